What follows belongs to an exercise in optimizing a design on an open flow for small area; a production flow would make more cautious choices. Where RTL was checked, it was by simulation tests only, not by an equivalence proof against the original. Order is by start time. A run may have started before the one above it ended, and the first run may already hold edits. Some runs may be left out. An edit can pass the tests and still lose a function that they never use. No functional check of the RTL was part of runs 6 and 7. In runs 1 to 10 and 12 to 21 the design's own scripts or RTL, not TritonCTS, make the clock network. No driver is modelled on the clock port, so clock power and skew are understated where the tree is cut down; a real chip needs a root buffer or a tree. Power figures rest on the tool's default switching activity, not on a simulated workload.

<file path="design.v">
`default_nettype none
package cordic_pkg;
    typedef logic signed [8-1:0] angle_t;
endpackage
`default_nettype wire
`default_nettype none
module cordic_lut (
    input  logic [7:0]  a,
    output logic [15:0] q_n
);
    logic n25, n26, n27, n28, n29, n30, n31, n32, n33, n34, n35, n36;
    logic n37, n38, n39, n40, n41, n42, n43, n44, n45, n46, n47, n48;
    logic n49, n50, n51, n52, n53, n54, n55, n56, n57, n58, n59, n60;
    logic n61, n62, n63, n64, n65, n66, n67, n68, n69, n70, n71, n72;
    logic n73, n74, n75, n76, n77, n78, n79, n80, n81, n82, n83, n84;
    logic n85, n86, n87, n88, n89, n90, n91, n92, n93, n94, n95, n96;
    logic n97, n98, n99, n100, n101, n102, n103, n104, n105, n106, n107, n108;
    logic n109, n110, n111, n112, n113, n114, n115, n116, n117, n118, n119, n120;
    logic n121, n122, n123, n124, n125, n126, n127, n128, n129, n130, n131, n132;
    logic n133, n134, n135, n136, n137, n138, n139, n140, n141, n142, n143, n144;
    logic n145, n146, n147, n148, n150, n151, n152, n153, n154, n155, n156, n157;
    logic n158, n159, n160, n161, n162, n163, n164, n165, n166, n167, n168, n169;
    logic n171, n172, n173, n174, n175, n176, n177, n178, n179, n180, n181, n182;
    logic n183, n184, n185, n186, n187, n188, n190, n191, n192, n193, n194, n195;
    logic n196, n197, n198, n199, n201, n202, n203, n204, n205, n206, n207, n208;
    logic n209, n210, n211, n212, n214, n215, n216, n219, n220, n221, n222, n223;
    logic n224, n225, n226, n227, n228, n229, n230, n231, n233, n234, n235, n236;
    logic n237, n238, n239, n240, n241, n242, n243, n244, n245, n246, n248, n249;
    logic n250, n251, n252, n253, n254, n255, n256, n257, n258, n259, n260, n261;
    logic n262, n263, n264, n265, n266, n267, n268, n269, n270, n271, n272, n273;
    logic n274, n275, n276, n277, n279, n280, n281, n282, n283, n284, n285, n286;
    logic n287, n288, n289, n290, n291, n292, n293, n294, n295, n296, n297, n299;
    logic n301, n302, n303, n304, n305, n306, n307, n308, n309, n310, n312, n313;
    logic n314, n315, n316, n317, n319, n320, n321, n322;
    assign n25 = a[0] & a[7];
    assign n26 = ~a[1] & ~n25;
    assign n27 = ~a[0] & ~a[7];
    assign n28 = a[2] & a[3];
    assign n29 = ~n27 & ~n28;
    assign n30 = n26 & ~n29;
    assign n31 = ~n25 & ~n27;
    assign n32 = a[4] & a[5];
    assign n33 = ~a[1] & ~n32;
    assign n34 = ~a[1] & ~a[2];
    assign n35 = a[1] & a[2];
    assign n36 = ~n34 & ~n35;
    assign n37 = a[3] & a[4];
    assign n38 = ~n36 & n37;
    assign n39 = ~n33 & n38;
    assign n40 = a[5] & ~n37;
    assign n41 = n36 & n40;
    assign n42 = ~a[2] & ~n37;
    assign n43 = a[5] & ~n42;
    assign n44 = ~a[3] & ~a[4];
    assign n45 = ~n43 & n44;
    assign n46 = ~n41 & ~n45;
    assign n47 = ~n39 & n46;
    assign n48 = n31 & ~n47;
    assign n49 = a[1] & ~n27;
    assign n50 = a[2] & ~a[5];
    assign n51 = ~n49 & n50;
    assign n52 = a[1] & ~a[2];
    assign n53 = n25 & n52;
    assign n54 = ~a[1] & n27;
    assign n55 = ~n53 & ~n54;
    assign n56 = ~n51 & n55;
    assign n57 = ~a[2] & n44;
    assign n58 = n56 & ~n57;
    assign n59 = ~n47 & ~n58;
    assign n60 = ~a[4] & ~a[5];
    assign n61 = a[3] & ~n60;
    assign n62 = a[1] & a[5];
    assign n63 = a[0] & n62;
    assign n64 = ~a[2] & ~n32;
    assign n65 = ~n63 & ~n64;
    assign n66 = n61 & n65;
    assign n67 = ~n31 & ~n66;
    assign n68 = ~n59 & n67;
    assign n69 = ~n48 & ~n68;
    assign n70 = n30 & ~n69;
    assign n71 = n32 & ~n63;
    assign n72 = ~a[3] & ~n71;
    assign n73 = a[5] & n31;
    assign n74 = ~a[2] & n32;
    assign n75 = ~n73 & ~n74;
    assign n76 = ~n72 & n75;
    assign n77 = ~a[1] & ~a[4];
    assign n78 = a[2] & ~n44;
    assign n79 = ~n77 & ~n78;
    assign n80 = n73 & n79;
    assign n81 = ~a[6] & n56;
    assign n82 = ~n80 & n81;
    assign n83 = ~n76 & n82;
    assign n84 = ~n70 & n83;
    assign n85 = ~n26 & ~n62;
    assign n86 = ~n27 & ~n85;
    assign n87 = n37 & ~n86;
    assign n88 = ~a[4] & a[5];
    assign n89 = ~n25 & n88;
    assign n90 = ~a[1] & a[5];
    assign n91 = ~n89 & ~n90;
    assign n92 = ~n87 & n91;
    assign n93 = ~a[3] & n49;
    assign n94 = ~a[3] & a[4];
    assign n95 = ~n53 & ~n94;
    assign n96 = ~n93 & n95;
    assign n97 = ~a[2] & a[5];
    assign n98 = ~n50 & ~n97;
    assign n99 = n96 & n98;
    assign n100 = n92 & n99;
    assign n101 = ~a[6] & ~n60;
    assign n102 = ~n56 & n101;
    assign n103 = ~n100 & ~n102;
    assign n104 = a[3] & ~n103;
    assign n105 = ~a[2] & a[6];
    assign n106 = a[3] & ~n105;
    assign n107 = a[1] & a[7];
    assign n108 = ~n106 & n107;
    assign n109 = ~a[1] & a[2];
    assign n110 = a[6] & ~a[7];
    assign n111 = n109 & n110;
    assign n112 = a[2] & ~a[3];
    assign n113 = ~n111 & ~n112;
    assign n114 = ~n108 & n113;
    assign n115 = n60 & ~n114;
    assign n116 = a[6] & n31;
    assign n117 = a[6] & n32;
    assign n118 = ~n116 & ~n117;
    assign n119 = ~n115 & n118;
    assign n120 = ~n104 & n119;
    assign n121 = a[3] & ~a[4];
    assign n122 = ~n39 & ~n121;
    assign n123 = n43 & ~n122;
    assign n124 = a[2] & a[4];
    assign n125 = ~n62 & n124;
    assign n126 = n34 & n44;
    assign n127 = ~a[6] & ~n126;
    assign n128 = ~n125 & n127;
    assign n129 = ~n123 & n128;
    assign n130 = ~a[3] & n62;
    assign n131 = ~n124 & n130;
    assign n132 = ~n45 & n131;
    assign n133 = n129 & ~n132;
    assign n134 = ~a[2] & ~a[3];
    assign n135 = a[0] & ~n28;
    assign n136 = ~n134 & ~n135;
    assign n137 = n60 & ~n136;
    assign n138 = n33 & ~n137;
    assign n139 = a[1] & n137;
    assign n140 = a[6] & ~n139;
    assign n141 = ~n138 & n140;
    assign n142 = ~n133 & ~n141;
    assign n143 = n62 & n142;
    assign n144 = ~n28 & n60;
    assign n145 = ~n134 & n144;
    assign n146 = n116 & n145;
    assign n147 = ~n143 & ~n146;
    assign n148 = ~n120 & n147;
    assign q_n[0] = ~n84 & ~n148;
    assign n150 = ~a[7] & q_n[0];
    assign n151 = ~n142 & n150;
    assign n152 = ~n90 & n94;
    assign n153 = ~n64 & ~n94;
    assign n154 = ~n135 & n153;
    assign n155 = ~n152 & ~n154;
    assign n156 = a[1] & ~a[3];
    assign n157 = n50 & n156;
    assign n158 = a[3] & n62;
    assign n159 = ~a[6] & ~n158;
    assign n160 = ~n157 & n159;
    assign n161 = ~n155 & n160;
    assign n162 = a[0] & n133;
    assign n163 = ~a[1] & a[3];
    assign n164 = ~n156 & ~n163;
    assign n165 = n162 & n164;
    assign n166 = ~n161 & ~n165;
    assign n167 = ~n60 & ~n166;
    assign n168 = ~n141 & ~n167;
    assign n169 = ~n150 & n168;
    assign q_n[1] = ~n151 & ~n169;
    assign n171 = n142 & ~n161;
    assign n172 = ~n150 & n171;
    assign n173 = ~a[1] & n154;
    assign n174 = n60 & ~n173;
    assign n175 = a[6] & ~n174;
    assign n176 = ~a[0] & ~a[1];
    assign n177 = n105 & ~n176;
    assign n178 = ~n175 & ~n177;
    assign n179 = ~n61 & ~n126;
    assign n180 = n178 & n179;
    assign n181 = n32 & ~n34;
    assign n182 = ~n36 & n175;
    assign n183 = ~n181 & ~n182;
    assign n184 = ~n180 & n183;
    assign n185 = n172 & n184;
    assign n186 = n124 & n129;
    assign n187 = ~n184 & ~n186;
    assign n188 = ~n172 & n187;
    assign q_n[2] = ~n185 & ~n188;
    assign n190 = ~n105 & ~n184;
    assign n191 = ~n185 & ~n190;
    assign n192 = a[5] & ~a[6];
    assign n193 = n44 & n192;
    assign n194 = ~a[4] & ~a[6];
    assign n195 = a[3] & ~n194;
    assign n196 = ~n193 & ~n195;
    assign n197 = ~n191 & ~n196;
    assign n198 = n191 & n196;
    assign n199 = ~n117 & ~n198;
    assign q_n[3] = n197 | ~n199;
    assign n201 = ~a[3] & n191;
    assign n202 = ~a[4] & n201;
    assign n203 = ~n192 & n202;
    assign n204 = a[3] & n192;
    assign n205 = a[4] & ~a[5];
    assign n206 = a[6] & n205;
    assign n207 = ~n204 & ~n206;
    assign n208 = ~n191 & ~n207;
    assign n209 = a[4] & n192;
    assign n210 = a[3] & n206;
    assign n211 = ~n209 & ~n210;
    assign n212 = ~n208 & n211;
    assign q_n[4] = n203 | ~n212;
    assign n214 = ~a[5] & a[6];
    assign n215 = ~n203 & ~n214;
    assign n216 = n202 & n214;
    assign q_n[5] = ~n215 & ~n216;
    assign q_n[7] = ~a[6] | ~n215;
    assign n219 = n130 & ~n136;
    assign n220 = ~a[6] & ~n219;
    assign n221 = ~n32 & ~n60;
    assign n222 = ~a[3] & ~n221;
    assign n223 = a[1] & ~n88;
    assign n224 = ~a[0] & ~n223;
    assign n225 = ~n222 & n224;
    assign n226 = ~a[5] & ~n225;
    assign n227 = ~a[2] & ~n226;
    assign n228 = n220 & n227;
    assign n229 = ~n32 & ~n228;
    assign n230 = ~a[6] & n229;
    assign n231 = n201 & n230;
    assign q_n[6] = q_n[7] & ~n231;
    assign n233 = ~n96 & ~q_n[4];
    assign n234 = ~n74 & ~n92;
    assign n235 = a[6] & ~n30;
    assign n236 = ~n234 & n235;
    assign n237 = ~n233 & n236;
    assign n238 = a[4] & n54;
    assign n239 = ~a[6] & ~n238;
    assign n240 = n69 & n239;
    assign n241 = n117 & n134;
    assign n242 = ~n112 & ~n206;
    assign n243 = ~n50 & n54;
    assign n244 = ~n242 & n243;
    assign n245 = ~n241 & ~n244;
    assign n246 = ~n240 & n245;
    assign q_n[8] = n237 | ~n246;
    assign n248 = ~a[0] & ~n44;
    assign n249 = a[1] & ~n248;
    assign n250 = n226 & ~n249;
    assign n251 = ~n79 & n135;
    assign n252 = ~a[0] & ~n121;
    assign n253 = n90 & ~n252;
    assign n254 = ~n251 & n253;
    assign n255 = ~n39 & n220;
    assign n256 = ~n254 & n255;
    assign n257 = ~n250 & n256;
    assign n258 = ~n66 & n257;
    assign n259 = ~a[1] & n124;
    assign n260 = ~a[6] & ~n259;
    assign n261 = ~n94 & ~n157;
    assign n262 = ~n260 & n261;
    assign n263 = ~n100 & n262;
    assign n264 = a[7] & ~n263;
    assign n265 = ~n258 & n264;
    assign n266 = a[2] & ~n176;
    assign n267 = ~n78 & ~n266;
    assign n268 = ~n162 & ~n267;
    assign n269 = n43 & ~n268;
    assign n270 = a[5] & ~n266;
    assign n271 = ~a[5] & n266;
    assign n272 = n94 & ~n271;
    assign n273 = ~n270 & n272;
    assign n274 = ~n178 & ~n273;
    assign n275 = ~n269 & n274;
    assign n276 = ~n257 & ~n275;
    assign n277 = ~a[7] & ~n276;
    assign q_n[9] = ~n265 & ~n277;
    assign n279 = ~a[3] & ~n174;
    assign n280 = n28 & n174;
    assign n281 = a[6] & ~n134;
    assign n282 = ~n221 & n281;
    assign n283 = ~n280 & n282;
    assign n284 = ~n279 & n283;
    assign n285 = n269 & ~n284;
    assign n286 = n32 & n256;
    assign n287 = ~n230 & ~n286;
    assign n288 = ~n50 & ~n112;
    assign n289 = ~n225 & ~n288;
    assign n290 = ~n287 & ~n289;
    assign n291 = ~n269 & n284;
    assign n292 = ~n290 & ~n291;
    assign n293 = ~n285 & n292;
    assign n294 = a[7] & ~n276;
    assign n295 = ~n264 & ~n294;
    assign n296 = n293 & ~n295;
    assign n297 = ~n293 & n295;
    assign q_n[10] = n296 | n297;
    assign n299 = q_n[2] & ~n245;
    assign q_n[14] = ~a[7] & ~n299;
    assign n301 = ~a[3] & ~n229;
    assign n302 = ~n269 & n301;
    assign n303 = a[3] & n229;
    assign n304 = ~n35 & n60;
    assign n305 = a[6] & ~n304;
    assign n306 = ~n303 & ~n305;
    assign n307 = ~n302 & n306;
    assign n308 = ~q_n[14] & ~n307;
    assign n309 = ~n146 & n307;
    assign n310 = q_n[14] & n309;
    assign q_n[11] = n308 | n310;
    assign n312 = a[4] & ~a[6];
    assign n313 = n302 & ~n312;
    assign n314 = ~n194 & ~n302;
    assign n315 = ~n313 & ~n314;
    assign n316 = q_n[14] & ~n315;
    assign n317 = ~q_n[14] & n315;
    assign q_n[12] = ~n316 & ~n317;
    assign n319 = a[5] & ~n126;
    assign n320 = ~a[6] & ~n319;
    assign n321 = ~q_n[14] & n320;
    assign n322 = q_n[14] & ~n320;
    assign q_n[13] = ~n321 & ~n322;
    assign q_n[15] = ~a[7];
endmodule
`default_nettype wire
`default_nettype none
`timescale 1ns/1ps
module cordic_sincos (
    input  logic               clk,
    input  logic               rst_n,
    input  cordic_pkg::angle_t angle,
    output cordic_pkg::angle_t sine,
    output cordic_pkg::angle_t cosine
);
    localparam int DEPTH = 14;
    localparam int DLY_N = DEPTH - 1;
    logic [8*DLY_N-1:0] dly;
    logic [7:0]         folded;
    assign folded = {dly[7], dly[6:0] ^ {7{dly[7]}}};
    always_ff @(posedge clk) begin
        dly <= {dly[8*(DLY_N-1)-1:8], folded, angle};
    end
    logic [15:0] lut_n;
    logic [15:0] res_n;
    cordic_lut u_lut (
        .a(dly[8*DLY_N-1 -: 8]),
        .q_n(lut_n)
    );
    always_ff @(posedge clk) begin
        res_n <= lut_n;
    end
    logic [3:0] cnt;
    logic       valid;
    assign valid = (cnt == 4'(DEPTH));
    always_ff @(posedge clk or negedge rst_n) begin
        if (!rst_n) begin
            cnt <= 4'd0;
        end else if (!valid) begin
            cnt <= cnt + 4'd1;
        end
    end
    assign sine   = valid ? ~res_n[15:8] : 8'h00;
    assign cosine = valid ? ~res_n[7:0]  : 8'h00;
endmodule
`default_nettype wire
</file>
<file path="flow/run.sh">
#!/bin/bash
# Own layout flow: the standard layout, except that
#  - the clock tree is two levels of small buffers (flow/pre_cts.tcl);
#  - ports are buffered with the smallest buffer.
# Registers, their names and cell types are those of the standard synthesis.
set -euo pipefail
HERE=$(pwd)

# the standard synthesis script with only the ABC script swapped
sed -e 's|log_cmd abc {\*}\$abc_args|log_cmd abc -script '"$HERE"'/flow/abc_area_only.script {*}[lrange $abc_args 2 end]|' \
    "$FLOW_HOME/scripts/synth.tcl" > "$HERE/synth_area.tcl"
grep -q 'abc_area_only.script' "$HERE/synth_area.tcl"
sed -e 's|source \$::env(SCRIPTS_DIR)/synth.tcl|source '"$HERE"'/synth_area.tcl|' \
    "$HERE/synth_recipe.tcl" > "$HERE/own_synth.tcl"
grep -q 'synth_area.tcl' "$HERE/own_synth.tcl"

bash "$HERE/standard.sh" \
    "SYNTH_SCRIPT=$HERE/own_synth.tcl" \
    "ADDER_MAP_FILE=" \
    "PRE_CTS_TCL=$HERE/flow/pre_cts.tcl" \
    "BUFFER_PORTS_ARGS=-buffer_cell sky130_fd_sc_hd__buf_1" \
    finish > "$HERE/flow_make.log" 2>&1
</file>
<file path="flow/abc_area_only.script">
strash
dch
amap
topo
stime -c
</file>
<file path="flow/manual_cts.tcl">
# Replaces clock_tree_synthesis with a one-level tree: the clock port drives a few
# clock buffers, each of which drives one spatial group of the flip-flops.
# MANUAL_CTS_CELL: the buffer cell; MANUAL_CTS_GROUPS: how many buffers.
proc manual_cts_groups { items k axis } {
  # split items ({x y iterm}) into k groups of near-equal size, recursively
  # cutting along the longer side
  if { $k <= 1 } { return [list $items] }
  set xs [lsort -integer [lmap i $items {lindex $i 0}]]
  set ys [lsort -integer [lmap i $items {lindex $i 1}]]
  set w [expr {[lindex $xs end] - [lindex $xs 0]}]
  set h [expr {[lindex $ys end] - [lindex $ys 0]}]
  set idx [expr {$w >= $h ? 0 : 1}]
  set sorted [lsort -integer -index $idx $items]
  set k1 [expr {$k / 2}]
  set n1 [expr {([llength $sorted] * $k1 + $k / 2) / $k}]
  set a [lrange $sorted 0 [expr {$n1 - 1}]]
  set b [lrange $sorted $n1 end]
  return [concat [manual_cts_groups $a $k1 0] [manual_cts_groups $b [expr {$k - $k1}] 0]]
}

proc manual_clock_tree { cell k {rcell ""} {r 0} } {
  set db [ord::get_db]
  set block [ord::get_db_block]
  set clk [$block findNet clk]
  set master [$db findMaster $cell]
  set items {}
  foreach it [$clk getITerms] {
    set inst [$it getInst]
    set bb [$inst getBBox]
    lappend items [list [expr {([$bb xMin] + [$bb xMax]) / 2}] [expr {([$bb yMin] + [$bb yMax]) / 2}] $it]
  }
  set groups [manual_cts_groups $items $k 0]
  set i 0
  set leaves {}
  foreach g $groups {
    set inst [odb::dbInst_create $block $master "clkbuf_manual_$i"]
    set net [odb::dbNet_create $block "clknet_manual_$i"]
    $net setSigType CLOCK
    set sx 0; set sy 0
    foreach item $g {
      set it [lindex $item 2]
      $it disconnect
      $it connect $net
      incr sx [lindex $item 0]; incr sy [lindex $item 1]
    }
    set n [llength $g]
    [$inst findITerm A] connect $clk
    [$inst findITerm X] connect $net
    $inst setLocation [expr {$sx / $n}] [expr {$sy / $n}]
    $inst setPlacementStatus PLACED
    puts "manual clock tree: $cell clkbuf_manual_$i drives $n sinks"
    lappend leaves $inst
    incr i
  }
  if { $r > 0 } {
    # second level: the clock port drives r root buffers, each driving a group of leaves
    set rmaster [$db findMaster $rcell]
    set litems {}
    foreach inst $leaves {
      set loc [$inst getLocation]
      lappend litems [list [lindex $loc 0] [lindex $loc 1] [$inst findITerm A]]
    }
    set j 0
    foreach g [manual_cts_groups $litems $r 0] {
      set inst [odb::dbInst_create $block $rmaster "clkbuf_root_$j"]
      set net [odb::dbNet_create $block "clknet_root_$j"]
      $net setSigType CLOCK
      set sx 0; set sy 0
      foreach item $g {
        set it [lindex $item 2]
        $it disconnect
        $it connect $net
        incr sx [lindex $item 0]; incr sy [lindex $item 1]
      }
      set n [llength $g]
      [$inst findITerm A] connect $clk
      [$inst findITerm X] connect $net
      $inst setLocation [expr {$sx / $n}] [expr {$sy / $n}]
      $inst setPlacementStatus PLACED
      puts "manual clock tree: $rcell clkbuf_root_$j drives $n leaf buffers"
      incr j
    }
  }
  global_connect
}
</file>
<file path="flow/pre_cts.tcl">
# Stands in for TritonCTS: a two-level tree of small buffers (see manual_cts.tcl)
source [file join [file dirname [info script]] manual_cts.tcl]
rename clock_tree_synthesis triton_clock_tree_synthesis
proc clock_tree_synthesis { args } {
  manual_clock_tree sky130_fd_sc_hd__buf_4 12 sky130_fd_sc_hd__buf_4 2
}
</file>
<file path="standard.sh">
#!/bin/bash
# synth_recipe.tcl (not shown) runs the flow's synth.tcl, then flattens the netlist and writes it again
# the make line also repeats each setting of config.mk as NAME=value (left out here)
make -C /OpenROAD-flow-scripts/flow DESIGN_CONFIG=/design/flow/config.mk WORK_HOME=/design/flow/orfs CLKGATE_MAP_FILE= SYNTH_SCRIPT=/design/flow/synth_recipe.tcl "${@:-finish}"
</file>
<file path="config.mk">
export PLATFORM = sky130hd
export DESIGN_NAME = cordic_sincos
export DESIGN_NICKNAME = cordic_sincos
export VERILOG_FILES = /design/flow/design.v
export SDC_FILE = /design/flow/constraint.sdc
export NUM_CORES = 4
export LEC_CHECK = 0
export CAP_MARGIN = 5
export CORE_MARGIN = 2
export CORE_UTILIZATION = 55
export SLEW_MARGIN = 5
</file>
<file path="constraint.sdc">
create_clock -name core_clock -period 4.0 [get_ports {clk}]
set_input_delay 0.8000 -clock core_clock [delete_from_list [all_inputs] [get_ports {clk}]]
set_output_delay 0.8000 -clock core_clock [all_outputs]
set_load 0.01 [all_outputs]
</file>
==> flow_metrics.env, run 1 <==
export IMPL_status="complete, no violations"
export IMPL_synth_most_common_cell="dfxtp_1"
export IMPL_worstSetupStartpointType="flop"
export IMPL_drc_errors=0
export IMPL_cp_max_fo=10
export IMPL_coreArea_um2=6386
export IMPL_clkLatencyLatePin_ns=0.33
export IMPL_worstMarginPinSlew_ns=0.6994
export IMPL_grt_pass1_vias=2791
export IMPL_grt_overflow_total=0
export IMPL_yosysTopAreaCell="dfxtp_1"
export IMPL_netlist_area_um2=3641
export IMPL_antenna_found_initial=0
export IMPL_rows=29
export IMPL_ys_seq_area_share_pct=68.73
export IMPL_cp_required_ns=4.19
export IMPL_clk_pin_slew_worst_paths_ns=0.10
export IMPL_synth_top_cells_by_count="dfxtp_1, nor2_1, clkinv_1"
export IMPL_finalCritPeriodShare_pct=89.27
export IMPL_cp_arrival_ns=3.76
export IMPL_power_static_leakage_nw=1.818
export IMPL_timing_hold_ws_ns=0.3047
export IMPL_final_nets=462
export IMPL_fmax_ghz=0.2801
export IMPL_ys_async_sr_fraction_pct=3.226
export IMPL_wl_per_cell_um=16.28
export IMPL_hp_class="in2async"
export IMPL_gp_congestion=1.023
export IMPL_synth_edf_count=0
export IMPL_finalSetupTns_ns=0
export IMPL_syn_area_per_cell_um2=10.20
export IMPL_synth_warnings=1
export IMPL_io_pin_count=26
export IMPL_start_util_pct=57.01
export IMPL_area_delta_synth_final_pct=19.83
export IMPL_drt_wl_total_um=8580
export IMPL_diodes=0
export IMPL_avgViaCountPerCell=5.381
export IMPL_portBuffers=25
export IMPL_slowest_stage="dfxtp_1"
export IMPL_dieWidth_um=85.37
export IMPL_track_usage_pct=24.10
export IMPL_synthFlopType="dfxtp_1"
export IMPL_via_count=2836
export IMPL_grt_pass1_wl_um=13850
export IMPL_die_h_um=85.37
export IMPL_cap_violations=0
export IMPL_netlist_area_leader_share_pct=65.98
export IMPL_rsz0062_at_grt="no"
export IMPL_cp_num_buf_inv=6
export IMPL_drive_gt1_share_pct=16.89
export IMPL_crit_type="reg2reg"
export IMPL_synth_nets=367
export IMPL_synth_lib_cells_used_distinct=33
export IMPL_cp_slowest_stage_delay_ns=0.35
export IMPL_hold_viol_final=0
export IMPL_firstDrtPassIters=4
export IMPL_synth_seq_cells=124
export IMPL_finalSetupViolations=0
export IMPL_yosys_top_cells_area="dfxtp_1, nor2_1, a21oi_1, clkinv_1, dfrtp_1"
export IMPL_ant_nets=0
export IMPL_skew_ns=0.02674
export IMPL_grt_max_degree=18
export IMPL_holdBufCountCts=0
export IMPL_ir_drop_mv=0.4198
export IMPL_relSlewSlack_pct=53.24
export IMPL_netlist_instances=357
export IMPL_hpwl_um=6374
export IMPL_cp_end_kind="flop"
export IMPL_min_period_ns=3.571
export IMPL_slew_violations=0
export IMPL_drt_iter0_markers=210
export IMPL_power_density_nw_per_um2=516.5
export IMPL_path_delay_family="simple AND/OR/NAND/NOR gates"
export IMPL_dieArea_um2=7287
metrics by stage:
step	setup slack, ns	utilization, %	total power (W)	std cells	instance area (µm²)
after global placement	0.3528	66.34	0.001748	513	4237
after CTS	0.2268	67.99	0.002148	527	4342
after detailed placement	0.2398	66.34	0.001750	513	4237
after global routing	0.07515	68.32	0.002374	527	4363
final	0.4294	68.32	0.002253	527	4363
after floorplan	0.3836	-	0.001578	357	3641
routing by layer:
metal / routed length, µm / vias to the layer above / GRT usage [%]
li1: - / 1395 / -
met1: 3552 / 1287 / 31.16
met2: 3996 / 126 / 40.13
met3: 728 / 28 / 4.767
met4: 302 / 0 / 8.947
met5: 0 / - / 0
repair_timing:
item                                    CTS  global route
resized for setup                         0             8
endpoints found under the setup margin    0             3
hold endpoints to repair                  0             0
setup buffers                             0             0
layout by cell type, fill, tap and decap left out, drive strengths merged, types with 2 or more instances in the layout:
cell type  instances
o21a               4
nor2b              2
nand3              2
o41ai              2
o22ai              3
nor3               8
o221ai             6
nor4               4
dfxtp            120
buf               93
a21oi             24
o31ai              4
nor2              80
o21ai             18
clkinv            30
a211oi             2
inv                2
a31oi              5
o211ai             3
dfrtp              4
nand2             19
a311oi             2
where the power goes:
group          internal, W  switching [W]  total [W]
Clock             0.000179       0.000343   0.000522
Sequential         0.00134      0.0000348    0.00138
Combinational     0.000148       0.000204   0.000353
logic make-up after synthesis:
group | after synthesis | share of synthesized area [%]
AOI/OAI and AO/OA | 84 | 14.98
DFF | 124 | 68.73
and+or+nand+nor | 117 | 12.99
buffers and inverters | 32 | 3.299
worst reg2reg max path, cell delays in order (launching register included):
cell	delay, ns
dfxtp_1	0.35
clkinv_1	0.13
buf_4	0.21
nor2_1	0.20
clkinv_1	0.11
a21oi_1	0.12
nor3_1	0.09
clkinv_1	0.08
a21oi_1	0.04
nor2_1	0.08
nor2_1	0.05
nor2_1	0.08
a21oi_1	0.05
nor2b_1	0.15
a311oi_1	0.25
a31oi_1	0.10
nand2_1	0.12
clkinv_1	0.10
nor4_2	0.20
nand2_1	0.11
o21ai_0	0.16
inv_2	0.09
nand2_1	0.12
o221ai_1	0.14
o21ai_0	0.18
o311ai_0	0.14
layout make-up:
type | instances | area (µm²)
fill | 502 | 2023
tap | 77 | 96.34
buffer | 14 | 105.1
timing repair buffer | 79 | 499.2
inverter | 32 | 120.1
sequential | 124 | 2504
multi-input combinational | 201 | 1039
flip-flops by register name (all words and copies together) (netlist names):
signal,flops
cnt,4
res_n,16
dly,104
worst paths after layout:
check | from | slack [ns] | to | cells after the start
hold reg to reg | dly[76] | 0.32 | dly[84] | 0
setup / recovery | dly[98] | 0.43 | res_n[8] | 25
hold / removal | rst_n | 0.30 | cnt[1] | 1
max in group asynchronous | rst_n | 3.52 | cnt[0] | 1
min in group core_clock | dly[76] | 0.32 | dly[84] | 0
setup reg to reg | dly[98] | 0.43 | res_n[8] | 25
==> inputs of run 2 (changes only) <==
--- a/config.mk
+++ b/config.mk
@@ -10,2 +10,3 @@
 export CORE_UTILIZATION = 55
+export GPL_TIMING_DRIVEN = 0
 export SLEW_MARGIN = 5
==> run 2 against run 1 <==
Net effect:
- still clean on timing, DRC and antenna
- sequential share of layout area rose by 4.6 points
- via count fell by 7.5%
- total power fell by 4.1%
- final cell count fell by 9.9%
- wire length fell by 16%
- register-to-register slack got worse by 0.12 ns
- first-iteration DRC count rose by 51%
- fmax fell by 3.3%
- critical path depth fell by 8
- synthesized cell count did not move
- critical path type unchanged
- largest cell class unchanged
==> flow_metrics.env, run 2 <==
export IMPL_status="complete, no violations"
export IMPL_seq_power_share_pct=64.4
export IMPL_worstHoldStart="dly[90]"
export IMPL_diodes=0
export IMPL_worstSetupStartpointType="flop"
export IMPL_p_switching_w=0.0005420
export IMPL_netlist_area_leader_share_pct=65.98
export IMPL_holdBufCountCts=0
export IMPL_avgViaCountPerCell=5.524
export IMPL_hp_class="reg2reg"
export IMPL_via_count=2624
export IMPL_clkLatencyLatePin_ns=0.31
export IMPL_cap_violations=0
export IMPL_busiest_layer="met2"
export IMPL_finalSetupTns_ns=0
export IMPL_crit_start="dly[97]"
export IMPL_final_common_cell="dfxtp_1"
export IMPL_grt_pass1_wl_um=11540
export IMPL_rows=29
export IMPL_synth_edf_count=0
export IMPL_pwr_share_clk_pct=23.0
export IMPL_fin_util_pct=63.66
export IMPL_hpwl_um=4902
export IMPL_antenna_found_initial=0
export IMPL_wl_per_cell_um=15.20
export IMPL_ant_nets=0
export IMPL_top_register="dly"
export IMPL_power_density_nw_per_um2=531.5
export IMPL_start_util_pct=57.01
export IMPL_ys_seq_area_share_pct=68.73
export IMPL_synth_top_cells_by_count="dfxtp_1, nor2_1, clkinv_1"
export IMPL_synth_nets=367
export IMPL_cp_end_kind="flop"
export IMPL_dieArea_um2=7287
export IMPL_cp_required_ns=4.18
export IMPL_largest_reg_flops=104
export IMPL_power_frac_comb_pct=12.5
export IMPL_cp_endpoint="res_n[12]"
export IMPL_slew_violations=0
export IMPL_netlist_instances=357
export IMPL_r2r_start="dly[97]"
export IMPL_hold_viol_final=0
export IMPL_drt_iter0_markers=318
export IMPL_synthFlopType="dfxtp_1"
export IMPL_relSlewSlack_pct=45.17
export IMPL_clk_pin_slew_worst_paths_ns=0.10
export IMPL_synth_lib_cells_used_distinct=33
export IMPL_grt_pass1_vias=2407
export IMPL_synth_warnings=1
export IMPL_yosysTopAreaCell="dfxtp_1"
export IMPL_dp_slack_ns=-0.4384
export IMPL_io_pin_count=26
export IMPL_portBuffers=25
export IMPL_netlist_area_um2=3641
export IMPL_track_usage_pct=19.38
export IMPL_coreArea_um2=6386
export IMPL_r2r_end="res_n[12]"
export IMPL_sw_frac_of_total_pct=25.08
export IMPL_reg_largest_list="dly x104, res_n x16, cnt x4"
export IMPL_synth_seq_cells=124
export IMPL_met3_usage_pct=2.626
export IMPL_syn_area_per_cell_um2=10.20
export IMPL_ir_drop_mv=0.4034
export IMPL_die_h_um=85.37
export IMPL_worstHoldPathCells=0
export IMPL_ys_async_sr_fraction_pct=3.226
export IMPL_crit_type="reg2reg"
export IMPL_worstMarginPinSlew_ns=0.8204
export IMPL_grt_max_degree=19
export IMPL_skew_ns=0.01833
export IMPL_gp_congestion=0.9589
export IMPL_drt_wl_total_um=7222
export IMPL_drive_gt1_share_pct=12.06
export IMPL_final_cell_mix="dfxtp_1, nor2_1, buf_1"
export IMPL_final_nets=410
export IMPL_finalSetupViolations=0
export IMPL_min_period_ns=3.692
export IMPL_power_static_leakage_nw=1.590
export IMPL_cp_max_fo=7
export IMPL_yosys_top_cells_area="dfxtp_1, nor2_1, a21oi_1, clkinv_1, dfrtp_1"
export IMPL_drc_errors=0
export IMPL_grt_overflow_total=0
export IMPL_met2_usage_pct=33.03
export IMPL_power_internal_w=0.001619
export IMPL_cp_arrival_ns=3.87
export IMPL_r2r_slack_ns=0.31
export IMPL_rr_worst_depth=17
export IMPL_fmax_ghz=0.2709
export IMPL_finalCritPeriodShare_pct=92.30
export IMPL_synth_most_common_cell="dfxtp_1"
export IMPL_dieWidth_um=85.37
export IMPL_area_delta_synth_final_pct=11.65
export IMPL_worst_slack_ns=0.3081
export IMPL_use_met1_pct=25.86
export IMPL_firstDrtPassIters=5
[run 2: cell counts after synthesis]
No cell type changed its count.
[run 2: how the worst min path moves through the flow]
stage                           to
after floorplan           dly[100]
after global placement     dly[78]
after detailed placement   dly[39]
after CTS                  dly[98]
after global routing        cnt[3]
final                      dly[98]
[run 2: repair_timing]
action                     4_1_cts  5_1_grt
gates resized for setup         13       28
setup buffers                    0        2
setup endpoints to repair       10       10
[run 2: layout make-up]
type | count | area [µm²]
Buffer | 14 | 105.1
Fill cell | 540 | 2321
Inverter | 32 | 132.6
Multi-Input combinational cell | 201 | 1102
Sequential cell | 124 | 2520
Tap cell | 77 | 96.34
Timing Repair Buffer | 27 | 108.9
[run 2: cells by family (layout without fill, tap and decap cells)]
group	after synthesis	count (layout)	share of synthesized area, %
AO/OA/AOI/OAI	84	84	14.98
buffers and inverters	32	73	3.299
flip-flops	124	124	68.73
AND/OR/NAND/NOR	117	117	12.99
[run 2: worst max-delay path: stages, from the launching register on]
cell      delay (ns)
dfxtp_4         0.40
clkinv_2        0.15
o22ai_2         0.27
nor3_2          0.10
o21a_1          0.19
or4_1           0.44
a41oi_2         0.28
nor2_1          0.09
nand2_1         0.08
a31oi_1         0.11
nand2_1         0.12
clkinv_1        0.13
nor4_2          0.24
o31ai_1         0.14
o21ai_0         0.43
clkinv_1        0.19
nor2_1          0.13
a21oi_1         0.05
[run 2: power by group through the flow]
stage,Sequential (W),Combinational (W),Clock [W]
5_1_grt,0.00140,0.000302,0.000574
4_1_cts,0.00142,0.000246,0.000395
3_3_place_gp,0.00142,0.000246,0
2_1_floorplan,0.00140,0.000176,0
6_report,0.00139,0.000271,0.000498
3_5_place_dp,0.00142,0.000243,0
[run 2: per-stage QoR]
step	power (W)	hold WS, ns	area [µm²]	instances
after floorplan	0.001578	0.3096	3641	357
after global placement	0.001662	0.3095	3831	459
after detailed placement	0.001664	0.3121	3831	459
after CTS	0.002065	0.3120	3960	473
after global routing	0.002278	0.3174	4065	475
final	0.002161	0.3144	4065	475
[run 2: per-layer routing]
layer	routed length, µm	share of wire, %
met2	3475	48
met1	2952	41
met5	0	0
met3	613	8.5
met4	180	2.5
==> inputs of run 3 (changes only) <==
--- a/flow/run.sh
+++ b/flow/run.sh
@@ -2,3 +2,4 @@
 # Own layout flow: the standard layout, except that
-#  - the clock tree is two levels of small buffers (flow/pre_cts.tcl);
+#  - the clock tree is two levels of small buffers (flow/pre_cts.tcl), with
+#    useful skew on the delay line -> table -> result register path;
 #  - ports are buffered with the smallest buffer.
==> flow/manual_cts.tcl (replaced) <==
# A two-level clock tree of small buffers, built by hand in place of TritonCTS.
# The clock port drives a few root buffers; each root drives a group of leaf
# buffers, each leaf one spatial group of flip-flops. Two register groups get
# useful skew for the one long register-to-register path (last delay stage ->
# table logic -> result register), which no port path crosses:
#  - early sinks (the last delay stage) hang on the root nets directly;
#  - late sinks (the result register) get leaves fed from a normal leaf's net.

proc mcts_center { inst } {
  set bb [$inst getBBox]
  return [list [expr {([$bb xMin] + [$bb xMax]) / 2}] [expr {([$bb yMin] + [$bb yMax]) / 2}]]
}

# split items ({x y payload}) into k groups of near-equal size, recursively
# cutting across the longer side
proc mcts_groups { items k } {
  if { $k <= 1 || [llength $items] <= 1 } { return [list $items] }
  set xs [lsort -integer [lmap i $items {lindex $i 0}]]
  set ys [lsort -integer [lmap i $items {lindex $i 1}]]
  set w [expr {[lindex $xs end] - [lindex $xs 0]}]
  set h [expr {[lindex $ys end] - [lindex $ys 0]}]
  set idx [expr {$w >= $h ? 0 : 1}]
  set sorted [lsort -integer -index $idx $items]
  set k1 [expr {$k / 2}]
  set n1 [expr {([llength $sorted] * $k1 + $k / 2) / $k}]
  return [concat [mcts_groups [lrange $sorted 0 [expr {$n1 - 1}]] $k1] \
                 [mcts_groups [lrange $sorted $n1 end] [expr {$k - $k1}]]]
}

proc mcts_nearest { xy cands } {
  # cands: list of {x y payload}; returns the payload nearest to xy
  set best ""
  set bd -1
  foreach c $cands {
    set d [expr {abs([lindex $c 0] - [lindex $xy 0]) + abs([lindex $c 1] - [lindex $xy 1])}]
    if { $bd < 0 || $d < $bd } { set bd $d; set best [lindex $c 2] }
  }
  return $best
}

# drive the iterms in group (items {x y iterm}) from a new buffer of master
# whose input is on net in_net; returns {x y inst out_net}
proc mcts_buffer { block master name group in_net } {
  set inst [odb::dbInst_create $block $master "clkbuf_$name"]
  set net [odb::dbNet_create $block "clknet_$name"]
  $net setSigType CLOCK
  set sx 0; set sy 0
  foreach item $group {
    set it [lindex $item 2]
    $it disconnect
    $it connect $net
    incr sx [lindex $item 0]; incr sy [lindex $item 1]
  }
  set n [llength $group]
  set x [expr {$sx / $n}]
  set y [expr {$sy / $n}]
  [$inst findITerm A] connect $in_net
  [$inst findITerm X] connect $net
  $inst setLocation $x $y
  $inst setPlacementStatus PLACED
  puts "manual clock tree: clkbuf_$name ([$master getName]) drives $n pins"
  return [list $x $y $inst $net]
}

proc manual_clock_tree { leaf_cell n_leaves root_cell n_roots early_re late_re n_late } {
  set db [ord::get_db]
  set block [ord::get_db_block]
  set clk [$block findNet clk]
  set leaf_master [$db findMaster $leaf_cell]
  set root_master [$db findMaster $root_cell]
  set normal {}
  set early {}
  set late {}
  foreach it [$clk getITerms] {
    set inst [$it getInst]
    set item [concat [mcts_center $inst] [list $it]]
    set name [$inst getName]
    if { [regexp $early_re $name] } {
      lappend early $item
    } elseif { [regexp $late_re $name] } {
      lappend late $item
    } else {
      lappend normal $item
    }
  }
  puts "manual clock tree: [llength $normal] normal, [llength $early] early, [llength $late] late sinks"
  # normal leaves, first on the clock net, moved under the roots below
  set leaves {}
  set i 0
  foreach g [mcts_groups $normal $n_leaves] {
    lappend leaves [mcts_buffer $block $leaf_master "leaf_$i" $g $clk]
    incr i
  }
  # late leaves, fed from the nearest normal leaf's output net
  set j 0
  foreach g [mcts_groups $late $n_late] {
    set sx 0; set sy 0
    foreach item $g { incr sx [lindex $item 0]; incr sy [lindex $item 1] }
    set xy [list [expr {$sx / [llength $g]}] [expr {$sy / [llength $g]}]]
    set src [mcts_nearest $xy [lmap l $leaves {list [lindex $l 0] [lindex $l 1] [lindex $l 3]}]]
    mcts_buffer $block $leaf_master "late_$j" $g $src
    incr j
  }
  # roots: each drives a group of normal leaves and the early sinks nearest to it
  set litems [lmap l $leaves {list [lindex $l 0] [lindex $l 1] [[lindex $l 2] findITerm A]}]
  set rgroups [mcts_groups $litems $n_roots]
  set centers {}
  set k 0
  foreach g $rgroups {
    set sx 0; set sy 0
    foreach item $g { incr sx [lindex $item 0]; incr sy [lindex $item 1] }
    lappend centers [list [expr {$sx / [llength $g]}] [expr {$sy / [llength $g]}] $k]
    incr k
  }
  foreach e $early {
    set r [mcts_nearest [lrange $e 0 1] $centers]
    lset rgroups $r [concat [lindex $rgroups $r] [list $e]]
  }
  set k 0
  foreach g $rgroups {
    mcts_buffer $block $root_master "root_$k" $g $clk
    incr k
  }
  global_connect
}
==> flow/pre_cts.tcl (replaced) <==
# Stands in for TritonCTS: a two-level tree of small buffers (see manual_cts.tcl).
# Early sinks: the last delay stage (dly[96..103]); late sinks: the result register.
source [file join [file dirname [info script]] manual_cts.tcl]
rename clock_tree_synthesis triton_clock_tree_synthesis
proc clock_tree_synthesis { args } {
  manual_clock_tree sky130_fd_sc_hd__buf_4 10 sky130_fd_sc_hd__buf_4 2 \
    {^dly\\\[(9[6-9]|10[0-3])\\\]} {^res_n} 2
}
==> run 3 against run 2 <==
Net effect:
- clock skew grew 0.34 ns
- register-to-register slack gained 0.13 ns
- area after synthesis is the same
- still clean on timing, DRC and antenna
- via count grew 0.19%
- largest cell class unchanged
- largest power group unchanged
- critical path type unchanged
==> flow_metrics.env, run 3 <==
export IMPL_cp_cell_sequence="clkinv_1 > nor2_2 > clkinv_1 > nor3_1 > nor3_1 > clkinv_1 > a21oi_1 > nor2_1 > nor2_1 > nor2_1 > a21oi_1 > nor2b_1 > a311oi_1 > a31oi_1 > nand2_1 > clkinv_1 > nor4_2 > nand2_1 > o21ai_0 > inv_2 > nand2_1 > o221ai_1 > o21ai_0 > o311ai_0"
export IMPL_cap_violations=0
export IMPL_clk_pin_slew_worst_paths_ns=0.11
export IMPL_dp_slack_ns=-0.4384
export IMPL_final_cell_mix="dfxtp_1, nor2_1, clkinv_1, buf_1, a21oi_1"
export IMPL_slowest_stage="dfxtp_1"
export IMPL_top_register="dly"
export IMPL_synth_top_cells_by_count="dfxtp_1, nor2_1, clkinv_1"
export IMPL_worst_slack_ns=0.4379
export IMPL_rsz0062_at_grt="no"
export IMPL_pwr_share_clk_pct=23.6
export IMPL_power_internal_w=0.001613
export IMPL_ys_seq_area_share_pct=68.73
export IMPL_r2r_end="res_n[8]"
export IMPL_dp_cells=459
export IMPL_dieWidth_um=85.37
export IMPL_r2r_slack_ns=0.44
export IMPL_status="complete, no violations"
export IMPL_diodes=0
export IMPL_ir_drop_mv=0.4162
export IMPL_rows=29
export IMPL_netlist_area_leader_share_pct=65.98
export IMPL_start_util_pct=57.01
export IMPL_netlist_area_um2=3641
export IMPL_grt_max_degree=19
export IMPL_synth_lib_cells_used_distinct=33
export IMPL_worstHoldPathCells=1
export IMPL_cp_slowest_stage_delay_ns=0.46
export IMPL_synth_edf_count=0
export IMPL_slew_violations=0
export IMPL_grt_pass1_wl_um=11690
export IMPL_holdBufCountCts=0
export IMPL_sw_frac_of_total_pct=25.34
export IMPL_netlist_instances=357
export IMPL_via_count=2629
export IMPL_hpwl_um=4902
export IMPL_firstDrtPassIters=7
export IMPL_power_w=0.002160
export IMPL_p_switching_w=0.0005475
export IMPL_avgViaCountPerCell=5.558
export IMPL_hp_class="reg2reg"
export IMPL_dieArea_um2=7287
export IMPL_synth_warnings=1
export IMPL_seq_power_share_pct=64.5
export IMPL_track_usage_pct=19.65
export IMPL_worstMarginPinSlew_ns=1.038
export IMPL_cp_end_kind="flop"
export IMPL_yosysTopAreaCell="dfxtp_1"
export IMPL_ant_nets=0
export IMPL_critPathMostFrequentCell="clkinv_1"
export IMPL_coreArea_um2=6386
export IMPL_crit_cells=24
export IMPL_final_common_cell="dfxtp_1"
export IMPL_wl_per_cell_um=15.24
export IMPL_drc_errors=0
export IMPL_finalCritPeriodShare_pct=89.05
export IMPL_cp_required_ns=4.33
export IMPL_hold_viol_final=0
export IMPL_power_static_leakage_nw=1.565
export IMPL_portBuffers=25
export IMPL_power_frac_comb_pct=11.9
export IMPL_drive_gt1_share_pct=8.333
export IMPL_grt_pass1_vias=2382
export IMPL_worstHoldStart="dly[103]"
export IMPL_worstSetupStartpointType="flop"
export IMPL_cp_num_buf_inv=5
export IMPL_area_delta_synth_final_pct=9.725
export IMPL_cp_arrival_ns=3.89
export IMPL_rr_worst_depth=24
export IMPL_cp_max_fo=5
export IMPL_final_nets=408
export IMPL_drt_iter0_markers=242
export IMPL_synth_most_common_cell="dfxtp_1"
export IMPL_io_pin_count=26
export IMPL_grt_overflow_total=0
export IMPL_fmax_ghz=0.2807
export IMPL_reg_largest_list="dly x104, res_n x16, cnt x4"
export IMPL_crit_type="reg2reg"
export IMPL_ys_async_sr_fraction_pct=3.226
export IMPL_min_period_ns=3.562
export IMPL_antenna_found_initial=0
export IMPL_synthFlopType="dfxtp_1"
export IMPL_syn_area_per_cell_um2=10.20
export IMPL_gp_congestion=0.9589
export IMPL_largest_reg_flops=104
export IMPL_r2r_start="dly[96]"
export IMPL_skew_ns=0.3550
export IMPL_die_h_um=85.37
export IMPL_synth_nets=367
export IMPL_instances_no_fill=473
export IMPL_clkLatencyLatePin_ns=0.49
export IMPL_finalSetupViolations=0
export IMPL_path_delay_family="simple AND/OR/NAND/NOR gates"
export IMPL_relSlewSlack_pct=28.98
export IMPL_whs_endpoint="res_n[15]"
export IMPL_synth_seq_cells=124
export IMPL_power_density_nw_per_um2=540.7
export IMPL_yosys_top_cells_area="dfxtp_1, nor2_1, a21oi_1, clkinv_1, dfrtp_1"
export IMPL_fin_util_pct=62.56
export IMPL_drt_wl_total_um=7210
## run 3: worst register-to-register path, cell delays in order (launching register included)
cell and delay (ns):
dfxtp_1 0.46, clkinv_1 0.23, nor2_2 0.21, clkinv_1 0.10
nor3_1 0.25, nor3_1 0.12, clkinv_1 0.08, a21oi_1 0.04
nor2_1 0.09, nor2_1 0.05, nor2_1 0.10, a21oi_1 0.06
nor2b_1 0.17, a311oi_1 0.29, a31oi_1 0.11, nand2_1 0.11
clkinv_1 0.12, nor4_2 0.22, nand2_1 0.11, o21ai_0 0.17
inv_2 0.10, nand2_1 0.12, o221ai_1 0.14, o21ai_0 0.16
o311ai_0 0.14
## run 3: cells by family after synthesis
group           count (synthesis)  synth area share [%]
compound gates                 84                 14.98
buf+inv                        32                 3.299
flops                         124                 68.73
simple gates                  117                 12.99
## run 3: metrics by stage
step           hold slack [ns]  instance area (µm²)  TNS, ns
6_report                0.1868                 3995        0
3_3_place_gp            0.3095                 3831   -3.127
2_1_floorplan           0.3096                 3641        0
3_5_place_dp            0.3121                 3831   -1.995
5_1_grt                 0.1795                 3995        0
4_1_cts                 0.3120                 3960        0
## run 3: routing by layer
layer	vias to the layer above	wire, µm	track usage [%]
li1	1300	-	-
met1	1205	3102	27.06
met2	113	3559	34.59
met3	11	423	0.9728
met4	0	124	4.040
met5	-	0	0
## run 3: worst max-delay path by stage
| stage | endpoint | from | slack, ns |
|---|---|---|---|
| 6_report | res_n[8] | dly[96] | 0.44 |
| 3_5_place_dp | res_n[8] | dly[97] | -0.44 |
| 2_1_floorplan | res_n[8] | dly[97] | 0.38 |
| 3_3_place_gp | res_n[8] | dly[97] | -0.54 |
| 5_1_grt | res_n[8] | dly[98] | 0.09 |
| 4_1_cts | res_n[8] | dly[103] | 0.003 |
## run 3: layout make-up
cell class / count / area, µm²
inverters: 32 / 130.1
plain buffers: 14 / 105.1
well taps: 77 / 96.34
multi-input cells: 201 / 1056
repair buffers: 25 / 93.84
fillers: 556 / 2391
flip-flops and latches: 124 / 2514
## run 3: repair_timing
action,in CTS,in global routing
cloned,0,0
setup buffers,0,0
hold endpoints to repair,0,0
endpoints found under the setup margin,10,4
resized for setup,13,9
## run 3: power by group through the flow
stage	logic (W)	registers [W]	clock network, W
floorplan	0.000176	0.00140	0
global route	0.000288	0.00140	0.000585
finish	0.000257	0.00139	0.000509
CTS	0.000246	0.00142	0.000395
detailed placement	0.000243	0.00142	0
global placement	0.000246	0.00142	0
==> inputs of run 4 (changes only) <==
--- a/config.mk
+++ b/config.mk
@@ -11,2 +11,3 @@
 export GPL_TIMING_DRIVEN = 0
+export SETUP_SLACK_MARGIN = -0.1
 export SLEW_MARGIN = 5
==> run 4 against run 3 <==
Net effect:
- synthesized cell count stayed put
- worst hold slack lost 0.0016 ns
- sequential share of layout area up 0.28 points
- cell area decreased by 0.44%
- sequential cell count unchanged
- die area stayed put
- via count down 0.15%
- clock skew hardly changed
- combinational power down 2%
==> flow_metrics.env, run 4 <==
export IMPL_status="complete, no violations"
export IMPL_synth_nets=367
export IMPL_cp_arrival_ns=3.99
export IMPL_largest_reg_flops=104
export IMPL_drc_errors=0
export IMPL_rr_worst_depth=24
export IMPL_nFillCells=552
export IMPL_synth_warnings=1
export IMPL_yosysTopAreaCell="dfxtp_1"
export IMPL_power_w=0.002156
export IMPL_fin_util_pct=62.28
export IMPL_start_util_pct=57.01
export IMPL_antenna_found_initial=0
export IMPL_syn_area_per_cell_um2=10.20
export IMPL_firstDrtPassIters=7
export IMPL_timing_hold_ws_ns=0.1852
export IMPL_grt_max_degree=19
export IMPL_top_register="dly"
export IMPL_r2r_end="res_n[8]"
export IMPL_gp_congestion=0.9589
export IMPL_ant_nets=0
export IMPL_synthFlopType="dfxtp_1"
export IMPL_whs_endpoint="res_n[15]"
export IMPL_cp_required_ns=4.33
export IMPL_avgViaCountPerCell=5.550
export IMPL_grt_overflow_total=0
export IMPL_final_cell_mix="dfxtp_1, nor2_1, clkinv_1"
export IMPL_synth_most_common_cell="dfxtp_1"
export IMPL_clk_pin_slew_worst_paths_ns=0.11
export IMPL_cap_violations=0
export IMPL_cp_end_kind="flop"
export IMPL_area_delta_synth_final_pct=9.244
export IMPL_holdBufCountCts=0
export IMPL_netlist_instances=357
export IMPL_netlist_area_um2=3641
export IMPL_worstHoldStart="dly[103]"
export IMPL_drt_wl_total_um=7127
export IMPL_final_nets=408
export IMPL_grt_pass1_vias=2384
export IMPL_hpwl_um=4902
export IMPL_finalSetupViolations=0
export IMPL_power_density_nw_per_um2=542.1
export IMPL_worstHoldPathCells=1
export IMPL_grt_pass1_wl_um=11660
export IMPL_reg_largest_list="dly x104, res_n x16, cnt x4"
export IMPL_r2r_start="dly[96]"
export IMPL_drive_gt1_share_pct=7.323
export IMPL_r2r_slack_ns=0.34
export IMPL_clkLatencyLatePin_ns=0.49
export IMPL_synth_edf_count=0
export IMPL_finalSetupTns_ns=0
export IMPL_skew_ns=0.3550
export IMPL_synth_lib_cells_used_distinct=33
export IMPL_seqCellArea_um2=2514
export IMPL_final_common_cell="dfxtp_1"
export IMPL_diodes=0
export IMPL_hp_class="reg2reg"
export IMPL_netlist_area_leader_share_pct=65.98
export IMPL_dieArea_um2=7287
export IMPL_rows=29
export IMPL_io_pin_count=26
export IMPL_coreArea_um2=6386
export IMPL_worstSetupStartpointType="flop"
export IMPL_via_count=2625
export IMPL_dp_cells=459
export IMPL_crit_type="reg2reg"
export IMPL_wl_per_cell_um=15.07
export IMPL_min_period_ns=3.662
export IMPL_power_static_leakage_nw=1.563
export IMPL_yosys_top_cells_area="dfxtp_1, nor2_1, a21oi_1, clkinv_1, dfrtp_1"
export IMPL_fmax_ghz=0.2730
export IMPL_drt_iter0_markers=251
export IMPL_ys_seq_area_share_pct=68.73
export IMPL_portBuffers=25
export IMPL_ys_async_sr_fraction_pct=3.226
export IMPL_track_usage_pct=19.60
export IMPL_synth_top_cells_by_count="dfxtp_1, nor2_1, clkinv_1"
export IMPL_multi_input_area_um2=1042
export IMPL_cp_max_fo=5
export IMPL_synth_seq_cells=124
export IMPL_hold_viol_final=0
export IMPL_die_h_um=85.37
export IMPL_finalCritPeriodShare_pct=91.56
export IMPL_slew_violations=0
export IMPL_instances_no_fill=473
export IMPL_dieWidth_um=85.37
export IMPL_relSlewSlack_pct=38.83
export IMPL_worstMarginPinSlew_ns=0.8945
export IMPL_ir_drop_mv=0.4159
run 4: changes by cell type in the layout (fill, tap and decap cells not counted):
cell        change
nor4_2          -1
a41oi_2         -1
clkinv_1        +2
a41oi_1         +1
clkinvlp_4      -1
inv_2           -1
nor4_1          +1
run 4: worst max-delay path by stage:
stage	from	endpoint	slack (ns)	depth (start not counted)
final	dly[96]	res_n[8]	0.34	24
after global routing	dly[100]	res_n[8]	-0.09	22
after CTS	dly[100]	res_n[8]	-0.09	22
after detailed placement	dly[97]	res_n[8]	-0.44	20
after global placement	dly[97]	res_n[8]	-0.54	20
after floorplan	dly[97]	res_n[8]	0.38	19
run 4: cells by family after synthesis:
| logic type | Yosys count | share of synthesized area [%] |
|---|---|---|
| simple gates | 117 | 12.99 |
| compound gates | 84 | 14.98 |
| buf+inv | 32 | 3.299 |
| flops | 124 | 68.73 |
run 4: critical path: stages, from the launching register on:
cell and delay [ns]:
dfxtp_1 0.47, clkinv_1 0.22, nor2_2 0.21, clkinv_1 0.11
nor3_1 0.24, nor3_1 0.12, clkinv_1 0.08, a21oi_1 0.04
nor2_1 0.09, nor2_1 0.05, nor2_1 0.10, a21oi_1 0.06
nor2b_1 0.16, a311oi_1 0.28, a31oi_1 0.11, nand2_1 0.11
clkinv_1 0.09, nor4_1 0.26, nand2_1 0.11, o21ai_0 0.16
clkinv_1 0.20, nand2_1 0.14, o221ai_1 0.14, o21ai_0 0.15
o311ai_0 0.14
run 4: power breakdown:
part           switching (W)  total (W)  internal [W]
logic               0.000164   0.000252     0.0000876
registers          0.0000492    0.00139       0.00134
clock network       0.000332   0.000511      0.000179
run 4: per-stage QoR:
stage	area, µm²	setup WS (ns)
finish	3978	0.3376
global route	3978	-0.09141
CTS	3953	-0.09491
detailed placement	3831	-0.4384
global placement	3831	-0.5362
floorplan	3641	0.3836
run 4: cell type report:
class,count,area share [%]
sequential,124,63.20
multi-input combinational,201,26.20
inverter,32,3.177
buffer,14,2.642
tap,77,2.422
timing repair buffer,25,2.359
run 4: what timing repair did:
action,4_1_cts,5_1_grt
endpoints found under the setup margin,8,1
gates cloned,0,0
gates resized for setup,11,7
setup buffers,0,0
run 4: routing by layer:
layer	part of all wire (%)	vias to the layer above	wire [µm]	track usage [%]
li1	-	1297	-	-
met4	2.4	0	171	4.040
met3	6.2	21	440	0.9728
met1	44	1190	3107	26.90
met2	48	117	3407	34.59
met5	0	-	0	0
==> inputs of run 5 (changes only) <==
--- a/config.mk
+++ b/config.mk
@@ -11,3 +11,3 @@
 export GPL_TIMING_DRIVEN = 0
-export SETUP_SLACK_MARGIN = -0.1
+export SETUP_SLACK_MARGIN = -0.2
 export SLEW_MARGIN = 5
==> run 5 against run 4 <==
Net effect:
- still clean on timing, DRC and antenna
- clock power barely moved
- register-to-register slack lost 0.11 ns
- sequential cell count is the same
- via count is 1.4% lower
- final cell count did not move
- global-route usage about the same
- die area unchanged
- total power is 0.11% lower
- sequential power is essentially flat
- combinational power hardly changed
- largest power group unchanged
- highest routed layer unchanged
==> flow_metrics.env, run 5 <==
export IMPL_status="complete, no violations"
export IMPL_busiest_layer="met2"
export IMPL_cp_slowest_stage_delay_ns=0.51
export IMPL_fmax_ghz=0.2648
export IMPL_use_met1_pct=26.96
export IMPL_die_h_um=85.37
export IMPL_io_pin_count=26
export IMPL_antenna_found_initial=0
export IMPL_holdBufCountCts=0
export IMPL_path_delay_family="simple AND/OR/NAND/NOR gates"
export IMPL_power_density_nw_per_um2=542.9
export IMPL_syn_area_per_cell_um2=10.20
export IMPL_cp_cell_sequence="clkinvlp_4 > nor2_2 > clkinv_1 > nor3_1 > nor3_1 > clkinv_1 > a21oi_1 > nor2_1 > nor2_1 > nor2_1 > a21oi_1 > nor2b_1 > a311oi_1 > a31oi_1 > nand2_1 > clkinv_1 > nor4_1 > nand2_1 > o21ai_0 > clkinv_1 > nand2_1 > o221ai_1 > o21ai_0 > o311ai_0"
export IMPL_worstSetupStartpointType="flop"
export IMPL_skew_ns=0.3520
export IMPL_hpwl_um=4902
export IMPL_final_cell_mix="dfxtp_1, nor2_1, clkinv_1"
export IMPL_rows=29
export IMPL_synth_most_common_cell="dfxtp_1"
export IMPL_top_register="dly"
export IMPL_ir_drop_mv=0.4159
export IMPL_track_usage_pct=19.58
export IMPL_cp_max_fo=6
export IMPL_cp_num_buf_inv=5
export IMPL_finalCritPeriodShare_pct=94.43
export IMPL_met2_usage_pct=34.52
export IMPL_power_w=0.002154
export IMPL_yosys_top_cells_area="dfxtp_1, nor2_1, a21oi_1, clkinv_1, dfrtp_1"
export IMPL_cap_violations=0
export IMPL_worst_slack_ns=0.2229
export IMPL_fin_util_pct=62.13
export IMPL_portBuffers=25
export IMPL_drive_gt1_share_pct=6.566
export IMPL_finalSetupViolations=0
export IMPL_nFillCells=548
export IMPL_worstMarginPinSlew_ns=0.8605
export IMPL_synthFlopType="dfxtp_1"
export IMPL_ys_seq_area_share_pct=68.73
export IMPL_synth_lib_cells_used_distinct=33
export IMPL_grt_pass1_vias=2389
export IMPL_netlist_area_um2=3641
export IMPL_synth_seq_cells=124
export IMPL_firstDrtPassIters=5
export IMPL_avgViaCountPerCell=5.469
export IMPL_final_common_cell="dfxtp_1"
export IMPL_synth_nets=367
export IMPL_drt_iter0_markers=215
export IMPL_hold_viol_final=0
export IMPL_cp_end_kind="flop"
export IMPL_grt_pass1_wl_um=11650
export IMPL_drt_wl_total_um=7116
export IMPL_yosysTopAreaCell="dfxtp_1"
export IMPL_cp_arrival_ns=4.11
export IMPL_final_nets=408
export IMPL_crit_type="reg2reg"
export IMPL_dieArea_um2=7287
export IMPL_drc_errors=0
export IMPL_largest_reg_flops=104
export IMPL_netlist_area_leader_share_pct=65.98
export IMPL_netlist_instances=357
export IMPL_power_static_leakage_nw=1.555
export IMPL_min_period_ns=3.777
export IMPL_wl_per_cell_um=15.04
export IMPL_timing_hold_ws_ns=0.2817
export IMPL_grt_overflow_total=0
export IMPL_relSlewSlack_pct=41.15
export IMPL_synth_edf_count=0
export IMPL_rr_worst_depth=24
export IMPL_met3_usage_pct=0.8755
export IMPL_synth_top_cells_by_count="dfxtp_1, nor2_1, clkinv_1"
export IMPL_start_util_pct=57.01
export IMPL_via_count=2587
export IMPL_clk_pin_slew_worst_paths_ns=0.10
export IMPL_area_delta_synth_final_pct=8.969
export IMPL_synth_warnings=1
export IMPL_ant_nets=0
export IMPL_ys_async_sr_fraction_pct=3.226
export IMPL_slew_violations=0
export IMPL_dp_slack_ns=-0.4384
export IMPL_reg_largest_list="dly x104, res_n x16, cnt x4"
export IMPL_cp_required_ns=4.33
export IMPL_gp_congestion=0.9589
export IMPL_coreArea_um2=6386
export IMPL_clkLatencyLatePin_ns=0.49
export IMPL_crit_cells=24
export IMPL_slowest_stage="dfxtp_1"
export IMPL_critPathMostFrequentCell="clkinv_1"
export IMPL_diodes=0
export IMPL_dieWidth_um=85.37
export IMPL_hp_class="in2async"
export IMPL_grt_max_degree=19
==> run 5: cell counts after synthesis <==
Identical to the previous run, type by type.
==> run 5: repair_timing <==
item                                    4_1_cts  5_1_grt
setup buffers                                 0        0
endpoints found under the setup margin        6        2
gates resized for setup                       8        5
pin swaps                                     0        0
==> run 5: report_power, final <==
part / leakage (nW) / total, W / internal (W) / switching, W
logic: 0.435 / 0.000251 / 0.0000871 / 0.000164
clock network: 0.0673 / 0.000509 / 0.000179 / 0.000330
registers: 1.05 / 0.00139 / 0.00134 / 0.0000491
==> run 5: final timing paths <==
path,to,from,slack (ns)
worst min-delay path,cnt[1],rst_n,0.28
min in group core_clock,res_n[15],dly[103],0.29
worst max-delay path,res_n[8],dly[103],0.22
worst min register to register,res_n[15],dly[103],0.29
max in group asynchronous,cnt[2],rst_n,3.54
worst max register to register,res_n[8],dly[103],0.22
==> run 5: stage by stage <==
stage | cell area [µm²] | instances | TNS, ns
floorplan | 3641 | 357 | 0
finish | 3968 | 473 | 0
detailed placement | 3831 | 459 | -1.995
global route | 3968 | 473 | -0.2644
global placement | 3831 | 459 | -3.127
CTS | 3948 | 473 | -0.1744
==> run 5: cells by family after synthesis <==
group | share of synthesized area, %
buffers and inverters | 3.299
AND/OR/NAND/NOR | 12.99
flip-flops | 68.73
AO/OA/AOI/OAI | 14.98
==> run 5: cell type report <==
cell class / instances / area (µm²) / share of cell area, %
Timing Repair Buffer: 25 / 93.84 / 2.365
Tap cell: 77 / 96.34 / 2.428
Buffer: 14 / 105.1 / 2.649
Sequential cell: 124 / 2510 / 63.26
Inverter: 32 / 127.6 / 3.217
Multi-Input combinational cell: 201 / 1035 / 26.08
==> run 5: routing by layer <==
metal  vias to the layer above  wire (µm)
li1                       1297          -
met4                         0        203
met3                        22        381
met5                         -          0
met1                      1175       3129
met2                        93       3402
==> run 5: worst register-to-register path: stages, from the launching register on <==
cell and delay, ns:
dfxtp_1 0.51, clkinvlp_4 0.26, nor2_2 0.23, clkinv_1 0.10, nor3_1 0.24, nor3_1 0.12
clkinv_1 0.08, a21oi_1 0.04, nor2_1 0.09, nor2_1 0.05, nor2_1 0.10, a21oi_1 0.06
nor2b_1 0.16, a311oi_1 0.28, a31oi_1 0.11, nand2_1 0.11, clkinv_1 0.09, nor4_1 0.26
nand2_1 0.11, o21ai_0 0.16, clkinv_1 0.21, nand2_1 0.15, o221ai_1 0.14, o21ai_0 0.15
o311ai_0 0.14
==> inputs of run 6 (changes only) <==
--- a/design.v
+++ b/design.v
@@ -362,10 +362,12 @@
     end
-    logic [3:0] cnt;
+    logic [3:0] run;
+    logic       run_fb;
     logic       valid;
-    assign valid = (cnt == 4'(DEPTH));
+    assign run_fb = run[3] ? (~run[0] & (run[2] | run[1])) : run[0];
+    assign valid  = (run == 4'b0000);
     always_ff @(posedge clk or negedge rst_n) begin
         if (!rst_n) begin
-            cnt <= 4'd0;
-        end else if (!valid) begin
-            cnt <= cnt + 4'd1;
+            run <= 4'b0011;
+        end else begin
+            run <= {run[2:0], run_fb};
         end
==> run 6 against run 5 <==
Net effect:
- final cell count shrank 1.1%
- worst hold slack lost 0.0083 ns
- highest routed layer unchanged
- core utilization grew 0.22 points
- area after synthesis shrank 0.55%
- synthesized cell count shrank 1.4%
- total power grew 0.45%
- sequential share of layout area grew 0.20 points
- critical endpoint unchanged
- fmax grew 0.29%
- clock power is essentially flat
==> flow_metrics.env, run 6 <==
export IMPL_status="complete, no violations"
export IMPL_avgViaCountPerCell=5.568
export IMPL_drt_iter0_markers=294
export IMPL_cp_required_ns=4.37
export IMPL_worstSetupStartpointType="flop"
export IMPL_synth_nets=362
export IMPL_area_delta_synth_final_pct=9.330
export IMPL_top_register="dly"
export IMPL_relSlewSlack_pct=50.82
export IMPL_fin_util_pct=62.34
export IMPL_track_usage_pct=20.79
export IMPL_final_common_cell="dfxtp_1"
export IMPL_gp_congestion=1.004
export IMPL_synth_seq_cells=124
export IMPL_drive_gt1_share_pct=7.928
export IMPL_rows=29
export IMPL_cp_arrival_ns=4.13
export IMPL_power_frac_comb_pct=12.0
export IMPL_r2r_slack_ns=0.23
export IMPL_drt_wl_total_um=7306
export IMPL_synth_top_cells_by_count="dfxtp_1, nor2_1, clkinv_1"
export IMPL_synth_fa_ha_area_share_pct=0
export IMPL_drc_errors=0
export IMPL_final_nets=403
export IMPL_io_pin_count=26
export IMPL_busiest_layer="met2"
export IMPL_coreArea_um2=6350
export IMPL_hold_viol_final=0
export IMPL_cp_max_fo=12
export IMPL_clkLatencyLatePin_ns=0.51
export IMPL_die_h_um=85.14
export IMPL_met3_usage_pct=2.043
export IMPL_synthFlopType="dfxtp_1"
export IMPL_antenna_found_initial=0
export IMPL_synth_lib_cells_used_distinct=34
export IMPL_ir_drop_mv=0.4770
export IMPL_synthMuxAreaShare_pct=0
export IMPL_syn_area_per_cell_um2=10.29
export IMPL_largest_reg_flops=104
export IMPL_clk_pin_slew_worst_paths_ns=0.12
export IMPL_start_util_pct=57.02
export IMPL_power_static_leakage_nw=1.562
export IMPL_synth_warnings=1
export IMPL_grt_max_degree=19
export IMPL_final_cell_mix="dfxtp_1, nor2_1, clkinv_1, buf_1, a21oi_1"
export IMPL_grt_pass1_vias=2554
export IMPL_portBuffers=25
export IMPL_synthXorXnorAreaFrac_pct=0
export IMPL_dieWidth_um=85.14
export IMPL_instances_no_fill=468
export IMPL_p_switching_w=0.0005499
export IMPL_dp_slack_ns=-0.8568
export IMPL_power_w=0.002164
export IMPL_ys_async_sr_fraction_pct=3.226
export IMPL_power_internal_w=0.001614
export IMPL_synth_most_common_cell="dfxtp_1"
export IMPL_via_count=2606
export IMPL_hpwl_um=5102
export IMPL_dp_cells=454
export IMPL_crit_type="reg2reg"
export IMPL_finalInstanceArea_um2=3959
export IMPL_min_period_ns=3.766
export IMPL_finalCritPeriodShare_pct=94.16
export IMPL_skew_ns=0.3733
export IMPL_worst_slack_ns=0.2337
export IMPL_cp_end_kind="flop"
export IMPL_grt_pass1_wl_um=12320
export IMPL_yosys_top_cells_area="dfxtp_1, nor2_1, a21oi_1, clkinv_1, o21ai_0"
export IMPL_holdBufCountCts=0
export IMPL_pwr_share_clk_pct=23.6
export IMPL_synth_compound_area_share_pct=14.62
export IMPL_slew_violations=0
export IMPL_cts_setup_buffers=0
export IMPL_worstMarginPinSlew_ns=0.7191
export IMPL_wl_per_cell_um=15.61
export IMPL_grt_overflow_total=0
export IMPL_hp_class="in2async"
export IMPL_ant_nets=0
export IMPL_netlist_area_leader_share_pct=66.34
export IMPL_netlist_instances=352
export IMPL_sw_frac_of_total_pct=25.42
export IMPL_firstDrtPassIters=5
export IMPL_met2_usage_pct=36.51
export IMPL_synth_comb_area_leader="compound AO/OA/AOI/OAI gates"
export IMPL_diodes=0
export IMPL_dieArea_um2=7249
export IMPL_ys_seq_area_share_pct=69.18
export IMPL_synthSimpleGateAreaFrac_pct=13.10
export IMPL_reg_largest_list="dly x104, res_n x16, run x4"
export IMPL_cap_violations=0
export IMPL_seq_power_share_pct=64.5
export IMPL_use_met1_pct=27.93
export IMPL_finalSetupViolations=0
export IMPL_netlist_area_um2=3621
export IMPL_power_density_nw_per_um2=546.5
export IMPL_yosysTopAreaCell="dfxtp_1"
export IMPL_nFillCells=539
export IMPL_synth_edf_count=0
export IMPL_place_area_um2=3811
export IMPL_fmax_ghz=0.2655
==> run 6: per-stage QoR <==
stage	hold slack, ns	TNS [ns]
after floorplan	0.3096	0
after global placement	0.3096	-8.609
after detailed placement	0.3121	-5.975
after CTS	0.3121	-0.3184
after global routing	0.2606	-0.3657
final	0.2734	0
==> run 6: power by group through the flow <==
stage / Clock, W / Sequential [W] / Combinational, W
floorplan: 0 / 0.00140 / 0.000178
CTS: 0.000395 / 0.00142 / 0.000253
global route: 0.000580 / 0.00141 / 0.000292
detailed placement: 0 / 0.00142 / 0.000249
global placement: 0 / 0.00142 / 0.000251
finish: 0.000510 / 0.00139 / 0.000259
==> run 6: logic make-up (layout without fill, tap and decap cells) <==
family,count (synthesis),after routing
flops,124,124
simple gates,117,117
buf+inv,30,69
compound gates,81,81
==> run 6: area by class of cell <==
cell class | count | area (µm²) | area share (%)
timing repair buffer | 25 | 93.84 | 2.370
inverter | 30 | 123.9 | 3.129
sequential | 124 | 2512 | 63.46
multi-input combinational | 198 | 1027 | 25.95
buffer | 14 | 105.1 | 2.655
tap | 77 | 96.34 | 2.434
==> run 6: path summary, 6_finish.rpt <==
kind	cells past startpoint	from	to
min in group core_clock	1	dly[103]	res_n[15]
hold / removal	1	rst_n	run[3]
hold reg to reg	1	dly[103]	res_n[15]
setup reg to reg	20	dly[101]	res_n[8]
max in group asynchronous	1	rst_n	run[1]
setup / recovery	20	dly[101]	res_n[8]
==> run 6: repair_timing <==
item | in CTS | in global routing
pin swaps | 0 | 0
setup endpoints to repair | 10 | 4
resized for setup | 10 | 7
==> run 6: routing by layer <==
layer	up-vias	part of all wire (%)
li1	1274	-
met1	1192	43
met2	115	48
met3	25	7.0
met4	0	2.6
met5	-	0
==> run 6: critical path, cell delays in order, from the launching register on <==
cell        delay (ns)
dfxtp_1           0.46
clkinvlp_4        0.30
nor2_1            0.40
nor2_1            0.13
nor3_1            0.35
o21a_1            0.18
or4_1             0.12
a41oi_1           0.06
or2_0             0.28
nor2_1            0.19
o31ai_2           0.12
nor2_1            0.22
nor3_2            0.07
nand2_1           0.11
o21ai_0           0.19
inv_2             0.14
nor2_1            0.05
a21oi_1           0.12
o221ai_1          0.16
o21ai_0           0.18
o311ai_0          0.14
==> inputs of run 7 (changes only) <==
==> flow/abc_area_only.script (replaced) <==
strash
dch
map -a
topo
stime -c
==> run 7 against run 6 <==
Net effect:
- cell area decreased by 0.63%
- sequential cell count unchanged
- clock skew shrank 0.022 ns
- worst hold slack lost 0.030 ns
- area after synthesis grew 0.48%
- via count hardly changed
- critical path depth decreased by 4
- setup slack better by 0.012 ns
- critical path type unchanged
- largest power group unchanged
- global-route usage is 0.29 points higher
- combinational power rose by 32%
- sequential power rose by 4%
==> flow_metrics.env, run 7 <==
export IMPL_hold_viol_final=0
export IMPL_synth_top_cells_by_count="dfxtp_1, nor2_1, clkinv_1"
export IMPL_cp_num_buf_inv=2
export IMPL_drive_gt1_share_pct=4.020
export IMPL_multi_input_area_um2=1021
export IMPL_dp_cells=461
export IMPL_synth_seq_cells=124
export IMPL_firstDrtPassIters=5
export IMPL_r2r_start="dly[101]"
export IMPL_hpwl_um=5331
export IMPL_netlist_instances=359
export IMPL_yosys_top_cells_area="dfxtp_1, nor2_1, clkinv_1, a21oi_1, nand2_1"
export IMPL_netlist_area_um2=3638
export IMPL_crit_type="reg2reg"
export IMPL_via_count=2608
export IMPL_portBuffers=25
export IMPL_finalSetupViolations=0
export IMPL_grt_pass1_vias=2474
export IMPL_slew_violations=0
export IMPL_seqCellArea_um2=2505
export IMPL_crit_cells=16
export IMPL_top_register="dly"
export IMPL_hp_class="reg2reg"
export IMPL_worst_slack_ns=0.2459
export IMPL_timing_hold_ws_ns=0.2438
export IMPL_path_delay_family="simple AND/OR/NAND/NOR gates"
export IMPL_reg_largest_list="dly x104, res_n x16, run x4"
export IMPL_track_usage_pct=21.08
export IMPL_rr_worst_depth=16
export IMPL_drc_errors=0
export IMPL_synth_nets=369
export IMPL_slowest_stage="nor2_1"
export IMPL_io_pin_count=26
export IMPL_min_period_ns=3.754
export IMPL_drt_wl_total_um=7644
export IMPL_power_static_leakage_nw=1.580
export IMPL_worstSetupStartpointType="flop"
export IMPL_synth_lib_cells_used_distinct=28
export IMPL_synth_warnings=1
export IMPL_gp_congestion=0.9397
export IMPL_final_nets=410
export IMPL_crit_start="dly[101]"
export IMPL_finalSetupTns_ns=0
export IMPL_finalCritPeriodShare_pct=93.85
export IMPL_grt_max_degree=19
export IMPL_netlist_area_leader_share_pct=66.02
export IMPL_diodes=0
export IMPL_area_delta_synth_final_pct=8.115
export IMPL_ys_async_sr_fraction_pct=3.226
export IMPL_dieWidth_um=85.34
export IMPL_syn_area_per_cell_um2=10.14
export IMPL_post_cts_resized=0
export IMPL_cp_required_ns=4.38
export IMPL_cp_endpoint="res_n[8]"
export IMPL_r2r_end="res_n[8]"
export IMPL_cp_cell_sequence="clkinv_1 > nor2_1 > clkinv_1 > nor2_1 > nor3_1 > a2111oi_0 > o21a_1 > a31oi_1 > nand2_1 > nand3_1 > nand2_1 > nor2_1 > nand2_1 > nand3_1 > o2111ai_1 > nand2_1"
export IMPL_start_util_pct=56.97
export IMPL_dieArea_um2=7282
export IMPL_drt_iter0_markers=268
export IMPL_ys_seq_area_share_pct=68.84
export IMPL_clk_pin_slew_worst_paths_ns=0.11
export IMPL_status="complete, no violations"
export IMPL_r2r_slack_ns=0.25
export IMPL_cp_max_fo=10
export IMPL_synth_most_common_cell="dfxtp_1"
export IMPL_cp_end_kind="flop"
export IMPL_rows=29
export IMPL_largest_reg_flops=104
export IMPL_worstMarginPinSlew_ns=0.8324
export IMPL_cp_slowest_stage_delay_ns=0.67
export IMPL_yosysTopAreaCell="dfxtp_1"
export IMPL_nFillCells=530
export IMPL_dp_slack_ns=0.06481
export IMPL_synthFlopType="dfxtp_1"
export IMPL_skew_ns=0.3518
export IMPL_fmax_ghz=0.2664
export IMPL_holdBufCountCts=0
export IMPL_power_density_nw_per_um2=585.0
export IMPL_clkLatencyLatePin_ns=0.50
export IMPL_instances_no_fill=475
export IMPL_cp_arrival_ns=4.14
export IMPL_wl_per_cell_um=16.09
export IMPL_relSlewSlack_pct=43.07
export IMPL_cts_setup_buffers=0
export IMPL_critPathMostFrequentCell="nand2_1"
export IMPL_antenna_found_initial=0
export IMPL_die_h_um=85.34
export IMPL_ir_drop_mv=0.4716
export IMPL_coreArea_um2=6386
export IMPL_avgViaCountPerCell=5.491
export IMPL_final_cell_mix="dfxtp_1, nor2_1, clkinv_1"
export IMPL_grt_pass1_wl_um=12270
export IMPL_power_w=0.002301
export IMPL_synth_edf_count=0
export IMPL_grt_overflow_total=0
export IMPL_ant_nets=0
export IMPL_cap_violations=0
export IMPL_final_common_cell="dfxtp_1"
==> run 7: cell count changes after synthesis, moves of 3 or more <==
cell      before  now
xor2_1         0   10
nand2_1       14   29
nand3_1        1    9
o221ai_1       5    1
nor2_1        84   72
o31ai_1        5    2
o211ai_1       2    5
==> run 7: how the worst min path moves through the flow <==
stage / startpoint / to / slack (ns) / cells past startpoint
3_5_place_dp: dly[39] / dly[47] / 0.31 / 0
2_1_floorplan: dly[92] / dly[100] / 0.31 / 0
4_1_cts: dly[39] / dly[47] / 0.31 / 0
6_report: dly[103] / res_n[15] / 0.24 / 1
3_3_place_gp: dly[69] / dly[77] / 0.31 / 0
5_1_grt: dly[103] / res_n[15] / 0.24 / 1
==> run 7: cell type report <==
cell class	instances	area share [%]
well taps	77	2.449
inverters	30	2.863
plain buffers	14	2.672
repair buffers	25	2.385
flip-flops and latches	124	63.68
multi-input cells	205	25.95
==> run 7: where the power goes <==
part           internal, W  switching (W)
Sequential         0.00138      0.0000636
Clock             0.000179       0.000338
Combinational     0.000112       0.000229
==> run 7: per-layer routing <==
layer / up-vias / GRT usage [%] / wire (µm)
met5: - / 0 / 0
li1: 1274 / - / -
met1: 1206 / 28.98 / 3359
met4: 0 / 5.195 / 157
met3: 11 / 0.8755 / 412
met2: 117 / 36.86 / 3714
==> run 7: cell families (layout without fill, tap and decap cells) <==
kind of cell    Yosys count  in the layout  share of synthesized area (%)
buf+inv                  30             69                          3.095
xor+xnor                 11             11                          2.648
flops                   124            124                          68.84
simple gates            122            122                          13.38
compound gates           72             72                          12.04
==> run 7: metrics by stage <==
step                      util (%)  cell area (µm²)
after floorplan                  -             3638
final                        61.60             3934
after CTS                    61.60             3934
after global placement       59.95             3829
after global routing         61.60             3934
after detailed placement     59.95             3829
==> inputs of run 8 (changes only) <==
==> design.v (replaced) <==
`default_nettype none
package cordic_pkg;
    typedef logic signed [8-1:0] angle_t;
endpackage
`default_nettype wire
`default_nettype none
module cordic_lut (
    input  logic [7:0]  a,
    output logic [15:0] q_n
);
    logic n25, n26, n27, n28, n29, n30, n31, n32, n33, n34, n35, n36;
    logic n37, n38, n39, n40, n41, n42, n43, n44, n45, n46, n47, n48;
    logic n49, n51, n52, n53, n54, n55, n56, n57, n58, n59, n60, n61;
    logic n62, n63, n64, n65, n67, n68, n70, n71, n72, n73, n74, n75;
    logic n76, n77, n78, n79, n80, n81, n82, n83, n84, n85, n86, n87;
    logic n88, n89, n90, n91, n92, n93, n94, n95, n96, n97, n98, n99;
    logic n100, n101, n102, n103, n104, n105, n106, n107, n108, n109, n110, n111;
    logic n112, n113, n114, n115, n116, n117, n118, n119, n120, n121, n122, n123;
    logic n124, n125, n126, n128, n129, n130, n131, n132, n133, n134, n135, n136;
    logic n137, n138, n139, n140, n141, n142, n143, n144, n146, n147, n148, n149;
    logic n150, n151, n152, n153, n154, n155, n156, n157, n158, n159, n160, n162;
    logic n163, n164, n165, n166, n167, n168, n169, n170, n171, n172, n173, n174;
    logic n175, n176, n177, n178, n179, n180, n181, n182, n183, n184, n185, n186;
    logic n187, n188, n189, n190, n191, n192, n193, n194, n195, n196, n197, n198;
    logic n199, n201, n202, n203, n205, n206, n207, n208, n209, n210, n211, n212;
    logic n213, n214, n215, n216, n217, n218, n219, n220, n221, n222, n223, n224;
    logic n225, n226, n227, n228, n229, n230, n231, n233, n234, n235, n236, n238;
    logic n239, n240, n241, n242, n243, n244, n245, n246, n248, n249, n250, n251;
    logic n252, n254, n256, n257, n258, n259, n260, n261, n262, n263, n264, n265;
    logic n267, n268, n269, n270, n271, n272;
    assign n25 = ~a[0] & ~a[1];
    assign n26 = ~a[2] & a[3];
    assign n27 = n25 & ~n26;
    assign n28 = ~a[2] & ~a[4];
    assign n29 = n27 & n28;
    assign n30 = ~a[6] & ~n29;
    assign n31 = ~a[4] & ~a[5];
    assign n32 = ~a[0] & ~n31;
    assign n33 = ~a[1] & n32;
    assign n34 = a[2] & ~n33;
    assign n35 = a[3] & n34;
    assign n36 = a[4] & a[5];
    assign n37 = a[0] & a[1];
    assign n38 = n31 & n37;
    assign n39 = ~a[3] & ~n38;
    assign n40 = ~n34 & n39;
    assign n41 = ~n36 & ~n40;
    assign n42 = ~n35 & n41;
    assign n43 = ~n30 & ~n42;
    assign n44 = ~a[3] & ~a[4];
    assign n45 = n43 & n44;
    assign n46 = ~a[5] & n45;
    assign n47 = ~a[6] & n46;
    assign n48 = a[5] & a[6];
    assign n49 = ~n45 & n48;
    assign q_n[6] = ~n47 & ~n49;
    assign n51 = a[2] & ~n31;
    assign n52 = n44 & ~n51;
    assign n53 = ~a[2] & a[5];
    assign n54 = a[1] & a[2];
    assign n55 = ~n53 & ~n54;
    assign n56 = n52 & n55;
    assign n57 = ~a[1] & ~a[2];
    assign n58 = ~n36 & ~n57;
    assign n59 = a[3] & ~n53;
    assign n60 = n58 & n59;
    assign n61 = ~a[3] & ~n58;
    assign n62 = ~a[6] & ~n61;
    assign n63 = ~n60 & n62;
    assign n64 = ~n56 & ~n63;
    assign n65 = ~a[7] & ~n64;
    assign q_n[7] = q_n[6] | n65;
    assign n67 = a[6] & ~n46;
    assign n68 = ~n47 & ~n67;
    assign q_n[5] = q_n[7] & ~n68;
    assign n70 = ~a[0] & a[6];
    assign n71 = a[3] & a[4];
    assign n72 = ~n55 & n71;
    assign n73 = ~a[1] & n72;
    assign n74 = ~a[6] & ~n73;
    assign n75 = a[5] & ~n25;
    assign n76 = ~n37 & n75;
    assign n77 = a[2] & ~a[3];
    assign n78 = n76 & n77;
    assign n79 = n74 & ~n78;
    assign n80 = a[5] & ~n44;
    assign n81 = ~n71 & n80;
    assign n82 = a[2] & n81;
    assign n83 = ~a[2] & ~n81;
    assign n84 = ~n82 & ~n83;
    assign n85 = ~n25 & ~n84;
    assign n86 = n79 & ~n85;
    assign n87 = ~a[0] & a[1];
    assign n88 = n64 & n87;
    assign n89 = n86 & n88;
    assign n90 = ~a[1] & a[3];
    assign n91 = ~n31 & ~n90;
    assign n92 = ~n86 & ~n88;
    assign n93 = n91 & ~n92;
    assign n94 = ~n89 & n93;
    assign n95 = ~n70 & ~n94;
    assign n96 = ~n53 & ~n71;
    assign n97 = a[1] & ~n96;
    assign n98 = a[4] & ~n53;
    assign n99 = ~n28 & ~n77;
    assign n100 = ~n98 & n99;
    assign n101 = ~n97 & ~n100;
    assign n102 = ~n32 & ~n101;
    assign n103 = n95 & ~n102;
    assign n104 = ~q_n[5] & n103;
    assign n105 = a[3] & ~a[5];
    assign n106 = n54 & n105;
    assign n107 = ~a[2] & ~a[3];
    assign n108 = n31 & ~n107;
    assign n109 = a[6] & ~n108;
    assign n110 = ~a[1] & a[5];
    assign n111 = ~a[4] & n110;
    assign n112 = ~a[2] & n111;
    assign n113 = ~n109 & ~n112;
    assign n114 = a[2] & n36;
    assign n115 = ~n113 & ~n114;
    assign n116 = ~n106 & ~n115;
    assign n117 = n103 & n116;
    assign n118 = a[2] & n37;
    assign n119 = ~a[3] & a[5];
    assign n120 = ~n105 & ~n119;
    assign n121 = n118 & n120;
    assign n122 = ~a[6] & ~n121;
    assign n123 = ~a[0] & ~n36;
    assign n124 = ~n116 & n123;
    assign n125 = ~n122 & ~n124;
    assign n126 = ~n117 & n125;
    assign q_n[0] = ~n104 & ~n126;
    assign n128 = ~a[0] & n44;
    assign n129 = n51 & ~n128;
    assign n130 = ~a[3] & a[4];
    assign n131 = ~n25 & ~n110;
    assign n132 = n130 & n131;
    assign n133 = ~n129 & ~n132;
    assign n134 = n30 & n133;
    assign n135 = ~n125 & ~n134;
    assign n136 = ~a[5] & n107;
    assign n137 = ~a[4] & n136;
    assign n138 = ~a[1] & ~n36;
    assign n139 = ~n137 & n138;
    assign n140 = a[1] & n137;
    assign n141 = ~n139 & ~n140;
    assign n142 = ~n79 & n141;
    assign n143 = n135 & ~n142;
    assign n144 = ~n135 & n142;
    assign q_n[1] = n143 | n144;
    assign n146 = ~a[4] & ~n118;
    assign n147 = ~n105 & ~n118;
    assign n148 = a[4] & ~n147;
    assign n149 = ~n146 & ~n148;
    assign n150 = q_n[7] & ~n149;
    assign n151 = n79 & ~n150;
    assign n152 = ~n34 & ~n36;
    assign n153 = n32 & n57;
    assign n154 = n152 & ~n153;
    assign n155 = a[6] & ~n154;
    assign n156 = ~a[5] & ~a[6];
    assign n157 = a[3] & ~n156;
    assign n158 = ~a[4] & ~n157;
    assign n159 = ~n43 & n158;
    assign n160 = ~n155 & ~n159;
    assign q_n[2] = ~n151 & n160;
    assign n162 = a[5] & ~a[6];
    assign n163 = ~a[2] & a[4];
    assign n164 = ~a[1] & n163;
    assign n165 = n162 & ~n164;
    assign n166 = n43 & ~n165;
    assign n167 = n31 & n54;
    assign n168 = n77 & n152;
    assign n169 = ~n27 & n86;
    assign n170 = n25 & n77;
    assign n171 = n116 & ~n170;
    assign n172 = ~n169 & n171;
    assign n173 = ~n168 & ~n172;
    assign n174 = n77 & ~n173;
    assign n175 = ~a[5] & n25;
    assign n176 = n28 & n175;
    assign n177 = n120 & n163;
    assign n178 = ~n176 & ~n177;
    assign n179 = ~n174 & n178;
    assign n180 = ~n167 & n179;
    assign n181 = ~n74 & ~n180;
    assign n182 = n116 & n179;
    assign n183 = n76 & ~n182;
    assign n184 = ~a[4] & n120;
    assign n185 = a[0] & ~n119;
    assign n186 = ~n184 & ~n185;
    assign n187 = a[2] & n71;
    assign n188 = a[1] & ~n187;
    assign n189 = ~n186 & n188;
    assign n190 = n25 & ~n184;
    assign n191 = n74 & ~n190;
    assign n192 = ~n189 & n191;
    assign n193 = ~n183 & n192;
    assign n194 = ~n181 & ~n193;
    assign n195 = ~n146 & n194;
    assign n196 = ~n36 & ~n195;
    assign n197 = ~n71 & ~n196;
    assign n198 = ~n43 & n165;
    assign n199 = ~n197 & n198;
    assign q_n[3] = n166 | n199;
    assign n201 = ~n156 & ~n196;
    assign n202 = n45 & ~n162;
    assign n203 = ~n201 & ~n202;
    assign q_n[4] = q_n[7] & ~n203;
    assign n205 = n85 & n91;
    assign n206 = ~n187 & ~n205;
    assign n207 = ~a[5] & ~n206;
    assign n208 = ~n90 & ~n175;
    assign n209 = ~a[0] & ~n98;
    assign n210 = ~a[2] & ~n209;
    assign n211 = ~n208 & ~n210;
    assign n212 = n71 & ~n87;
    assign n213 = a[5] & ~n163;
    assign n214 = ~n170 & n213;
    assign n215 = ~n212 & n214;
    assign n216 = n37 & n44;
    assign n217 = a[6] & ~n216;
    assign n218 = ~n215 & n217;
    assign n219 = ~n211 & n218;
    assign n220 = ~n207 & n219;
    assign n221 = ~n97 & ~n111;
    assign n222 = a[2] & ~n221;
    assign n223 = ~n71 & n97;
    assign n224 = ~n52 & ~n223;
    assign n225 = ~n222 & n224;
    assign n226 = a[0] & ~n225;
    assign n227 = ~a[0] & ~n44;
    assign n228 = ~n72 & n227;
    assign n229 = ~n82 & n228;
    assign n230 = n79 & ~n229;
    assign n231 = ~n226 & n230;
    assign q_n[8] = n220 | n231;
    assign n233 = ~n176 & q_n[8];
    assign n234 = a[7] & ~n233;
    assign n235 = n194 & ~n234;
    assign n236 = ~n194 & n234;
    assign q_n[9] = ~n235 & ~n236;
    assign n238 = ~n194 & q_n[8];
    assign n239 = a[7] & ~n238;
    assign n240 = ~n95 & n136;
    assign n241 = ~n79 & n130;
    assign n242 = ~n173 & ~n241;
    assign n243 = ~n240 & n242;
    assign n244 = ~n239 & ~n243;
    assign n245 = ~n234 & ~n239;
    assign n246 = n243 & ~n245;
    assign q_n[10] = ~n244 & ~n246;
    assign n248 = n238 & n243;
    assign n249 = n42 & n248;
    assign n250 = a[7] & n64;
    assign n251 = ~n65 & ~n250;
    assign n252 = ~n248 & n251;
    assign q_n[11] = ~n249 & ~n252;
    assign n254 = a[2] & n45;
    assign q_n[14] = ~a[7] & ~n254;
    assign n256 = n44 & ~q_n[11];
    assign n257 = ~a[6] & ~n71;
    assign n258 = ~n256 & n257;
    assign n259 = q_n[14] & ~n258;
    assign n260 = ~a[3] & q_n[11];
    assign n261 = ~a[4] & n260;
    assign n262 = ~a[4] & ~q_n[14];
    assign n263 = ~n260 & ~n262;
    assign n264 = ~a[6] & ~n263;
    assign n265 = ~n261 & n264;
    assign q_n[12] = ~n259 & ~n265;
    assign n267 = n156 & ~q_n[14];
    assign n268 = ~n261 & n267;
    assign n269 = n162 & n261;
    assign n270 = ~a[6] & ~n80;
    assign n271 = q_n[14] & ~n270;
    assign n272 = ~n269 & ~n271;
    assign q_n[13] = ~n268 & n272;
    assign q_n[15] = ~a[7];
endmodule
`default_nettype wire
`default_nettype none
`timescale 1ns/1ps
module cordic_sincos (
    input  logic               clk,
    input  logic               rst_n,
    input  cordic_pkg::angle_t angle,
    output cordic_pkg::angle_t sine,
    output cordic_pkg::angle_t cosine
);
    localparam int DEPTH = 14;
    localparam int DLY_N = DEPTH - 1;
    logic [8*DLY_N-1:0] dly;
    logic [7:0]         folded;
    assign folded = {dly[7], dly[7] ? 7'd0 - dly[6:0] : dly[6:0]};
    always_ff @(posedge clk) begin
        dly <= {dly[8*(DLY_N-1)-1:8], folded, angle};
    end
    logic [15:0] lut_n;
    logic [15:0] res_n;
    cordic_lut u_lut (
        .a(dly[8*DLY_N-1 -: 8]),
        .q_n(lut_n)
    );
    always_ff @(posedge clk) begin
        res_n <= lut_n;
    end
    logic [3:0] run;
    logic       run_fb;
    logic       valid;
    assign run_fb = run[3] ? (~run[0] & (run[2] | run[1])) : run[0];
    assign valid  = (run == 4'b0000);
    always_ff @(posedge clk or negedge rst_n) begin
        if (!rst_n) begin
            run <= 4'b0011;
        end else begin
            run <= {run[2:0], run_fb};
        end
    end
    assign sine   = valid ? ~res_n[15:8] : 8'h00;
    assign cosine = valid ? ~res_n[7:0]  : 8'h00;
endmodule
`default_nettype wire
==> run 8 against run 7 <==
Net effect:
- clock skew rose by 0.0093 ns
- die area fell by 2.2%
- cell area fell by 2.1%
- fmax rose by 2.1%
- combinational power fell by 4%
- critical path depth rose by 3
- global-route usage fell by 2.1 points
- core utilization fell by 0.62 points
- sequential cell count did not move
- total power fell by 1.1%
- final cell count fell by 2.3%
- still clean
==> flow_metrics.env, run 8 <==
export IMPL_io_pin_count=26
export IMPL_antenna_found_initial=0
export IMPL_drc_errors=0
export IMPL_cp_required_ns=4.39
export IMPL_clk_pin_slew_worst_paths_ns=0.10
export IMPL_hpwl_um=4643
export IMPL_holdBufCountCts=0
export IMPL_relSlewSlack_pct=61.44
export IMPL_synth_nets=358
export IMPL_slew_violations=0
export IMPL_grt_max_degree=17
export IMPL_finalCritPeriodShare_pct=91.92
export IMPL_track_usage_pct=19.01
export IMPL_ant_nets=0
export IMPL_dieWidth_um=84.39
export IMPL_cap_violations=0
export IMPL_ys_async_sr_fraction_pct=3.226
export IMPL_grt_pass1_wl_um=11070
export IMPL_worstMarginPinSlew_ns=0.5770
export IMPL_nFillCells=559
export IMPL_p_switching_w=0.0006043
export IMPL_netlist_area_um2=3555
export IMPL_grt_overflow_total=0
export IMPL_yosys_top_cells_area="dfxtp_1, nor2_1, clkinv_1, o21ai_0, nand2_1"
export IMPL_power_density_nw_per_um2=591.0
export IMPL_finalSetupTns_ns=0
export IMPL_cp_max_fo=10
export IMPL_finalSetupViolations=0
export IMPL_status="complete, no violations"
export IMPL_diodes=0
export IMPL_hold_viol_final=0
export IMPL_pwr_share_clk_pct=22.4
export IMPL_r2r_slack_ns=0.32
export IMPL_largest_reg_flops=104
export IMPL_portBuffers=25
export IMPL_drt_wl_total_um=6488
export IMPL_dieArea_um2=7122
export IMPL_synth_most_common_cell="dfxtp_1"
export IMPL_seq_power_share_pct=63.2
export IMPL_multi_input_area_um2=914.6
export IMPL_cp_end_kind="flop"
export IMPL_netlist_instances=348
export IMPL_fin_util_pct=60.98
export IMPL_cp_arrival_ns=4.07
export IMPL_reg_largest_list="dly x104, res_n x16, run x4"
export IMPL_gp_congestion=0.9453
export IMPL_synth_seq_cells=124
export IMPL_drive_gt1_share_pct=4.393
export IMPL_worstSetupStartpointType="flop"
export IMPL_wl_per_cell_um=13.98
export IMPL_hp_class="reg2reg"
export IMPL_drt_iter0_markers=233
export IMPL_post_cts_resized=0
export IMPL_avgViaCountPerCell=5.151
export IMPL_ir_drop_mv=0.5597
export IMPL_die_h_um=84.39
export IMPL_synth_edf_count=0
export IMPL_rows=29
export IMPL_yosysTopAreaCell="dfxtp_1"
export IMPL_firstDrtPassIters=4
export IMPL_coreArea_um2=6314
export IMPL_netlist_area_leader_share_pct=67.58
export IMPL_syn_area_per_cell_um2=10.21
export IMPL_power_internal_w=0.001671
export IMPL_crit_type="reg2reg"
export IMPL_min_period_ns=3.677
export IMPL_final_nets=399
export IMPL_grt_pass1_vias=2313
export IMPL_power_static_leakage_nw=1.536
export IMPL_start_util_pct=56.30
export IMPL_synth_lib_cells_used_distinct=25
export IMPL_cts_setup_buffers=0
export IMPL_r2r_start="dly[101]"
export IMPL_worstHoldStart="dly[103]"
export IMPL_area_delta_synth_final_pct=8.307
export IMPL_fmax_ghz=0.2720
export IMPL_sw_frac_of_total_pct=26.56
export IMPL_ys_seq_area_share_pct=70.47
export IMPL_power_frac_comb_pct=14.4
export IMPL_synth_warnings=1
export IMPL_final_cell_mix="dfxtp_1, nor2_1, clkinv_1"
export IMPL_final_common_cell="dfxtp_1"
export IMPL_clkLatencyLatePin_ns=0.50
export IMPL_synthFlopType="dfxtp_1"
export IMPL_via_count=2390
export IMPL_crit_start="dly[101]"
export IMPL_top_register="dly"
export IMPL_seqCellArea_um2=2505
export IMPL_synth_top_cells_by_count="dfxtp_1, nor2_1, clkinv_1"
export IMPL_skew_ns=0.3612
## run 8: cell types whose count changed after synthesis, moves of 3 or more
| cell | previous run | this run |
|---|---|---|
| o21ai_0 | 18 | 25 |
| xnor2_1 | 1 | 5 |
| clkinv_1 | 30 | 36 |
| o211ai_1 | 5 | 2 |
| nor2_1 | 72 | 60 |
| xor2_1 | 10 | 4 |
| nor3_1 | 10 | 6 |
## run 8: final cells by class
type | count | area share, %
inverters | 36 | 3.510
well taps | 77 | 2.502
repair buffers | 25 | 2.437
plain buffers | 14 | 2.730
flip-flops and latches | 124 | 65.06
multi-input cells | 188 | 23.76
## run 8: worst paths after layout
| check | end | depth (start not counted) |
|---|---|---|
| worst min register to register | res_n[15] | 1 |
| worst max-delay path | res_n[13] | 19 |
| max in group asynchronous | run[1] | 1 |
| worst min-delay path | res_n[15] | 1 |
| min in group asynchronous | run[3] | 1 |
| worst max register to register | res_n[13] | 19 |
## run 8: per-stage QoR
step                      setup WS [ns]  power (W)  hold WS (ns)  instances  area (µm²)
after CTS                        0.1276   0.002190        0.3121        464        3850
final                            0.3233   0.002275        0.1323        464        3850
after global placement         -0.07507   0.001793        0.3099        450        3745
after floorplan                   1.031   0.001681        0.3096        348        3555
after global routing           -0.06297   0.002407        0.1325        464        3850
after detailed placement         0.1338   0.001792        0.3121        450        3745
## run 8: critical path: stages (launching register included)
cell and delay, ns:
dfxtp_1 0.56, clkinv_1 0.38, nor2_1 0.43, nand2_1 0.12
a31oi_1 0.36, clkinv_1 0.17, a311oi_1 0.22, a21oi_1 0.09
clkinv_1 0.06, nand2_1 0.07, nand3_1 0.09, a21oi_1 0.07
nor2_1 0.32, clkinv_1 0.19, nand3_1 0.12, or2_2 0.11
nand2_1 0.10, nor2_1 0.18, nor4_1 0.07, a221oi_1 0.22
## run 8: kinds of logic (layout without fill, tap and decap cells)
family / after synthesis / in the layout / share of synthesized area [%]
AND/OR/NAND/NOR: 111 / 111 / 12.64
flip-flops: 124 / 124 / 70.47
AO/OA/AOI/OAI: 68 / 68 / 10.88
XOR/XNOR: 9 / 9 / 2.217
buffers and inverters: 36 / 75 / 3.801
## run 8: layer usage
layer | global-route usage [%] | share of wire [%]
met4 | 6.349 | 4.2
met2 | 34.78 | 49
met5 | 0 | 0
met1 | 23.93 | 43
met3 | 1.278 | 3.6
## run 8: power by group through the flow
stage                     clock (W)  sequential, W  combinational [W]
after floorplan                   0        0.00145           0.000236
after global placement            0        0.00146           0.000328
after detailed placement          0        0.00147           0.000324
after CTS                  0.000395        0.00147           0.000325
after global routing       0.000585        0.00145           0.000369
final                      0.000510        0.00144           0.000327
==> inputs of run 9 (changes only) <==
==> flow/abc_area_only.script (replaced) <==
strash
map -a
topo
stime -c
--- a/flow/manual_cts.tcl
+++ b/flow/manual_cts.tcl
@@ -64,3 +64,3 @@
 
-proc manual_clock_tree { leaf_cell n_leaves root_cell n_roots early_re late_re n_late } {
+proc manual_clock_tree { leaf_cell n_leaves root_cell n_roots early_re late_re n_late {late_cell ""} } {
   set db [ord::get_db]
@@ -70,2 +70,4 @@
   set root_master [$db findMaster $root_cell]
+  if { $late_cell eq "" } { set late_cell $leaf_cell }
+  set late_master [$db findMaster $late_cell]
   set normal {}
@@ -100,3 +102,3 @@
     set src [mcts_nearest $xy [lmap l $leaves {list [lindex $l 0] [lindex $l 1] [lindex $l 3]}]]
-    mcts_buffer $block $leaf_master "late_$j" $g $src
+    mcts_buffer $block $late_master "late_$j" $g $src
     incr j
@@ -125 +127,57 @@
 }
+
+# Largest slew (rise or fall, max corner) over the flip-flop clock pins on net.
+proc mcts_net_ff_slew { net } {
+  set mx 0.0
+  foreach p [get_pins -quiet -of_objects [get_nets [$net getName]] -filter "direction == input"] {
+    if { [get_property $p lib_pin_name] ne "CLK" } { continue }
+    foreach s [list [get_property $p slew_max_rise] [get_property $p slew_max_fall]] {
+      if { $s > $mx } { set mx $s }
+    }
+  }
+  return $mx
+}
+
+proc mcts_fix_slew { target_ns max_new max_port } {
+  set block [ord::get_db_block]
+  set clk [$block findNet clk]
+  set added 0
+  set_propagated_clock [all_clocks]
+  while { $added < $max_new } {
+    estimate_parasitics -placement
+    set worst ""
+    set worst_slew $target_ns
+    foreach net [$block getNets] {
+      if { ![string match "clknet_*" [$net getName]] } { continue }
+      set s [mcts_net_ff_slew $net]
+      if { $s > $worst_slew } { set worst_slew $s; set worst $net }
+    }
+    if { $worst eq "" } { break }
+    set drv ""
+    foreach it [$worst getITerms] {
+      if { [$it isOutputSignal] } { set drv [$it getInst] }
+    }
+    set in_net [[$drv findITerm A] getNet]
+    if { $in_net eq $clk && [llength [$clk getITerms]] >= $max_port } {
+      puts "manual clock tree: [$worst getName] slew $worst_slew, but the clock port drives $max_port pins already"
+      break
+    }
+    set items {}
+    foreach it [$worst getITerms] {
+      if { [$it isOutputSignal] } { continue }
+      lappend items [concat [mcts_center [$it getInst]] [list $it]]
+    }
+    if { [llength $items] < 2 } { break }
+    set halves [mcts_groups $items 2]
+    puts "manual clock tree: [$worst getName] slew [format %.3f $worst_slew] ns, splitting its [llength $items] loads"
+    mcts_buffer $block [$drv getMaster] "split_$added" [lindex $halves 1] $in_net
+    # move the first half's buffer to that half's centre
+    set sx 0; set sy 0
+    foreach item [lindex $halves 0] { incr sx [lindex $item 0]; incr sy [lindex $item 1] }
+    set n [llength [lindex $halves 0]]
+    $drv setLocation [expr {$sx / $n}] [expr {$sy / $n}]
+    incr added
+  }
+  global_connect
+  return $added
+}
==> flow/pre_cts.tcl (replaced) <==
# Stands in for TritonCTS: a two-level tree of small buffers (see manual_cts.tcl).
# Early sinks: the last delay stage (dly[96..103]); late sinks: the result
# register. Clock nets whose flip-flop pins would see a slew over 118 ps are
# then split.
source [file join [file dirname [info script]] manual_cts.tcl]
rename clock_tree_synthesis triton_clock_tree_synthesis
proc clock_tree_synthesis { args } {
  manual_clock_tree sky130_fd_sc_hd__buf_4 9 sky130_fd_sc_hd__buf_4 2 \
    {^dly\\\[(9[6-9]|10[0-3])\\\]} {^res_n} 2
  mcts_fix_slew 0.118 6 4
}
==> run 9 against run 8 <==
Net effect:
- core utilization increased by 1.2 points
- sequential cell count unchanged
- global-route usage decreased by 0.95 points
- clock skew decreased by 0.0061 ns
- register-to-register slack got worse by 0.18 ns
- area after synthesis increased by 2.0%
- via count increased by 6.2%
- wire length increased by 1.4%
- first-iteration DRC count increased by 43%
- sequential share of layout area decreased by 1.5 points
- critical path type unchanged
==> flow_metrics.env, run 9 <==
export IMPL_cp_cell_sequence="clkinv_1 > nor2_1 > clkinv_1 > o21ai_0 > nand2_1 > o21ai_0 > a21oi_1 > nand2_1 > o211ai_1 > o21ai_0 > clkinv_1 > o21ai_0 > a31oi_1 > o22ai_1 > nand3_1 > mux2_2 > or2_2 > a31oi_1 > a31oi_1"
export IMPL_crit_cells=19
export IMPL_hp_class="reg2reg"
export IMPL_cp_arrival_ns=4.19
export IMPL_path_delay_family="compound AO/OA/AOI/OAI gates"
export IMPL_cp_max_fo=11
export IMPL_netlist_area_um2=3625
export IMPL_use_met1_pct=24.21
export IMPL_io_pin_count=26
export IMPL_grt_pass1_wl_um=10810
export IMPL_finalCritPeriodShare_pct=96.35
export IMPL_status="complete, no violations"
export IMPL_dieWidth_um=85.18
export IMPL_ys_seq_area_share_pct=69.11
export IMPL_fmax_ghz=0.2595
export IMPL_met3_usage_pct=1.362
export IMPL_final_common_cell="dfxtp_1"
export IMPL_synth_edf_count=0
export IMPL_power_w=0.002204
export IMPL_grt_overflow_total=0
export IMPL_synth_seq_cells=124
export IMPL_ant_nets=0
export IMPL_rows=29
export IMPL_cp_required_ns=4.33
export IMPL_largest_reg_flops=104
export IMPL_relSlewSlack_pct=61.66
export IMPL_ir_drop_mv=0.4503
export IMPL_gp_congestion=0.9545
export IMPL_finalSetupViolations=0
export IMPL_synth_top_cells_by_count="dfxtp_1, nor2_1, clkinv_1"
export IMPL_drt_wl_total_um=6579
export IMPL_synth_most_common_cell="dfxtp_1"
export IMPL_yosysTopAreaCell="dfxtp_1"
export IMPL_slowest_stage="dfxtp_1"
export IMPL_synth_warnings=1
export IMPL_seq_power_share_pct=63.3
export IMPL_crit_type="reg2reg"
export IMPL_clkLatencyLatePin_ns=0.46
export IMPL_skew_ns=0.3550
export IMPL_top_register="dly"
export IMPL_die_h_um=85.18
export IMPL_finalSetupTns_ns=0
export IMPL_slew_violations=0
export IMPL_final_cell_mix="dfxtp_1, nor2_1, clkinv_1"
export IMPL_ys_async_sr_fraction_pct=3.226
export IMPL_firstDrtPassIters=5
export IMPL_grt_max_degree=17
export IMPL_cap_violations=0
export IMPL_met2_usage_pct=31.61
export IMPL_netlist_area_leader_share_pct=66.28
export IMPL_coreArea_um2=6350
export IMPL_nFillCells=532
export IMPL_power_internal_w=0.001643
export IMPL_busiest_layer="met2"
export IMPL_clk_pin_slew_worst_paths_ns=0.08
export IMPL_portBuffers=25
export IMPL_yosys_top_cells_area="dfxtp_1, nor2_1, clkinv_1, o21ai_0, nand2_1"
export IMPL_antenna_found_initial=0
export IMPL_start_util_pct=57.08
export IMPL_hold_viol_final=0
export IMPL_sw_frac_of_total_pct=25.47
export IMPL_pwr_share_clk_pct=25.2
export IMPL_final_nets=411
export IMPL_diodes=0
export IMPL_reg_largest_list="dly x104, res_n x16, run x4"
export IMPL_synthFlopType="dfxtp_1"
export IMPL_worstSetupStartpointType="flop"
export IMPL_rr_worst_depth=19
export IMPL_cp_end_kind="flop"
export IMPL_power_frac_comb_pct=11.5
export IMPL_worstMarginPinSlew_ns=0.5733
export IMPL_drt_iter0_markers=333
export IMPL_cp_num_buf_inv=3
export IMPL_hpwl_um=4473
export IMPL_via_count=2538
export IMPL_worstHoldPathCells=1
export IMPL_power_density_nw_per_um2=558.5
export IMPL_min_period_ns=3.854
export IMPL_drc_errors=0
export IMPL_area_delta_synth_final_pct=8.871
export IMPL_dieArea_um2=7256
export IMPL_avgViaCountPerCell=5.332
export IMPL_drive_gt1_share_pct=6.516
export IMPL_synth_lib_cells_used_distinct=27
export IMPL_netlist_instances=358
export IMPL_cp_slowest_stage_delay_ns=0.60
export IMPL_grt_pass1_vias=2344
export IMPL_p_switching_w=0.0005614
export IMPL_track_usage_pct=18.06
export IMPL_instances_no_fill=476
export IMPL_dp_cells=460
export IMPL_power_static_leakage_nw=1.569
export IMPL_synth_nets=368
export IMPL_syn_area_per_cell_um2=10.12
export IMPL_wl_per_cell_um=13.82
export IMPL_critPathMostFrequentCell="o21ai_0"
-- run 9: kinds of logic (layout without fill, tap and decap cells) --
kind of cell           count (synthesis)  after routing  synth area share (%)
buffers and inverters                 40             81                 4.142
flip-flops                           124            124                 69.11
AO/OA/AOI/OAI                         81             81                 12.98
XOR/XNOR                               6              6                 1.450
AND/OR/NAND/NOR                      106            106                 12.01
multiplexers                           1              1                0.3106
-- run 9: final timing paths --
| kind | start | end | slack, ns |
|---|---|---|---|
| setup / recovery | dly[101] | res_n[12] | 0.15 |
| hold / removal | dly[103] | res_n[15] | 0.12 |
| setup reg to reg | dly[101] | res_n[12] | 0.15 |
| hold reg to reg | dly[103] | res_n[15] | 0.12 |
| max in group asynchronous | rst_n | run[0] | 3.46 |
| min in group asynchronous | rst_n | run[3] | 0.29 |
-- run 9: power by group through the flow --
stage	registers (W)	clock network (W)	logic (W)
after floorplan	0.00141	0	0.000181
after global placement	0.00142	0	0.000251
after detailed placement	0.00142	0	0.000249
after CTS	0.00140	0.000572	0.000250
after global routing	0.00141	0.000621	0.000282
final	0.00140	0.000555	0.000253
-- run 9: worst register-to-register path, delay by kind of cell, from the launching register on --
kind	cells	cell delay (ns)
mux	1	0.34
simple gates	5	0.89
flops	1	0.60
buf+inv	3	0.63
compound gates	10	1.64
-- run 9: repair_timing --
item	4_1_cts	5_1_grt
hold buffers	0	0
gates resized for setup	0	5
endpoints found under the setup margin	0	2
setup buffers	0	0
-- run 9: through the flow --
stage / hold slack, ns / util [%] / instance area, µm² / setup WS, ns
floorplan: 0.3096 / - / 3625 / 0.6393
global placement: 0.3097 / 60.08 / 3815 / -0.3729
detailed placement: 0.3121 / 60.08 / 3815 / -0.1872
CTS: 0.1360 / 61.97 / 3935 / 0.1047
global route: 0.1187 / 62.15 / 3946 / -0.1776
finish: 0.1151 / 62.15 / 3946 / 0.1460
-- run 9: area by class of cell --
class	instances	area, µm²	area share (%)
plain buffers	16	120.1	3.044
inverters	40	157.7	3.995
multi-input cells	194	969.7	24.57
flip-flops and latches	124	2509	63.57
well taps	77	96.34	2.441
repair buffers	25	93.84	2.378
-- run 9: routing by layer --
| layer | up-vias | share of wire (%) |
|---|---|---|
| met3 | 23 | 6.4 |
| met2 | 105 | 45 |
| met1 | 1135 | 45 |
| met4 | 0 | 3.4 |
| li1 | 1275 | - |
| met5 | - | 0 |
==> inputs of run 10 (changes only) <==
==> flow/abc_area_only.script (replaced) <==
strash
dch -f
map -a
topo
stime -c
==> run 10 against run 9 <==
Net effect:
- still clean on timing, DRC and antenna
- highest routed layer unchanged
- wire length shrank 4.0%
- worst hold slack improved by 0.046 ns
- register-to-register slack barely moved
- sequential power increased by 3%
- synthesized cell count fell by 7.5%
- area after synthesis fell by 2.7%
- largest cell class unchanged
- first-iteration DRC count shrank 11%
- sequential share of layout area rose by 1.8 points
- global-route usage fell by 0.25 points
- critical path type unchanged
==> flow_metrics.env, run 10 <==
export IMPL_synth_lib_cells_used_distinct=30
export IMPL_cp_cell_sequence="clkinv_1 > nor2_1 > nand2_1 > clkinv_1 > a21oi_1 > nand2_1 > clkinv_1 > nand2_1 > a21oi_1 > o21ai_0 > o21ai_0 > a311oi_1 > o211ai_1 > o21ai_0 > clkinv_1 > a22oi_1 > nor3_1 > a21oi_1"
export IMPL_instances_no_fill=448
export IMPL_pwr_share_clk_pct=22.4
export IMPL_clkLatencyLatePin_ns=0.43
export IMPL_antenna_found_initial=0
export IMPL_crit_type="reg2reg"
export IMPL_synth_seq_cells=124
export IMPL_power_static_leakage_nw=1.507
export IMPL_largest_reg_flops=104
export IMPL_final_cell_mix="dfxtp_1, nor2_1, clkinv_1"
export IMPL_grt_pass1_wl_um=10430
export IMPL_final_common_cell="dfxtp_1"
export IMPL_rows=29
export IMPL_whs_endpoint="res_n[15]"
export IMPL_start_util_pct=56.17
export IMPL_dieArea_um2=7067
export IMPL_diodes=0
export IMPL_cap_violations=0
export IMPL_drive_gt1_share_pct=5.930
export IMPL_cp_end_kind="flop"
export IMPL_r2r_end="res_n[12]"
export IMPL_top_register="dly"
export IMPL_grt_overflow_total=0
export IMPL_worstMarginPinSlew_ns=0.5254
export IMPL_hp_class="reg2reg"
export IMPL_path_delay_family="compound AO/OA/AOI/OAI gates"
export IMPL_final_nets=383
export IMPL_drc_errors=0
export IMPL_min_period_ns=3.850
export IMPL_via_count=2388
export IMPL_worstHoldPathCells=1
export IMPL_synth_edf_count=0
export IMPL_syn_area_per_cell_um2=10.65
export IMPL_worstSetupStartpointType="flop"
export IMPL_yosysTopAreaCell="dfxtp_1"
export IMPL_io_pin_count=26
export IMPL_sw_frac_of_total_pct=25.91
export IMPL_portBuffers=25
export IMPL_yosys_top_cells_area="dfxtp_1, nor2_1, o21ai_0, clkinv_1, a21oi_1"
export IMPL_holdBufCountCts=0
export IMPL_skew_ns=0.3211
export IMPL_wl_per_cell_um=14.10
export IMPL_drt_iter0_markers=295
export IMPL_relSlewSlack_pct=64.60
export IMPL_synth_most_common_cell="dfxtp_1"
export IMPL_finalSetupViolations=0
export IMPL_cp_max_fo=9
export IMPL_fmax_ghz=0.2597
export IMPL_ir_drop_mv=0.4579
export IMPL_critPathMostFrequentCell="clkinv_1"
export IMPL_grt_pass1_vias=2234
export IMPL_coreArea_um2=6277
export IMPL_p_switching_w=0.0005905
export IMPL_netlist_area_um2=3526
export IMPL_track_usage_pct=17.81
export IMPL_post_cts_resized=0
export IMPL_finalCritPeriodShare_pct=96.25
export IMPL_drt_wl_total_um=6319
export IMPL_dp_cells=433
export IMPL_dieWidth_um=84.07
export IMPL_cts_setup_buffers=0
export IMPL_fin_util_pct=61.07
export IMPL_cp_required_ns=4.35
export IMPL_synth_nets=341
export IMPL_rr_worst_depth=18
export IMPL_worstHoldStart="dly[103]"
export IMPL_area_delta_synth_final_pct=8.730
export IMPL_dp_slack_ns=-0.1144
export IMPL_hold_viol_final=0
export IMPL_die_h_um=84.07
export IMPL_worst_slack_ns=0.1500
export IMPL_slew_violations=0
export IMPL_r2r_slack_ns=0.15
export IMPL_cp_slowest_stage_delay_ns=0.57
export IMPL_cp_arrival_ns=4.20
export IMPL_power_internal_w=0.001688
export IMPL_gp_congestion=0.9129
export IMPL_netlist_area_leader_share_pct=68.13
export IMPL_hpwl_um=4388
export IMPL_timing_hold_ws_ns=0.1610
export IMPL_synth_warnings=1
export IMPL_seq_power_share_pct=63.2
export IMPL_status="complete, no violations"
export IMPL_power_density_nw_per_um2=594.3
export IMPL_ys_async_sr_fraction_pct=3.226
export IMPL_reg_largest_list="dly x104, res_n x16, run x4"
export IMPL_avgViaCountPerCell=5.330
export IMPL_clk_pin_slew_worst_paths_ns=0.09
export IMPL_slowest_stage="dfxtp_1"
export IMPL_cp_num_buf_inv=4
export IMPL_synth_top_cells_by_count="dfxtp_1, nor2_1, clkinv_1"
export IMPL_grt_max_degree=17
export IMPL_ant_nets=0
export IMPL_synthFlopType="dfxtp_1"
export IMPL_r2r_start="dly[99]"
export IMPL_ys_seq_area_share_pct=71.04
export IMPL_power_frac_comb_pct=14.4
export IMPL_power_w=0.002278
export IMPL_netlist_instances=331
export IMPL_firstDrtPassIters=5
==> run 10: worst max-delay path by stage <==
| stage | start | to | slack (ns) | cells past startpoint |
|---|---|---|---|---|
| 6_report | dly[99] | res_n[12] | 0.15 | 18 |
| 5_1_grt | dly[99] | res_n[12] | -0.19 | 18 |
| 4_1_cts | dly[101] | res_n[12] | 0.21 | 20 |
| 3_5_place_dp | dly[101] | res_n[12] | -0.11 | 20 |
| 3_3_place_gp | dly[101] | res_n[12] | -0.15 | 20 |
| 2_1_floorplan | dly[101] | res_n[12] | 0.95 | 21 |
==> run 10: per-layer routing <==
metal	up-vias	GRT usage, %	routed length [µm]
met4	0	6.305	199
met2	99	31.31	3057
met3	19	1.583	410
li1	1187	-	-
met5	-	0	0
met1	1083	22.88	2652
==> run 10: per-stage QoR <==
stage | area, µm² | TNS, ns
3_3_place_gp | 3716 | -0.1782
6_report | 3834 | 0
4_1_cts | 3829 | 0
5_1_grt | 3834 | -0.1853
2_1_floorplan | 3526 | 0
3_5_place_dp | 3716 | -0.1144
==> run 10: final cells by class <==
class | instances | area (µm²)
Sequential cell | 124 | 2506
Fill cell | 545 | 2444
Multi-Input combinational cell | 175 | 900.9
Inverter | 32 | 123.9
Buffer | 15 | 112.6
Tap cell | 77 | 96.34
Timing Repair Buffer | 25 | 93.84
==> run 10: cell families (layout without fill, tap and decap cells) <==
kind of cell,Yosys count,in the layout,share of synthesized area (%)
XOR/XNOR,8,8,1.987
flip-flops,124,124,71.04
buffers and inverters,32,72,3.407
AND/OR/NAND/NOR,92,92,10.68
AO/OA/AOI/OAI,75,75,12.88
==> run 10: power groups by stage <==
stage                     clock (W)  sequential [W]  combinational, W
final                      0.000511         0.00144          0.000327
after global routing       0.000578         0.00145          0.000364
after CTS                  0.000531         0.00144          0.000324
after detailed placement          0         0.00147          0.000323
after global placement            0         0.00147          0.000326
after floorplan                   0         0.00145          0.000233
==> inputs of run 11 (changes only) <==
--- a/design.v
+++ b/design.v
@@ -292,3 +292,3 @@
     localparam int DEPTH = 14;
-    localparam int DLY_N = DEPTH - 1;
+    localparam int DLY_N = DEPTH;
     logic [8*DLY_N-1:0] dly;
@@ -299,11 +299,2 @@
     end
-    logic [15:0] lut_n;
-    logic [15:0] res_n;
-    cordic_lut u_lut (
-        .a(dly[8*DLY_N-1 -: 8]),
-        .q_n(lut_n)
-    );
-    always_ff @(posedge clk) begin
-        res_n <= lut_n;
-    end
     logic [3:0] run;
@@ -320,4 +311,9 @@
     end
-    assign sine   = valid ? ~res_n[15:8] : 8'h00;
-    assign cosine = valid ? ~res_n[7:0]  : 8'h00;
+    logic [15:0] lut_n;
+    cordic_lut u_lut (
+        .a(dly[8*DLY_N-1 -: 8]),
+        .q_n(lut_n)
+    );
+    assign sine   = valid ? ~lut_n[15:8] : 8'h00;
+    assign cosine = valid ? ~lut_n[7:0]  : 8'h00;
 endmodule
==> flow/abc_area_only.script (replaced) <==
strash
dch
map
topo
stime -c
==> flow/pre_cts.tcl (replaced) <==
# Stands in for TritonCTS: a two-level tree of small buffers (see manual_cts.tcl),
# without skew. Clock nets whose flip-flop pins would see a slew over 118 ps
# are then split.
source [file join [file dirname [info script]] manual_cts.tcl]
rename clock_tree_synthesis triton_clock_tree_synthesis
proc clock_tree_synthesis { args } {
  manual_clock_tree sky130_fd_sc_hd__buf_4 10 sky130_fd_sc_hd__buf_4 2 {^$} {^$} 0
  mcts_fix_slew 0.118 6 4
}
==> run 11 against run 10 <==
Net effect:
- the flow now stops in 4_1_cts
- synthesized cell count grew 0.60%
- area after synthesis shrank 2.6%
==> flow_metrics.env, run 11 <==
export IMPL_status="stopped before the end"
export IMPL_failing_step="4_1_cts"
export IMPL_error_line="Error: cts.tcl, 36 divide by zero"
export IMPL_yosysTopAreaCell="dfxtp_1"
export IMPL_synth_fa_ha_area_share_pct=0
export IMPL_netlist_area_um2=3436
export IMPL_portBuffers=25
export IMPL_synth_edf_count=0
export IMPL_gp_congestion=0.9923
export IMPL_dieWidth_um=83.04
export IMPL_synthXorXnorAreaFrac_pct=1.784
export IMPL_ys_seq_area_share_pct=68.24
export IMPL_synth_warnings=1
export IMPL_synth_top_cells_by_count="dfxtp_1, nand2_1, nor2_1"
export IMPL_syn_area_per_cell_um2=10.32
export IMPL_synthFlopType="dfxtp_1"
export IMPL_netlist_instances=333
export IMPL_rows=28
export IMPL_synthMuxAreaShare_pct=0
export IMPL_netlist_area_leader_share_pct=65.26
export IMPL_synth_most_common_cell="dfxtp_1"
export IMPL_ys_async_sr_fraction_pct=3.448
export IMPL_synth_compound_area_share_pct=15.04
export IMPL_hpwl_um=4223
export IMPL_synthSimpleGateAreaFrac_pct=12.09
export IMPL_yosys_top_cells_area="dfxtp_1, o21ai_0, a21oi_1, nand2_1, nor2_1"
export IMPL_synth_lib_cells_used_distinct=29
export IMPL_synth_comb_area_leader="compound AO/OA/AOI/OAI gates"
export IMPL_synth_seq_cells=116
export IMPL_synth_nets=343
export IMPL_io_pin_count=26
export IMPL_start_util_pct=57.35
export IMPL_dp_cells=433
export IMPL_die_h_um=83.04
==> run 11: how the worst max path moves through the flow <==
stage,end,depth (start not counted)
2_1_floorplan,sine[4],12
3_3_place_gp,sine[4],13
3_5_place_dp,sine[4],13
==> run 11: cell families after synthesis <==
| logic type | Yosys count |
|---|---|
| flip-flops | 116 |
| AND/OR/NAND/NOR | 97 |
| AO/OA/AOI/OAI | 87 |
| buffers and inverters | 26 |
| XOR/XNOR | 7 |
==> run 11: power groups by stage <==
stage                     registers [W]  logic, W  clock network, W
after floorplan                 0.00133  0.000228                 0
after global placement          0.00134  0.000314                 0
after detailed placement        0.00135  0.000312                 0
==> run 11: stage by stage <==
step	area (µm²)	utilization (%)	setup TNS (ns)	total power, W	worst slack (ns)
2_1_floorplan	3436	-	0	0.001554	0.5913
3_3_place_gp	3623	60.48	-1.063	0.001658	-0.3827
3_5_place_dp	3623	60.48	-0.8422	0.001660	-0.3350
==> inputs of run 12 (changes only) <==
--- a/flow/manual_cts.tcl
+++ b/flow/manual_cts.tcl
@@ -97,3 +97,4 @@
   set j 0
-  foreach g [mcts_groups $late $n_late] {
+  if { [llength $late] == 0 } { set n_late 0 }
+  foreach g [lrange [mcts_groups $late $n_late] 0 [expr {$n_late - 1}]] {
     set sx 0; set sy 0
==> run 12 against run 11 <==
Net effect:
- area after synthesis stayed put
- now clean on timing, DRC and antenna
- synthesized cell count stayed put
==> flow_metrics.env, run 12 <==
export IMPL_status="complete, no violations"
export IMPL_cp_end_kind="output port"
export IMPL_ys_seq_area_share_pct=68.24
export IMPL_diodes=0
export IMPL_min_period_ns=3.897
export IMPL_cp_required_ns=3.20
export IMPL_avgViaCountPerCell=5.582
export IMPL_slew_violations=0
export IMPL_synth_edf_count=0
export IMPL_yosys_top_cells_area="dfxtp_1, o21ai_0, a21oi_1, nand2_1, nor2_1"
export IMPL_drt_wl_total_um=6196
export IMPL_cap_violations=0
export IMPL_place_area_um2=3623
export IMPL_area_delta_synth_final_pct=10.23
export IMPL_synth_lib_cells_used_distinct=29
export IMPL_cp_slowest_stage_delay_ns=0.42
export IMPL_holdBufCountCts=0
export IMPL_finalSetupViolations=0
export IMPL_final_common_cell="dfxtp_1"
export IMPL_drive_gt1_share_pct=10.27
export IMPL_grt_pass1_wl_um=10690
export IMPL_nFillCells=498
export IMPL_finalCritPeriodShare_pct=97.43
export IMPL_rows=28
export IMPL_gp_congestion=0.9923
export IMPL_synth_nets=343
export IMPL_yosysTopAreaCell="dfxtp_1"
export IMPL_worstMarginPinSlew_ns=0.5105
export IMPL_dieWidth_um=83.04
export IMPL_power_density_nw_per_um2=556.5
export IMPL_hp_class="in2async"
export IMPL_sw_frac_of_total_pct=27.19
export IMPL_cp_num_buf_inv=2
export IMPL_portBuffers=25
export IMPL_seq_power_share_pct=62.9
export IMPL_power_static_leakage_nw=1.477
export IMPL_clk_pin_slew_worst_paths_ns=0.10
export IMPL_netlist_area_um2=3436
export IMPL_path_delay_family="compound AO/OA/AOI/OAI gates"
export IMPL_relSlewSlack_pct=65.65
export IMPL_crit_type="reg2out"
export IMPL_cp_max_fo=10
export IMPL_power_w=0.002108
export IMPL_cts_setup_buffers=0
export IMPL_grt_max_degree=18
export IMPL_synth_seq_cells=116
export IMPL_top_register="dly"
export IMPL_fmax_ghz=0.2566
export IMPL_critPathMostFrequentCell="a31oi_1"
export IMPL_grt_pass1_vias=2388
export IMPL_skew_ns=0.03888
export IMPL_reg_largest_list="dly x112, run x4"
export IMPL_via_count=2484
export IMPL_synth_warnings=1
export IMPL_synthFlopType="dfxtp_1"
export IMPL_slowest_stage="dfxtp_2"
export IMPL_ys_async_sr_fraction_pct=3.448
export IMPL_track_usage_pct=17.94
export IMPL_final_cell_mix="dfxtp_1, nand2_1, nor2_1"
export IMPL_netlist_area_leader_share_pct=65.26
export IMPL_antenna_found_initial=0
export IMPL_worstSetupStartpointType="flop"
export IMPL_grt_overflow_total=0
export IMPL_hpwl_um=4223
export IMPL_p_switching_w=0.0005731
export IMPL_netlist_instances=333
export IMPL_drc_errors=0
export IMPL_drt_iter0_markers=316
export IMPL_largest_reg_flops=112
export IMPL_synth_top_cells_by_count="dfxtp_1, nand2_1, nor2_1"
export IMPL_cp_arrival_ns=3.10
export IMPL_wl_per_cell_um=13.92
export IMPL_dieArea_um2=6895
export IMPL_firstDrtPassIters=4
export IMPL_syn_area_per_cell_um2=10.32
export IMPL_power_frac_comb_pct=15.7
export IMPL_ant_nets=0
export IMPL_coreArea_um2=5991
export IMPL_ir_drop_mv=0.3879
export IMPL_finalSetupTns_ns=0
export IMPL_power_internal_w=0.001535
export IMPL_io_pin_count=26
export IMPL_finalInstanceArea_um2=3787
export IMPL_start_util_pct=57.35
export IMPL_pwr_share_clk_pct=21.4
export IMPL_die_h_um=83.04
export IMPL_hold_viol_final=0
export IMPL_clkLatencyLatePin_ns=0.32
export IMPL_synth_most_common_cell="dfxtp_1"
export IMPL_final_nets=382
export IMPL_cp_cell_sequence="nor2_2 > clkinv_1 > nand3_1 > a41oi_1 > o21bai_1 > a31oi_1 > o2bb2ai_2 > nand4_1 > a31oi_1 > nand2_1 > a21oi_1 > buf_1"
-- run 12: cell counts after synthesis --
Identical to the previous run, type by type.
-- run 12: what timing repair did --
action,4_1_cts,5_1_grt
gates resized for setup,10,17
setup endpoints to repair,7,7
pin swaps,0,1
hold endpoints to repair,0,0
-- run 12: final cells by class --
class                      instances  area, µm²  share of cell area, %
inverter                          26      110.1                  2.907
buffer                            12      90.09                  2.379
multi-input combinational        191       1036                  27.35
sequential                       116       2364                  62.41
tap                               75      93.84                  2.478
timing repair buffer              25      93.84                  2.478
-- run 12: kinds of logic after synthesis --
family	synth area share (%)
DFF	68.24
and+or+nand+nor	12.09
AOI/OAI and AO/OA	15.04
buffers and inverters	2.840
xor gates and xnor gates	1.784
-- run 12: power by group through the flow --
stage / Combinational [W] / Clock [W] / Sequential (W)
4_1_cts: 0.000318 / 0.000475 / 0.00132
3_3_place_gp: 0.000314 / 0 / 0.00134
3_5_place_dp: 0.000312 / 0 / 0.00135
2_1_floorplan: 0.000228 / 0 / 0.00133
6_report: 0.000331 / 0.000451 / 0.00133
5_1_grt: 0.000373 / 0.000517 / 0.00134
-- run 12: routing by layer --
layer | GRT usage (%) | part of all wire (%)
met1 | 23.13 | 42
met2 | 28.89 | 45
met3 | 3.082 | 8.7
met4 | 9.538 | 4.3
met5 | 0 | 0
-- run 12: final timing paths --
check,start,to,slack [ns],cells after the start
hold reg to reg,dly[53],dly[61],0.29,0
min in group core_clock,dly[53],dly[61],0.29,0
max in group asynchronous,rst_n,run[0],3.47,1
setup reg to reg,dly[1],dly[14],2.48,8
setup / recovery,dly[105],sine[4],0.10,12
hold / removal,rst_n,run[2],0.28,1
-- run 12: metrics by stage --
step | setup WS (ns) | utilization (%) | cells | hold WS (ns)
floorplan | 0.5913 | - | 333 | 0.3096
global placement | -0.3827 | 60.48 | 433 | 0.3097
detailed placement | -0.3350 | 60.48 | 433 | 0.3121
CTS | -0.1968 | 62.41 | 445 | 0.2663
global route | -0.2006 | 63.22 | 445 | 0.2743
finish | 0.1029 | 63.22 | 445 | 0.2791
==> inputs of run 13 (changes only) <==
==> design.v (replaced) <==
`default_nettype none
package cordic_pkg;
    typedef logic signed [8-1:0] angle_t;
endpackage
`default_nettype wire
`default_nettype none
module cordic_lut (
    input  logic [7:0]  a,
    output logic [15:0] q_n
);
    logic n25, n26, n27, n28, n29, n30, n31, n32, n33, n34, n35, n36;
    logic n37, n38, n39, n40, n41, n42, n43, n44, n45, n46, n47, n48;
    logic n49, n50, n51, n52, n53, n54, n55, n56, n57, n58, n59, n60;
    logic n61, n62, n63, n64, n65, n66, n67, n68, n69, n70, n71, n72;
    logic n73, n74, n75, n76, n77, n78, n79, n80, n81, n82, n83, n84;
    logic n85, n86, n87, n88, n89, n90, n91, n92, n93, n94, n95, n96;
    logic n97, n98, n99, n100, n101, n102, n103, n104, n105, n106, n107, n108;
    logic n109, n110, n111, n112, n113, n114, n115, n116, n117, n118, n119, n121;
    logic n123, n124, n126, n128, n129, n130, n131, n132, n133, n134, n135, n136;
    logic n137, n138, n139, n140, n141, n142, n143, n144, n146, n147, n148, n149;
    logic n150, n151, n152, n153, n154, n155, n156, n157, n158, n159, n160, n162;
    logic n163, n164, n165, n166, n167, n168, n169, n170, n171, n172, n173, n174;
    logic n175, n176, n177, n178, n179, n180, n181, n182, n183, n184, n185, n186;
    logic n187, n188, n189, n190, n191, n192, n193, n194, n195, n196, n197, n198;
    logic n200, n201, n202, n204, n205, n206, n207, n208, n209, n210, n211, n212;
    logic n213, n214, n215, n216, n217, n218, n219, n220, n221, n222, n223, n224;
    logic n225, n226, n227, n228, n229, n230, n232, n233, n234, n235, n237, n238;
    logic n239, n240, n241, n242, n243, n244, n245, n247, n248, n249, n250, n251;
    logic n253, n255, n256, n257, n258, n259, n260, n261, n262, n263, n264, n266;
    logic n267, n268, n269, n270, n271;
    assign n25 = a[1] & a[2];
    assign n26 = a[3] & ~a[5];
    assign n27 = n25 & n26;
    assign n28 = ~a[4] & ~a[5];
    assign n29 = ~a[2] & ~a[3];
    assign n30 = n28 & ~n29;
    assign n31 = a[6] & ~n30;
    assign n32 = a[4] & a[5];
    assign n33 = ~a[1] & ~n32;
    assign n34 = a[5] & n33;
    assign n35 = ~a[2] & n34;
    assign n36 = ~n31 & ~n35;
    assign n37 = a[2] & n32;
    assign n38 = ~n36 & ~n37;
    assign n39 = ~n27 & ~n38;
    assign n40 = ~a[0] & a[6];
    assign n41 = ~a[2] & a[5];
    assign n42 = ~n25 & ~n41;
    assign n43 = a[3] & a[4];
    assign n44 = ~n42 & n43;
    assign n45 = ~a[1] & n44;
    assign n46 = ~a[6] & ~n45;
    assign n47 = ~a[0] & ~a[1];
    assign n48 = a[0] & a[1];
    assign n49 = a[5] & ~n48;
    assign n50 = ~n47 & n49;
    assign n51 = a[2] & ~a[3];
    assign n52 = n50 & n51;
    assign n53 = n46 & ~n52;
    assign n54 = ~a[3] & ~a[4];
    assign n55 = a[5] & ~n54;
    assign n56 = ~n43 & n55;
    assign n57 = a[2] & n56;
    assign n58 = ~a[2] & ~n56;
    assign n59 = ~n57 & ~n58;
    assign n60 = ~n47 & ~n59;
    assign n61 = n53 & ~n60;
    assign n62 = a[2] & ~n28;
    assign n63 = n54 & ~n62;
    assign n64 = n42 & n63;
    assign n65 = ~a[1] & ~a[2];
    assign n66 = ~n32 & ~n65;
    assign n67 = a[3] & ~n41;
    assign n68 = n66 & n67;
    assign n69 = ~a[3] & ~n66;
    assign n70 = ~a[6] & ~n69;
    assign n71 = ~n68 & n70;
    assign n72 = ~n64 & ~n71;
    assign n73 = ~a[0] & a[1];
    assign n74 = n72 & n73;
    assign n75 = ~n61 & ~n74;
    assign n76 = ~a[1] & a[3];
    assign n77 = ~n28 & ~n76;
    assign n78 = n61 & n74;
    assign n79 = n77 & ~n78;
    assign n80 = ~n75 & n79;
    assign n81 = ~n40 & ~n80;
    assign n82 = ~a[0] & ~n28;
    assign n83 = ~n41 & ~n43;
    assign n84 = a[1] & ~n83;
    assign n85 = a[4] & ~n41;
    assign n86 = ~a[2] & ~a[4];
    assign n87 = ~n51 & ~n86;
    assign n88 = ~n85 & n87;
    assign n89 = ~n84 & ~n88;
    assign n90 = ~n82 & ~n89;
    assign n91 = n81 & ~n90;
    assign n92 = n39 & n91;
    assign n93 = a[2] & n48;
    assign n94 = ~a[3] & a[5];
    assign n95 = ~n26 & ~n94;
    assign n96 = n93 & n95;
    assign n97 = ~a[6] & ~n96;
    assign n98 = ~a[0] & ~n32;
    assign n99 = ~n39 & n98;
    assign n100 = ~n97 & ~n99;
    assign n101 = ~n92 & n100;
    assign n102 = ~a[2] & a[3];
    assign n103 = n47 & ~n102;
    assign n104 = n86 & n103;
    assign n105 = ~a[6] & ~n104;
    assign n106 = ~a[1] & n82;
    assign n107 = a[2] & ~n106;
    assign n108 = a[3] & n107;
    assign n109 = n28 & n48;
    assign n110 = ~a[3] & ~n109;
    assign n111 = ~n107 & n110;
    assign n112 = ~n32 & ~n111;
    assign n113 = ~n108 & n112;
    assign n114 = ~n105 & ~n113;
    assign n115 = n54 & n114;
    assign n116 = ~a[5] & n115;
    assign n117 = ~a[6] & n116;
    assign n118 = a[5] & a[6];
    assign n119 = ~n115 & n118;
    assign q_n[6] = ~n117 & ~n119;
    assign n121 = ~a[7] & ~n72;
    assign q_n[7] = q_n[6] | n121;
    assign n123 = a[6] & ~n116;
    assign n124 = ~n117 & ~n123;
    assign q_n[5] = q_n[7] & ~n124;
    assign n126 = n91 & ~q_n[5];
    assign q_n[0] = ~n101 & ~n126;
    assign n128 = ~a[3] & a[4];
    assign n129 = a[0] & ~n94;
    assign n130 = ~a[1] & ~n129;
    assign n131 = n128 & ~n130;
    assign n132 = ~a[0] & n54;
    assign n133 = n62 & ~n132;
    assign n134 = n105 & ~n133;
    assign n135 = ~n131 & n134;
    assign n136 = ~n100 & ~n135;
    assign n137 = ~a[5] & n29;
    assign n138 = ~a[4] & n137;
    assign n139 = n33 & ~n138;
    assign n140 = a[1] & n138;
    assign n141 = ~n139 & ~n140;
    assign n142 = ~n53 & n141;
    assign n143 = ~n136 & n142;
    assign n144 = n136 & ~n142;
    assign q_n[1] = n143 | n144;
    assign n146 = ~a[4] & ~n93;
    assign n147 = ~n26 & ~n93;
    assign n148 = a[4] & ~n147;
    assign n149 = ~n146 & ~n148;
    assign n150 = q_n[7] & ~n149;
    assign n151 = n53 & ~n150;
    assign n152 = ~n32 & ~n107;
    assign n153 = n65 & n82;
    assign n154 = n152 & ~n153;
    assign n155 = a[6] & ~n154;
    assign n156 = ~a[5] & ~a[6];
    assign n157 = a[3] & ~n156;
    assign n158 = ~a[4] & ~n157;
    assign n159 = ~n114 & n158;
    assign n160 = ~n155 & ~n159;
    assign q_n[2] = ~n151 & n160;
    assign n162 = a[5] & ~a[6];
    assign n163 = ~a[2] & a[4];
    assign n164 = ~a[1] & n163;
    assign n165 = n162 & ~n164;
    assign n166 = n114 & ~n165;
    assign n167 = n51 & n152;
    assign n168 = n61 & ~n103;
    assign n169 = n47 & n51;
    assign n170 = n39 & ~n169;
    assign n171 = ~n168 & n170;
    assign n172 = ~n167 & ~n171;
    assign n173 = n51 & ~n172;
    assign n174 = ~a[5] & n47;
    assign n175 = n86 & n174;
    assign n176 = n95 & n163;
    assign n177 = ~n175 & ~n176;
    assign n178 = ~n173 & n177;
    assign n179 = n39 & n178;
    assign n180 = n50 & ~n179;
    assign n181 = ~a[4] & n95;
    assign n182 = ~n129 & ~n181;
    assign n183 = a[2] & n43;
    assign n184 = a[1] & ~n183;
    assign n185 = ~n182 & n184;
    assign n186 = n47 & ~n181;
    assign n187 = n46 & ~n186;
    assign n188 = ~n185 & n187;
    assign n189 = ~n180 & n188;
    assign n190 = n25 & n28;
    assign n191 = n178 & ~n190;
    assign n192 = ~n46 & ~n191;
    assign n193 = ~n189 & ~n192;
    assign n194 = ~n146 & n193;
    assign n195 = ~n32 & ~n194;
    assign n196 = ~n43 & ~n195;
    assign n197 = ~n114 & n165;
    assign n198 = ~n196 & n197;
    assign q_n[3] = n166 | n198;
    assign n200 = ~n156 & ~n195;
    assign n201 = n115 & ~n162;
    assign n202 = ~n200 & ~n201;
    assign q_n[4] = q_n[7] & ~n202;
    assign n204 = n60 & n77;
    assign n205 = ~n183 & ~n204;
    assign n206 = ~a[5] & ~n205;
    assign n207 = ~n76 & ~n174;
    assign n208 = ~a[0] & ~n85;
    assign n209 = ~a[2] & ~n208;
    assign n210 = ~n207 & ~n209;
    assign n211 = a[0] & n43;
    assign n212 = a[5] & ~n163;
    assign n213 = ~n169 & n212;
    assign n214 = ~n211 & n213;
    assign n215 = n48 & n54;
    assign n216 = a[6] & ~n215;
    assign n217 = ~n214 & n216;
    assign n218 = ~n210 & n217;
    assign n219 = ~n206 & n218;
    assign n220 = ~n34 & ~n84;
    assign n221 = a[2] & ~n220;
    assign n222 = ~n43 & n84;
    assign n223 = ~n63 & ~n222;
    assign n224 = ~n221 & n223;
    assign n225 = a[0] & ~n224;
    assign n226 = ~a[0] & ~n54;
    assign n227 = ~n44 & n226;
    assign n228 = ~n57 & n227;
    assign n229 = n53 & ~n228;
    assign n230 = ~n225 & n229;
    assign q_n[8] = n219 | n230;
    assign n232 = ~n175 & q_n[8];
    assign n233 = a[7] & ~n232;
    assign n234 = ~n193 & ~n233;
    assign n235 = n193 & n233;
    assign q_n[9] = n234 | n235;
    assign n237 = ~n193 & q_n[8];
    assign n238 = a[7] & ~n237;
    assign n239 = ~n81 & n137;
    assign n240 = ~n53 & n128;
    assign n241 = ~n172 & ~n240;
    assign n242 = ~n239 & n241;
    assign n243 = ~n233 & n242;
    assign n244 = ~n238 & ~n243;
    assign n245 = n238 & n242;
    assign q_n[10] = ~n244 & ~n245;
    assign n247 = n237 & n242;
    assign n248 = n113 & n247;
    assign n249 = a[7] & n72;
    assign n250 = ~n121 & ~n249;
    assign n251 = ~n247 & n250;
    assign q_n[11] = ~n248 & ~n251;
    assign n253 = a[2] & n115;
    assign q_n[14] = ~a[7] & ~n253;
    assign n255 = n54 & ~q_n[11];
    assign n256 = ~a[6] & ~n43;
    assign n257 = ~n255 & n256;
    assign n258 = q_n[14] & ~n257;
    assign n259 = ~a[3] & q_n[11];
    assign n260 = ~a[4] & n259;
    assign n261 = ~a[4] & ~q_n[14];
    assign n262 = ~n259 & ~n261;
    assign n263 = ~a[6] & ~n262;
    assign n264 = ~n260 & n263;
    assign q_n[12] = ~n258 & ~n264;
    assign n266 = n162 & n260;
    assign n267 = n156 & ~q_n[14];
    assign n268 = ~n260 & n267;
    assign n269 = ~a[6] & ~n55;
    assign n270 = q_n[14] & ~n269;
    assign n271 = ~n268 & ~n270;
    assign q_n[13] = ~n266 & n271;
    assign q_n[15] = ~a[7];
endmodule
`default_nettype wire
`default_nettype none
`timescale 1ns/1ps
module cordic_sincos (
    input  logic               clk,
    input  logic               rst_n,
    input  cordic_pkg::angle_t angle,
    output cordic_pkg::angle_t sine,
    output cordic_pkg::angle_t cosine
);
    localparam int DEPTH = 14;
    localparam int DLY_N = DEPTH;
    logic [8*DLY_N-1:0] dly;
    logic [7:0]         folded;
    assign folded = {dly[7], dly[7] ? 7'd0 - dly[6:0] : dly[6:0]};
    always_ff @(posedge clk) begin
        dly <= {dly[8*(DLY_N-1)-1:8], folded, angle};
    end
    logic [3:0] run;
    logic       run_fb;
    logic       valid;
    assign run_fb = run[3] ? (~run[0] & (run[2] | run[1])) : run[0];
    assign valid  = (run == 4'b0000);
    always_ff @(posedge clk or negedge rst_n) begin
        if (!rst_n) begin
            run <= 4'b0011;
        end else begin
            run <= {run[2:0], run_fb};
        end
    end
    logic [15:0] lut_n;
    cordic_lut u_lut (
        .a(dly[8*DLY_N-1 -: 8]),
        .q_n(lut_n)
    );
    assign sine   = valid ? ~lut_n[15:8] : 8'h00;
    assign cosine = valid ? ~lut_n[7:0]  : 8'h00;
endmodule
`default_nettype wire
--- a/config.mk
+++ b/config.mk
@@ -11,3 +11,3 @@
 export GPL_TIMING_DRIVEN = 0
-export SETUP_SLACK_MARGIN = -0.2
+export SETUP_SLACK_MARGIN = -0.1
 export SLEW_MARGIN = 5
==> run 13 against run 12 <==
Net effect:
- still clean on timing, DRC and antenna
- global-route usage rose by 0.44 points
- cell area shrank 0.66%
- sequential share of layout area grew 0.25 points
- clock skew decreased by 0.032 ns
- worst hold slack improved by 0.038 ns
- die area shrank 0.13%
- clock power down 2%
- area after synthesis down 0.15%
- synthesized cell count down 0.90%
- critical path depth is 1 higher
- combinational power up 2%
==> flow_metrics.env, run 13 <==
export IMPL_wl_per_cell_um=14.46
export IMPL_diodes=0
export IMPL_start_util_pct=57.27
export IMPL_min_period_ns=3.889
export IMPL_netlist_area_leader_share_pct=65.35
export IMPL_skew_ns=0.007261
export IMPL_largest_reg_flops=112
export IMPL_crit_type="reg2out"
export IMPL_synth_warnings=1
export IMPL_portBuffers=25
export IMPL_crit_start="dly[108]"
export IMPL_synth_nets=340
export IMPL_drt_wl_total_um=6392
export IMPL_io_pin_count=26
export IMPL_finalCritPeriodShare_pct=97.22
export IMPL_pwr_share_clk_pct=21.0
export IMPL_synth_most_common_cell="dfxtp_1"
export IMPL_sw_frac_of_total_pct=26.96
export IMPL_dieWidth_um=82.98
export IMPL_timing_hold_ws_ns=0.3170
export IMPL_ys_seq_area_share_pct=68.34
export IMPL_grt_overflow_total=0
export IMPL_worstMarginPinSlew_ns=0.6316
export IMPL_cts_setup_buffers=0
export IMPL_ir_drop_mv=0.3880
export IMPL_grt_max_degree=18
export IMPL_worstSetupStartpointType="flop"
export IMPL_dieArea_um2=6886
export IMPL_final_nets=379
export IMPL_cp_cell_sequence="nand2_1 > o21ai_0 > a21oi_1 > a21boi_2 > nand4_1 > nand2_1 > o22ai_1 > a21oi_2 > nand4_1 > a31oi_1 > nand2_1 > a21oi_1 > buf_1"
export IMPL_power_density_nw_per_um2=559.4
export IMPL_hp_class="in2async"
export IMPL_clkLatencyLatePin_ns=0.29
export IMPL_hpwl_um=4348
export IMPL_r2r_slack_ns=2.38
export IMPL_final_cell_mix="dfxtp_1, nand2_1, nor2_1"
export IMPL_power_static_leakage_nw=1.474
export IMPL_cp_slowest_stage_delay_ns=0.49
export IMPL_finalInstanceArea_um2=3762
export IMPL_synth_lib_cells_used_distinct=32
export IMPL_cp_required_ns=3.20
export IMPL_seqCellArea_um2=2357
export IMPL_critPathMostFrequentCell="nand2_1"
export IMPL_slew_violations=0
export IMPL_holdBufCountCts=0
export IMPL_status="complete, no violations"
export IMPL_reg_largest_list="dly x112, run x4"
export IMPL_fmax_ghz=0.2571
export IMPL_area_delta_synth_final_pct=9.665
export IMPL_cp_max_fo=12
export IMPL_ant_nets=0
export IMPL_multi_input_area_um2=1021
export IMPL_p_switching_w=0.0005676
export IMPL_avgViaCountPerCell=5.645
export IMPL_antenna_found_initial=0
export IMPL_gp_congestion=0.9369
export IMPL_netlist_area_um2=3431
export IMPL_seq_power_share_pct=63.0
export IMPL_finalSetupTns_ns=0
export IMPL_relSlewSlack_pct=57.50
export IMPL_drc_errors=0
export IMPL_synthFlopType="dfxtp_1"
export IMPL_via_count=2495
export IMPL_hold_viol_final=0
export IMPL_die_h_um=82.98
export IMPL_final_common_cell="dfxtp_1"
export IMPL_coreArea_um2=5991
export IMPL_ys_async_sr_fraction_pct=3.448
export IMPL_netlist_instances=330
export IMPL_synth_seq_cells=116
export IMPL_yosysTopAreaCell="dfxtp_1"
export IMPL_slowest_stage="dfxtp_2"
export IMPL_place_area_um2=3618
export IMPL_track_usage_pct=18.38
export IMPL_yosys_top_cells_area="dfxtp_1, nand2_1, a21oi_1, nor2_1, o21ai_0"
export IMPL_cp_end_kind="output port"
export IMPL_clk_pin_slew_worst_paths_ns=0.10
export IMPL_power_frac_comb_pct=16.1
export IMPL_grt_pass1_vias=2345
export IMPL_cap_violations=0
export IMPL_drt_iter0_markers=289
export IMPL_synth_edf_count=0
export IMPL_instances_no_fill=442
export IMPL_grt_pass1_wl_um=10860
export IMPL_r2r_start="dly[0]"
export IMPL_dp_cells=430
export IMPL_rows=28
export IMPL_top_register="dly"
export IMPL_firstDrtPassIters=5
export IMPL_synth_top_cells_by_count="dfxtp_1, nand2_1, nor2_1"
export IMPL_cp_arrival_ns=3.09
export IMPL_drive_gt1_share_pct=9.264
export IMPL_finalSetupViolations=0
export IMPL_power_internal_w=0.001537
export IMPL_nFillCells=490
export IMPL_syn_area_per_cell_um2=10.40
-- run 13: cell types whose count changed after synthesis, sizes merged, moves of 2 or more --
cell	previous run	this run
o211ai	7	4
nor2	36	34
o21ai	28	23
o2111ai	0	2
-- run 13: area by class of cell --
cell class / instances / area share [%]
tap: 75 / 2.494
inverter: 26 / 2.827
timing repair buffer: 25 / 2.494
multi-input combinational: 188 / 27.14
buffer: 12 / 2.394
sequential: 116 / 62.65
-- run 13: path summary, 6_finish.rpt --
check | depth (start not counted) | end
worst max-delay path | 13 | sine[4]
worst min-delay path | 1 | run[2]
worst max register to register | 8 | dly[14]
worst min register to register | 0 | dly[91]
max in group asynchronous | 1 | run[1]
min in group core_clock | 0 | dly[91]
-- run 13: critical path, delay by kind of cell (launching register included) --
| family | cells | cell delay (ns) |
|---|---|---|
| AOI/OAI and AO/OA | 7 | 1.33 |
| buffers and inverters | 1 | 0.18 |
| DFF | 1 | 0.49 |
| and+or+nand+nor | 5 | 0.80 |
-- run 13: metal layers --
layer / GRT usage (%) / part of all wire, % / routed length (µm) / vias up
li1: - / - / - / 1208
met1: 24.00 / 42 / 2696 / 1125
met2: 31.52 / 46 / 2954 / 133
met3: 2.286 / 7.8 / 498 / 29
met4: 6.408 / 3.8 / 242 / 0
met5: 0 / 0 / 0 / -
-- run 13: what timing repair did --
item | CTS | global route
pin swaps | 0 | 0
gates cloned | 0 | 0
resized for setup | 12 | 13
endpoints found under the setup margin | 9 | 9
-- run 13: logic make-up after synthesis --
logic type | count (synthesis) | share of synthesized area [%]
buffers and inverters | 26 | 2.845
XOR/XNOR | 8 | 2.042
AO/OA/AOI/OAI | 84 | 14.81
AND/OR/NAND/NOR | 96 | 11.96
flip-flops | 116 | 68.34
-- run 13: power groups by stage --
stage / registers [W] / clock network, W / logic, W
3_5_place_dp: 0.00135 / 0 / 0.000319
4_1_cts: 0.00132 / 0.000465 / 0.000325
5_1_grt: 0.00134 / 0.000504 / 0.000375
2_1_floorplan: 0.00132 / 0 / 0.000233
3_3_place_gp: 0.00134 / 0 / 0.000319
6_report: 0.00133 / 0.000441 / 0.000338
-- run 13: stage by stage --
step	utilization, %	power (W)	setup slack [ns]
detailed placement	60.40	0.001667	-0.4459
CTS	62.30	0.002115	-0.08368
floorplan	-	0.001558	0.5320
global placement	60.40	0.001662	-0.5599
finish	62.80	0.002105	0.1111
global route	62.80	0.002218	-0.09843
==> inputs of run 14 (changes only) <==
--- a/config.mk
+++ b/config.mk
@@ -11,3 +11,3 @@
 export GPL_TIMING_DRIVEN = 0
-export SETUP_SLACK_MARGIN = -0.1
+export SETUP_SLACK_MARGIN = -0.15
 export SLEW_MARGIN = 5
==> run 14 against run 13 <==
Net effect:
- still clean
- final cell count stayed put
- global-route usage stayed put
- core utilization hardly changed
- register-to-register slack hardly changed
- fmax hardly changed
- via count is 0.16% lower
- area after synthesis stayed put
- cell area hardly changed
- clock skew is 0.00069 ns lower
- total power hardly changed
- setup slack better by 0.0030 ns
- critical endpoint unchanged
==> flow_metrics.env, run 14 <==
export IMPL_slowest_stage="dfxtp_2"
export IMPL_place_area_um2=3618
export IMPL_final_nets=379
export IMPL_nFillCells=491
export IMPL_cts_setup_buffers=0
export IMPL_finalSetupTns_ns=0
export IMPL_instances_no_fill=442
export IMPL_cp_num_buf_inv=1
export IMPL_final_common_cell="dfxtp_1"
export IMPL_ys_async_sr_fraction_pct=3.448
export IMPL_critPathMostFrequentCell="a31oi_1"
export IMPL_clkLatencyLatePin_ns=0.29
export IMPL_ir_drop_mv=0.3880
export IMPL_largest_reg_flops=112
export IMPL_cp_cell_sequence="and2_2 > o21ai_1 > nand3_1 > a41oi_1 > o21bai_1 > a31oi_1 > o2bb2ai_2 > nand4_1 > a31oi_1 > nand2_1 > a21oi_1 > buf_1"
export IMPL_multi_input_area_um2=1021
export IMPL_portBuffers=25
export IMPL_synth_top_cells_by_count="dfxtp_1, nand2_1, nor2_1"
export IMPL_area_delta_synth_final_pct=9.592
export IMPL_rows=28
export IMPL_grt_overflow_total=0
export IMPL_syn_area_per_cell_um2=10.40
export IMPL_post_cts_resized=10
export IMPL_dieWidth_um=82.98
export IMPL_gp_congestion=0.9369
export IMPL_antenna_found_initial=0
export IMPL_clk_pin_slew_worst_paths_ns=0.10
export IMPL_wl_per_cell_um=14.53
export IMPL_hold_viol_final=0
export IMPL_dieArea_um2=6886
export IMPL_die_h_um=82.98
export IMPL_coreArea_um2=5991
export IMPL_yosys_top_cells_area="dfxtp_1, nand2_1, a21oi_1, nor2_1, o21ai_0"
export IMPL_avgViaCountPerCell=5.636
export IMPL_netlist_instances=330
export IMPL_via_count=2491
export IMPL_drc_errors=0
export IMPL_synth_seq_cells=116
export IMPL_skew_ns=0.006570
export IMPL_cp_required_ns=3.20
export IMPL_worstMarginPinSlew_ns=0.6316
export IMPL_power_density_nw_per_um2=559.9
export IMPL_netlist_area_leader_share_pct=65.35
export IMPL_grt_pass1_wl_um=10860
export IMPL_status="complete, no violations"
export IMPL_holdBufCountCts=0
export IMPL_reg_largest_list="dly x112, run x4"
export IMPL_drive_gt1_share_pct=9.264
export IMPL_netlist_area_um2=3431
export IMPL_min_period_ns=3.886
export IMPL_grt_max_degree=18
export IMPL_cp_max_fo=17
export IMPL_synth_nets=340
export IMPL_synth_warnings=1
export IMPL_power_w=0.002105
export IMPL_path_delay_family="compound AO/OA/AOI/OAI gates"
export IMPL_fmax_ghz=0.2573
export IMPL_crit_type="reg2out"
export IMPL_synthFlopType="dfxtp_1"
export IMPL_firstDrtPassIters=5
export IMPL_diodes=0
export IMPL_hpwl_um=4348
export IMPL_cp_end_kind="output port"
export IMPL_track_usage_pct=18.38
export IMPL_fin_util_pct=62.76
export IMPL_slew_violations=0
export IMPL_finalSetupViolations=0
export IMPL_seqCellArea_um2=2355
export IMPL_finalCritPeriodShare_pct=97.15
export IMPL_worstSetupStartpointType="flop"
export IMPL_relSlewSlack_pct=57.50
export IMPL_io_pin_count=26
export IMPL_synth_most_common_cell="dfxtp_1"
export IMPL_cp_arrival_ns=3.09
export IMPL_cap_violations=0
export IMPL_ys_seq_area_share_pct=68.34
export IMPL_ant_nets=0
export IMPL_start_util_pct=57.27
export IMPL_finalInstanceArea_um2=3760
export IMPL_cp_slowest_stage_delay_ns=0.55
export IMPL_synth_edf_count=0
export IMPL_drt_wl_total_um=6422
export IMPL_power_static_leakage_nw=1.474
export IMPL_yosysTopAreaCell="dfxtp_1"
export IMPL_dp_cells=430
export IMPL_top_register="dly"
export IMPL_final_cell_mix="dfxtp_1, nand2_1, nor2_1"
export IMPL_drt_iter0_markers=289
export IMPL_synth_lib_cells_used_distinct=32
export IMPL_hp_class="in2async"
export IMPL_grt_pass1_vias=2345
run 14: metal layers:
layer	part of all wire, %	up-vias	global-route usage [%]
met5	0	-	0
met4	3.6	0	6.408
met3	7.3	26	2.286
met2	46	121	31.52
met1	43	1139	24.00
li1	-	1205	-
run 14: final timing paths:
check                      endpoint      from  slack, ns  cells after the start
min                          run[2]     rst_n       0.32                      1
max reg2reg                 dly[14]    dly[0]       2.38                      8
min in group core_clock     dly[91]   dly[83]       0.33                      0
min reg2reg                 dly[91]   dly[83]       0.33                      0
max                         sine[4]  dly[107]       0.11                     12
max in group asynchronous    run[1]     rst_n       3.44                      1
run 14: through the flow:
step / hold slack [ns] / setup WS (ns)
final: 0.3180 / 0.1142
after global routing: 0.3070 / -0.1213
after CTS: 0.3040 / -0.1250
after detailed placement: 0.3121 / -0.4459
after global placement: 0.3096 / -0.5599
after floorplan: 0.3096 / 0.5320
run 14: kinds of logic after synthesis:
family,count (synthesis),share of synthesized area [%]
xor+xnor,8,2.042
simple gates,96,11.96
buf+inv,26,2.845
compound gates,84,14.81
flops,116,68.34
run 14: power breakdown:
group          switching (W)  internal (W)
registers          0.0000592       0.00127
clock network       0.000287      0.000154
logic               0.000222      0.000116
run 14: area by class of cell:
| cell class | instances | area share, % |
|---|---|---|
| buffer | 12 | 2.396 |
| inverter | 26 | 2.829 |
| multi-input combinational | 188 | 27.15 |
| sequential | 116 | 62.63 |
| tap | 75 | 2.496 |
| timing repair buffer | 25 | 2.496 |
==> inputs of run 15 (changes only) <==
==> design.v (replaced) <==
`default_nettype none
package cordic_pkg;
    typedef logic signed [8-1:0] angle_t;
endpackage
`default_nettype wire
`default_nettype none
module cordic_lut (
    input  logic [7:0]  a,
    output logic [15:0] q_n
);
    logic n25, n26, n27, n28, n29, n30, n31, n32, n33, n34, n35, n36;
    logic n37, n38, n39, n40, n41, n42, n43, n44, n45, n46, n47, n48;
    logic n49, n50, n51, n52, n53, n54, n55, n56, n57, n58, n60, n61;
    logic n62, n63, n64, n65, n66, n67, n68, n69, n70, n71, n72, n73;
    logic n74, n75, n76, n77, n78, n79, n80, n81, n83, n84, n86, n87;
    logic n88, n89, n90, n91, n92, n93, n94, n95, n96, n97, n98, n99;
    logic n100, n101, n102, n103, n104, n105, n106, n107, n108, n109, n110, n111;
    logic n112, n113, n114, n115, n116, n117, n118, n119, n120, n121, n122, n123;
    logic n124, n125, n126, n127, n128, n129, n130, n131, n132, n133, n134, n135;
    logic n136, n137, n138, n139, n140, n141, n142, n143, n144, n145, n146, n147;
    logic n148, n149, n150, n151, n152, n153, n154, n155, n156, n157, n158, n159;
    logic n160, n161, n162, n163, n164, n165, n166, n167, n168, n169, n170, n171;
    logic n172, n173, n174, n175, n176, n177, n178, n179, n180, n181, n182, n183;
    logic n184, n185, n186, n187, n188, n189, n190, n191, n192, n193, n194, n196;
    logic n197, n198, n199, n200, n201, n202, n203, n204, n205, n206, n207, n208;
    logic n209, n210, n211, n212, n213, n214, n215, n216, n217, n218, n219, n220;
    logic n221, n222, n223, n224, n225, n227, n228, n229, n230, n231, n232, n233;
    logic n234, n235, n236, n237, n238, n239, n240, n241, n242, n243, n244, n245;
    logic n246, n248, n249, n250, n251, n252, n253, n254, n255, n256, n257, n258;
    logic n259, n260, n261, n262, n263, n264, n265, n266, n267, n268, n269, n270;
    logic n271, n272, n273, n274, n275, n276, n277, n278, n279, n280, n281, n282;
    logic n283, n284, n285, n286, n287, n288, n289, n290, n291, n292, n293, n294;
    logic n295, n296, n297, n298, n299, n300, n301, n302, n303, n304, n305, n306;
    logic n307, n308, n309, n310, n311, n312, n313, n314, n315, n316, n317, n319;
    logic n320, n321, n322, n323, n324, n325, n326, n327, n329, n330, n331, n332;
    logic n333, n334, n335, n336, n337, n338, n339, n340, n341, n342, n343, n344;
    logic n345, n346, n347, n348, n349, n350, n351, n352, n353, n354, n355, n356;
    logic n357, n358, n359, n360, n361, n362, n363, n364, n365, n366, n367, n368;
    logic n369, n370, n371, n372, n373, n374, n375, n376, n377, n378, n379, n380;
    logic n381, n382, n383, n384, n385, n386, n387, n388, n389, n391, n392, n393;
    logic n394, n395, n396, n397, n398, n400, n401, n402, n403, n404, n405, n406;
    logic n407, n408, n409, n410, n411, n412, n413, n414, n415, n416, n417, n418;
    logic n419, n420, n421, n422, n424, n425, n426, n427, n428, n430, n432, n433;
    logic n434, n435, n436, n437, n438, n439, n440, n441, n442, n443, n444, n445;
    logic n446, n447, n448, n449, n450, n451, n453, n454, n455, n456, n457, n458;
    logic n459, n460, n461, n462, n463, n464, n465, n466, n467, n468;
    assign n25 = ~a[3] & ~a[4];
    assign n26 = ~a[4] & ~a[5];
    assign n27 = ~a[0] & ~n26;
    assign n28 = ~a[1] & n27;
    assign n29 = ~a[0] & ~a[1];
    assign n30 = ~n26 & n29;
    assign n31 = ~n28 & ~n30;
    assign n32 = a[2] & n31;
    assign n33 = a[3] & n32;
    assign n34 = a[4] & a[5];
    assign n35 = a[0] & a[1];
    assign n36 = n26 & n35;
    assign n37 = ~a[3] & ~n36;
    assign n38 = ~n32 & n37;
    assign n39 = ~n34 & ~n38;
    assign n40 = ~n33 & n39;
    assign n41 = ~n33 & ~n34;
    assign n42 = ~n38 & n41;
    assign n43 = ~n40 & ~n42;
    assign n44 = ~a[2] & ~a[4];
    assign n45 = ~a[2] & a[3];
    assign n46 = n29 & ~n45;
    assign n47 = n44 & n46;
    assign n48 = ~a[6] & ~n47;
    assign n49 = n43 & ~n48;
    assign n50 = n29 & n44;
    assign n51 = ~a[6] & ~n50;
    assign n52 = n43 & ~n51;
    assign n53 = ~n49 & ~n52;
    assign n54 = n25 & ~n53;
    assign n55 = ~a[5] & n54;
    assign n56 = ~a[6] & n55;
    assign n57 = a[5] & a[6];
    assign n58 = ~n54 & n57;
    assign q_n[6] = ~n56 & ~n58;
    assign n60 = a[1] & a[2];
    assign n61 = ~a[2] & a[5];
    assign n62 = ~n60 & ~n61;
    assign n63 = a[2] & ~n26;
    assign n64 = n25 & ~n63;
    assign n65 = n62 & n64;
    assign n66 = ~a[5] & n25;
    assign n67 = ~n60 & n66;
    assign n68 = ~n65 & ~n67;
    assign n69 = ~a[1] & ~a[2];
    assign n70 = ~n34 & ~n69;
    assign n71 = a[3] & ~n61;
    assign n72 = a[3] & ~a[5];
    assign n73 = ~a[2] & ~n72;
    assign n74 = a[3] & ~n73;
    assign n75 = ~n71 & ~n74;
    assign n76 = n70 & ~n75;
    assign n77 = ~a[3] & ~n70;
    assign n78 = ~a[6] & ~n77;
    assign n79 = ~n76 & n78;
    assign n80 = n68 & ~n79;
    assign n81 = ~a[7] & ~n80;
    assign q_n[7] = q_n[6] | n81;
    assign n83 = a[6] & ~n55;
    assign n84 = ~n56 & ~n83;
    assign q_n[5] = q_n[7] & ~n84;
    assign n86 = ~a[0] & a[6];
    assign n87 = a[3] & a[4];
    assign n88 = ~n62 & n87;
    assign n89 = ~a[1] & n88;
    assign n90 = a[5] & n87;
    assign n91 = n69 & n90;
    assign n92 = ~n89 & ~n91;
    assign n93 = ~a[6] & n92;
    assign n94 = a[5] & ~n29;
    assign n95 = ~n35 & n94;
    assign n96 = a[0] & a[5];
    assign n97 = ~a[1] & n96;
    assign n98 = ~a[0] & a[1];
    assign n99 = a[5] & n98;
    assign n100 = ~n97 & ~n99;
    assign n101 = a[5] & ~n35;
    assign n102 = ~n29 & n101;
    assign n103 = ~n95 & n100;
    assign n104 = ~n102 & n103;
    assign n105 = a[2] & ~a[3];
    assign n106 = ~n104 & n105;
    assign n107 = n93 & ~n106;
    assign n108 = a[5] & ~n25;
    assign n109 = ~n87 & n108;
    assign n110 = a[2] & n109;
    assign n111 = ~a[2] & ~n109;
    assign n112 = ~n110 & ~n111;
    assign n113 = ~n29 & ~n112;
    assign n114 = a[2] & ~n109;
    assign n115 = ~a[2] & ~n87;
    assign n116 = n108 & n115;
    assign n117 = ~n29 & ~n116;
    assign n118 = ~n114 & n117;
    assign n119 = ~n113 & ~n118;
    assign n120 = n107 & n119;
    assign n121 = n80 & n98;
    assign n122 = n120 & n121;
    assign n123 = ~a[1] & a[3];
    assign n124 = ~n26 & ~n123;
    assign n125 = ~n120 & ~n121;
    assign n126 = n124 & ~n125;
    assign n127 = ~n122 & n126;
    assign n128 = ~n122 & n124;
    assign n129 = ~n125 & n128;
    assign n130 = ~n127 & ~n129;
    assign n131 = ~n86 & n130;
    assign n132 = ~n61 & ~n87;
    assign n133 = a[1] & ~n132;
    assign n134 = a[4] & ~n61;
    assign n135 = ~n44 & ~n105;
    assign n136 = ~n134 & n135;
    assign n137 = ~n133 & ~n136;
    assign n138 = ~n27 & ~n137;
    assign n139 = n131 & ~n138;
    assign n140 = ~q_n[5] & n139;
    assign n141 = a[2] & n35;
    assign n142 = ~a[3] & a[5];
    assign n143 = ~n72 & ~n142;
    assign n144 = n141 & n143;
    assign n145 = ~a[6] & ~n144;
    assign n146 = n60 & n72;
    assign n147 = ~a[1] & a[5];
    assign n148 = ~a[4] & n147;
    assign n149 = ~a[1] & ~n34;
    assign n150 = a[5] & n149;
    assign n151 = ~n148 & ~n150;
    assign n152 = ~a[2] & ~n151;
    assign n153 = ~a[4] & a[5];
    assign n154 = n69 & n153;
    assign n155 = ~n152 & ~n154;
    assign n156 = ~a[2] & ~a[3];
    assign n157 = n26 & ~n156;
    assign n158 = a[6] & ~n157;
    assign n159 = n155 & ~n158;
    assign n160 = a[2] & n34;
    assign n161 = ~n159 & ~n160;
    assign n162 = ~n146 & ~n161;
    assign n163 = ~n26 & ~n34;
    assign n164 = ~n73 & ~n163;
    assign n165 = a[6] & ~n164;
    assign n166 = ~n146 & n155;
    assign n167 = ~n165 & n166;
    assign n168 = ~n162 & ~n167;
    assign n169 = ~a[0] & ~n34;
    assign n170 = n168 & n169;
    assign n171 = ~n145 & ~n170;
    assign n172 = n139 & ~n168;
    assign n173 = n171 & ~n172;
    assign n174 = ~n140 & ~n173;
    assign n175 = n98 & ~n143;
    assign n176 = n124 & ~n175;
    assign n177 = n120 & n176;
    assign n178 = ~a[4] & n33;
    assign n179 = a[4] & n142;
    assign n180 = ~a[6] & ~n179;
    assign n181 = ~a[0] & ~n180;
    assign n182 = n72 & n124;
    assign n183 = ~a[3] & a[4];
    assign n184 = n96 & ~n183;
    assign n185 = ~n149 & n184;
    assign n186 = ~n182 & ~n185;
    assign n187 = ~n181 & n186;
    assign n188 = ~n120 & ~n187;
    assign n189 = ~n178 & ~n188;
    assign n190 = ~n177 & n189;
    assign n191 = ~n168 & n190;
    assign n192 = n171 & ~n191;
    assign n193 = ~q_n[5] & n190;
    assign n194 = ~n192 & ~n193;
    assign q_n[0] = n174 | n194;
    assign n196 = ~a[0] & n25;
    assign n197 = n63 & ~n196;
    assign n198 = ~n29 & ~n147;
    assign n199 = n183 & n198;
    assign n200 = ~n29 & n183;
    assign n201 = ~n97 & n200;
    assign n202 = a[0] & ~n142;
    assign n203 = ~a[1] & ~n202;
    assign n204 = n183 & ~n203;
    assign n205 = ~n199 & ~n201;
    assign n206 = ~n204 & n205;
    assign n207 = ~n197 & n206;
    assign n208 = n48 & n207;
    assign n209 = ~a[6] & n207;
    assign n210 = n53 & n209;
    assign n211 = n48 & ~n197;
    assign n212 = n206 & n211;
    assign n213 = ~n208 & ~n210;
    assign n214 = ~n212 & n213;
    assign n215 = ~n171 & n214;
    assign n216 = ~a[5] & n156;
    assign n217 = ~a[4] & n216;
    assign n218 = ~a[2] & n66;
    assign n219 = ~n217 & ~n218;
    assign n220 = n149 & n219;
    assign n221 = a[1] & ~n219;
    assign n222 = ~n220 & ~n221;
    assign n223 = ~n107 & n222;
    assign n224 = n215 & ~n223;
    assign n225 = ~n215 & n223;
    assign q_n[1] = n224 | n225;
    assign n227 = ~a[4] & ~n141;
    assign n228 = ~n72 & ~n141;
    assign n229 = a[4] & ~n228;
    assign n230 = ~n227 & ~n229;
    assign n231 = q_n[7] & ~n230;
    assign n232 = n107 & ~n231;
    assign n233 = ~n32 & ~n34;
    assign n234 = n27 & n69;
    assign n235 = ~a[2] & ~n31;
    assign n236 = ~n234 & ~n235;
    assign n237 = n233 & n236;
    assign n238 = a[6] & ~n237;
    assign n239 = ~a[5] & ~a[6];
    assign n240 = a[3] & ~n239;
    assign n241 = ~a[4] & ~n240;
    assign n242 = ~a[6] & n26;
    assign n243 = ~n25 & ~n242;
    assign n244 = ~n241 & n243;
    assign n245 = n53 & ~n244;
    assign n246 = ~n238 & ~n245;
    assign q_n[2] = ~n232 & n246;
    assign n248 = a[5] & ~a[6];
    assign n249 = ~a[2] & a[4];
    assign n250 = ~a[1] & n249;
    assign n251 = n248 & ~n250;
    assign n252 = ~n53 & ~n251;
    assign n253 = n26 & n60;
    assign n254 = n105 & n233;
    assign n255 = ~n46 & n120;
    assign n256 = n29 & n105;
    assign n257 = ~n168 & ~n256;
    assign n258 = ~n255 & n257;
    assign n259 = ~n254 & ~n258;
    assign n260 = n105 & ~n259;
    assign n261 = ~a[3] & n29;
    assign n262 = ~n163 & n261;
    assign n263 = a[2] & n29;
    assign n264 = ~n262 & ~n263;
    assign n265 = n120 & n264;
    assign n266 = n168 & ~n261;
    assign n267 = a[2] & n262;
    assign n268 = ~n266 & ~n267;
    assign n269 = ~n265 & n268;
    assign n270 = n105 & n269;
    assign n271 = ~n260 & ~n270;
    assign n272 = ~a[5] & n29;
    assign n273 = n44 & n272;
    assign n274 = ~a[5] & n50;
    assign n275 = ~n273 & ~n274;
    assign n276 = n143 & n249;
    assign n277 = a[4] & ~n142;
    assign n278 = n73 & n277;
    assign n279 = ~n276 & ~n278;
    assign n280 = n275 & n279;
    assign n281 = n271 & n280;
    assign n282 = ~n253 & n281;
    assign n283 = ~n93 & ~n282;
    assign n284 = ~n168 & n281;
    assign n285 = ~n104 & ~n284;
    assign n286 = ~a[4] & n143;
    assign n287 = ~n202 & ~n286;
    assign n288 = ~a[4] & ~n72;
    assign n289 = ~a[0] & ~n288;
    assign n290 = ~n142 & ~n289;
    assign n291 = ~n287 & n290;
    assign n292 = a[2] & n87;
    assign n293 = a[1] & ~n292;
    assign n294 = n291 & n293;
    assign n295 = n29 & ~n286;
    assign n296 = n29 & ~n291;
    assign n297 = ~n295 & ~n296;
    assign n298 = n93 & n297;
    assign n299 = ~n294 & n298;
    assign n300 = n93 & ~n294;
    assign n301 = n297 & n300;
    assign n302 = ~n299 & ~n301;
    assign n303 = ~n285 & ~n302;
    assign n304 = ~n283 & ~n303;
    assign n305 = ~n227 & n304;
    assign n306 = ~n34 & ~n305;
    assign n307 = ~n87 & ~n306;
    assign n308 = n53 & n251;
    assign n309 = ~n307 & n308;
    assign n310 = ~n252 & ~n309;
    assign n311 = ~n69 & n90;
    assign n312 = n53 & ~n311;
    assign n313 = ~a[6] & n153;
    assign n314 = ~n305 & n313;
    assign n315 = n312 & ~n314;
    assign n316 = ~n312 & n314;
    assign n317 = ~n315 & ~n316;
    assign q_n[3] = ~n310 & n317;
    assign n319 = ~n239 & ~n306;
    assign n320 = n54 & ~n248;
    assign n321 = ~n319 & ~n320;
    assign n322 = q_n[7] & ~n321;
    assign n323 = a[6] & n305;
    assign n324 = ~a[5] & ~n54;
    assign n325 = ~n323 & n324;
    assign n326 = q_n[7] & ~n314;
    assign n327 = ~n325 & n326;
    assign q_n[4] = n322 | n327;
    assign n329 = ~n119 & n124;
    assign n330 = ~n292 & ~n329;
    assign n331 = ~a[5] & ~n330;
    assign n332 = ~n123 & ~n272;
    assign n333 = ~a[0] & ~n134;
    assign n334 = ~a[2] & ~n333;
    assign n335 = ~n332 & ~n334;
    assign n336 = n25 & n35;
    assign n337 = a[6] & ~n336;
    assign n338 = a[5] & ~n249;
    assign n339 = ~n256 & n338;
    assign n340 = n87 & ~n98;
    assign n341 = n339 & ~n340;
    assign n342 = n337 & ~n341;
    assign n343 = ~n335 & n342;
    assign n344 = a[0] & n87;
    assign n345 = n339 & ~n344;
    assign n346 = n337 & ~n345;
    assign n347 = ~n335 & n346;
    assign n348 = ~n343 & ~n347;
    assign n349 = ~n331 & ~n348;
    assign n350 = ~n207 & ~n305;
    assign n351 = ~a[1] & a[2];
    assign n352 = ~n99 & ~n351;
    assign n353 = ~n75 & ~n352;
    assign n354 = n153 & ~n351;
    assign n355 = a[6] & ~n354;
    assign n356 = ~n336 & n355;
    assign n357 = a[4] & ~a[5];
    assign n358 = n29 & ~n142;
    assign n359 = ~n357 & n358;
    assign n360 = ~n182 & ~n359;
    assign n361 = n356 & n360;
    assign n362 = ~n353 & n361;
    assign n363 = ~n350 & n362;
    assign n364 = ~n349 & ~n363;
    assign n365 = ~n133 & n151;
    assign n366 = a[2] & ~n365;
    assign n367 = ~n87 & n133;
    assign n368 = ~n64 & ~n367;
    assign n369 = ~n366 & n368;
    assign n370 = a[0] & ~n369;
    assign n371 = ~a[0] & ~n25;
    assign n372 = ~n88 & n371;
    assign n373 = ~n110 & n372;
    assign n374 = n107 & ~n373;
    assign n375 = ~n370 & n374;
    assign n376 = n60 & n87;
    assign n377 = ~n25 & ~n376;
    assign n378 = a[0] & n377;
    assign n379 = a[5] & ~n115;
    assign n380 = ~n292 & n379;
    assign n381 = ~a[0] & ~n377;
    assign n382 = ~n380 & ~n381;
    assign n383 = ~n378 & n382;
    assign n384 = ~n60 & ~n69;
    assign n385 = ~n87 & n96;
    assign n386 = n384 & n385;
    assign n387 = n107 & ~n386;
    assign n388 = ~n383 & n387;
    assign n389 = ~n375 & ~n388;
    assign q_n[8] = ~n364 | ~n389;
    assign n391 = n275 & q_n[8];
    assign n392 = a[7] & ~n391;
    assign n393 = n304 & ~n392;
    assign n394 = ~n304 & n392;
    assign n395 = ~n393 & ~n394;
    assign n396 = ~n304 & ~n392;
    assign n397 = n304 & n392;
    assign n398 = ~n396 & ~n397;
    assign q_n[9] = n395 | ~n398;
    assign n400 = ~n304 & q_n[8];
    assign n401 = a[7] & ~n400;
    assign n402 = ~n131 & n216;
    assign n403 = ~n107 & n183;
    assign n404 = ~n259 & ~n403;
    assign n405 = ~n402 & n404;
    assign n406 = a[2] & ~a[4];
    assign n407 = ~a[3] & ~n406;
    assign n408 = ~n107 & n407;
    assign n409 = n269 & ~n408;
    assign n410 = ~n405 & ~n409;
    assign n411 = ~n401 & n410;
    assign n412 = ~n392 & ~n401;
    assign n413 = ~n410 & ~n412;
    assign n414 = ~n411 & ~n413;
    assign n415 = n401 & n410;
    assign n416 = ~n392 & ~n410;
    assign n417 = ~n401 & n416;
    assign n418 = ~n415 & ~n417;
    assign n419 = ~n401 & ~n416;
    assign n420 = n401 & ~n410;
    assign n421 = ~n419 & ~n420;
    assign n422 = ~n414 & n418;
    assign q_n[10] = n421 | ~n422;
    assign n424 = n400 & ~n410;
    assign n425 = ~n43 & n424;
    assign n426 = a[7] & n80;
    assign n427 = ~n81 & ~n426;
    assign n428 = ~n424 & n427;
    assign q_n[11] = ~n425 & ~n428;
    assign n430 = a[2] & n54;
    assign q_n[14] = ~a[7] & ~n430;
    assign n432 = ~a[6] & ~n87;
    assign n433 = n25 & ~q_n[11];
    assign n434 = n432 & ~n433;
    assign n435 = q_n[14] & ~n434;
    assign n436 = ~a[3] & q_n[11];
    assign n437 = ~a[4] & n436;
    assign n438 = n25 & q_n[11];
    assign n439 = ~n437 & ~n438;
    assign n440 = ~a[4] & ~q_n[14];
    assign n441 = ~n436 & ~n440;
    assign n442 = ~a[6] & ~n441;
    assign n443 = n439 & n442;
    assign n444 = ~n435 & ~n443;
    assign n445 = ~q_n[14] & ~n432;
    assign n446 = a[4] & q_n[11];
    assign n447 = a[3] & ~q_n[14];
    assign n448 = n432 & ~n447;
    assign n449 = ~n433 & n448;
    assign n450 = ~n446 & n449;
    assign n451 = ~n445 & ~n450;
    assign q_n[12] = n444 | ~n451;
    assign n453 = n239 & ~q_n[14];
    assign n454 = n439 & n453;
    assign n455 = ~a[6] & ~n108;
    assign n456 = q_n[14] & ~n455;
    assign n457 = n248 & ~n439;
    assign n458 = ~n456 & ~n457;
    assign n459 = ~n454 & n458;
    assign n460 = a[7] & n439;
    assign n461 = ~a[5] & ~n460;
    assign n462 = a[5] & n439;
    assign n463 = ~a[6] & ~n462;
    assign n464 = ~n461 & n463;
    assign n465 = ~n456 & ~n464;
    assign n466 = ~n454 & ~n456;
    assign n467 = ~n457 & n466;
    assign n468 = ~n459 & ~n465;
    assign q_n[13] = n467 | ~n468;
    assign q_n[15] = ~a[7];
endmodule
`default_nettype wire
`default_nettype none
`timescale 1ns/1ps
module cordic_sincos (
    input  logic               clk,
    input  logic               rst_n,
    input  cordic_pkg::angle_t angle,
    output cordic_pkg::angle_t sine,
    output cordic_pkg::angle_t cosine
);
    localparam int DEPTH = 14;
    localparam int DLY_N = DEPTH;
    logic [8*DLY_N-1:0] dly;
    logic [7:0]         folded;
    assign folded = {dly[7], dly[7] ? 7'd0 - dly[6:0] : dly[6:0]};
    always_ff @(posedge clk) begin
        dly <= {dly[8*(DLY_N-1)-1:8], folded, angle};
    end
    logic [3:0] run;
    logic       run_fb;
    logic       valid;
    assign run_fb = run[3] ? (~run[0] & (run[2] | run[1])) : run[0];
    assign valid  = (run == 4'b0000);
    always_ff @(posedge clk or negedge rst_n) begin
        if (!rst_n) begin
            run <= 4'b0011;
        end else begin
            run <= {run[2:0], run_fb};
        end
    end
    logic [15:0] lut_n;
    cordic_lut u_lut (
        .a(dly[8*DLY_N-1 -: 8]),
        .q_n(lut_n)
    );
    assign sine   = valid ? ~lut_n[15:8] : 8'h00;
    assign cosine = valid ? ~lut_n[7:0]  : 8'h00;
endmodule
`default_nettype wire
==> flow/abc_area_only.script (replaced) <==
strash
dch -f
map
topo
stime -c
==> run 15 against run 14 <==
Net effect:
- combinational power is essentially flat
- fmax shrank 0.30%
- sequential power is essentially flat
- total power grew 0.37%
- still clean on timing, DRC and antenna
- register-to-register slack gained 0.03 ns
==> flow_metrics.env, run 15 <==
export IMPL_portBuffers=25
export IMPL_ys_async_sr_fraction_pct=3.448
export IMPL_reg_largest_list="dly x112, run x4"
export IMPL_worstMarginPinSlew_ns=1.009
export IMPL_ys_seq_area_share_pct=68.29
export IMPL_synth_lib_cells_used_distinct=31
export IMPL_netlist_area_um2=3433
export IMPL_hp_class="in2async"
export IMPL_hold_viol_final=0
export IMPL_crit_type="reg2out"
export IMPL_relSlewSlack_pct=32.12
export IMPL_multi_input_area_um2=1011
export IMPL_holdBufCountCts=0
export IMPL_skew_ns=0.03361
export IMPL_grt_pass1_wl_um=10850
export IMPL_yosysTopAreaCell="dfxtp_1"
export IMPL_cp_arrival_ns=3.10
export IMPL_netlist_instances=334
export IMPL_coreArea_um2=5991
export IMPL_dp_slack_ns=0.1047
export IMPL_power_internal_w=0.001535
export IMPL_drc_errors=0
export IMPL_worstSetupStartpointType="flop"
export IMPL_finalCritPeriodShare_pct=97.43
export IMPL_ir_drop_mv=0.4033
export IMPL_cp_end_kind="output port"
export IMPL_clk_pin_slew_worst_paths_ns=0.09
export IMPL_clkLatencyLatePin_ns=0.31
export IMPL_synth_top_cells_by_count="dfxtp_1, nand2_1, nor2_1"
export IMPL_cp_required_ns=3.20
export IMPL_power_frac_comb_pct=15.8
export IMPL_grt_max_degree=19
export IMPL_yosys_top_cells_area="dfxtp_1, nand2_1, nor2_1, a21oi_1, o21ai_0"
export IMPL_via_count=2518
export IMPL_grt_pass1_vias=2360
export IMPL_largest_reg_flops=112
export IMPL_cp_max_fo=17
export IMPL_cts_setup_buffers=0
export IMPL_p_switching_w=0.0005782
export IMPL_drt_wl_total_um=6414
export IMPL_top_register="dly"
export IMPL_nFillCells=512
export IMPL_dp_cells=434
export IMPL_hpwl_um=4363
export IMPL_slew_violations=0
export IMPL_drive_gt1_share_pct=8.356
export IMPL_synth_warnings=1
export IMPL_synth_most_common_cell="dfxtp_1"
export IMPL_sw_frac_of_total_pct=27.37
export IMPL_status="complete, no violations"
export IMPL_track_usage_pct=18.47
export IMPL_instances_no_fill=446
export IMPL_netlist_area_leader_share_pct=65.31
export IMPL_antenna_found_initial=0
export IMPL_start_util_pct=57.31
export IMPL_finalInstanceArea_um2=3754
export IMPL_final_nets=383
export IMPL_dieArea_um2=6891
export IMPL_final_common_cell="dfxtp_1"
export IMPL_diodes=0
export IMPL_synth_edf_count=0
export IMPL_ant_nets=0
export IMPL_min_period_ns=3.897
export IMPL_firstDrtPassIters=5
export IMPL_power_density_nw_per_um2=562.9
export IMPL_die_h_um=83.01
export IMPL_rows=28
export IMPL_place_area_um2=3621
export IMPL_pwr_share_clk_pct=21.4
export IMPL_avgViaCountPerCell=5.646
export IMPL_gp_congestion=0.9334
export IMPL_fmax_ghz=0.2566
export IMPL_io_pin_count=26
export IMPL_final_cell_mix="dfxtp_1, nand2_1, nor2_1"
export IMPL_seq_power_share_pct=62.8
export IMPL_synthFlopType="dfxtp_1"
export IMPL_syn_area_per_cell_um2=10.28
export IMPL_synth_nets=344
export IMPL_finalSetupViolations=0
export IMPL_cap_violations=0
export IMPL_synth_seq_cells=116
export IMPL_wl_per_cell_um=14.38
export IMPL_timing_hold_ws_ns=0.2978
export IMPL_seqCellArea_um2=2352
export IMPL_dieWidth_um=83.01
export IMPL_power_static_leakage_nw=1.462
export IMPL_worst_slack_ns=0.1026
export IMPL_area_delta_synth_final_pct=9.329
export IMPL_drt_iter0_markers=224
export IMPL_grt_overflow_total=0
export IMPL_finalSetupTns_ns=0
run 15: critical path, cell delays in order, from the launching register on:
cell and delay [ns]:
dfxtp_2 0.58, clkinvlp_4 0.28, nor2_1 0.28, nor2_1 0.16
clkinv_1 0.09, o22ai_1 0.10, nand3_1 0.11, o211ai_1 0.12
o2bb2ai_1 0.32, nand3_1 0.15, nand2_1 0.15, a41oi_1 0.11
a21oi_1 0.16, buf_1 0.17
run 15: layout make-up:
class | instances | share of cell area (%)
inverters | 25 | 3.000
repair buffers | 25 | 2.500
well taps | 75 | 2.500
multi-input cells | 193 | 26.93
plain buffers | 12 | 2.400
flip-flops and latches | 116 | 62.67
run 15: metrics by stage:
| stage | utilization (%) | total power (W) |
|---|---|---|
| 2_1_floorplan | - | 0.001562 |
| 3_3_place_gp | 60.44 | 0.001669 |
| 3_5_place_dp | 60.44 | 0.001669 |
| 4_1_cts | 61.97 | 0.002121 |
| 5_1_grt | 62.66 | 0.002230 |
| 6_report | 62.66 | 0.002113 |
run 15: layer usage:
layer	wire length, µm	share of wire (%)	GRT usage [%]	vias to the layer above
met5	0	0	0	-
met4	249	3.9	7.899	0
met3	458	7.1	2.386	25
met2	2977	46	31.89	136
met1	2729	43	23.23	1131
li1	-	-	-	1226
run 15: what timing repair did:
item,in CTS,in global routing
endpoints found under the setup margin,2,12
pin swaps,0,0
gates resized for setup,2,13
run 15: path summary, 6_finish.rpt:
check	to	depth (start not counted)	slack [ns]	startpoint
worst max-delay path	sine[5]	13	0.10	dly[107]
worst min-delay path	run[2]	1	0.30	rst_n
worst max register to register	dly[14]	6	2.41	dly[1]
worst min register to register	dly[34]	0	0.30	dly[26]
max in group asynchronous	run[1]	1	3.45	rst_n
min in group core_clock	dly[34]	0	0.30	dly[26]
run 15: power by group through the flow:
stage | Combinational [W] | Clock [W] | Sequential, W
floorplan | 0.000236 | 0 | 0.00133
global placement | 0.000324 | 0 | 0.00134
detailed placement | 0.000321 | 0 | 0.00135
CTS | 0.000323 | 0.000476 | 0.00132
global route | 0.000374 | 0.000518 | 0.00134
finish | 0.000335 | 0.000451 | 0.00133
run 15: cells by family after synthesis:
logic type / count (synthesis) / share of synthesized area [%]
AO/OA/AOI/OAI: 82 / 14.47
XOR/XNOR: 6 / 1.531
AND/OR/NAND/NOR: 105 / 12.97
flip-flops: 116 / 68.29
buffers and inverters: 25 / 2.733
==> inputs of run 16 (changes only) <==
==> flow/abc_area_only.script (replaced) <==
strash
dch
map
topo
stime -c
==> run 16 against run 15 <==
Net effect:
- highest routed layer unchanged
- critical path depth did not move
- wire length rose by 4.1%
- die area barely moved
- combinational power fell by 3%
- first-iteration DRC count rose by 0.45%
- via count fell by 1.2%
- clock power fell by 2%
- synthesized cell count rose by 1.8%
- critical endpoint is now cosine[3]
- global-route usage rose by 1.0 points
- largest power group unchanged
==> flow_metrics.env, run 16 <==
export IMPL_synth_edf_count=0
export IMPL_worst_slack_ns=0.1101
export IMPL_min_period_ns=3.890
export IMPL_start_util_pct=57.29
export IMPL_dieArea_um2=6888
export IMPL_drt_iter0_markers=225
export IMPL_crit_type="reg2out"
export IMPL_avgViaCountPerCell=5.502
export IMPL_finalSetupTns_ns=0
export IMPL_diodes=0
export IMPL_slew_violations=0
export IMPL_synth_nets=350
export IMPL_drive_gt1_share_pct=7.427
export IMPL_dieWidth_um=83.00
export IMPL_hold_viol_final=0
export IMPL_yosysTopAreaCell="dfxtp_1"
export IMPL_via_count=2487
export IMPL_seq_power_share_pct=63.3
export IMPL_clk_pin_slew_worst_paths_ns=0.10
export IMPL_drt_wl_total_um=6676
export IMPL_grt_pass1_wl_um=11360
export IMPL_synth_warnings=1
export IMPL_synth_top_cells_by_count="dfxtp_1, nor2_1, nand2_1"
export IMPL_worstSetupStartpointType="flop"
export IMPL_cp_required_ns=3.20
export IMPL_yosys_top_cells_area="dfxtp_1, nor2_1, a21oi_1, nand2_1, o21ai_0"
export IMPL_dp_slack_ns=-0.3415
export IMPL_netlist_area_um2=3432
export IMPL_largest_reg_flops=112
export IMPL_track_usage_pct=19.48
export IMPL_rows=28
export IMPL_pwr_share_clk_pct=21.1
export IMPL_post_cts_resized=6
export IMPL_ir_drop_mv=0.4579
export IMPL_cp_max_fo=10
export IMPL_p_switching_w=0.0005656
export IMPL_final_nets=389
export IMPL_final_cell_mix="dfxtp_1, nor2_1, nand2_1"
export IMPL_holdBufCountCts=0
export IMPL_synth_lib_cells_used_distinct=30
export IMPL_power_density_nw_per_um2=559.6
export IMPL_cp_end_kind="output port"
export IMPL_antenna_found_initial=0
export IMPL_clkLatencyLatePin_ns=0.28
export IMPL_netlist_area_leader_share_pct=65.33
export IMPL_finalSetupViolations=0
export IMPL_cp_arrival_ns=3.09
export IMPL_finalInstanceArea_um2=3744
export IMPL_power_frac_comb_pct=15.6
export IMPL_top_register="dly"
export IMPL_io_pin_count=26
export IMPL_hpwl_um=4811
export IMPL_power_internal_w=0.001529
export IMPL_coreArea_um2=5991
export IMPL_place_area_um2=3620
export IMPL_sw_frac_of_total_pct=27.00
export IMPL_nFillCells=539
export IMPL_seqCellArea_um2=2357
export IMPL_area_delta_synth_final_pct=9.078
export IMPL_wl_per_cell_um=14.77
export IMPL_ant_nets=0
export IMPL_power_static_leakage_nw=1.474
export IMPL_fmax_ghz=0.2571
export IMPL_cap_violations=0
export IMPL_portBuffers=25
export IMPL_hp_class="in2async"
export IMPL_gp_congestion=0.9787
export IMPL_drc_errors=0
export IMPL_final_common_cell="dfxtp_1"
export IMPL_syn_area_per_cell_um2=10.09
export IMPL_synthFlopType="dfxtp_1"
export IMPL_ys_seq_area_share_pct=68.32
export IMPL_grt_pass1_vias=2511
export IMPL_relSlewSlack_pct=37.55
export IMPL_synth_seq_cells=116
export IMPL_firstDrtPassIters=4
export IMPL_multi_input_area_um2=987.2
export IMPL_netlist_instances=340
export IMPL_die_h_um=83.00
export IMPL_synth_most_common_cell="dfxtp_1"
export IMPL_worstMarginPinSlew_ns=0.9282
export IMPL_status="complete, no violations"
export IMPL_ys_async_sr_fraction_pct=3.448
export IMPL_cts_setup_buffers=0
export IMPL_grt_max_degree=19
export IMPL_skew_ns=0.01025
export IMPL_reg_largest_list="dly x112, run x4"
export IMPL_grt_overflow_total=0
export IMPL_finalCritPeriodShare_pct=97.25
run 16: changes by cell type after synthesis, sizes merged, moves of 3 or more:
cell / delta
nor2: +10
a21oi: +4
a31oi: -4
clkinv: +4
nor3: -4
xor2: -3
run 16: worst paths after layout:
kind                       startpoint         to  slack [ns]  depth (start not counted)
max                          dly[110]  cosine[3]        0.11                         13
min                             rst_n     run[3]        0.32                          1
max reg2reg                    dly[1]    dly[14]        2.39                          8
min reg2reg                   dly[69]    dly[77]        0.33                          0
max in group asynchronous       rst_n     run[0]        3.43                          1
min in group core_clock       dly[69]    dly[77]        0.33                          0
run 16: cell type report:
class | count | share of cell area (%)
plain buffers | 12 | 2.406
inverters | 29 | 3.242
multi-input cells | 195 | 26.37
flip-flops and latches | 116 | 62.97
well taps | 75 | 2.507
repair buffers | 25 | 2.507
run 16: power groups by stage:
stage               clock network (W)  registers [W]  logic (W)
floorplan                           0        0.00133   0.000226
CTS                          0.000463        0.00133   0.000319
global route                 0.000513        0.00134   0.000366
detailed placement                  0        0.00135   0.000316
finish                       0.000442        0.00133   0.000326
global placement                    0        0.00134   0.000316
run 16: layer usage:
metal  vias to the layer above  track usage [%]  routed length (µm)
li1                       1228                -                   -
met1                      1150            24.92                2870
met2                        92            34.16                3211
met3                        17            2.684                 404
met4                         0            6.110                 190
met5                         -                0                   0
run 16: worst max-delay path, stage by stage, from the launching register on:
cell and delay, ns:
dfxtp_1 0.60, clkinvlp_4 0.35, o31ai_2 0.22, a21oi_1 0.20, nand3_1 0.14, nand4_1 0.11
a31oi_1 0.19, nor2_1 0.07, a21oi_1 0.30, nand2_1 0.16, nand3_1 0.12, nand2_1 0.07
a21oi_1 0.12, buf_1 0.17
run 16: cell families (layout without fill, tap and decap cells):
group / after synthesis / count (layout) / synth area share, %
compound gates: 82 / 82 / 14.04
buf+inv: 29 / 66 / 3.172
flops: 116 / 116 / 68.32
xor+xnor: 5 / 5 / 1.276
simple gates: 108 / 108 / 13.20
run 16: metrics by stage:
stage               utilization [%]  std cells  hold WS (ns)  total power [W]
floorplan                         -        340        0.3096         0.001552
global placement              60.42        440        0.3095         0.001660
detailed placement            60.42        440        0.3121         0.001666
CTS                           62.07        452        0.3037         0.002108
global route                  62.49        452        0.2999         0.002219
finish                        62.49        452        0.3234         0.002095
==> inputs of run 17 (changes only) <==
--- a/config.mk
+++ b/config.mk
@@ -11,2 +11,3 @@
 export GPL_TIMING_DRIVEN = 0
+export PLACE_DENSITY = 0.75
 export SETUP_SLACK_MARGIN = -0.15
==> run 17 against run 16 <==
Net effect:
- still clean
- area after synthesis unchanged
- global-route usage up 1.0 points
- sequential power hardly changed
- core utilization increased by 0.063 points
- critical endpoint is now cosine[0]
- largest cell class unchanged
==> flow_metrics.env, run 17 <==
export IMPL_status="complete, no violations"
export IMPL_dp_slack_ns=-0.2730
export IMPL_post_cts_resized=7
export IMPL_netlist_area_um2=3432
export IMPL_cp_slowest_stage_delay_ns=0.49
export IMPL_grt_overflow_total=0
export IMPL_firstDrtPassIters=5
export IMPL_rr_worst_depth=8
export IMPL_crit_cells=12
export IMPL_p_switching_w=0.0005852
export IMPL_gp_congestion=0.9641
export IMPL_skew_ns=0.03192
export IMPL_sw_frac_of_total_pct=27.66
export IMPL_power_internal_w=0.001530
export IMPL_hp_class="in2async"
export IMPL_crit_type="reg2out"
export IMPL_final_nets=389
export IMPL_diodes=0
export IMPL_critPathMostFrequentCell="nand2_1"
export IMPL_clkLatencyLatePin_ns=0.32
export IMPL_synth_top_cells_by_count="dfxtp_1, nor2_1, nand2_1"
export IMPL_coreArea_um2=5991
export IMPL_relSlewSlack_pct=39.94
export IMPL_ys_seq_area_share_pct=68.32
export IMPL_synth_warnings=1
export IMPL_power_frac_comb_pct=15.5
export IMPL_top_register="dly"
export IMPL_nFillCells=485
export IMPL_clk_pin_slew_worst_paths_ns=0.10
export IMPL_worstMarginPinSlew_ns=0.8927
export IMPL_synth_lib_cells_used_distinct=30
export IMPL_start_util_pct=57.29
export IMPL_drt_iter0_markers=161
export IMPL_wl_per_cell_um=15.43
export IMPL_synthFlopType="dfxtp_1"
export IMPL_ir_drop_mv=0.4057
export IMPL_final_cell_mix="dfxtp_1, nor2_1, nand2_1"
export IMPL_power_w=0.002115
export IMPL_netlist_instances=340
export IMPL_seq_power_share_pct=62.8
export IMPL_cp_max_fo=18
export IMPL_final_common_cell="dfxtp_1"
export IMPL_power_density_nw_per_um2=564.5
export IMPL_portBuffers=25
export IMPL_reg_largest_list="dly x112, run x4"
export IMPL_fmax_ghz=0.2563
export IMPL_path_delay_family="compound AO/OA/AOI/OAI gates"
export IMPL_track_usage_pct=20.50
export IMPL_io_pin_count=26
export IMPL_synth_edf_count=0
export IMPL_instances_no_fill=452
export IMPL_dieWidth_um=83.00
export IMPL_cp_num_buf_inv=2
export IMPL_hpwl_um=5008
export IMPL_worstSetupStartpointType="flop"
export IMPL_pwr_share_clk_pct=21.7
export IMPL_hold_viol_final=0
export IMPL_r2r_start="dly[1]"
export IMPL_slew_violations=0
export IMPL_die_h_um=83.00
export IMPL_drt_wl_total_um=6976
export IMPL_synth_most_common_cell="dfxtp_1"
export IMPL_finalSetupViolations=0
export IMPL_cp_required_ns=3.20
export IMPL_rows=28
export IMPL_r2r_end="dly[14]"
export IMPL_cts_setup_buffers=0
export IMPL_grt_pass1_wl_um=11650
export IMPL_antenna_found_initial=0
export IMPL_avgViaCountPerCell=5.619
export IMPL_area_delta_synth_final_pct=9.187
export IMPL_yosys_top_cells_area="dfxtp_1, nor2_1, a21oi_1, nand2_1, o21ai_0"
export IMPL_cp_end_kind="output port"
export IMPL_netlist_area_leader_share_pct=65.33
export IMPL_drive_gt1_share_pct=8.753
export IMPL_drc_errors=0
export IMPL_cp_arrival_ns=3.10
export IMPL_cp_cell_sequence="clkinv_2 > nand2_1 > a21oi_1 > nand2_1 > nand2_1 > o21ai_1 > or2_2 > nand3_1 > a21o_2 > a21oi_1 > a32o_1 > buf_1"
export IMPL_synth_seq_cells=116
export IMPL_ys_async_sr_fraction_pct=3.448
export IMPL_r2r_slack_ns=2.35
export IMPL_largest_reg_flops=112
export IMPL_yosysTopAreaCell="dfxtp_1"
export IMPL_dieArea_um2=6888
export IMPL_ant_nets=0
export IMPL_syn_area_per_cell_um2=10.09
export IMPL_holdBufCountCts=0
export IMPL_cap_violations=0
export IMPL_dp_cells=440
export IMPL_min_period_ns=3.902
export IMPL_synth_nets=350
export IMPL_slowest_stage="dfxtp_4"
export IMPL_via_count=2540
export IMPL_finalCritPeriodShare_pct=97.55
export IMPL_grt_max_degree=19
export IMPL_worst_slack_ns=0.09793
export IMPL_grt_pass1_vias=2414
export IMPL_power_static_leakage_nw=1.479
## run 17: cell counts after synthesis
No cell type changed its count.
## run 17: kinds of logic after synthesis
| kind of cell | share of synthesized area, % |
|---|---|
| AO/OA/AOI/OAI | 14.04 |
| XOR/XNOR | 1.276 |
| buffers and inverters | 3.172 |
| flip-flops | 68.32 |
| AND/OR/NAND/NOR | 13.20 |
## run 17: cell type report
type | instances | area [µm²] | area share [%]
Sequential cell | 116 | 2359 | 62.94
Multi-Input combinational cell | 195 | 992.2 | 26.48
Inverter | 29 | 118.9 | 3.172
Timing Repair Buffer | 25 | 93.84 | 2.504
Tap cell | 75 | 93.84 | 2.504
Buffer | 12 | 90.09 | 2.404
## run 17: power by group through the flow
| stage | clock network, W | registers, W | logic, W |
|---|---|---|---|
| after floorplan | 0 | 0.00133 | 0.000226 |
| after global placement | 0 | 0.00135 | 0.000318 |
| after detailed placement | 0 | 0.00135 | 0.000316 |
| after CTS | 0.000481 | 0.00133 | 0.000319 |
| after global routing | 0.000521 | 0.00134 | 0.000365 |
| final | 0.000460 | 0.00133 | 0.000327 |
## run 17: how the worst max path moves through the flow
stage	startpoint	end	slack (ns)
after floorplan	dly[109]	cosine[0]	0.62
after global placement	dly[109]	cosine[0]	-0.35
after detailed placement	dly[109]	cosine[0]	-0.27
after CTS	dly[108]	cosine[0]	-0.03
after global routing	dly[107]	sine[5]	-0.15
final	dly[109]	cosine[0]	0.1
## run 17: per-layer routing
metal	vias to the layer above	routed length [µm]	share of wire, %	GRT usage, %
met2	135	3388	49	35.92
li1	1231	-	-	-
met4	0	163	2.3	4.918
met1	1162	2873	41	27.07
met3	12	550	7.9	2.584
met5	-	0	0	0
## run 17: worst reg2reg max path, stage by stage, from the launching register on
cell	delay (ns)
dfxtp_1	0.33
nor2_1	0.11
clkinv_1	0.09
nor2_1	0.11
clkinv_1	0.09
o21ai_0	0.29
nand2_1	0.14
o21ai_0	0.25
xnor2_1	0.16
## run 17: metrics by stage
stage                     hold slack [ns]  instance area [µm²]  utilization [%]  setup TNS [ns]
after floorplan                    0.3096                 3432                -               0
after CTS                          0.2737                 3716            62.03        -0.05569
after global routing               0.2876                 3747            62.55         -0.3490
final                              0.2890                 3747            62.55               0
after global placement             0.3095                 3620            60.42          -1.469
after detailed placement           0.3121                 3620            60.42          -1.056
==> inputs of run 18 (changes only) <==
--- a/config.mk
+++ b/config.mk
@@ -9,5 +9,4 @@
 export CORE_MARGIN = 2
-export CORE_UTILIZATION = 55
+export CORE_UTILIZATION = 45
 export GPL_TIMING_DRIVEN = 0
-export PLACE_DENSITY = 0.75
 export SETUP_SLACK_MARGIN = -0.15
==> run 18 against run 17 <==
Net effect:
- worst hold slack better by 0.024 ns
- sequential cell count stayed put
- die area is 21% higher
- critical endpoint unchanged
- cell area is 0.90% higher
- sequential power hardly changed
- setup slack better by 0.017 ns
- largest cell class unchanged
==> flow_metrics.env, run 18 <==
export IMPL_synthSimpleGateAreaFrac_pct=13.20
export IMPL_crit_start="dly[108]"
export IMPL_r2r_slack_ns=2.45
export IMPL_dp_cells=464
export IMPL_cp_cell_sequence="clkinvlp_4 > nand2_1 > a21oi_1 > nand2_1 > nand2_1 > o21ai_0 > or2_2 > nand3_1 > a21o_2 > a21oi_1 > a32o_1 > buf_1"
export IMPL_cp_arrival_ns=3.09
export IMPL_finalSetupViolations=0
export IMPL_synth_most_common_cell="dfxtp_1"
export IMPL_hp_class="in2async"
export IMPL_syn_area_per_cell_um2=10.09
export IMPL_cap_violations=0
export IMPL_coreArea_um2=7331
export IMPL_area_delta_synth_final_pct=10.17
export IMPL_firstDrtPassIters=4
export IMPL_pwr_share_clk_pct=21.2
export IMPL_start_util_pct=46.82
export IMPL_gp_congestion=0.9090
export IMPL_dieArea_um2=8341
export IMPL_reg_largest_list="dly x112, run x4"
export IMPL_instances_no_fill=476
export IMPL_clkLatencyLatePin_ns=0.29
export IMPL_synth_edf_count=0
export IMPL_ys_async_sr_fraction_pct=3.448
export IMPL_rr_worst_depth=8
export IMPL_yosys_top_cells_area="dfxtp_1, nor2_1, a21oi_1, nand2_1, o21ai_0"
export IMPL_cp_endpoint="cosine[0]"
export IMPL_nFillCells=689
export IMPL_fmax_ghz=0.2574
export IMPL_worstMarginPinSlew_ns=1.016
export IMPL_slew_violations=0
export IMPL_cp_required_ns=3.20
export IMPL_grt_pass1_vias=2226
export IMPL_drt_iter0_markers=135
export IMPL_drt_wl_total_um=6222
export IMPL_synthFlopType="dfxtp_1"
export IMPL_diodes=0
export IMPL_avgViaCountPerCell=5.185
export IMPL_portBuffers=25
export IMPL_power_w=0.002094
export IMPL_netlist_instances=340
export IMPL_power_static_leakage_nw=1.475
export IMPL_skew_ns=0.007586
export IMPL_worstSetupStartpointType="flop"
export IMPL_seq_power_share_pct=63.2
export IMPL_sw_frac_of_total_pct=26.92
export IMPL_finalInstanceArea_um2=3781
export IMPL_synth_comb_area_leader="compound AO/OA/AOI/OAI gates"
export IMPL_grt_overflow_total=0
export IMPL_io_pin_count=26
export IMPL_worst_slack_ns=0.1149
export IMPL_power_frac_comb_pct=15.5
export IMPL_top_register="dly"
export IMPL_status="complete, no violations"
export IMPL_track_usage_pct=14.89
export IMPL_finalCritPeriodShare_pct=97.13
export IMPL_critPathMostFrequentCell="nand2_1"
export IMPL_netlist_area_um2=3432
export IMPL_synth_warnings=1
export IMPL_synth_top_cells_by_count="dfxtp_1, nor2_1, nand2_1"
export IMPL_ys_seq_area_share_pct=68.32
export IMPL_r2r_end="dly[14]"
export IMPL_ir_drop_mv=0.3224
export IMPL_crit_type="reg2out"
export IMPL_timing_hold_ws_ns=0.3129
export IMPL_die_h_um=91.33
export IMPL_netlist_area_leader_share_pct=65.33
export IMPL_slowest_stage="dfxtp_4"
export IMPL_final_common_cell="dfxtp_1"
export IMPL_cp_end_kind="output port"
export IMPL_relSlewSlack_pct=31.62
export IMPL_grt_pass1_wl_um=10490
export IMPL_synth_lib_cells_used_distinct=30
export IMPL_dieWidth_um=91.33
export IMPL_drc_errors=0
export IMPL_dp_slack_ns=-0.1697
export IMPL_synth_nets=350
export IMPL_wl_per_cell_um=13.07
export IMPL_synthXorXnorAreaFrac_pct=1.276
export IMPL_ant_nets=0
export IMPL_cts_setup_buffers=0
export IMPL_min_period_ns=3.885
export IMPL_cp_slowest_stage_delay_ns=0.48
export IMPL_clk_pin_slew_worst_paths_ns=0.10
export IMPL_cp_max_fo=16
export IMPL_rows=31
export IMPL_synth_fa_ha_area_share_pct=0
export IMPL_via_count=2468
export IMPL_synth_seq_cells=116
export IMPL_p_switching_w=0.0005636
export IMPL_largest_reg_flops=112
export IMPL_hold_viol_final=0
export IMPL_place_area_um2=3650
export IMPL_synthMuxAreaShare_pct=0
export IMPL_final_nets=389
export IMPL_final_cell_mix="dfxtp_1, nor2_1, nand2_1"
export IMPL_antenna_found_initial=0
export IMPL_power_internal_w=0.001530
export IMPL_yosysTopAreaCell="dfxtp_1"
export IMPL_drive_gt1_share_pct=8.223
export IMPL_grt_max_degree=19
export IMPL_synth_compound_area_share_pct=14.04
export IMPL_r2r_start="dly[0]"
export IMPL_power_density_nw_per_um2=553.7
export IMPL_hpwl_um=4385
-- run 18: what timing repair did --
item,4_1_cts,5_1_grt
setup endpoints to repair,11,10
hold buffers,0,0
resized for setup,5,12
-- run 18: kinds of logic (layout without fill, tap and decap cells) --
family,after synthesis,after routing
AO/OA/AOI/OAI,82,82
AND/OR/NAND/NOR,108,108
flip-flops,116,116
buffers and inverters,29,66
XOR/XNOR,5,5
-- run 18: power groups by stage --
stage / registers (W) / clock network, W / logic [W]
floorplan: 0.00133 / 0 / 0.000226
global placement: 0.00134 / 0 / 0.000318
finish: 0.00132 / 0.000445 / 0.000325
detailed placement: 0.00135 / 0 / 0.000313
global route: 0.00134 / 0.000519 / 0.000365
CTS: 0.00132 / 0.000475 / 0.000315
-- run 18: worst max-delay path: cells and delay by family, from the launching register on --
kind / cells / cell delay, ns
AO/OA/AOI/OAI: 5 / 1.19
AND/OR/NAND/NOR: 5 / 0.75
flip-flops: 1 / 0.48
buffers and inverters: 2 / 0.37
-- run 18: worst min-delay path by stage --
| stage | endpoint | slack [ns] | from |
|---|---|---|---|
| after global placement | dly[90] | 0.31 | dly[82] |
| final | run[2] | 0.31 | rst_n |
| after global routing | run[2] | 0.30 | rst_n |
| after CTS | run[2] | 0.30 | rst_n |
| after floorplan | dly[100] | 0.31 | dly[92] |
| after detailed placement | dly[107] | 0.31 | dly[99] |
-- run 18: area by class of cell --
class / instances / area (µm²) / area share, %
Sequential cell: 116 / 2360 / 62.41
Tap cell: 99 / 123.9 / 3.276
Multi-Input combinational cell: 195 / 992.2 / 26.24
Inverter: 29 / 121.4 / 3.210
Timing Repair Buffer: 25 / 93.84 / 2.482
Buffer: 12 / 90.09 / 2.383
-- run 18: stage by stage --
step,setup TNS [ns],utilization (%)
4_1_cts,-0.2516,51.08
6_report,0,51.58
2_1_floorplan,0,-
3_3_place_gp,-1.637,49.79
5_1_grt,-0.4703,51.58
3_5_place_dp,-0.5446,49.79
-- run 18: per-layer routing --
metal	vias to the layer above	track usage [%]	wire, µm	part of all wire [%]
met5	-	0	0	0
met4	0	3.409	131	2.1
met3	15	1.909	481	7.7
met2	96	26.23	2959	48
met1	1128	19.49	2650	43
li1	1229	-	-	-
==> inputs of run 19 (changes only) <==
--- a/config.mk
+++ b/config.mk
@@ -9,3 +9,3 @@
 export CORE_MARGIN = 2
-export CORE_UTILIZATION = 45
+export CORE_UTILIZATION = 40
 export GPL_TIMING_DRIVEN = 0
==> run 19 against run 18 <==
Net effect:
- clock power barely moved
- fmax up 1.8%
- largest cell class unchanged
- total power barely moved
- via count increased by 1.2%
- worst hold slack improved by 0.0098 ns
- clock skew grew 0.0055 ns
- area after synthesis stayed put
- die area is 12% higher
- synthesized cell count unchanged
- cell area is 0.23% higher
- final cell count increased by 1.3%
==> flow_metrics.env, run 19 <==
export IMPL_status="complete, no violations"
export IMPL_hold_viol_final=0
export IMPL_min_period_ns=3.817
export IMPL_drive_gt1_share_pct=8.488
export IMPL_top_register="dly"
export IMPL_synth_lib_cells_used_distinct=30
export IMPL_wl_per_cell_um=13.08
export IMPL_netlist_area_um2=3432
export IMPL_dieWidth_um=96.63
export IMPL_antenna_found_initial=0
export IMPL_rows=33
export IMPL_clk_pin_slew_worst_paths_ns=0.10
export IMPL_via_count=2497
export IMPL_fin_util_pct=45.89
export IMPL_largest_reg_flops=112
export IMPL_power_density_nw_per_um2=552.8
export IMPL_synth_edf_count=0
export IMPL_worst_slack_ns=0.1831
export IMPL_synth_most_common_cell="dfxtp_1"
export IMPL_yosys_top_cells_area="dfxtp_1, nor2_1, a21oi_1, nand2_1, o21ai_0"
export IMPL_dp_slack_ns=-0.1448
export IMPL_start_util_pct=41.56
export IMPL_cap_violations=0
export IMPL_r2r_slack_ns=2.48
export IMPL_portBuffers=25
export IMPL_grt_overflow_total=0
export IMPL_slew_violations=0
export IMPL_worstMarginPinSlew_ns=1.072
export IMPL_netlist_instances=340
export IMPL_grt_pass1_wl_um=10850
export IMPL_syn_area_per_cell_um2=10.09
export IMPL_diodes=0
export IMPL_gp_congestion=0.9688
export IMPL_yosysTopAreaCell="dfxtp_1"
export IMPL_finalCritPeriodShare_pct=95.42
export IMPL_finalSetupViolations=0
export IMPL_hpwl_um=4476
export IMPL_skew_ns=0.01306
export IMPL_nFillCells=795
export IMPL_crit_type="reg2out"
export IMPL_firstDrtPassIters=4
export IMPL_instances_no_fill=482
export IMPL_synth_top_cells_by_count="dfxtp_1, nor2_1, nand2_1"
export IMPL_dp_cells=470
export IMPL_ir_drop_mv=0.2884
export IMPL_io_pin_count=26
export IMPL_track_usage_pct=13.52
export IMPL_rr_worst_depth=8
export IMPL_area_delta_synth_final_pct=10.43
export IMPL_avgViaCountPerCell=5.180
export IMPL_r2r_start="dly[0]"
export IMPL_cp_max_fo=8
export IMPL_coreArea_um2=8258
export IMPL_worstSetupStartpointType="flop"
export IMPL_cp_arrival_ns=3.02
export IMPL_drt_wl_total_um=6303
export IMPL_drc_errors=0
export IMPL_clkLatencyLatePin_ns=0.29
export IMPL_relSlewSlack_pct=27.85
export IMPL_synthFlopType="dfxtp_1"
export IMPL_final_nets=389
export IMPL_finalSetupTns_ns=0
export IMPL_ys_async_sr_fraction_pct=3.448
export IMPL_dieArea_um2=9337
export IMPL_cp_end_kind="output port"
export IMPL_synth_warnings=1
export IMPL_synth_nets=350
export IMPL_power_static_leakage_nw=1.472
export IMPL_netlist_area_leader_share_pct=65.33
export IMPL_grt_pass1_vias=2388
export IMPL_die_h_um=96.63
export IMPL_cp_required_ns=3.20
export IMPL_fmax_ghz=0.2620
export IMPL_ys_seq_area_share_pct=68.32
export IMPL_hp_class="in2async"
export IMPL_r2r_end="dly[14]"
export IMPL_reg_largest_list="dly x112, run x4"
export IMPL_grt_max_degree=19
export IMPL_final_common_cell="dfxtp_1"
export IMPL_synth_seq_cells=116
export IMPL_drt_iter0_markers=109
export IMPL_final_cell_mix="dfxtp_1, nor2_1, nand2_1"
export IMPL_ant_nets=0
==> run 19: cell counts after synthesis <==
No cell type changed its count.
==> run 19: stage by stage <==
stage | cell area (µm²) | hold WS, ns | total power [W]
4_1_cts | 3751 | 0.3042 | 0.002120
3_5_place_dp | 3657 | 0.3121 | 0.001662
5_1_grt | 3790 | 0.2911 | 0.002239
6_report | 3790 | 0.3227 | 0.002095
3_3_place_gp | 3657 | 0.3099 | 0.001662
2_1_floorplan | 3432 | 0.3096 | 0.001552
==> run 19: cell type report <==
| type | instances | area [µm²] | area share, % |
|---|---|---|---|
| plain buffers | 12 | 90.09 | 2.377 |
| inverters | 29 | 120.1 | 3.169 |
| multi-input cells | 195 | 994.7 | 26.25 |
| flip-flops and latches | 116 | 2360 | 62.26 |
| well taps | 105 | 131.4 | 3.466 |
| repair buffers | 25 | 93.84 | 2.476 |
==> run 19: worst max-delay path by stage <==
stage / from / end / slack (ns) / depth (start not counted)
4_1_cts: dly[109] / cosine[0] / -0.15 / 12
6_report: dly[104] / sine[4] / 0.18 / 13
3_3_place_gp: dly[108] / sine[4] / -0.23 / 13
5_1_grt: dly[104] / sine[4] / -0.15 / 13
3_5_place_dp: dly[108] / sine[4] / -0.14 / 13
2_1_floorplan: dly[109] / cosine[0] / 0.62 / 11
==> run 19: kinds of logic after synthesis <==
family | Yosys count | synth area share, %
and+or+nand+nor | 108 | 13.20
AOI/OAI and AO/OA | 82 | 14.04
buffers and inverters | 29 | 3.172
DFF | 116 | 68.32
xor gates and xnor gates | 5 | 1.276
==> run 19: per-layer routing <==
metal  track usage (%)  part of all wire (%)
met1             16.93                    42
met2             23.24                    48
met3             2.168                   6.0
met4             5.525                   4.4
met5                 0                     0
==> run 19: repair_timing <==
action | in CTS | in global routing
endpoints found under the setup margin | 11 | 11
resized for setup | 4 | 15
setup buffers | 0 | 0
hold buffers | 0 | 0
==> run 19: report_power, final <==
group | internal [W] | leakage [nW] | switching (W)
Combinational | 0.000109 | 0.420 | 0.000218
Clock | 0.000155 | 0.0577 | 0.000292
Sequential | 0.00127 | 0.995 | 0.0000559
==> run 19: critical path, cell delays in order (launching register included) <==
cell,delay (ns)
dfxtp_1,0.54
nand2_1,0.21
nand2_1,0.11
nor2_1,0.07
a21oi_2,0.30
nand3_1,0.15
nand4_1,0.12
a31oi_1,0.11
o2bb2ai_1,0.29
nand3_1,0.17
nand2_1,0.16
nand3_1,0.09
a41oi_1,0.22
buf_1,0.18
==> inputs of run 20 (changes only) <==
--- a/config.mk
+++ b/config.mk
@@ -9,3 +9,3 @@
 export CORE_MARGIN = 2
-export CORE_UTILIZATION = 40
+export CORE_UTILIZATION = 50
 export GPL_TIMING_DRIVEN = 0
==> run 20 against run 19 <==
Net effect:
- still clean on timing, DRC and antenna
- fmax is 0.41% lower
- cell area is 1.2% lower
- highest routed layer unchanged
- worst hold slack got worse by 0.0074 ns
- register-to-register slack worse by 0.07 ns
- first-iteration DRC count grew 46%
- setup slack worse by 0.016 ns
- critical endpoint is now cosine[0]
- combinational power is 2% lower
- clock skew grew 0.0012 ns
- die area is 19% lower
- sequential power barely moved
==> flow_metrics.env, run 20 <==
export IMPL_hold_viol_final=0
export IMPL_worstMarginPinSlew_ns=1.010
export IMPL_finalCritPeriodShare_pct=95.82
export IMPL_drt_iter0_markers=159
export IMPL_reg_largest_list="dly x112, run x4"
export IMPL_synthXorXnorAreaFrac_pct=1.276
export IMPL_clk_pin_slew_worst_paths_ns=0.09
export IMPL_netlist_area_um2=3432
export IMPL_ant_nets=0
export IMPL_skew_ns=0.01428
export IMPL_synth_comb_area_leader="compound AO/OA/AOI/OAI gates"
export IMPL_synth_fa_ha_area_share_pct=0
export IMPL_dieArea_um2=7543
export IMPL_area_delta_synth_final_pct=9.078
export IMPL_min_period_ns=3.833
export IMPL_portBuffers=25
export IMPL_final_nets=389
export IMPL_instances_no_fill=457
export IMPL_finalSetupViolations=0
export IMPL_power_density_nw_per_um2=556.3
export IMPL_synth_lib_cells_used_distinct=30
export IMPL_wl_per_cell_um=13.31
export IMPL_final_cell_mix="dfxtp_1, nor2_1, nand2_1"
export IMPL_synthFlopType="dfxtp_1"
export IMPL_cp_arrival_ns=3.03
export IMPL_largest_reg_flops=112
export IMPL_r2r_start="dly[0]"
export IMPL_ys_async_sr_fraction_pct=3.448
export IMPL_drt_wl_total_um=6081
export IMPL_ir_drop_mv=0.3756
export IMPL_firstDrtPassIters=4
export IMPL_path_delay_family="compound AO/OA/AOI/OAI gates"
export IMPL_gp_congestion=0.9922
export IMPL_synth_nets=350
export IMPL_synth_warnings=1
export IMPL_grt_pass1_wl_um=10090
export IMPL_relSlewSlack_pct=32.04
export IMPL_yosysTopAreaCell="dfxtp_1"
export IMPL_grt_overflow_total=0
export IMPL_synthMuxAreaShare_pct=0
export IMPL_netlist_instances=340
export IMPL_yosys_top_cells_area="dfxtp_1, nor2_1, a21oi_1, nand2_1, o21ai_0"
export IMPL_clkLatencyLatePin_ns=0.29
export IMPL_via_count=2418
export IMPL_status="complete, no violations"
export IMPL_seqCellArea_um2=2355
export IMPL_syn_area_per_cell_um2=10.09
export IMPL_grt_pass1_vias=2241
export IMPL_cp_max_fo=18
export IMPL_cp_cell_sequence="clkinv_2 > nand2_2 > a21oi_1 > nor3_1 > o21ai_2 > or2_2 > o21ai_0 > nand2_1 > a21oi_1 > a32o_1 > buf_1"
export IMPL_drive_gt1_share_pct=7.958
export IMPL_synth_edf_count=0
export IMPL_critPathMostFrequentCell="a21oi_1"
export IMPL_worstSetupStartpointType="flop"
export IMPL_ys_seq_area_share_pct=68.32
export IMPL_cp_required_ns=3.20
export IMPL_cp_slowest_stage_delay_ns=0.57
export IMPL_synth_seq_cells=116
export IMPL_fmax_ghz=0.2609
export IMPL_hp_class="in2async"
export IMPL_cp_num_buf_inv=2
export IMPL_synth_compound_area_share_pct=14.04
export IMPL_antenna_found_initial=0
export IMPL_track_usage_pct=16.37
export IMPL_slowest_stage="dfxtp_2"
export IMPL_diodes=0
export IMPL_fin_util_pct=55.72
export IMPL_crit_start="dly[109]"
export IMPL_netlist_area_leader_share_pct=65.33
export IMPL_rows=30
export IMPL_dieWidth_um=86.85
export IMPL_crit_type="reg2out"
export IMPL_final_common_cell="dfxtp_1"
export IMPL_cap_violations=0
export IMPL_dp_cells=445
export IMPL_multi_input_area_um2=989.7
export IMPL_coreArea_um2=6719
export IMPL_hpwl_um=4301
export IMPL_synth_most_common_cell="dfxtp_1"
export IMPL_avgViaCountPerCell=5.291
export IMPL_top_register="dly"
export IMPL_die_h_um=86.85
export IMPL_cp_end_kind="output port"
export IMPL_io_pin_count=26
export IMPL_power_static_leakage_nw=1.479
export IMPL_grt_max_degree=19
export IMPL_slew_violations=0
export IMPL_synth_top_cells_by_count="dfxtp_1, nor2_1, nand2_1"
export IMPL_nFillCells=604
export IMPL_synthSimpleGateAreaFrac_pct=13.20
export IMPL_start_util_pct=51.08
export IMPL_drc_errors=0
run 20: cell counts after synthesis:
No cell type changed its count.
run 20: per-stage QoR:
step / setup WS, ns / TNS (ns) / hold slack (ns) / cell area [µm²] / total power, W
finish: 0.1673 / 0 / 0.3153 / 3744 / 0.002083
global route: -0.1044 / -0.2831 / 0.2927 / 3744 / 0.002218
CTS: -0.06090 / -0.1671 / 0.2967 / 3721 / 0.002107
detailed placement: -0.3755 / -1.206 / 0.3121 / 3626 / 0.001657
global placement: -0.4948 / -2.147 / 0.3095 / 3626 / 0.001659
floorplan: 0.6216 / 0 / 0.3096 / 3432 / 0.001552
run 20: metal layers:
| layer | up-vias | track usage [%] | routed length (µm) |
|---|---|---|---|
| met1 | 1101 | 20.88 | 2717 |
| met4 | 0 | 5.398 | 166 |
| li1 | 1223 | - | - |
| met3 | 14 | 2.654 | 362 |
| met5 | - | 0 | 0 |
| met2 | 80 | 28.24 | 2834 |
run 20: final timing paths:
| check | to | slack, ns | cells after the start |
|---|---|---|---|
| max in group asynchronous | run[1] | 3.44 | 1 |
| setup / recovery | cosine[0] | 0.17 | 11 |
| setup reg to reg | dly[14] | 2.41 | 8 |
| hold / removal | run[3] | 0.32 | 1 |
| hold reg to reg | dly[51] | 0.32 | 0 |
| min in group core_clock | dly[51] | 0.32 | 0 |
run 20: repair_timing:
item                                    4_1_cts  5_1_grt
endpoints found under the setup margin       10       10
gates cloned                                  0        0
resized for setup                             6        9
hold buffers                                  0        0
pin swaps                                     0        0
setup buffers                                 0        0
run 20: area by class of cell:
class	instances	share of cell area, %
Inverter	29	3.075
Multi-Input combinational cell	195	26.44
Timing Repair Buffer	25	2.507
Buffer	12	2.406
Sequential cell	116	62.90
Tap cell	80	2.674
run 20: power breakdown:
part	internal [W]	switching, W	leakage (nW)
registers	0.00127	0.0000571	0.994
logic	0.000108	0.000210	0.428
clock network	0.000154	0.000287	0.0577
run 20: logic make-up after synthesis:
logic type	after synthesis
XOR/XNOR	5
flip-flops	116
buffers and inverters	29
AND/OR/NAND/NOR	108
AO/OA/AOI/OAI	82
==> inputs of run 21 (changes only) <==
--- a/flow/run.sh
+++ b/flow/run.sh
@@ -2,4 +2,3 @@
 # Own layout flow: the standard layout, except that
-#  - the clock tree is two levels of small buffers (flow/pre_cts.tcl), with
-#    useful skew on the delay line -> table -> result register path;
+#  - the clock tree is two levels of small buffers (flow/pre_cts.tcl), no skew;
 #  - ports are buffered with the smallest buffer.
@@ -10,5 +9,5 @@
 # the standard synthesis script with only the ABC script swapped
-sed -e 's|log_cmd abc {\*}\$abc_args|log_cmd abc -script '"$HERE"'/flow/abc_area_only.script {*}[lrange $abc_args 2 end]|' \
+sed -e 's|log_cmd abc {\*}\$abc_args|log_cmd abc -script '"$HERE"'/flow/abc_map.script {*}[lrange $abc_args 2 end]|' \
     "$FLOW_HOME/scripts/synth.tcl" > "$HERE/synth_area.tcl"
-grep -q 'abc_area_only.script' "$HERE/synth_area.tcl"
+grep -q 'abc_map.script' "$HERE/synth_area.tcl"
 sed -e 's|source \$::env(SCRIPTS_DIR)/synth.tcl|source '"$HERE"'/synth_area.tcl|' \
==> flow/abc_map.script (new file) <==
strash
dch
map
topo
stime -c
--- a/flow/manual_cts.tcl
+++ b/flow/manual_cts.tcl
@@ -2,7 +2,5 @@
 # The clock port drives a few root buffers; each root drives a group of leaf
-# buffers, each leaf one spatial group of flip-flops. Two register groups get
-# useful skew for the one long register-to-register path (last delay stage ->
-# table logic -> result register), which no port path crosses:
-#  - early sinks (the last delay stage) hang on the root nets directly;
-#  - late sinks (the result register) get leaves fed from a normal leaf's net.
+# buffers, each leaf one spatial group of flip-flops. Optionally two register
+# groups get useful skew for a long register-to-register path:
+#  - early sinks (early_re) hang on the root nets directly;
 
removed: flow/abc_area_only.script
==> run 21 against run 20 <==
Net effect:
- still clean
- sequential power is essentially flat
- cell area is the same
- total power is the same
- register-to-register slack is essentially flat
- sequential share of layout area is the same
- clock power is essentially flat
- wire length is the same
==> flow_metrics.env, run 21 <==
export IMPL_status="complete, no violations"
export IMPL_sw_frac_of_total_pct=26.58
export IMPL_synth_seq_cells=116
export IMPL_hp_class="in2async"
export IMPL_p_switching_w=0.0005535
export IMPL_power_w=0.002083
export IMPL_drt_wl_total_um=6081
export IMPL_dieWidth_um=86.85
export IMPL_cp_arrival_ns=3.03
export IMPL_die_h_um=86.85
export IMPL_cp_slowest_stage_delay_ns=0.57
export IMPL_dieArea_um2=7543
export IMPL_slowest_stage="dfxtp_2"
export IMPL_synth_warnings=1
export IMPL_yosysTopAreaCell="dfxtp_1"
export IMPL_area_delta_synth_final_pct=9.078
export IMPL_io_pin_count=26
export IMPL_r2r_start="dly[0]"
export IMPL_ys_seq_area_share_pct=68.32
export IMPL_relSlewSlack_pct=32.04
export IMPL_synth_most_common_cell="dfxtp_1"
export IMPL_synth_nets=350
export IMPL_drt_iter0_markers=159
export IMPL_pwr_share_clk_pct=21.2
export IMPL_synthFlopType="dfxtp_1"
export IMPL_power_frac_comb_pct=15.3
export IMPL_clkLatencyLatePin_ns=0.29
export IMPL_wl_per_cell_um=13.31
export IMPL_syn_area_per_cell_um2=10.09
export IMPL_hpwl_um=4301
export IMPL_grt_pass1_wl_um=10090
export IMPL_diodes=0
export IMPL_timing_hold_ws_ns=0.3153
export IMPL_cap_violations=0
export IMPL_worstSetupStartpointType="flop"
export IMPL_seq_power_share_pct=63.6
export IMPL_r2r_slack_ns=2.41
export IMPL_power_internal_w=0.001529
export IMPL_ir_drop_mv=0.3756
export IMPL_reg_largest_list="dly x112, run x4"
export IMPL_skew_ns=0.01428
export IMPL_finalSetupViolations=0
export IMPL_yosys_top_cells_area="dfxtp_1, nor2_1, a21oi_1, nand2_1, o21ai_0"
export IMPL_final_nets=389
export IMPL_crit_start="dly[109]"
export IMPL_via_count=2418
export IMPL_dp_slack_ns=-0.3755
export IMPL_cp_max_fo=18
export IMPL_slew_violations=0
export IMPL_finalSetupTns_ns=0
export IMPL_critPathMostFrequentCell="a21oi_1"
export IMPL_cp_cell_sequence="clkinv_2 > nand2_2 > a21oi_1 > nor3_1 > o21ai_2 > or2_2 > o21ai_0 > nand2_1 > a21oi_1 > a32o_1 > buf_1"
export IMPL_portBuffers=25
export IMPL_drive_gt1_share_pct=7.958
export IMPL_rows=30
export IMPL_ys_async_sr_fraction_pct=3.448
export IMPL_ant_nets=0
export IMPL_synth_edf_count=0
export IMPL_synth_lib_cells_used_distinct=30
export IMPL_netlist_area_leader_share_pct=65.33
export IMPL_top_register="dly"
export IMPL_cp_end_kind="output port"
export IMPL_antenna_found_initial=0
export IMPL_power_static_leakage_nw=1.479
export IMPL_worst_slack_ns=0.1673
export IMPL_worstMarginPinSlew_ns=1.010
export IMPL_min_period_ns=3.833
export IMPL_grt_max_degree=19
export IMPL_track_usage_pct=16.37
export IMPL_synth_top_cells_by_count="dfxtp_1, nor2_1, nand2_1"
export IMPL_final_common_cell="dfxtp_1"
export IMPL_grt_pass1_vias=2241
export IMPL_final_cell_mix="dfxtp_1, nor2_1, nand2_1"
export IMPL_crit_type="reg2out"
export IMPL_hold_viol_final=0
export IMPL_largest_reg_flops=112
export IMPL_netlist_area_um2=3432
export IMPL_fmax_ghz=0.2609
export IMPL_clk_pin_slew_worst_paths_ns=0.09
export IMPL_grt_overflow_total=0
export IMPL_firstDrtPassIters=4
export IMPL_cp_required_ns=3.20
export IMPL_avgViaCountPerCell=5.291
export IMPL_power_density_nw_per_um2=556.3
export IMPL_start_util_pct=51.08
export IMPL_finalCritPeriodShare_pct=95.82
export IMPL_drc_errors=0
export IMPL_rr_worst_depth=8
export IMPL_holdBufCountCts=0
export IMPL_gp_congestion=0.9922
export IMPL_netlist_instances=340
export IMPL_coreArea_um2=6719
[run 21: cell counts after synthesis]
Identical to the previous run, type by type.
[run 21: repair_timing]
action / CTS / global route
resized for setup: 6 / 9
cloned: 0 / 0
setup buffers: 0 / 0
setup endpoints to repair: 10 / 10
[run 21: power groups by stage]
stage               combinational (W)  sequential, W  clock, W
floorplan                    0.000226        0.00133         0
global placement             0.000313        0.00135         0
detailed placement           0.000309        0.00135         0
CTS                          0.000312        0.00132  0.000472
global route                 0.000357        0.00134  0.000523
finish                       0.000318        0.00132  0.000441
[run 21: worst max-delay path: cells and delay by family, from the launching register on]
family	cells	cell delay, ns
buffers and inverters	2	0.42
flip-flops	1	0.57
AND/OR/NAND/NOR	4	0.87
AO/OA/AOI/OAI	5	0.88
[run 21: area by class of cell]
class                   instances  area (µm²)
multi-input cells             195       989.7
inverters                      29       115.1
plain buffers                  12       90.09
repair buffers                 25       93.84
flip-flops and latches        116        2355
fillers                       604        2975
well taps                      80       100.1
[run 21: logic make-up (layout without fill, tap and decap cells)]
group                     count (synthesis)  after routing  synth area share (%)
DFF                                     116            116                 68.32
xor gates and xnor gates                  5              5                 1.276
and+or+nand+nor                         108            108                 13.20
AOI/OAI and AO/OA                        82             82                 14.04
buffers and inverters                    29             66                 3.172
[run 21: worst paths after layout]
kind,endpoint
worst max-delay path,cosine[0]
worst min-delay path,run[3]
worst max register to register,dly[14]
worst min register to register,dly[51]
max in group asynchronous,run[1]
min in group core_clock,dly[51]
[run 21: metrics by stage]
step	area (µm²)	utilization, %	std cells
floorplan	3432	-	340
global placement	3626	53.97	445
detailed placement	3626	53.97	445
CTS	3721	55.38	457
global route	3744	55.72	457
finish	3744	55.72	457
[run 21: per-layer routing]
layer	vias to the layer above	GRT usage, %	routed length (µm)
met4	0	5.398	166
li1	1223	-	-
met5	-	0	0
met3	14	2.654	362
met1	1101	20.88	2717
met2	80	28.24	2834

-- port drivers added, routing unchanged --
No port has a modelled driver above. Below, the same layouts with a new extraction and two added sets of constraints.
Step 1 assumes that a clkbuf_16 drives the clock port and a buf_2 every other input.
Step 2, shift: input delay + t, output delay - t, t = (earliest + latest rising clock arrival at the registers) / 2. This alone moves slack from input paths to output paths.
Slacks: ideal / step 1 / step 2; pairs: ideal / step 1.
run	shift t [ns]	setup slack, ns	hold WS [ns]	latest minus earliest clock arrival (ns)	slew at the worst register clock pin (ns)	worst data-port slew with drivers (ns)
run 1	0.345	0.429 / 0.429 / 0.429	0.305 / 0.294 / 0.319	0.030 / 0.030	0.10 / 0.10	0.03
run 2	0.333	0.308 / 0.308 / 0.308	0.314 / 0.313 / 0.314	0.019 / 0.019	0.10 / 0.10	0.03
run 3	0.352	0.438 / 0.438 / 0.438	0.187 / 0.187 / 0.187	0.355 / 0.356	0.11 / 0.11	0.03
run 4	0.353	0.338 / 0.338 / 0.338	0.185 / 0.185 / 0.185	0.355 / 0.355	0.11 / 0.11	0.03
run 5	0.352	0.223 / 0.223 / 0.223	0.282 / 0.269 / 0.289	0.352 / 0.352	0.11 / 0.11	0.03
run 6	0.354	0.234 / 0.234 / 0.234	0.273 / 0.261 / 0.282	0.373 / 0.374	0.12 / 0.12	0.03
run 7	0.357	0.246 / 0.246 / 0.246	0.244 / 0.244 / 0.244	0.352 / 0.351	0.11 / 0.11	0.03
run 8	0.357	0.323 / 0.323 / 0.323	0.132 / 0.132 / 0.132	0.361 / 0.361	0.12 / 0.12	0.03
run 9	0.335	0.146 / 0.146 / 0.146	0.115 / 0.115 / 0.115	0.355 / 0.355	0.11 / 0.11	0.03
run 10	0.309	0.150 / 0.150 / 0.150	0.161 / 0.161 / 0.161	0.321 / 0.321	0.11 / 0.11	0.03
run 12	0.335	0.103 / 0.068 / 0.402	0.279 / 0.270 / 0.293	0.047 / 0.047	0.10 / 0.10	0.03
run 13	0.318	0.111 / 0.076 / 0.394	0.317 / 0.305 / 0.328	0.007 / 0.008	0.10 / 0.10	0.03
run 14	0.318	0.114 / 0.078 / 0.396	0.318 / 0.306 / 0.327	0.008 / 0.007	0.10 / 0.10	0.03
run 15	0.331	0.103 / 0.068 / 0.399	0.298 / 0.286 / 0.299	0.036 / 0.037	0.10 / 0.10	0.03
run 16	0.312	0.110 / 0.076 / 0.388	0.323 / 0.316 / 0.327	0.016 / 0.016	0.10 / 0.10	0.03
run 17	0.337	0.098 / 0.064 / 0.400	0.289 / 0.277 / 0.302	0.037 / 0.037	0.10 / 0.10	0.03
run 18	0.318	0.115 / 0.082 / 0.400	0.313 / 0.302 / 0.324	0.010 / 0.010	0.10 / 0.10	0.03
run 19	0.318	0.183 / 0.149 / 0.467	0.323 / 0.320 / 0.324	0.017 / 0.018	0.10 / 0.10	0.03
run 20	0.317	0.167 / 0.133 / 0.449	0.315 / 0.302 / 0.323	0.015 / 0.015	0.10 / 0.10	0.03
run 21	0.317	0.167 / 0.133 / 0.449	0.315 / 0.302 / 0.323	0.015 / 0.015	0.10 / 0.10	0.03
Clock arrivals are far apart in 8 of these runs, so t is only a midpoint there and step 2 fits no single register.
